Source: an optimization exercise on an open RTL-to-GDS flow (aim: a short achievable clock period and few clock cycles). Production flows keep margins and buffers that such runs may drop.
At most, simulation tests tie the RTL to the original design; equivalence was not proved.
Runs are listed by start time; runs that overlapped did not see each other's results, and the first one shown may already differ from the original design.
The series may have gaps, and a smaller design here may also do less where the tests do not look.
Function not checked in runs 3 to 5, 7 to 12, 16 to 18 and 25: the RTL went through the layout flow alone.
Power is estimated from default activity; no workload was simulated.

===== flow/run.sh =====
#!/bin/bash
# synth_recipe.tcl (not shown) runs the flow's synth.tcl, then flattens the netlist and writes it again
# the make line also repeats each setting of config.mk as NAME=value (left out here)
make -C /OpenROAD-flow-scripts/flow DESIGN_CONFIG=/design/flow/config.mk WORK_HOME=/design/flow/orfs CLKGATE_MAP_FILE= SYNTH_SCRIPT=/design/flow/synth_recipe.tcl finish

===== flow/config.mk =====
export PLATFORM = sky130hd
export DESIGN_NAME = axi_qspi_controller
export DESIGN_NICKNAME = axi_qspi_controller
export VERILOG_FILES = /design/flow/design.v
export SDC_FILE = /design/flow/constraint.sdc
export NUM_CORES = 4
export LEC_CHECK = 0
export CAP_MARGIN = 20
export CORE_MARGIN = 2
export CORE_UTILIZATION = 40
export SLEW_MARGIN = 20

===== flow/constraint.sdc =====
create_clock -name core_clock -period 5.0 [get_ports {s_axi_aclk}]
set_input_delay 1.0000 -clock core_clock [delete_from_list [all_inputs] [get_ports {s_axi_aclk}]]
set_output_delay 1.0000 -clock core_clock [all_outputs]
set_load 0.01 [all_outputs]

===== flow/design.v =====
`timescale 1ns/1ns
package axi_lite_pkg;
  typedef logic [31:0] addr_t;
  typedef logic [31:0] data_t;
  typedef logic [3:0] strb_t;
  typedef enum logic [1:0] {
    RESP_OKAY   = 2'b00,
    RESP_SLVERR = 2'b10
  } resp_t;
endpackage
`timescale 1ns/1ns
package spi_flash_pkg;
  typedef logic [7:0]  opcode_t;
  typedef logic [23:0] flash_addr_t;
  typedef logic [3:0]  dummy_t;
  typedef logic [5:0]  data_len_t;
  typedef logic [7:0]  clkdiv_t;
  typedef logic        cs_idx_t;
  typedef enum logic [2:0] {
    ENG_IDLE,
    ENG_COMMAND,
    ENG_ADDRESS,
    ENG_DUMMY,
    ENG_DATA,
    ENG_FINISH
  } engine_state_t;
  typedef enum logic [1:0] {
    XIP_IDLE,
    XIP_WAIT,
    XIP_RESPOND
  } xip_state_t;
endpackage
`timescale 1ns/1ns
module qspi_regs
(
  input  logic        s_axi_aclk,
  input  logic        s_axi_aresetn,
  input  logic        awvalid_i,
  input  axi_lite_pkg::addr_t       awaddr_i,
  input  logic        wvalid_i,
  input  axi_lite_pkg::data_t       wdata_i,
  input  axi_lite_pkg::strb_t       wstrb_i,
  input  logic        bready_i,
  input  logic        arvalid_i,
  input  axi_lite_pkg::addr_t       araddr_i,
  input  logic        rready_i,
  input  logic        busy_i,
  input  axi_lite_pkg::data_t       rx_data_i,
  output logic        awready_o,
  output logic        wready_o,
  output logic        bvalid_o,
  output axi_lite_pkg::resp_t       bresp_o,
  output logic        arready_o,
  output logic        rvalid_o,
  output axi_lite_pkg::data_t       rdata_o,
  output axi_lite_pkg::resp_t       rresp_o,
  output spi_flash_pkg::clkdiv_t     clkdiv_o,
  output logic        cpol_o,
  output spi_flash_pkg::opcode_t     cmd_o,
  output spi_flash_pkg::flash_addr_t addr_o,
  output logic        addr_en_o,
  output spi_flash_pkg::dummy_t      dummy_o,
  output spi_flash_pkg::data_len_t   data_len_o,
  output logic        write_o,
  output axi_lite_pkg::data_t       tx_data_o,
  output logic        trigger_o,
  output spi_flash_pkg::cs_idx_t     cs_def_o,
  output axi_lite_pkg::addr_t       cs_a0_o,
  output axi_lite_pkg::addr_t       cs_m0_o,
  output axi_lite_pkg::addr_t       cs_a1_o,
  output axi_lite_pkg::addr_t       cs_m1_o
);
  logic        wr_go;
  logic        wr_ok;
  logic        rd_go;
  logic        rd_ok;
  logic [11:0] wr_off;
  logic [11:0] rd_off;
  axi_lite_pkg::data_t       wr_word;
  function automatic axi_lite_pkg::data_t reg_value(input logic [11:0] off);
    case (off)
      12'h000: reg_value = {23'h0, cpol_o, clkdiv_o};
      12'h004:    reg_value = {24'h0, cmd_o};
      12'h008:   reg_value = {8'h0, addr_o};
      12'h00C: begin
        reg_value = {15'h0, write_o, dummy_o, 3'h0, addr_en_o, 2'h0, data_len_o};
      end
      12'h010: reg_value = tx_data_o;
      12'h014: reg_value = rx_data_i;
      12'h018: reg_value = {31'h0, busy_i};
      12'h01C: reg_value = {31'h0, cs_def_o};
      12'h020:  reg_value = cs_a0_o;
      12'h024:  reg_value = cs_m0_o;
      12'h028:  reg_value = cs_a1_o;
      12'h02C:  reg_value = cs_m1_o;
      default:          reg_value = '0;
    endcase
  endfunction
  function automatic logic reg_mapped(input logic [11:0] off);
    reg_mapped = (off[1:0] == 2'b00) && (off <= 12'h02C);
  endfunction
  function automatic axi_lite_pkg::data_t merge(input axi_lite_pkg::data_t old, input axi_lite_pkg::data_t wr_val, input axi_lite_pkg::strb_t strb);
    axi_lite_pkg::data_t res;
    res = old;
    for (int i = 0; i < 4; i++) begin
      if (strb[i]) begin
        res[8*i +: 8] = wr_val[8*i +: 8];
      end
    end
    merge = res;
  endfunction
  assign wr_off  = awaddr_i[11:0];
  assign rd_off  = araddr_i[11:0];
  assign wr_ok   = (awaddr_i < 32'h0000_1000) && reg_mapped(wr_off);
  assign rd_ok   = (araddr_i < 32'h0000_1000) && reg_mapped(rd_off);
  assign wr_word = merge(reg_value(wr_off), wdata_i, wstrb_i);
  assign wr_go = awvalid_i && wvalid_i && !bvalid_o && !awready_o;
  assign rd_go = arvalid_i && !rvalid_o && !arready_o;
  always_ff @(posedge s_axi_aclk or negedge s_axi_aresetn) begin
    if (!s_axi_aresetn) begin
      awready_o  <= 1'b0;
      wready_o   <= 1'b0;
      bvalid_o   <= 1'b0;
      bresp_o    <= axi_lite_pkg::RESP_OKAY;
      trigger_o  <= 1'b0;
      clkdiv_o   <= 8'd4;
      cpol_o     <= 1'b0;
      cmd_o      <= '0;
      addr_o     <= '0;
      addr_en_o  <= 1'b0;
      dummy_o    <= '0;
      data_len_o <= '0;
      write_o    <= 1'b0;
      tx_data_o  <= '0;
      cs_def_o   <= 1'b0;
      cs_a0_o    <= '0;
      cs_m0_o    <= '0;
      cs_a1_o    <= '0;
      cs_m1_o    <= '0;
    end else begin
      awready_o <= wr_go;
      wready_o  <= wr_go;
      trigger_o <= 1'b0;
      if (bvalid_o && bready_i) begin
        bvalid_o <= 1'b0;
      end
      if (awready_o) begin
        bvalid_o <= 1'b1;
        bresp_o  <= wr_ok ? axi_lite_pkg::RESP_OKAY : axi_lite_pkg::RESP_SLVERR;
        if (wr_ok) begin
          case (wr_off)
            12'h000: begin
              clkdiv_o <= wr_word[7:0];
              cpol_o   <= wr_word[8];
            end
            12'h004:  cmd_o <= wr_word[7:0];
            12'h008: addr_o <= wr_word[23:0];
            12'h00C: begin
              data_len_o <= wr_word[5:0];
              addr_en_o  <= wr_word[8];
              dummy_o    <= wr_word[15:12];
              write_o    <= wr_word[16];
            end
            12'h010: tx_data_o <= wr_word;
            12'h018: trigger_o <= wstrb_i[0] & wdata_i[0];
            12'h01C: cs_def_o <= wr_word[0];
            12'h020:  cs_a0_o <= wr_word;
            12'h024:  cs_m0_o <= wr_word;
            12'h028:  cs_a1_o <= wr_word;
            12'h02C:  cs_m1_o <= wr_word;
            default: ;
          endcase
        end
      end
    end
  end
  always_ff @(posedge s_axi_aclk or negedge s_axi_aresetn) begin
    if (!s_axi_aresetn) begin
      arready_o <= 1'b0;
      rvalid_o  <= 1'b0;
      rdata_o   <= '0;
      rresp_o   <= axi_lite_pkg::RESP_OKAY;
    end else begin
      arready_o <= rd_go;
      if (rvalid_o && rready_i) begin
        rvalid_o <= 1'b0;
      end
      if (arready_o) begin
        rvalid_o <= 1'b1;
        rdata_o  <= rd_ok ? reg_value(rd_off) : '0;
        rresp_o  <= rd_ok ? axi_lite_pkg::RESP_OKAY : axi_lite_pkg::RESP_SLVERR;
      end
    end
  end
endmodule
`timescale 1ns/1ns
module qspi_xip_reader
(
  input  logic        s_axi_aclk,
  input  logic        s_axi_aresetn,
  input  logic        arvalid_i,
  input  axi_lite_pkg::addr_t       araddr_i,
  input  logic        rready_i,
  input  logic        busy_i,
  input  logic        done_i,
  input  axi_lite_pkg::data_t       rx_data_i,
  input  spi_flash_pkg::cs_idx_t     cs_def_i,
  input  axi_lite_pkg::addr_t       cs_a0_i,
  input  axi_lite_pkg::addr_t       cs_m0_i,
  input  axi_lite_pkg::addr_t       cs_a1_i,
  input  axi_lite_pkg::addr_t       cs_m1_i,
  output logic        arready_o,
  output logic        rvalid_o,
  output axi_lite_pkg::data_t       rdata_o,
  output logic        start_o,
  output logic        active_o,
  output spi_flash_pkg::flash_addr_t flash_addr_o,
  output spi_flash_pkg::cs_idx_t     cs_idx_o
);
  spi_flash_pkg::xip_state_t state;
  axi_lite_pkg::addr_t      offset;
  spi_flash_pkg::cs_idx_t    cs_pick;
  logic       accept;
  assign offset = araddr_i - 32'h0000_1000;
  assign cs_pick = ((araddr_i & cs_m0_i) == cs_a0_i) ? 1'b0 :
                   ((araddr_i & cs_m1_i) == cs_a1_i) ? 1'b1 : cs_def_i;
  assign accept   = (state == spi_flash_pkg::XIP_IDLE) && arvalid_i && !busy_i;
  assign rvalid_o = (state == spi_flash_pkg::XIP_RESPOND);
  assign active_o = (state != spi_flash_pkg::XIP_IDLE);
  always_ff @(posedge s_axi_aclk or negedge s_axi_aresetn) begin
    if (!s_axi_aresetn) begin
      state     <= spi_flash_pkg::XIP_IDLE;
      arready_o <= 1'b0;
      start_o   <= 1'b0;
    end else begin
      arready_o <= 1'b0;
      start_o   <= 1'b0;
      case (state)
        spi_flash_pkg::XIP_IDLE: begin
          if (accept) begin
            arready_o <= 1'b1;
            start_o   <= 1'b1;
            state     <= spi_flash_pkg::XIP_WAIT;
          end
        end
        spi_flash_pkg::XIP_WAIT: begin
          if (done_i) begin
            state <= spi_flash_pkg::XIP_RESPOND;
          end
        end
        spi_flash_pkg::XIP_RESPOND: begin
          if (rready_i) begin
            state <= spi_flash_pkg::XIP_IDLE;
          end
        end
        default: state <= spi_flash_pkg::XIP_IDLE;
      endcase
    end
  end
  always_ff @(posedge s_axi_aclk) begin
    if (accept) begin
      flash_addr_o <= offset[23:0];
      cs_idx_o     <= cs_pick;
    end
    if (state == spi_flash_pkg::XIP_WAIT && done_i) begin
      rdata_o <= {rx_data_i[7:0], rx_data_i[15:8], rx_data_i[23:16], rx_data_i[31:24]};
    end
  end
endmodule
`timescale 1ns/1ns
module spi_engine
(
  input  logic        s_axi_aclk,
  input  logic        s_axi_aresetn,
  input  logic        start_i,
  input  spi_flash_pkg::clkdiv_t     clkdiv_i,
  input  logic        cpol_i,
  input  spi_flash_pkg::opcode_t     cmd_i,
  input  spi_flash_pkg::flash_addr_t addr_i,
  input  logic        addr_en_i,
  input  spi_flash_pkg::dummy_t      dummy_i,
  input  spi_flash_pkg::data_len_t   data_len_i,
  input  logic        write_i,
  input  axi_lite_pkg::data_t       tx_data_i,
  input  spi_flash_pkg::cs_idx_t     cs_idx_i,
  input  logic        spi_sdi_i,
  output logic        busy_o,
  output logic        done_o,
  output axi_lite_pkg::data_t       rx_data_o,
  output logic        spi_clk_o,
  output logic [1:0]  spi_csn_o,
  output logic        spi_sdo_o
);
  spi_flash_pkg::engine_state_t state;
  spi_flash_pkg::engine_state_t next_phase;
  spi_flash_pkg::clkdiv_t       div_cnt;
  logic          sclk_q;
  spi_flash_pkg::data_len_t     bits_left;
  axi_lite_pkg::data_t         shift_q;
  assign busy_o    = (state != spi_flash_pkg::ENG_IDLE);
  assign done_o    = (state == spi_flash_pkg::ENG_FINISH);
  assign spi_clk_o = cpol_i ^ sclk_q;
  always_comb begin
    next_phase = spi_flash_pkg::ENG_FINISH;
    if (state == spi_flash_pkg::ENG_COMMAND && addr_en_i) begin
      next_phase = spi_flash_pkg::ENG_ADDRESS;
    end else if ((state == spi_flash_pkg::ENG_COMMAND || state == spi_flash_pkg::ENG_ADDRESS) && dummy_i != '0) begin
      next_phase = spi_flash_pkg::ENG_DUMMY;
    end else if (state != spi_flash_pkg::ENG_DATA && data_len_i != '0) begin
      next_phase = spi_flash_pkg::ENG_DATA;
    end
  end
  always_ff @(posedge s_axi_aclk or negedge s_axi_aresetn) begin
    if (!s_axi_aresetn) begin
      state     <= spi_flash_pkg::ENG_IDLE;
      div_cnt   <= '0;
      sclk_q    <= 1'b0;
      bits_left <= '0;
      shift_q   <= '0;
      rx_data_o <= '0;
      spi_csn_o <= 2'b11;
      spi_sdo_o <= 1'b0;
    end else begin
      case (state)
        spi_flash_pkg::ENG_IDLE: begin
          if (start_i) begin
            state     <= spi_flash_pkg::ENG_COMMAND;
            div_cnt   <= '0;
            bits_left <= 6'd8;
            shift_q   <= {cmd_i, 24'h0};
            rx_data_o <= '0;
            spi_csn_o <= ~(2'b01 << cs_idx_i);
          end
        end
        spi_flash_pkg::ENG_FINISH: begin
          state     <= spi_flash_pkg::ENG_IDLE;
          spi_csn_o <= 2'b11;
        end
        default: begin
          if (div_cnt != clkdiv_i) begin
            div_cnt <= div_cnt + 8'd1;
          end else begin
            div_cnt <= '0;
            sclk_q  <= ~sclk_q;
            if (!sclk_q) begin
              spi_sdo_o <= shift_q[31];
              shift_q   <= {shift_q[30:0], 1'b0};
            end else begin
              if (state == spi_flash_pkg::ENG_DATA && !write_i) begin
                rx_data_o <= {rx_data_o[30:0], spi_sdi_i};
              end
              if (bits_left != 6'd1) begin
                bits_left <= bits_left - 6'd1;
              end else begin
                state <= next_phase;
                case (next_phase)
                  spi_flash_pkg::ENG_ADDRESS: begin
                    bits_left <= 6'd24;
                    shift_q   <= {addr_i, 8'h0};
                  end
                  spi_flash_pkg::ENG_DUMMY: begin
                    bits_left <= {2'b00, dummy_i};
                    shift_q   <= '0;
                  end
                  spi_flash_pkg::ENG_DATA: begin
                    bits_left <= data_len_i;
                    shift_q   <= tx_data_i;
                  end
                  default: ;
                endcase
              end
            end
          end
        end
      endcase
    end
  end
endmodule
`timescale 1ns/1ns
module axi_qspi_controller
(
  input  logic       s_axi_aclk,
  input  logic       s_axi_aresetn,
  input  logic       s_axi_awvalid_i,
  input  axi_lite_pkg::addr_t      s_axi_awaddr_i,
  output logic       s_axi_awready_o,
  input  logic       s_axi_wvalid_i,
  input  axi_lite_pkg::data_t      s_axi_wdata_i,
  input  axi_lite_pkg::strb_t      s_axi_wstrb_i,
  output logic       s_axi_wready_o,
  output logic       s_axi_bvalid_o,
  output axi_lite_pkg::resp_t      s_axi_bresp_o,
  input  logic       s_axi_bready_i,
  input  logic       s_axi_arvalid_i,
  input  axi_lite_pkg::addr_t      s_axi_araddr_i,
  output logic       s_axi_arready_o,
  output logic       s_axi_rvalid_o,
  output axi_lite_pkg::data_t      s_axi_rdata_o,
  output axi_lite_pkg::resp_t      s_axi_rresp_o,
  input  logic       s_axi_rready_i,
  output logic       spi_clk_o,
  output logic [1:0] spi_csn_o,
  output logic       spi_sdo_o,
  input  logic       spi_sdi_i
);
  logic        reg_sel;
  logic        regs_arready;
  logic        regs_rvalid;
  axi_lite_pkg::data_t       regs_rdata;
  axi_lite_pkg::resp_t       regs_rresp;
  logic        xip_arready;
  logic        xip_rvalid;
  axi_lite_pkg::data_t       xip_rdata;
  logic        xip_start;
  logic        xip_active;
  spi_flash_pkg::flash_addr_t xip_addr;
  spi_flash_pkg::cs_idx_t     xip_cs;
  spi_flash_pkg::clkdiv_t     clkdiv;
  logic        cpol;
  spi_flash_pkg::opcode_t     reg_cmd;
  spi_flash_pkg::flash_addr_t reg_addr;
  logic        reg_addr_en;
  spi_flash_pkg::dummy_t      reg_dummy;
  spi_flash_pkg::data_len_t   reg_len;
  logic        reg_write;
  axi_lite_pkg::data_t       tx_data;
  logic        trigger;
  spi_flash_pkg::cs_idx_t     cs_def;
  axi_lite_pkg::addr_t       cs_a0;
  axi_lite_pkg::addr_t       cs_m0;
  axi_lite_pkg::addr_t       cs_a1;
  axi_lite_pkg::addr_t       cs_m1;
  logic        busy;
  logic        done;
  axi_lite_pkg::data_t       rx_data;
  assign reg_sel = (s_axi_araddr_i < 32'h0000_1000);
  assign s_axi_arready_o = reg_sel ? regs_arready : xip_arready;
  assign s_axi_rvalid_o = regs_rvalid | xip_rvalid;
  assign s_axi_rdata_o  = regs_rvalid ? regs_rdata : xip_rdata;
  assign s_axi_rresp_o  = regs_rvalid ? regs_rresp : axi_lite_pkg::RESP_OKAY;
  qspi_regs u_regs (
    .s_axi_aclk   (s_axi_aclk),
    .s_axi_aresetn(s_axi_aresetn),
    .awvalid_i    (s_axi_awvalid_i),
    .awaddr_i     (s_axi_awaddr_i),
    .wvalid_i     (s_axi_wvalid_i),
    .wdata_i      (s_axi_wdata_i),
    .wstrb_i      (s_axi_wstrb_i),
    .bready_i     (s_axi_bready_i),
    .arvalid_i    (s_axi_arvalid_i && reg_sel && !xip_rvalid),
    .araddr_i     (s_axi_araddr_i),
    .rready_i     (s_axi_rready_i),
    .busy_i       (busy),
    .rx_data_i    (rx_data),
    .awready_o    (s_axi_awready_o),
    .wready_o     (s_axi_wready_o),
    .bvalid_o     (s_axi_bvalid_o),
    .bresp_o      (s_axi_bresp_o),
    .arready_o    (regs_arready),
    .rvalid_o     (regs_rvalid),
    .rdata_o      (regs_rdata),
    .rresp_o      (regs_rresp),
    .clkdiv_o     (clkdiv),
    .cpol_o       (cpol),
    .cmd_o        (reg_cmd),
    .addr_o       (reg_addr),
    .addr_en_o    (reg_addr_en),
    .dummy_o      (reg_dummy),
    .data_len_o   (reg_len),
    .write_o      (reg_write),
    .tx_data_o    (tx_data),
    .trigger_o    (trigger),
    .cs_def_o     (cs_def),
    .cs_a0_o      (cs_a0),
    .cs_m0_o      (cs_m0),
    .cs_a1_o      (cs_a1),
    .cs_m1_o      (cs_m1)
  );
  qspi_xip_reader u_xip (
    .s_axi_aclk   (s_axi_aclk),
    .s_axi_aresetn(s_axi_aresetn),
    .arvalid_i    (s_axi_arvalid_i && !reg_sel && !regs_rvalid),
    .araddr_i     (s_axi_araddr_i),
    .rready_i     (s_axi_rready_i),
    .busy_i       (busy),
    .done_i       (done),
    .rx_data_i    (rx_data),
    .cs_def_i     (cs_def),
    .cs_a0_i      (cs_a0),
    .cs_m0_i      (cs_m0),
    .cs_a1_i      (cs_a1),
    .cs_m1_i      (cs_m1),
    .arready_o    (xip_arready),
    .rvalid_o     (xip_rvalid),
    .rdata_o      (xip_rdata),
    .start_o      (xip_start),
    .active_o     (xip_active),
    .flash_addr_o (xip_addr),
    .cs_idx_o     (xip_cs)
  );
  spi_engine u_engine (
    .s_axi_aclk   (s_axi_aclk),
    .s_axi_aresetn(s_axi_aresetn),
    .start_i      (xip_start | trigger),
    .clkdiv_i     (clkdiv),
    .cpol_i       (cpol),
    .cmd_i        (xip_active ? 8'h03 : reg_cmd),
    .addr_i       (xip_active ? xip_addr : reg_addr),
    .addr_en_i    (xip_active | reg_addr_en),
    .dummy_i      (xip_active ? 4'h0 : reg_dummy),
    .data_len_i   (xip_active ? 6'd32 : reg_len),
    .write_i      (!xip_active && reg_write),
    .tx_data_i    (tx_data),
    .cs_idx_i     (xip_active ? xip_cs : cs_def),
    .spi_sdi_i    (spi_sdi_i),
    .busy_o       (busy),
    .done_o       (done),
    .rx_data_o    (rx_data),
    .spi_clk_o    (spi_clk_o),
    .spi_csn_o    (spi_csn_o),
    .spi_sdo_o    (spi_sdo_o)
  );
endmodule

==> results of run 1 <==
-- cell usage in the layout (no fill, tap or decap), types with 34 or more instances in the layout --
cell             netlist  layout
a21oi_1               53      52
a22oi_1               62      62
buf_4                  4      73
clkbuf_16              0      48
clkdlybuf4s50_1        0     145
dfrtp_1              338     338
edfxtp_1              57      57
mux2_2               140     140
mux2i_1               63      63
nand2_1              396     392
nor2_1                62      61
nor3_1                36      34
o21ai_0              224     224
xor2_1                74      74
-- sequential cells by signal, indices dropped and copies added, names as in the netlist, 32 cells and up --
register            count
u_regs.tx_data_o       32
u_regs.cs_m1_o         32
u_engine.shift_q       32
u_regs.rdata_o         32
u_engine.rx_data_o     32
u_xip.rdata_o          32
u_regs.cs_a0_o         32
u_regs.cs_a1_o         32
u_regs.cs_m0_o         32
-- where the power goes --
part	internal, mW	switching, mW	total (mW)
Clock	2.11	1.46	3.57
Combinational	0.747	1.61	2.36
Sequential	3.53	0.189	3.72
-- worst max-delay path: stages --
cell and delay (ns):
clkdlybuf4s50_1 0.58, nor3_1 0.70, nand4_1 0.21, nor2_1 0.24, mux2_2 0.39, clkdlybuf4s50_1 0.49
-- area by class of cell --
class	count	area, sq um
clock inverters	14	161.4
flip-flops and latches	398	10250
repair buffers	226	2095
inverters	22	82.58
well taps	696	870.8
clock buffers	75	1423
fillers	4963	27940
multi-input cells	1573	10680
-- cell families after synthesis --
kind of cell	Yosys count	share of synthesized area, %
DFF	398	47.63
other	1	0.01743
xor gates and xnor gates	91	3.704
adders and majority gates	4	0.2326
buffers and inverters	169	3.222
AOI/OAI and AO/OA	581	17.75
muxes	230	13.05
and+or+nand+nor	665	14.39
-- per-stage QoR --
stage / cells / setup slack [ns] / utilization, % / total power, mW
5_1_grt: 3004 / 0.3278 / 47.77 / 10.03
3_5_place_dp: 2915 / 0.5491 / 44.81 / 6.108
3_3_place_gp: 2915 / 0.5721 / 44.81 / 6.073
6_report: 3004 / 0.4004 / 47.77 / 9.652
4_1_cts: 3004 / 0.5416 / 47.77 / 9.663
2_1_floorplan: 2140 / 1.209 / - / 5.098
-- routing by layer --
layer | routed length, um | vias up
met5 | 66 | -
li1 | - | 8145
met3 | 8128 | 254
met4 | 4975 | 10
met1 | 37650 | 9572
met2 | 39930 | 1052
-- final timing paths --
check / startpoint / endpoint / slack [ns]
min in group core_clock: u_regs.bvalid_o$_DFFE_PN0P_ / u_regs.awready_o$_DFF_PN0_ / 0.46
worst max register to register: u_xip.state[1]$_DFFE_PN0P_ / u_engine.shift_q[25]$_DFFE_PN0P_ / 1.92
worst min-delay path: s_axi_aresetn / u_engine.shift_q[17]$_DFFE_PN0P_ / 0.42
worst max-delay path: s_axi_araddr_i[20] / s_axi_arready_o / 0.40
worst min register to register: u_regs.bvalid_o$_DFFE_PN0P_ / u_regs.awready_o$_DFF_PN0_ / 0.46
max in group asynchronous: s_axi_aresetn / u_regs.cs_m1_o[30]$_DFFE_PN0P_ / 3.38
==> flow_summary.ini, run 1 <==
[outcome]
status = no timing/DRC/antenna violations

[sta]
finalSetupViolations = 0
fin_skew_ns = 0.03322
slew_viol_final = 0
relSlewSlack_pct = 26.59
finalCriticalPeriod_ns = 4.600
worst_slew_pin_slew_ns = 1.100
fin_crit_sh_pct = 91.99
finalHoldViolations = 0
hold_slack_ns = 0.4174
clock.fmax_mhz = 217.4
finalSetupTns_ns = 0
rsz0062_at_grt = false

[floorplan]
core_area_sq_um = 53500
chipHeight_um = 235.9
initial_core_util_pct = 40.22
ios = 153
fp.dieW_um = 235.9
dieArea_sq_um = 55660
rows = 85

[global_route]
grtUsageMet3_pct = 6.472
grt_pass1_wl_mm = 131.5
grt.overflow.total = 0
grt_max_degree = 113
antenna_found_initial = 5
first_global_vias = 18300
use_met1_pct = 44.22
busiest_layer = met2
use_met2_pct = 49.47
grt.total_usage_pct = 32.32

[synthesis]
ys_types = 86
synth_largest_area_cell = dfrtp_1
yosysSeqAreaShare_pct = 47.63
ys.flop_type = dfrtp_1
synth-seq-cells = 398
async_reset_ff_share_pct = 85.68
synth_edf_count = 57
synthTopCellsByCount = 396 x nand2_1, 338 x dfrtp_1, 224 x o21ai_0
synth_top_area_share_pct = 39.31
netlist_area_sq_um = 21520
ys_top_cells_by_area = dfrtp_1 39%, edfxtp_1 8.0%, mux2_2 7.3%, nand2_1 6.9%, o21ai_0 5.2%
syn_inst = 2139
yosysMostFrequentCell = nand2_1
syn_area_per_cell_sq_um = 10.06
yosysWarnings = 3

[drt]
first_pass_iters = 7
detail_route.wirelength_mm = 90.76
ant_nets = 0
dr.first_iter.drc_count = 2528
wire_per_inst_um = 30.21
via_count = 19030
viasPerCell = 6.336
drcViolationCount = 0

[clocking]
cts.sinks = 398
numCtsBuffers = 48
cts_root_buf = clkbuf_16
h-tree-depth = 2
ctsResizeCount = 0
post_cts_buffers = 0
clk_latency_ns = 0.61
clockBufferDepth = 3
cts_hold_buf = 0
path_clk_slew_ns = 0.06
cts_tree = built

[placed_design]
place_area_sq_um = 23970
portBuffers = 150
dp_hpwl_mm = 65.97
gp_congestion = 1.009

[critical_path]
crit_path_start_kind = primary input
worst-path-max-fanout = 7
reg2reg_depth = 6
critical_path_class = primary input to output port
cp.arrival_ns = 3.60
endpoint_kind = output port
required_ns = 4.00

[cells_and_area]
syn_to_final_growth_pct = 18.78
num_antenna_cells = 0
fin_nets = 2381
layout-drive-gt1-share_pct = 15.73
final_area_sq_um = 25560

[pwr]
power_density_nw_per_um2 = 377.7
p_leak_nw = 10.34
ir_drop_v = 0.0002906

[flow_run]
maxCapViolations = 0

[worst_hold_path]
hold_class = primary input to async pin
Testbench counts, summed over its fixed seeds: cycles 260,539.
==> run 2: changes to the inputs <==
==> flow/design.v (replaced) <==
`timescale 1ns/1ns
package axi_lite_pkg;
  typedef logic [31:0] addr_t;
  typedef logic [31:0] data_t;
  typedef logic [3:0] strb_t;
  typedef enum logic [1:0] {
    RESP_OKAY   = 2'b00,
    RESP_SLVERR = 2'b10
  } resp_t;
endpackage
`timescale 1ns/1ns
package spi_flash_pkg;
  typedef logic [7:0]  opcode_t;
  typedef logic [23:0] flash_addr_t;
  typedef logic [3:0]  dummy_t;
  typedef logic [5:0]  data_len_t;
  typedef logic [7:0]  clkdiv_t;
  typedef logic        cs_idx_t;
  typedef enum logic [2:0] {
    ENG_IDLE,
    ENG_COMMAND,
    ENG_ADDRESS,
    ENG_DUMMY,
    ENG_DATA,
    ENG_FINISH
  } engine_state_t;
  typedef enum logic [1:0] {
    XIP_IDLE,
    XIP_WAIT,
    XIP_RESPOND
  } xip_state_t;
endpackage
`timescale 1ns/1ns
module axi_qspi_controller
(
  input  logic       s_axi_aclk,
  input  logic       s_axi_aresetn,
  input  logic       s_axi_awvalid_i,
  input  axi_lite_pkg::addr_t      s_axi_awaddr_i,
  output logic       s_axi_awready_o,
  input  logic       s_axi_wvalid_i,
  input  axi_lite_pkg::data_t      s_axi_wdata_i,
  input  axi_lite_pkg::strb_t      s_axi_wstrb_i,
  output logic       s_axi_wready_o,
  output logic       s_axi_bvalid_o,
  output axi_lite_pkg::resp_t      s_axi_bresp_o,
  input  logic       s_axi_bready_i,
  input  logic       s_axi_arvalid_i,
  input  axi_lite_pkg::addr_t      s_axi_araddr_i,
  output logic       s_axi_arready_o,
  output logic       s_axi_rvalid_o,
  output axi_lite_pkg::data_t      s_axi_rdata_o,
  output axi_lite_pkg::resp_t      s_axi_rresp_o,
  input  logic       s_axi_rready_i,
  output logic       spi_clk_o,
  output logic [1:0] spi_csn_o,
  output logic       spi_sdo_o,
  input  logic       spi_sdi_i
);
  localparam logic [2:0] SEG_HDR = 3'd0;   
  localparam logic [2:0] SEG_DUM = 3'd1;   
  localparam logic [2:0] SEG_DAT = 3'd2;   
  localparam logic [2:0] SEG_XD  = 3'd3;   
  localparam logic [2:0] SEG_END = 3'd4;   
  logic [7:0]  clkdiv;
  logic        cpol;
  logic [7:0]  cmd;
  logic [23:0] addr;
  logic [5:0]  len;
  logic        aen;
  logic [3:0]  dummy;
  logic        wcmd;
  logic [31:0] txdata;
  logic        cs_def;
  logic [31:0] cs_a0, cs_m0, cs_a1, cs_m1;
  logic [31:0] cmd_rx;
  logic        cmd_pend;       
  logic        fr_open;        
  logic        fr_xip;         
  logic        st_cs;          
  logic [2:0]  seg;
  logic [5:0]  bl;             
  logic        ph;             
  logic [7:0]  wcnt;           
  logic [31:0] tx;
  logic [31:0] rx_sh;
  logic [23:0] sh_a;           
  logic [31:0] buf_d;          
  logic [23:0] buf_a;
  logic        buf_v;
  logic        want;           
  logic [31:0] ar_q;
  logic        dec;            
  logic        act;            
  logic        hb_q;           
  logic        hs_q;           
  logic        pend_new;       
  logic [23:0] new_a;
  logic [23:0] new_off;
  logic        new_cs;
  logic        rd_out;
  logic        wr_seen;
  logic        wr_go;
  logic [11:0] wq_sel;
  logic        wq_ok;
  logic [31:0] wq_d;
  logic [3:0]  wq_s;
  logic        busy;
  assign busy = cmd_pend | (fr_open & ~fr_xip);
  function automatic logic [31:0] bswap(input logic [31:0] w);
    bswap = {w[7:0], w[15:8], w[23:16], w[31:24]};
  endfunction
  function automatic logic [7:0] mb(input logic [7:0] o, input logic [7:0] d, input logic s);
    mb = s ? d : o;
  endfunction
  function automatic logic [31:0] mw(input logic [31:0] o, input logic [31:0] d, input logic [3:0] s);
    mw = {mb(o[31:24], d[31:24], s[3]), mb(o[23:16], d[23:16], s[2]),
          mb(o[15:8], d[15:8], s[1]), mb(o[7:0], d[7:0], s[0])};
  endfunction
  logic        d_win;
  logic        d_cs;
  logic        d_sto;
  logic        d_hb;
  logic        d_hs;
  logic        d_miss;
  logic        d_ok;
  logic [31:0] d_val;
  assign d_win  = (ar_q[31:12] != 20'h0);
  assign d_cs   = ((ar_q & cs_m0) == cs_a0) ? 1'b0 :
                  ((ar_q & cs_m1) == cs_a1) ? 1'b1 : cs_def;
  assign d_sto  = fr_open & fr_xip & (st_cs == d_cs);
  assign d_hb   = d_sto & buf_v & (buf_a == ar_q[23:0]);
  assign d_hs   = d_sto & ~d_hb & (sh_a == ar_q[23:0]);
  assign d_miss = dec & d_win & ~d_hb & ~d_hs;
  assign d_ok   = (ar_q[1:0] == 2'b00) && (ar_q[11:2] <= 10'd11);
  always_comb begin
    case (ar_q[5:2])
      4'd0:    d_val = {23'h0, cpol, clkdiv};
      4'd1:    d_val = {24'h0, cmd};
      4'd2:    d_val = {8'h0, addr};
      4'd3:    d_val = {15'h0, wcmd, dummy, 3'h0, aen, 2'h0, len};
      4'd4:    d_val = txdata;
      4'd5:    d_val = cmd_rx;
      4'd6:    d_val = {31'h0, busy};
      4'd7:    d_val = {31'h0, cs_def};
      4'd8:    d_val = cs_a0;
      4'd9:    d_val = cs_m0;
      4'd10:   d_val = cs_a1;
      4'd11:   d_val = cs_m1;
      default: d_val = '0;
    endcase
  end
  logic allow;
  logic close_now;
  logic lead_ok;
  logic trail_ok;
  logic last_bit;
  logic word_done;
  logic deliver;
  logic [31:0] word;
  assign allow     = (wcnt == 8'd0);
  assign last_bit  = (bl == 6'd1);
  assign close_now = fr_open & ~ph &
                     (fr_xip ? (pend_new | wr_seen | d_miss) : (seg == SEG_END));
  assign lead_ok   = fr_open & ~ph & ~close_now & allow &
                     ~(seg == SEG_XD && last_bit && buf_v);
  assign trail_ok  = fr_open & ph & allow & ~(seg == SEG_XD && last_bit && dec);
  assign word      = {rx_sh[30:0], spi_sdi_i};
  assign word_done = trail_ok & (seg == SEG_XD) & last_bit;
  assign deliver   = want | (act & hs_q);
  assign wr_go = s_axi_awvalid_i & s_axi_wvalid_i & ~s_axi_awready_o & ~s_axi_bvalid_o &
                 ~fr_open & ~cmd_pend & ~pend_new;
  always_ff @(posedge s_axi_aclk or negedge s_axi_aresetn) begin
    if (!s_axi_aresetn) begin
      clkdiv   <= 8'd4;
      cpol     <= 1'b0;
      cmd      <= '0;
      addr     <= '0;
      len      <= '0;
      aen      <= 1'b0;
      dummy    <= '0;
      wcmd     <= 1'b0;
      txdata   <= '0;
      cs_def   <= 1'b0;
      cs_a0    <= '0;
      cs_m0    <= '0;
      cs_a1    <= '0;
      cs_m1    <= '0;
      cmd_rx   <= '0;
      cmd_pend <= 1'b0;
      fr_open  <= 1'b0;
      fr_xip   <= 1'b0;
      st_cs    <= 1'b0;
      seg      <= SEG_HDR;
      bl       <= '0;
      ph       <= 1'b0;
      wcnt     <= '0;
      tx       <= '0;
      rx_sh    <= '0;
      sh_a     <= '0;
      buf_d    <= '0;
      buf_a    <= '0;
      buf_v    <= 1'b0;
      want     <= 1'b0;
      spi_clk_o <= 1'b0;
      spi_csn_o <= 2'b11;
      spi_sdo_o <= 1'b0;
      ar_q     <= '0;
      dec      <= 1'b0;
      act      <= 1'b0;
      hb_q     <= 1'b0;
      hs_q     <= 1'b0;
      pend_new <= 1'b0;
      new_a    <= '0;
      new_off  <= '0;
      new_cs   <= 1'b0;
      rd_out   <= 1'b0;
      s_axi_arready_o <= 1'b0;
      s_axi_rvalid_o  <= 1'b0;
      s_axi_rdata_o   <= '0;
      s_axi_rresp_o   <= axi_lite_pkg::RESP_OKAY;
      wr_seen  <= 1'b0;
      wq_sel   <= '0;
      wq_ok    <= 1'b0;
      wq_d     <= '0;
      wq_s     <= '0;
      s_axi_awready_o <= 1'b0;
      s_axi_wready_o  <= 1'b0;
      s_axi_bvalid_o  <= 1'b0;
      s_axi_bresp_o   <= axi_lite_pkg::RESP_OKAY;
    end else begin
      wr_seen <= s_axi_awvalid_i | s_axi_wvalid_i;
      s_axi_awready_o <= wr_go;
      s_axi_wready_o  <= wr_go;
      if (wr_go) begin
        for (int i = 0; i < 12; i++) begin
          wq_sel[i] <= (s_axi_awaddr_i[11:2] == 10'(i));
        end
        wq_ok <= (s_axi_awaddr_i[31:12] == 20'h0) && (s_axi_awaddr_i[1:0] == 2'b00) &&
                 (s_axi_awaddr_i[11:2] <= 10'd11);
        wq_d  <= s_axi_wdata_i;
        wq_s  <= s_axi_wstrb_i;
      end
      if (s_axi_bvalid_o && s_axi_bready_i) begin
        s_axi_bvalid_o <= 1'b0;
      end
      if (s_axi_awready_o) begin
        s_axi_bvalid_o <= 1'b1;
        s_axi_bresp_o  <= wq_ok ? axi_lite_pkg::RESP_OKAY : axi_lite_pkg::RESP_SLVERR;
        if (wq_ok) begin
          if (wq_sel[0]) begin
            clkdiv <= mb(clkdiv, wq_d[7:0], wq_s[0]);
            if (wq_s[1]) cpol <= wq_d[8];
          end
          if (wq_sel[1]) cmd <= mb(cmd, wq_d[7:0], wq_s[0]);
          if (wq_sel[2]) addr <= {mb(addr[23:16], wq_d[23:16], wq_s[2]),
                                 mb(addr[15:8], wq_d[15:8], wq_s[1]),
                                 mb(addr[7:0], wq_d[7:0], wq_s[0])};
          if (wq_sel[3]) begin
            if (wq_s[0]) len <= wq_d[5:0];
            if (wq_s[1]) begin
              aen   <= wq_d[8];
              dummy <= wq_d[15:12];
            end
            if (wq_s[2]) wcmd <= wq_d[16];
          end
          if (wq_sel[4]) txdata <= mw(txdata, wq_d, wq_s);
          if (wq_sel[6] && wq_s[0] && wq_d[0]) cmd_pend <= 1'b1;
          if (wq_sel[7] && wq_s[0]) cs_def <= wq_d[0];
          if (wq_sel[8])  cs_a0 <= mw(cs_a0, wq_d, wq_s);
          if (wq_sel[9])  cs_m0 <= mw(cs_m0, wq_d, wq_s);
          if (wq_sel[10]) cs_a1 <= mw(cs_a1, wq_d, wq_s);
          if (wq_sel[11]) cs_m1 <= mw(cs_m1, wq_d, wq_s);
        end
      end
      dec <= 1'b0;
      act <= 1'b0;
      if (s_axi_arvalid_i && s_axi_arready_o) begin
        ar_q <= s_axi_araddr_i;
        dec  <= 1'b1;
      end
      if (s_axi_arvalid_i && s_axi_arready_o) begin
        rd_out <= 1'b1;
        s_axi_arready_o <= 1'b0;
      end else if (s_axi_rvalid_o && s_axi_rready_i) begin
        rd_out <= 1'b0;
        s_axi_arready_o <= 1'b1;
      end else if (!rd_out) begin
        s_axi_arready_o <= 1'b1;
      end
      if (s_axi_rvalid_o && s_axi_rready_i) begin
        s_axi_rvalid_o <= 1'b0;
      end
      if (dec) begin
        if (!d_win) begin
          s_axi_rvalid_o <= 1'b1;
          s_axi_rdata_o  <= d_ok ? d_val : 32'h0;
          s_axi_rresp_o  <= d_ok ? axi_lite_pkg::RESP_OKAY : axi_lite_pkg::RESP_SLVERR;
        end else begin
          act  <= 1'b1;
          hb_q <= d_hb;
          hs_q <= d_hs;
          if (d_miss) begin
            pend_new <= 1'b1;
            new_a    <= ar_q[23:0];
            new_off  <= ar_q[23:0] - 24'h001000;
            new_cs   <= d_cs;
          end
        end
      end
      if (act && hb_q) begin
        s_axi_rvalid_o <= 1'b1;
        s_axi_rdata_o  <= bswap(buf_d);
        s_axi_rresp_o  <= axi_lite_pkg::RESP_OKAY;
      end
      if (!fr_open) begin
        spi_clk_o <= cpol;
        ph        <= 1'b0;
        wcnt      <= clkdiv;
        if (cmd_pend) begin
          cmd_pend  <= 1'b0;
          fr_open   <= 1'b1;
          fr_xip    <= 1'b0;
          spi_csn_o <= cs_def ? 2'b01 : 2'b10;
          seg       <= SEG_HDR;
          bl        <= aen ? 6'd32 : 6'd8;
          tx        <= {cmd, addr};
          cmd_rx    <= '0;
        end else if (pend_new) begin
          pend_new  <= 1'b0;
          fr_open   <= 1'b1;
          fr_xip    <= 1'b1;
          st_cs     <= new_cs;
          spi_csn_o <= new_cs ? 2'b01 : 2'b10;
          seg       <= SEG_HDR;
          bl        <= 6'd32;
          tx        <= {8'h03, new_off};
          sh_a      <= new_a;
          want      <= 1'b1;
          buf_v     <= 1'b0;
        end
      end else if (close_now) begin
        fr_open   <= 1'b0;
        fr_xip    <= 1'b0;
        spi_csn_o <= 2'b11;
        buf_v     <= 1'b0;
        want      <= 1'b0;
      end else if (lead_ok) begin
        spi_clk_o <= ~spi_clk_o;
        ph        <= 1'b1;
        wcnt      <= clkdiv;
        spi_sdo_o <= tx[31];
        tx        <= {tx[30:0], 1'b0};
      end else if (trail_ok) begin
        spi_clk_o <= ~spi_clk_o;
        ph        <= 1'b0;
        wcnt      <= clkdiv;
        if (seg == SEG_XD) begin
          rx_sh <= word;
        end
        if (seg == SEG_DAT && !wcmd) begin
          cmd_rx <= {cmd_rx[30:0], spi_sdi_i};
        end
        if (!last_bit) begin
          bl <= bl - 6'd1;
        end else begin
          case (seg)
            SEG_HDR: begin
              if (fr_xip) begin
                seg <= SEG_XD;
                bl  <= 6'd32;
              end else if (dummy != 4'h0) begin
                seg <= SEG_DUM;
                bl  <= {2'b00, dummy};
              end else if (len != 6'd0) begin
                seg <= SEG_DAT;
                bl  <= len;
                tx  <= txdata;
              end else begin
                seg <= SEG_END;
              end
            end
            SEG_DUM: begin
              if (len != 6'd0) begin
                seg <= SEG_DAT;
                bl  <= len;
                tx  <= txdata;
              end else begin
                seg <= SEG_END;
              end
            end
            SEG_XD: begin
              bl   <= 6'd32;
              sh_a <= sh_a + 24'd4;
            end
            default: seg <= SEG_END;
          endcase
        end
      end else if (wcnt != 8'd0) begin
        wcnt <= wcnt - 8'd1;
      end
      if (word_done) begin
        if (deliver) begin
          want           <= 1'b0;
          s_axi_rvalid_o <= 1'b1;
          s_axi_rdata_o  <= bswap(word);
          s_axi_rresp_o  <= axi_lite_pkg::RESP_OKAY;
        end else begin
          buf_d <= word;
          buf_a <= sh_a;
          buf_v <= 1'b1;
        end
      end else if (act && hs_q) begin
        want <= 1'b1;
      end
      if (act && (hb_q || hs_q)) begin
        buf_v <= 1'b0;
      end
    end
  end
endmodule
==> flow_summary.ini, run 2 <==
[outcome]
status = no timing/DRC/antenna violations

[synthesis]
ys_top_cells_by_area = dfrtp_1 52%, mux2_2 13%, nand2_1 6.1%, a22oi_1 2.9%, o21ai_0 2.3%
syn_area_per_cell_sq_um = 10.85
async_reset_ff_share_pct = 100.0
synth_largest_area_cell = dfrtp_1
synthTopCellsByCount = 577 x dfrtp_1, 448 x nand2_1, 321 x mux2_2
synth_top_area_share_pct = 52.04
synth_edf_count = 0
synth-seq-cells = 580
yosysWarnings = 1
netlist_area_sq_um = 27750
ys.flop_type = dfrtp_1
yosysMostFrequentCell = dfrtp_1
ys_types = 74
syn_inst = 2556
yosysSeqAreaShare_pct = 52.32

[global_route]
first_global_vias = 21850
grt.total_usage_pct = 28.03
grt_pass1_wl_mm = 146.8
grt_max_degree = 116
grt.overflow.total = 0
antenna_found_initial = 2

[cells_and_area]
layout-drive-gt1-share_pct = 20.25
fin_nets = 2780
regArea_sq_um = 14520
multi_input_area_sq_um = 12500
layout_commonest_cell = dfrtp_1
fillers = 6161
mostFrequentLayoutCells = 575 x dfrtp_1, 446 x nand2_1, 321 x mux2_2
syn_to_final_growth_pct = 17.52
final_area_sq_um = 32610

[placed_design]
dp_slack_ns = -0.06015
portBuffers = 151
gp_congestion = 0.9673
dp_hpwl_mm = 70.16
place_area_sq_um = 30350

[drt]
via_count = 21840
drcViolationCount = 0
first_pass_iters = 6
wire_per_inst_um = 27.20
viasPerCell = 5.986
detail_route.wirelength_mm = 99.26
ant_nets = 0
dr.first_iter.drc_count = 2223

[clocking]
cts_root_buf = clkbuf_16
path_clk_slew_ns = 0.06
cts_hold_buf = 0
h-tree-depth = 3
clk_latency_ns = 0.63
clockBufferDepth = 3
numCtsBuffers = 66
cts.sinks = 580
cts_tree = built

[floorplan]
dieArea_sq_um = 71490
core_area_sq_um = 68590
fp.dieW_um = 267.4
ios = 153
rows = 96
chipHeight_um = 267.4
initial_core_util_pct = 40.45

[sta]
finalCriticalPeriod_ns = 4.854
finalSetupViolations = 0
clock.fmax_mhz = 206.0
slew_viol_final = 0
hold_slack_ns = 0.4531
relSlewSlack_pct = 19.38
rsz0062_at_grt = false
fin_skew_ns = 0.03456
setup_ws_ns = 0.1463
finalHoldViolations = 0
fin_crit_sh_pct = 97.07
worst_slew_pin_slew_ns = 1.206

[critical_path]
endpoint_kind = flip-flop
worst-path-max-fanout = 32
cp.arrival_ns = 5.34
reg2reg_depth = 9
required_ns = 5.48
critical_path_class = flip-flop to flip-flop
crit_path_start_kind = flip-flop

[pwr]
p_leak_nw = 15.15
power_density_nw_per_um2 = 467.5
ir_drop_v = 0.0003846

[flow_run]
maxCapViolations = 0

[worst_hold_path]
hold_class = primary input to async pin
## run 2: layout make-up
cell class	instances	area share [%]
Sequential cell	580	44.54
Tap cell	931	3.573
Multi-Input combinational cell	1783	38.34
Inverter	22	0.2533
Antenna cell	2	0.01535
Clock inverter	17	0.8097
Clock buffer	101	6.086
Timing Repair Buffer	213	6.386
## run 2: report_power, final
part	internal, mW	switching [mW]
Sequential	5.37	1.36
Combinational	1.45	2.02
Clock	3.01	2.03
Total	9.83	5.41
## run 2: timing repair
| item | in CTS | in global routing |
|---|---|---|
| endpoints found under the setup margin | 30 | 0 |
| setup buffers | 0 | 0 |
| resized for setup | 1 | 0 |
## run 2: cells by family (layout without fill, tap and decap cells)
| logic type | after synthesis | in the layout | share of synthesized area, % |
|---|---|---|---|
| AND/OR/NAND/NOR | 779 | 779 | 12.79 |
| flip-flops | 580 | 580 | 52.32 |
| AO/OA/AOI/OAI | 557 | 557 | 14.04 |
| multiplexers | 379 | 379 | 15.63 |
| buffers and inverters | 193 | 353 | 3.003 |
| XOR/XNOR | 61 | 61 | 1.926 |
| adder cells (fa/ha/maj) | 6 | 6 | 0.2706 |
| other | 1 | 3 | 0.01352 |
## run 2: metrics by stage
step | total power, mW | utilization, % | setup TNS, ns | std cells
floorplan | 8.582 | - | 0 | 2556
global placement | 10.11 | 44.21 | -0.1732 | 3528
detailed placement | 10.20 | 44.24 | -1.296 | 3529
CTS | 15.23 | 47.53 | 0 | 3647
global route | 15.88 | 47.53 | 0 | 3647
finish | 15.24 | 47.54 | 0 | 3649
## run 2: per-layer routing
metal,GRT usage [%],vias up,part of all wire (%)
met5,0,-,0
met4,13.57,0,4.9
met3,4.588,183,7.2
met2,43.90,965,46
met1,37.88,11160,42
li1,-,9539,-
## run 2: worst max-delay path, stage by stage (launching register included)
cell and delay [ns]:
dfrtp_1 0.76, a21boi_0 0.19, a211oi_1 0.52, nand4_1 0.19, nor4_2 0.62, nor3_1 0.21, o41a_1 0.64, o211a_4 0.48
a211o_4 0.67, mux2_4 0.41
## run 2: final timing paths
kind	startpoint	slack, ns	to
max reg2reg	ar_q[22]$_DFFE_PN0P_	0.15	tx[20]$_DFFE_PN0P_
min	s_axi_aresetn	0.45	wq_d[19]$_DFFE_PN0P_
max	ar_q[22]$_DFFE_PN0P_	0.15	tx[20]$_DFFE_PN0P_
min in group core_clock	wq_s[3]$_DFFE_PN0P_	0.48	wq_s[3]$_DFFE_PN0P_
min reg2reg	wq_s[3]$_DFFE_PN0P_	0.48	wq_s[3]$_DFFE_PN0P_
max in group asynchronous	s_axi_aresetn	3.24	cmd_pend$_DFF_PN0_
Testbench counts for the RTL of run 2, summed over its fixed seeds: cycles 141,600.
==> run 3: changes to the inputs <==
--- a/flow/design.v
+++ b/flow/design.v
@@ -82,4 +82,6 @@
   logic [5:0]  bl;             
+  logic        last;           
   logic        ph;             
   logic [7:0]  wcnt;           
+  logic        allow;          
   logic [31:0] tx;
@@ -87,15 +89,13 @@
   logic [23:0] sh_a;           
-  logic [31:0] buf_d;          
-  logic [23:0] buf_a;
-  logic        buf_v;
+  logic [23:0] sh_n;           
   logic        want;           
   logic [31:0] ar_q;
+  logic        win_q;          
+  logic        ok_q;           
+  logic        cs_q;           
+  logic        e0_q;           
   logic        dec;            
-  logic        act;            
-  logic        hb_q;           
   logic        hs_q;           
   logic        pend_new;       
-  logic [23:0] new_a;
-  logic [23:0] new_off;
-  logic        new_cs;
+  logic [23:0] off_q;
   logic        rd_out;
@@ -119,18 +119,12 @@
   endfunction
-  logic        d_win;
-  logic        d_cs;
-  logic        d_sto;
-  logic        d_hb;
-  logic        d_hs;
+  function automatic logic mapped(input logic [31:0] a);
+    mapped = (a[31:12] == 20'h0) && (a[1:0] == 2'b00) && (a[11:2] <= 10'd11);
+  endfunction
+  logic        ar_hs;
+  logic        d_hit;
   logic        d_miss;
-  logic        d_ok;
   logic [31:0] d_val;
-  assign d_win  = (ar_q[31:12] != 20'h0);
-  assign d_cs   = ((ar_q & cs_m0) == cs_a0) ? 1'b0 :
-                  ((ar_q & cs_m1) == cs_a1) ? 1'b1 : cs_def;
-  assign d_sto  = fr_open & fr_xip & (st_cs == d_cs);
-  assign d_hb   = d_sto & buf_v & (buf_a == ar_q[23:0]);
-  assign d_hs   = d_sto & ~d_hb & (sh_a == ar_q[23:0]);
-  assign d_miss = dec & d_win & ~d_hb & ~d_hs;
-  assign d_ok   = (ar_q[1:0] == 2'b00) && (ar_q[11:2] <= 10'd11);
+  assign ar_hs  = s_axi_arvalid_i & s_axi_arready_o;
+  assign d_hit  = dec & win_q & fr_open & fr_xip & (st_cs == cs_q) & e0_q;
+  assign d_miss = dec & win_q & ~(fr_open & fr_xip & (st_cs == cs_q) & e0_q);
   always_comb begin
@@ -152,7 +146,8 @@
   end
-  logic allow;
+  logic close_st;
   logic close_now;
-  logic lead_ok;
-  logic trail_ok;
-  logic last_bit;
+  logic xhold;
+  logic lead;
+  logic lead_clk;
+  logic trail;
   logic word_done;
@@ -160,14 +155,59 @@
   logic [31:0] word;
-  assign allow     = (wcnt == 8'd0);
-  assign last_bit  = (bl == 6'd1);
-  assign close_now = fr_open & ~ph &
-                     (fr_xip ? (pend_new | wr_seen | d_miss) : (seg == SEG_END));
-  assign lead_ok   = fr_open & ~ph & ~close_now & allow &
-                     ~(seg == SEG_XD && last_bit && buf_v);
-  assign trail_ok  = fr_open & ph & allow & ~(seg == SEG_XD && last_bit && dec);
+  assign close_st  = fr_xip ? (pend_new | wr_seen) : (seg == SEG_END);
+  assign close_now = fr_open & ~ph & (close_st | (d_miss & fr_xip));
+  assign xhold     = (seg == SEG_XD) & last & ~want & ~hs_q;
+  assign lead      = fr_open & ~ph & allow & ~close_st;
+  assign lead_clk  = lead & ~(d_miss & fr_xip);
+  assign trail     = fr_open & ph & allow & (~xhold | close_st);
   assign word      = {rx_sh[30:0], spi_sdi_i};
-  assign word_done = trail_ok & (seg == SEG_XD) & last_bit;
-  assign deliver   = want | (act & hs_q);
+  assign word_done = trail & (seg == SEG_XD) & last;
+  assign deliver   = word_done & (want | hs_q);
   assign wr_go = s_axi_awvalid_i & s_axi_wvalid_i & ~s_axi_awready_o & ~s_axi_bvalid_o &
                  ~fr_open & ~cmd_pend & ~pend_new;
+  always_ff @(posedge s_axi_aclk) begin
+    if (ar_hs) begin
+      ar_q <= s_axi_araddr_i;
+    end
+    if (dec) begin
+      off_q <= ar_q[23:0] - 24'h001000;
+    end
+    if (wr_go) begin
+      for (int i = 0; i < 12; i++) begin
+        wq_sel[i] <= (s_axi_awaddr_i[11:2] == 10'(i));
+      end
+      wq_ok <= mapped(s_axi_awaddr_i);
+      wq_d  <= s_axi_wdata_i;
+      wq_s  <= s_axi_wstrb_i;
+    end
+    sh_n <= sh_a + 24'd4;
+    if (!fr_open) begin
+      if (cmd_pend) begin
+        tx <= {cmd, addr};
+      end else begin
+        tx   <= {8'h03, off_q};
+        sh_a <= ar_q[23:0];
+      end
+    end else begin
+      if (lead) begin
+        spi_sdo_o <= tx[31];
+        tx        <= {tx[30:0], 1'b0};
+      end
+      if (trail) begin
+        if (seg == SEG_XD) begin
+          rx_sh <= word;
+        end
+        if (last && (seg == SEG_HDR || seg == SEG_DUM)) begin
+          tx <= txdata;
+        end
+        if (last && seg == SEG_XD) begin
+          sh_a <= sh_n;
+        end
+      end
+    end
+    if (dec && !win_q) begin
+      s_axi_rdata_o <= ok_q ? d_val : 32'h0;
+    end else if (deliver) begin
+      s_axi_rdata_o <= bswap(word);
+    end
+  end
   always_ff @(posedge s_axi_aclk or negedge s_axi_aresetn) begin
@@ -195,10 +235,6 @@
       bl       <= '0;
+      last     <= 1'b0;
       ph       <= 1'b0;
       wcnt     <= '0;
-      tx       <= '0;
-      rx_sh    <= '0;
-      sh_a     <= '0;
-      buf_d    <= '0;
-      buf_a    <= '0;
-      buf_v    <= 1'b0;
+      allow    <= 1'b0;
       want     <= 1'b0;
@@ -206,12 +242,9 @@
       spi_csn_o <= 2'b11;
-      spi_sdo_o <= 1'b0;
-      ar_q     <= '0;
+      win_q    <= 1'b0;
+      ok_q     <= 1'b0;
+      cs_q     <= 1'b0;
+      e0_q     <= 1'b0;
       dec      <= 1'b0;
-      act      <= 1'b0;
-      hb_q     <= 1'b0;
       hs_q     <= 1'b0;
       pend_new <= 1'b0;
-      new_a    <= '0;
-      new_off  <= '0;
-      new_cs   <= 1'b0;
       rd_out   <= 1'b0;
@@ -219,9 +252,4 @@
       s_axi_rvalid_o  <= 1'b0;
-      s_axi_rdata_o   <= '0;
       s_axi_rresp_o   <= axi_lite_pkg::RESP_OKAY;
       wr_seen  <= 1'b0;
-      wq_sel   <= '0;
-      wq_ok    <= 1'b0;
-      wq_d     <= '0;
-      wq_s     <= '0;
       s_axi_awready_o <= 1'b0;
@@ -234,11 +262,2 @@
       s_axi_wready_o  <= wr_go;
-      if (wr_go) begin
-        for (int i = 0; i < 12; i++) begin
-          wq_sel[i] <= (s_axi_awaddr_i[11:2] == 10'(i));
-        end
-        wq_ok <= (s_axi_awaddr_i[31:12] == 20'h0) && (s_axi_awaddr_i[1:0] == 2'b00) &&
-                 (s_axi_awaddr_i[11:2] <= 10'd11);
-        wq_d  <= s_axi_wdata_i;
-        wq_s  <= s_axi_wstrb_i;
-      end
       if (s_axi_bvalid_o && s_axi_bready_i) begin
@@ -256,4 +275,4 @@
           if (wq_sel[2]) addr <= {mb(addr[23:16], wq_d[23:16], wq_s[2]),
-                                 mb(addr[15:8], wq_d[15:8], wq_s[1]),
-                                 mb(addr[7:0], wq_d[7:0], wq_s[0])};
+                                  mb(addr[15:8], wq_d[15:8], wq_s[1]),
+                                  mb(addr[7:0], wq_d[7:0], wq_s[0])};
           if (wq_sel[3]) begin
@@ -275,9 +294,12 @@
       end
-      dec <= 1'b0;
-      act <= 1'b0;
-      if (s_axi_arvalid_i && s_axi_arready_o) begin
-        ar_q <= s_axi_araddr_i;
-        dec  <= 1'b1;
+      dec  <= ar_hs;
+      hs_q <= d_hit;
+      if (ar_hs) begin
+        win_q <= (s_axi_araddr_i[31:12] != 20'h0);
+        ok_q  <= mapped(s_axi_araddr_i);
+        cs_q  <= ((s_axi_araddr_i & cs_m0) == cs_a0) ? 1'b0 :
+                 ((s_axi_araddr_i & cs_m1) == cs_a1) ? 1'b1 : cs_def;
+        e0_q  <= (s_axi_araddr_i[23:0] == sh_a);
       end
-      if (s_axi_arvalid_i && s_axi_arready_o) begin
+      if (ar_hs) begin
         rd_out <= 1'b1;
@@ -293,24 +315,13 @@
       end
-      if (dec) begin
-        if (!d_win) begin
-          s_axi_rvalid_o <= 1'b1;
-          s_axi_rdata_o  <= d_ok ? d_val : 32'h0;
-          s_axi_rresp_o  <= d_ok ? axi_lite_pkg::RESP_OKAY : axi_lite_pkg::RESP_SLVERR;
-        end else begin
-          act  <= 1'b1;
-          hb_q <= d_hb;
-          hs_q <= d_hs;
-          if (d_miss) begin
-            pend_new <= 1'b1;
-            new_a    <= ar_q[23:0];
-            new_off  <= ar_q[23:0] - 24'h001000;
-            new_cs   <= d_cs;
-          end
-        end
+      if (dec && !win_q) begin
+        s_axi_rvalid_o <= 1'b1;
+        s_axi_rresp_o  <= ok_q ? axi_lite_pkg::RESP_OKAY : axi_lite_pkg::RESP_SLVERR;
       end
-      if (act && hb_q) begin
+      if (deliver) begin
         s_axi_rvalid_o <= 1'b1;
-        s_axi_rdata_o  <= bswap(buf_d);
         s_axi_rresp_o  <= axi_lite_pkg::RESP_OKAY;
       end
+      if (d_miss) begin
+        pend_new <= 1'b1;
+      end
       if (!fr_open) begin
@@ -319,2 +330,3 @@
         wcnt      <= clkdiv;
+        allow     <= (clkdiv == 8'd0);
         if (cmd_pend) begin
@@ -326,3 +338,3 @@
           bl        <= aen ? 6'd32 : 6'd8;
-          tx        <= {cmd, addr};
+          last      <= 1'b0;
           cmd_rx    <= '0;
@@ -332,88 +344,76 @@
           fr_xip    <= 1'b1;
-          st_cs     <= new_cs;
-          spi_csn_o <= new_cs ? 2'b01 : 2'b10;
+          st_cs     <= cs_q;
+          spi_csn_o <= cs_q ? 2'b01 : 2'b10;
           seg       <= SEG_HDR;
           bl        <= 6'd32;
-          tx        <= {8'h03, new_off};
-          sh_a      <= new_a;
+          last      <= 1'b0;
           want      <= 1'b1;
-          buf_v     <= 1'b0;
         end
-      end else if (close_now) begin
-        fr_open   <= 1'b0;
-        fr_xip    <= 1'b0;
-        spi_csn_o <= 2'b11;
-        buf_v     <= 1'b0;
-        want      <= 1'b0;
-      end else if (lead_ok) begin
-        spi_clk_o <= ~spi_clk_o;
-        ph        <= 1'b1;
-        wcnt      <= clkdiv;
-        spi_sdo_o <= tx[31];
-        tx        <= {tx[30:0], 1'b0};
-      end else if (trail_ok) begin
-        spi_clk_o <= ~spi_clk_o;
-        ph        <= 1'b0;
-        wcnt      <= clkdiv;
-        if (seg == SEG_XD) begin
-          rx_sh <= word;
+      end else begin
+        if (close_now) begin
+          fr_open   <= 1'b0;
+          fr_xip    <= 1'b0;
+          spi_csn_o <= 2'b11;
+          want      <= 1'b0;
         end
-        if (seg == SEG_DAT && !wcmd) begin
-          cmd_rx <= {cmd_rx[30:0], spi_sdi_i};
+        if (lead_clk || trail) begin
+          spi_clk_o <= ~spi_clk_o;
+          ph        <= ~ph;
         end
-        if (!last_bit) begin
-          bl <= bl - 6'd1;
+        if (lead || trail) begin
+          wcnt  <= clkdiv;
+          allow <= (clkdiv == 8'd0);
         end else begin
-          case (seg)
-            SEG_HDR: begin
-              if (fr_xip) begin
-                seg <= SEG_XD;
-                bl  <= 6'd32;
-              end else if (dummy != 4'h0) begin
-                seg <= SEG_DUM;
-                bl  <= {2'b00, dummy};
-              end else if (len != 6'd0) begin
-                seg <= SEG_DAT;
-                bl  <= len;
-                tx  <= txdata;
-              end else begin
-                seg <= SEG_END;
+          if (wcnt != 8'd0) wcnt <= wcnt - 8'd1;
+          allow <= (wcnt <= 8'd1);
+        end
+        if (trail) begin
+          if (seg == SEG_DAT && !wcmd) begin
+            cmd_rx <= {cmd_rx[30:0], spi_sdi_i};
+          end
+          if (!last) begin
+            bl   <= bl - 6'd1;
+            last <= (bl == 6'd2);
+          end else begin
+            case (seg)
+              SEG_HDR: begin
+                if (fr_xip) begin
+                  seg  <= SEG_XD;
+                  bl   <= 6'd32;
+                  last <= 1'b0;
+                end else if (dummy != 4'h0) begin
+                  seg  <= SEG_DUM;
+                  bl   <= {2'b00, dummy};
+                  last <= (dummy == 4'd1);
+                end else if (len != 6'd0) begin
+                  seg  <= SEG_DAT;
+                  bl   <= len;
+                  last <= (len == 6'd1);
+                end else begin
+                  seg  <= SEG_END;
+                end
               end
-            end
-            SEG_DUM: begin
-              if (len != 6'd0) begin
-                seg <= SEG_DAT;
-                bl  <= len;
-                tx  <= txdata;
-              end else begin
-                seg <= SEG_END;
+              SEG_DUM: begin
+                if (len != 6'd0) begin
+                  seg  <= SEG_DAT;
+                  bl   <= len;
+                  last <= (len == 6'd1);
+                end else begin
+                  seg  <= SEG_END;
+                end
               end
-            end
-            SEG_XD: begin
-              bl   <= 6'd32;
-              sh_a <= sh_a + 24'd4;
-            end
-            default: seg <= SEG_END;
-          endcase
+              SEG_XD: begin
+                bl   <= 6'd32;
+                last <= 1'b0;
+              end
+              default: seg <= SEG_END;
+            endcase
+          end
         end
-      end else if (wcnt != 8'd0) begin
-        wcnt <= wcnt - 8'd1;
       end
-      if (word_done) begin
-        if (deliver) begin
-          want           <= 1'b0;
-          s_axi_rvalid_o <= 1'b1;
-          s_axi_rdata_o  <= bswap(word);
-          s_axi_rresp_o  <= axi_lite_pkg::RESP_OKAY;
-        end else begin
-          buf_d <= word;
-          buf_a <= sh_a;
-          buf_v <= 1'b1;
-        end
-      end else if (act && hs_q) begin
+      if (deliver) begin
+        want <= 1'b0;
+      end else if (hs_q) begin
         want <= 1'b1;
       end
-      if (act && (hb_q || hs_q)) begin
-        buf_v <= 1'b0;
-      end
     end
--- a/flow/config.mk
+++ b/flow/config.mk
@@ -10,2 +10,3 @@
 export CORE_UTILIZATION = 40
+export SETUP_SLACK_MARGIN = 2.5
 export SLEW_MARGIN = 20
==> flow_summary.ini, run 3 <==
[critical_path]
required_ns = 5.49
reg2reg_depth = 6
cp_cell_sequence = buf_4 > nor4bb_4 > buf_4 > a22oi_1 > nand4_1 > a22o_1
critical_path_class = flip-flop to flip-flop
cp.arrival_ns = 2.99
endpoint_kind = flip-flop
crit_path_start_kind = flip-flop
path_depth = 6
slowest_stage = nor4bb_4
critPathTopFamily = simple AND/OR/NAND/NOR gates
worst_path_largest_cell_delay_ns = 0.60
worst-path-max-fanout = 20
crit_path_frequent_cell = buf_4
critPathBufInv = 2

[synthesis]
syn_inst = 1922
yosysMostFrequentCell = dfrtp_1
async_reset_ff_share_pct = 54.63
synthTopCellsByCount = 286 x dfrtp_1, 271 x mux2_2, 184 x edfxtp_1
yosysSeqAreaShare_pct = 58.35
syn_area_per_cell_sq_um = 12.38
ys_top_cells_by_area = dfrtp_1 30%, edfxtp_1 23%, mux2_2 13%, dfxtp_1 4.7%, nand2_1 2.7%
synth_edf_count = 184
ys_types = 70
netlist_area_sq_um = 23790
yosysWarnings = 1
synth_top_area_share_pct = 30.08
synth-seq-cells = 529
synth_largest_area_cell = dfrtp_1
ys.flop_type = dfrtp_1

[sta]
slew_viol_final = 0
finalSetupTns_ns = 0
finalCriticalPeriod_ns = 2.495
fin_skew_ns = 0.01895
worst_slew_pin_slew_ns = 0.8968
finalSetupViolations = 0
rsz0062_at_grt = true
fin_crit_sh_pct = 49.91
finalHoldViolations = 0
clock.fmax_mhz = 400.8
setup_ws_ns = 2.505
relSlewSlack_pct = 39.71

[global_route]
first_global_vias = 17210
grt_pass1_wl_mm = 115.2
grt.total_usage_pct = 25.50
grt_max_degree = 114
antenna_found_initial = 4
grt.overflow.total = 0

[outcome]
status = no timing/DRC/antenna violations

[clocking]
clk_latency_ns = 0.63
clockBufferDepth = 3
cts.sinks = 529
path_clk_slew_ns = 0.06
cts_root_buf = clkbuf_16
cts_tree = built
numCtsBuffers = 57
cts_hold_buf = 0
h-tree-depth = 2

[drt]
detail_route.wirelength_mm = 78.78
dr.first_iter.drc_count = 1618
ant_nets = 0
wire_per_inst_um = 26.95
drcViolationCount = 0
first_pass_iters = 8
viasPerCell = 5.989
via_count = 17510

[pwr]
p_leak_nw = 11.90
ir_drop_v = 0.0003282
power_density_nw_per_um2 = 556.1
total_power_mw = 15.90

[cells_and_area]
fin_nets = 2215
regArea_sq_um = 13890
multi_input_area_sq_um = 9647
fillers = 5215
layout_commonest_cell = dfrtp_1
num_antenna_cells = 0
mostFrequentLayoutCells = 278 x dfrtp_1, 271 x mux2_2, 184 x edfxtp_1
layout-drive-gt1-share_pct = 22.23
post-route-util_pct = 48.53
final_area_sq_um = 28590
syn_to_final_growth_pct = 20.16

[floorplan]
ios = 153
dieArea_sq_um = 61450
core_area_sq_um = 58910
rows = 89
initial_core_util_pct = 40.39
chipHeight_um = 247.9
fp.dieW_um = 247.9

[placed_design]
place_area_sq_um = 26240
gp_congestion = 0.9256
portBuffers = 150
dp_hpwl_mm = 54.89
dp_slack_ns = 1.593

[worst_hold_path]
hold_class = primary input to async pin

[flow_run]
maxCapViolations = 0
-- run 3: path summary, 6_finish.rpt --
kind	from	endpoint	slack, ns
max	ar_q[2]$_DFFE_PP_	s_axi_rdata_o[12]$_DFFE_PP_	2.50
min in group core_clock	tx[31]$_DFF_P_	spi_sdo_o$_DFFE_PP_	0.44
max in group asynchronous	s_axi_aresetn	s_axi_awready_o$_DFF_PN0_	3.55
max reg2reg	ar_q[2]$_DFFE_PP_	s_axi_rdata_o[12]$_DFFE_PP_	2.50
min	s_axi_aresetn	bl[1]$_DFFE_PN0P_	0.36
min reg2reg	tx[31]$_DFF_P_	spi_sdo_o$_DFFE_PP_	0.44
-- run 3: repair_timing --
item	4_1_cts	5_1_grt
pin swaps	5	3
setup buffers	19	3
resized for setup	72	29
hold endpoints to repair	0	0
cloned	1	2
endpoints found under the setup margin	198	88
-- run 3: metrics by stage --
step,cells,hold slack (ns)
floorplan,1923,0.3677
global placement,2790,0.4031
detailed placement,2790,0.4012
CTS,2918,0.3637
global route,2923,0.3890
finish,2923,0.3553
-- run 3: where the power goes --
part	internal [mW]	total (mW)	switching (mW)
registers	5.88	7.22	1.34
logic	1.98	4.24	2.26
clock network	2.59	4.43	1.84
total	10.5	15.9	5.44
-- run 3: cell families after synthesis --
| logic type | Yosys count | synth area share (%) |
|---|---|---|
| flip-flops | 529 | 58.35 |
| AND/OR/NAND/NOR | 482 | 10.47 |
| AO/OA/AOI/OAI | 424 | 12.27 |
| multiplexers | 308 | 14.38 |
| buffers and inverters | 112 | 1.988 |
| XOR/XNOR | 60 | 2.209 |
| adder cells (fa/ha/maj) | 6 | 0.3155 |
| other | 1 | 0.01576 |
-- run 3: worst reg2reg max path: stages (launching register included) --
cell	delay (ns)
edfxtp_1	0.45
buf_4	0.27
nor4bb_4	0.60
buf_4	0.33
a22oi_1	0.14
nand4_1	0.37
a22o_1	0.19
-- run 3: cell type report --
type / instances / share of cell area (%)
clock buffers: 70 / 5.449
repair buffers: 207 / 6.989
well taps: 773 / 3.383
flip-flops and latches: 529 / 48.60
inverters: 23 / 0.3414
clock inverters: 38 / 1.492
multi-input cells: 1283 / 33.74
-- run 3: per-layer routing --
metal	wire length, um	track usage (%)	part of all wire, %	up-vias
met5	40	0	0.051	-
met4	3628	10.58	4.6	6
met3	6306	4.790	8.0	196
met2	36010	40.30	46	820
met1	32800	34.49	42	8815
li1	-	-	-	7669
==> run 4: changes to the inputs <==
--- a/flow/config.mk
+++ b/flow/config.mk
@@ -10,3 +10,3 @@
 export CORE_UTILIZATION = 40
-export SETUP_SLACK_MARGIN = 2.5
+export SETUP_SLACK_MARGIN = 3.0
 export SLEW_MARGIN = 20
==> flow_summary.ini, run 4 <==
[outcome]
status = no timing/DRC/antenna violations

[clocking]
clk_latency_ns = 0.63
numCtsBuffers = 57
cts_hold_buf = 0
cts_tree = built
cts_root_buf = clkbuf_16
cts.sinks = 529
h-tree-depth = 2
clockBufferDepth = 3
path_clk_slew_ns = 0.06

[synthesis]
synth_compound_area_share_pct = 12.27
synth_fa_ha_area_share_pct = 0.3155
syn_inst = 1922
synth_top_area_share_pct = 30.08
yosysSeqAreaShare_pct = 58.35
muxShareOfSynthArea_pct = 14.38
netlist_area_sq_um = 23790
yosysMostFrequentCell = dfrtp_1
synth_xor_area_share_pct = 2.209
ys.flop_type = dfrtp_1
synthSimpleGateAreaFrac_pct = 10.47
synthTopCellsByCount = 286 x dfrtp_1, 271 x mux2_2, 184 x edfxtp_1
synth_comb_area_leader = multiplexers
syn_area_per_cell_sq_um = 12.38
ys_types = 70
yosysWarnings = 1
ys_top_cells_by_area = dfrtp_1 30%, edfxtp_1 23%, mux2_2 13%, dfxtp_1 4.7%, nand2_1 2.7%
synth_largest_area_cell = dfrtp_1
async_reset_ff_share_pct = 54.63
synth-seq-cells = 529
synth_edf_count = 184

[drt]
detail_route.wirelength_mm = 93.51
dr.first_iter.drc_count = 1969
wire_per_inst_um = 30.39
drcViolationCount = 0
first_pass_iters = 6
via_count = 19100
viasPerCell = 6.208
ant_nets = 0

[critical_path]
worst-path-max-fanout = 7
critical_path_class = primary input to flip-flop
cp_cell_sequence = clkdlybuf4s50_1 > and3_1 > o22a_1 > nand4_1 > or4_1 > a31o_2
worst_path_largest_cell_delay_ns = 0.76
crit_path_start_kind = primary input
r2r_start = fr_xip$_DFFE_PN0P_
worst_r2r_endpoint = tx[19]$_DFF_P_
slowest_stage = clkdlybuf4s50_1
path_depth = 6
critPathTopFamily = buffers and inverters
required_ns = 5.51
reg2reg_depth = 6
cp.arrival_ns = 2.97
critPathBufInv = 1
endpoint_kind = flip-flop
regToRegSetupSlack_ns = 2.55

[sta]
fin_crit_sh_pct = 49.24
relSlewSlack_pct = 33.67
clock.fmax_mhz = 406.2
finalCriticalPeriod_ns = 2.462
setup_ws_ns = 2.538
finalHoldViolations = 0
worst_slew_pin_slew_ns = 0.9924
hold_slack_ns = 0.4080
finalSetupTns_ns = 0
slew_viol_final = 0
finalSetupViolations = 0
rsz0062_at_grt = true
fin_skew_ns = 0.01646

[global_route]
grt_max_degree = 91
antenna_found_initial = 3
grt.overflow.total = 0
first_global_vias = 18780
grt_pass1_wl_mm = 130.8
grt.total_usage_pct = 29.62

[cells_and_area]
fin_nets = 2371
final_area_sq_um = 31610
fillers = 4878
multi_input_area_sq_um = 10780
post-route-util_pct = 53.66
layout-drive-gt1-share_pct = 35.76
num_antenna_cells = 0
layout_commonest_cell = dfrtp_1
fin_cells = 3077
syn_to_final_growth_pct = 32.86
mostFrequentLayoutCells = 276 x dfrtp_1, 269 x mux2_2, 184 x edfxtp_1
regArea_sq_um = 13900

[placed_design]
placedCellCount = 2777
place_area_sq_um = 26240
portBuffers = 150
gp_congestion = 0.9184
dp_hpwl_mm = 55.39
dp_slack_ns = 1.699

[pwr]
p_leak_nw = 13.48
power_density_nw_per_um2 = 538.1
ir_drop_v = 0.0003393
total_power_mw = 17.01

[worst_hold_path]
worstHoldEndpoint = sh_n[0]$_DFF_P_
hold_class = flip-flop to flip-flop
hold_depth = 0
min_from = sh_a[0]$_DFFE_PP_

[floorplan]
fp.dieW_um = 247.9
initial_core_util_pct = 40.39
chipHeight_um = 247.9
dieArea_sq_um = 61450
ios = 153
rows = 89
core_area_sq_um = 58910

[flow_run]
maxCapViolations = 0
run 4: logic make-up after synthesis:
| logic type | count (synthesis) |
|---|---|
| and+or+nand+nor | 482 |
| AOI/OAI and AO/OA | 424 |
| adders and majority gates | 6 |
| xor gates and xnor gates | 60 |
| other | 1 |
| buffers and inverters | 112 |
| DFF | 529 |
| muxes | 308 |
run 4: where the power goes:
| group | leakage (nW) | total, mW | internal (mW) | switching, mW |
|---|---|---|---|---|
| Clock | 0.920 | 4.39 | 2.58 | 1.81 |
| Combinational | 6.61 | 5.23 | 2.53 | 2.71 |
| Sequential | 5.95 | 7.38 | 5.89 | 1.50 |
| Total | 13.5 | 17.0 | 11.0 | 6.02 |
run 4: area by class of cell:
type	instances	share of cell area, %
inverters	23	0.3206
multi-input cells	1298	34.09
clock inverters	23	0.8985
flip-flops and latches	529	43.98
well taps	773	3.060
repair buffers	347	12.45
clock buffers	83	5.177
repair inverters	1	0.02375
run 4: per-layer routing:
metal  track usage, %  share of wire [%]
met2            45.79                 45
met4            17.31                6.8
met3            6.801                 11
met5                0              0.039
met1            38.11                 38
run 4: timing repair:
item | 4_1_cts | 5_1_grt
pin swaps | 96 | 120
setup buffers | 108 | 41
resized for setup | 388 | 216
setup endpoints to repair | 402 | 285
cloned | 36 | 9
hold endpoints to repair | 0 | 0
run 4: worst reg2reg max path: stages (launching register included):
cell and delay (ns):
dfrtp_2 0.42, or4b_4 0.55, a41o_4 0.29, or4_4 0.60, buf_12 0.20, mux2i_1 0.18, a21oi_1 0.08
run 4: how the worst max path moves through the flow:
stage | endpoint | startpoint | slack (ns)
floorplan | tx[10]$_DFF_P_ | seg[0]$_DFFE_PN0P_ | 2.70
global placement | ok_q$_DFFE_PN0P_ | s_axi_araddr_i[27] | 1.70
global route | cs_q$_DFFE_PN0P_ | s_axi_araddr_i[3] | 2.48
CTS | tx[4]$_DFF_P_ | fr_xip$_DFFE_PN0P_ | 2.52
finish | cs_q$_DFFE_PN0P_ | s_axi_araddr_i[4] | 2.54
detailed placement | ok_q$_DFFE_PN0P_ | s_axi_araddr_i[27] | 1.70
==> run 5: changes to the inputs <==
--- a/flow/design.v
+++ b/flow/design.v
@@ -92,7 +92,8 @@
   logic [31:0] ar_q;
+  logic [31:0] mm0_q;          
+  logic [31:0] mm1_q;          
+  logic [23:0] x0_q;           
   logic        win_q;          
-  logic        ok_q;           
-  logic        cs_q;           
-  logic        e0_q;           
   logic        dec;            
+  logic        cs_q;           
   logic        hs_q;           
@@ -101,2 +102,5 @@
   logic        rd_out;
+  logic        rv_go;          
+  logic [31:0] rv_q;
+  logic        rr_q;           
   logic        wr_seen;
@@ -122,3 +126,4 @@
   endfunction
-  logic        ar_hs;
+  logic        d_cs;
+  logic        d_on;
   logic        d_hit;
@@ -126,5 +131,6 @@
   logic [31:0] d_val;
-  assign ar_hs  = s_axi_arvalid_i & s_axi_arready_o;
-  assign d_hit  = dec & win_q & fr_open & fr_xip & (st_cs == cs_q) & e0_q;
-  assign d_miss = dec & win_q & ~(fr_open & fr_xip & (st_cs == cs_q) & e0_q);
+  assign d_cs   = (mm0_q == 32'h0) ? 1'b0 : (mm1_q == 32'h0) ? 1'b1 : cs_def;
+  assign d_on   = fr_open & fr_xip & (st_cs == d_cs) & (x0_q == 24'h0);
+  assign d_hit  = dec & win_q & d_on;
+  assign d_miss = dec & win_q & ~d_on;
   always_comb begin
@@ -148,7 +154,7 @@
   logic close_now;
+  logic xd_last;
   logic xhold;
-  logic lead;
+  logic step;
   logic lead_clk;
   logic trail;
-  logic word_done;
   logic deliver;
@@ -157,9 +163,9 @@
   assign close_now = fr_open & ~ph & (close_st | (d_miss & fr_xip));
-  assign xhold     = (seg == SEG_XD) & last & ~want & ~hs_q;
-  assign lead      = fr_open & ~ph & allow & ~close_st;
-  assign lead_clk  = lead & ~(d_miss & fr_xip);
+  assign xd_last   = (seg == SEG_XD) & last;
+  assign xhold     = xd_last & ~want & ~hs_q;
+  assign step      = fr_open & ~ph & allow;
+  assign lead_clk  = step & ~close_st & ~(d_miss & fr_xip);
   assign trail     = fr_open & ph & allow & (~xhold | close_st);
   assign word      = {rx_sh[30:0], spi_sdi_i};
-  assign word_done = trail & (seg == SEG_XD) & last;
-  assign deliver   = word_done & (want | hs_q);
+  assign deliver   = fr_open & ph & allow & xd_last & (want | hs_q);
   assign wr_go = s_axi_awvalid_i & s_axi_wvalid_i & ~s_axi_awready_o & ~s_axi_bvalid_o &
@@ -167,4 +173,7 @@
   always_ff @(posedge s_axi_aclk) begin
-    if (ar_hs) begin
-      ar_q <= s_axi_araddr_i;
+    if (s_axi_arready_o) begin
+      ar_q  <= s_axi_araddr_i;
+      mm0_q <= (s_axi_araddr_i & cs_m0) ^ cs_a0;
+      mm1_q <= (s_axi_araddr_i & cs_m1) ^ cs_a1;
+      x0_q  <= s_axi_araddr_i[23:0] ^ sh_a;
     end
@@ -172,4 +181,7 @@
       off_q <= ar_q[23:0] - 24'h001000;
+      cs_q  <= d_cs;
+      rv_q  <= mapped(ar_q) ? d_val : 32'h0;
+      rr_q  <= ~mapped(ar_q);
     end
-    if (wr_go) begin
+    if (!s_axi_awready_o) begin
       for (int i = 0; i < 12; i++) begin
@@ -190,3 +202,3 @@
     end else begin
-      if (lead) begin
+      if (step) begin
         spi_sdo_o <= tx[31];
@@ -201,3 +213,3 @@
         end
-        if (last && seg == SEG_XD) begin
+        if (xd_last) begin
           sh_a <= sh_n;
@@ -206,4 +218,4 @@
     end
-    if (dec && !win_q) begin
-      s_axi_rdata_o <= ok_q ? d_val : 32'h0;
+    if (rv_go) begin
+      s_axi_rdata_o <= rv_q;
     end else if (deliver) begin
@@ -243,5 +255,2 @@
       win_q    <= 1'b0;
-      ok_q     <= 1'b0;
-      cs_q     <= 1'b0;
-      e0_q     <= 1'b0;
       dec      <= 1'b0;
@@ -250,2 +259,3 @@
       rd_out   <= 1'b0;
+      rv_go    <= 1'b0;
       s_axi_arready_o <= 1'b0;
@@ -294,12 +304,9 @@
       end
-      dec  <= ar_hs;
-      hs_q <= d_hit;
-      if (ar_hs) begin
+      dec   <= s_axi_arvalid_i & s_axi_arready_o;
+      hs_q  <= d_hit;
+      rv_go <= dec & ~win_q;
+      if (s_axi_arready_o) begin
         win_q <= (s_axi_araddr_i[31:12] != 20'h0);
-        ok_q  <= mapped(s_axi_araddr_i);
-        cs_q  <= ((s_axi_araddr_i & cs_m0) == cs_a0) ? 1'b0 :
-                 ((s_axi_araddr_i & cs_m1) == cs_a1) ? 1'b1 : cs_def;
-        e0_q  <= (s_axi_araddr_i[23:0] == sh_a);
       end
-      if (ar_hs) begin
+      if (s_axi_arvalid_i && s_axi_arready_o) begin
         rd_out <= 1'b1;
@@ -315,5 +322,5 @@
       end
-      if (dec && !win_q) begin
+      if (rv_go) begin
         s_axi_rvalid_o <= 1'b1;
-        s_axi_rresp_o  <= ok_q ? axi_lite_pkg::RESP_OKAY : axi_lite_pkg::RESP_SLVERR;
+        s_axi_rresp_o  <= rr_q ? axi_lite_pkg::RESP_SLVERR : axi_lite_pkg::RESP_OKAY;
       end
@@ -362,3 +369,3 @@
         end
-        if (lead || trail) begin
+        if (step || trail) begin
           wcnt  <= clkdiv;
--- a/flow/config.mk
+++ b/flow/config.mk
@@ -10,3 +10,3 @@
 export CORE_UTILIZATION = 40
-export SETUP_SLACK_MARGIN = 3.0
+export SETUP_SLACK_MARGIN = 2.7
 export SLEW_MARGIN = 20
==> flow_summary.ini, run 5 <==
[outcome]
status = no timing/DRC/antenna violations

[critical_path]
endpoint_kind = flip-flop
required_ns = 5.50
worst_r2r_endpoint = spi_clk_o$_DFFE_PN0P_
worst-path-max-fanout = 4
crit_path_end = spi_clk_o$_DFFE_PN0P_
crit_path_start_kind = flip-flop
startpoint = fr_xip$_DFFE_PN0P_
r2r_start = fr_xip$_DFFE_PN0P_
regToRegSetupSlack_ns = 2.59
cp.arrival_ns = 2.91
critical_path_class = flip-flop to flip-flop
reg2reg_depth = 7

[worst_hold_path]
hold_class = primary input to async pin

[cells_and_area]
num_antenna_cells = 0
fin_cells = 3206
fillers = 5795
layout-drive-gt1-share_pct = 24.95
fin_nets = 2394
final_area_sq_um = 33510
layout_commonest_cell = edfxtp_1
mostFrequentLayoutCells = 314 x edfxtp_1, 281 x nand2_1, 272 x dfrtp_1
syn_to_final_growth_pct = 22.42

[synthesis]
yosysWarnings = 1
synth-seq-cells = 657
yosysMostFrequentCell = edfxtp_1
syn_area_per_cell_sq_um = 13.39
async_reset_ff_share_pct = 43.68
synth_top_area_share_pct = 34.45
ys_top_cells_by_area = edfxtp_1 34%, dfrtp_1 26%, mux2_2 11%, dfxtp_1 4.1%, nand2_1 3.9%
synthTopCellsByCount = 314 x edfxtp_1, 284 x dfrtp_1, 284 x nand2_1
netlist_area_sq_um = 27370
ys.flop_type = edfxtp_1
ys_types = 68
synth_edf_count = 314
synth_largest_area_cell = edfxtp_1
yosysSeqAreaShare_pct = 64.79
syn_inst = 2044

[drt]
drcViolationCount = 0
wire_per_inst_um = 26.41
dr.first_iter.drc_count = 2156
ant_nets = 0
first_pass_iters = 6
viasPerCell = 5.758
via_count = 18460
detail_route.wirelength_mm = 84.67

[global_route]
grt_max_degree = 99
grt.overflow.total = 0
antenna_found_initial = 6
grt.total_usage_pct = 23.67
grt_pass1_wl_mm = 122.0
first_global_vias = 18380

[floorplan]
core_area_sq_um = 67510
ios = 153
rows = 95
fp.dieW_um = 265.6
initial_core_util_pct = 40.54
chipHeight_um = 265.6
dieArea_sq_um = 70540

[sta]
fin_crit_sh_pct = 48.23
finalHoldViolations = 0
clock.fmax_mhz = 414.7
slew_viol_final = 0
setup_ws_ns = 2.588
finalSetupTns_ns = 0
finalSetupViolations = 0
worst_slew_pin_slew_ns = 0.9300
finalCriticalPeriod_ns = 2.412
rsz0062_at_grt = true
relSlewSlack_pct = 38.00
fin_skew_ns = 0.01826

[clocking]
cts.sinks = 657
path_clk_slew_ns = 0.06
cts_hold_buf = 0
cts_tree = built
clockBufferDepth = 3
numCtsBuffers = 70
cts_root_buf = clkbuf_16
clk_latency_ns = 0.60
h-tree-depth = 3

[placed_design]
place_area_sq_um = 29880
dp_hpwl_mm = 54.31
placedCellCount = 3006
gp_congestion = 0.8976
dp_slack_ns = 1.998
portBuffers = 150

[pwr]
p_leak_nw = 13.22
ir_drop_v = 0.0003173
power_density_nw_per_um2 = 442.4
total_power_mw = 14.82

[flow_run]
maxCapViolations = 0
==> run 5: changes by cell type after synthesis, moves of 17 or more <==
cell      previous run  this run
a21oi_1             78        13
nor2_1              48        74
a211oi_1            41         0
a31oi_1              4        35
nor2b_1             26         9
xnor2_1             24        88
and3_1              41        14
nand2_1            172       284
a311o_1              0        24
edfxtp_1           184       314
==> run 5: critical path, stage by stage (launching register included) <==
cell        delay (ns)
dfrtp_2           0.42
clkinvlp_4        0.22
nor4_4            0.36
nand4_1           0.36
nor2_4            0.30
a311oi_4          0.13
or4_1             0.43
o311ai_2          0.09
==> run 5: power by group <==
group          internal (mW)  total (mW)  switching (mW)
sequential              6.51        7.17           0.659
combinational           1.10        2.57            1.47
clock                   2.99        5.08            2.09
total                   10.6        14.8            4.22
==> run 5: per-stage QoR <==
| step | util [%] | hold slack (ns) |
|---|---|---|
| floorplan | - | 0.3677 |
| global placement | 44.23 | 0.3806 |
| detailed placement | 44.26 | 0.3813 |
| CTS | 48.76 | 0.3992 |
| global route | 49.63 | 0.4260 |
| finish | 49.63 | 0.3859 |
==> run 5: worst min path at each step <==
| stage | startpoint | to | cells past startpoint |
|---|---|---|---|
| 2_1_floorplan | sh_a[0]$_DFFE_PP_ | sh_n[0]$_DFF_P_ | 0 |
| 3_3_place_gp | sh_a[1]$_DFFE_PP_ | sh_n[1]$_DFF_P_ | 0 |
| 3_5_place_dp | sh_a[1]$_DFFE_PP_ | sh_n[1]$_DFF_P_ | 0 |
| 4_1_cts | sh_a[1]$_DFFE_PP_ | sh_n[1]$_DFF_P_ | 0 |
| 5_1_grt | s_axi_aresetn | cs_a1[9]$_DFFE_PN0P_ | 1 |
| 6_report | s_axi_aresetn | cs_a1[9]$_DFFE_PN0P_ | 1 |
==> run 5: cell families after synthesis <==
family,Yosys count,synth area share (%)
fa+ha+maj,7,0.3200
other cells,1,0.01370
xor+xnor,122,3.904
mux,298,12.13
flops,657,64.79
compound gates,293,7.835
buf+inv,106,1.632
simple gates,560,9.371
==> run 5: final cells by class <==
class / count / area, sq um / area share (%)
Multi-Input combinational cell: 1291 / 9874 / 29.47
Inverter: 19 / 78.83 / 0.2352
Sequential cell: 657 / 17760 / 52.99
Clock buffer: 110 / 2067 / 6.169
Tap cell: 873 / 1092 / 3.260
Clock inverter: 16 / 153.9 / 0.4593
Timing Repair Buffer: 240 / 2486 / 7.419
==> run 5: timing repair <==
| item | 4_1_cts | 5_1_grt |
|---|---|---|
| cloned | 9 | 7 |
| pin swaps | 19 | 34 |
| endpoints found under the hold margin | 0 | 0 |
| gates resized for setup | 162 | 78 |
| endpoints found under the setup margin | 219 | 172 |
| setup buffers | 35 | 23 |
==> run 5: per-layer routing <==
metal	vias to the layer above	wire length, um	global-route usage [%]
met5	-	38	0
met4	6	3722	10.84
met3	198	7180	5.758
met2	788	38670	36.41
met1	9400	35060	31.77
li1	8069	-	-
==> run 6: changes to the inputs <==
--- a/flow/design.v
+++ b/flow/design.v
@@ -75,3 +75,2 @@
   logic [31:0] cs_a0, cs_m0, cs_a1, cs_m1;
-  logic [31:0] cmd_rx;
   logic        cmd_pend;       
@@ -87,11 +86,12 @@
   logic [31:0] tx;
-  logic [31:0] rx_sh;
+  logic [31:0] rx;
   logic [23:0] sh_a;           
-  logic [23:0] sh_n;           
   logic        want;           
-  logic [31:0] ar_q;
-  logic [31:0] mm0_q;          
-  logic [31:0] mm1_q;          
-  logic [23:0] x0_q;           
+  logic        rd_out;         
+  logic [23:0] ar_q;
+  logic [7:0]  g0_q;           
+  logic [7:0]  g1_q;           
+  logic [5:0]  ge_q;           
   logic        win_q;          
+  logic        ok_q;           
   logic        dec;            
@@ -100,9 +100,7 @@
   logic        pend_new;       
-  logic [23:0] off_q;
-  logic        rd_out;
   logic        rv_go;          
-  logic [31:0] rv_q;
-  logic        rr_q;           
+  logic        wr_busy;        
   logic        wr_seen;
   logic        wr_go;
+  logic        wr_app;         
   logic [11:0] wq_sel;
@@ -126,2 +124,12 @@
   endfunction
+  function automatic logic [7:0] grp_eq(input logic [31:0] a, input logic [31:0] m,
+                                        input logic [31:0] v);
+    logic [31:0] x;
+    x = (a & m) ^ v;
+    for (int i = 0; i < 8; i++) begin
+      grp_eq[i] = (x[4*i +: 4] == 4'h0);
+    end
+  endfunction
+  logic [7:0]  ge_w;
+  assign ge_w = grp_eq({8'h0, s_axi_araddr_i[23:0]}, 32'h00FF_FFFF, {8'h0, sh_a});
   logic        d_cs;
@@ -131,4 +139,4 @@
   logic [31:0] d_val;
-  assign d_cs   = (mm0_q == 32'h0) ? 1'b0 : (mm1_q == 32'h0) ? 1'b1 : cs_def;
-  assign d_on   = fr_open & fr_xip & (st_cs == d_cs) & (x0_q == 24'h0);
+  assign d_cs   = (&g0_q) ? 1'b0 : (&g1_q) ? 1'b1 : cs_def;
+  assign d_on   = fr_open & fr_xip & (st_cs == d_cs) & (&ge_q);
   assign d_hit  = dec & win_q & d_on;
@@ -142,3 +150,3 @@
       4'd4:    d_val = txdata;
-      4'd5:    d_val = cmd_rx;
+      4'd5:    d_val = rx;
       4'd6:    d_val = {31'h0, busy};
@@ -160,2 +168,3 @@
   logic deliver;
+  logic rx_en;
   logic [31:0] word;
@@ -168,20 +177,17 @@
   assign trail     = fr_open & ph & allow & (~xhold | close_st);
-  assign word      = {rx_sh[30:0], spi_sdi_i};
-  assign deliver   = fr_open & ph & allow & xd_last & (want | hs_q);
-  assign wr_go = s_axi_awvalid_i & s_axi_wvalid_i & ~s_axi_awready_o & ~s_axi_bvalid_o &
-                 ~fr_open & ~cmd_pend & ~pend_new;
+  assign word      = {rx[30:0], spi_sdi_i};
+  assign deliver   = ph & allow & xd_last & (want | hs_q);
+  assign rx_en     = ph & allow & ((seg == SEG_XD && !last) || (seg == SEG_DAT && !wcmd));
+  assign wr_go = s_axi_awvalid_i & s_axi_wvalid_i & ~wr_busy & ~fr_open & ~cmd_pend & ~pend_new;
   always_ff @(posedge s_axi_aclk) begin
-    if (s_axi_arready_o) begin
-      ar_q  <= s_axi_araddr_i;
-      mm0_q <= (s_axi_araddr_i & cs_m0) ^ cs_a0;
-      mm1_q <= (s_axi_araddr_i & cs_m1) ^ cs_a1;
-      x0_q  <= s_axi_araddr_i[23:0] ^ sh_a;
+    if (!rd_out) begin
+      ar_q <= s_axi_araddr_i[23:0];
+      g0_q <= grp_eq(s_axi_araddr_i, cs_m0, cs_a0);
+      g1_q <= grp_eq(s_axi_araddr_i, cs_m1, cs_a1);
+      ge_q <= ge_w[5:0];
     end
     if (dec) begin
-      off_q <= ar_q[23:0] - 24'h001000;
-      cs_q  <= d_cs;
-      rv_q  <= mapped(ar_q) ? d_val : 32'h0;
-      rr_q  <= ~mapped(ar_q);
+      cs_q <= d_cs;
     end
-    if (!s_axi_awready_o) begin
+    if (!wr_busy) begin
       for (int i = 0; i < 12; i++) begin
@@ -193,3 +199,2 @@
     end
-    sh_n <= sh_a + 24'd4;
     if (!fr_open) begin
@@ -198,4 +203,4 @@
       end else begin
-        tx   <= {8'h03, off_q};
-        sh_a <= ar_q[23:0];
+        tx   <= {8'h03, ar_q[23:12] - 12'h001, ar_q[11:0]};
+        sh_a <= ar_q;
       end
@@ -206,12 +211,7 @@
       end
-      if (trail) begin
-        if (seg == SEG_XD) begin
-          rx_sh <= word;
-        end
-        if (last && (seg == SEG_HDR || seg == SEG_DUM)) begin
-          tx <= txdata;
-        end
-        if (xd_last) begin
-          sh_a <= sh_n;
-        end
+      if (ph && allow && last && seg[2:1] == 2'b00) begin
+        tx <= txdata;
+      end
+      if (deliver) begin
+        sh_a <= sh_a + 24'd4;
       end
@@ -219,3 +219,3 @@
     if (rv_go) begin
-      s_axi_rdata_o <= rv_q;
+      s_axi_rdata_o <= ok_q ? d_val : 32'h0;
     end else if (deliver) begin
@@ -240,3 +240,2 @@
       cs_m1    <= '0;
-      cmd_rx   <= '0;
       cmd_pend <= 1'b0;
@@ -251,2 +250,3 @@
       allow    <= 1'b0;
+      rx       <= '0;
       want     <= 1'b0;
@@ -254,3 +254,5 @@
       spi_csn_o <= 2'b11;
+      rd_out   <= 1'b0;
       win_q    <= 1'b0;
+      ok_q     <= 1'b0;
       dec      <= 1'b0;
@@ -258,8 +260,9 @@
       pend_new <= 1'b0;
-      rd_out   <= 1'b0;
       rv_go    <= 1'b0;
-      s_axi_arready_o <= 1'b0;
+      s_axi_arready_o <= 1'b1;
       s_axi_rvalid_o  <= 1'b0;
       s_axi_rresp_o   <= axi_lite_pkg::RESP_OKAY;
+      wr_busy  <= 1'b0;
       wr_seen  <= 1'b0;
+      wr_app   <= 1'b0;
       s_axi_awready_o <= 1'b0;
@@ -272,2 +275,8 @@
       s_axi_wready_o  <= wr_go;
+      wr_app <= s_axi_awready_o;
+      if (wr_go) begin
+        wr_busy <= 1'b1;
+      end else if (s_axi_bvalid_o && s_axi_bready_i) begin
+        wr_busy <= 1'b0;
+      end
       if (s_axi_bvalid_o && s_axi_bready_i) begin
@@ -275,3 +284,3 @@
       end
-      if (s_axi_awready_o) begin
+      if (wr_app) begin
         s_axi_bvalid_o <= 1'b1;
@@ -304,9 +313,10 @@
       end
-      dec   <= s_axi_arvalid_i & s_axi_arready_o;
+      dec   <= s_axi_arvalid_i & ~rd_out;
       hs_q  <= d_hit;
       rv_go <= dec & ~win_q;
-      if (s_axi_arready_o) begin
+      if (!rd_out) begin
         win_q <= (s_axi_araddr_i[31:12] != 20'h0);
+        ok_q  <= mapped(s_axi_araddr_i);
       end
-      if (s_axi_arvalid_i && s_axi_arready_o) begin
+      if (s_axi_arvalid_i && !rd_out) begin
         rd_out <= 1'b1;
@@ -316,4 +326,2 @@
         s_axi_arready_o <= 1'b1;
-      end else if (!rd_out) begin
-        s_axi_arready_o <= 1'b1;
       end
@@ -324,3 +332,3 @@
         s_axi_rvalid_o <= 1'b1;
-        s_axi_rresp_o  <= rr_q ? axi_lite_pkg::RESP_SLVERR : axi_lite_pkg::RESP_OKAY;
+        s_axi_rresp_o  <= ok_q ? axi_lite_pkg::RESP_OKAY : axi_lite_pkg::RESP_SLVERR;
       end
@@ -346,3 +354,3 @@
           last      <= 1'b0;
-          cmd_rx    <= '0;
+          rx        <= '0;
         end else if (pend_new) begin
@@ -376,6 +384,6 @@
         end
+        if (rx_en) begin
+          rx <= word;
+        end
         if (trail) begin
-          if (seg == SEG_DAT && !wcmd) begin
-            cmd_rx <= {cmd_rx[30:0], spi_sdi_i};
-          end
           if (!last) begin
--- a/flow/config.mk
+++ b/flow/config.mk
@@ -10,3 +10,3 @@
 export CORE_UTILIZATION = 40
-export SETUP_SLACK_MARGIN = 2.7
+export SETUP_SLACK_MARGIN = 2.8
 export SLEW_MARGIN = 20
==> flow_summary.ini, run 6 <==
[floorplan]
dieArea_sq_um = 57600
initial_core_util_pct = 40.43
chipHeight_um = 240.0
fp.dieW_um = 240.0
core_area_sq_um = 55090
rows = 86
ios = 153

[synthesis]
netlist_area_sq_um = 22280
syn_area_per_cell_sq_um = 12.16
ys_top_cells_by_area = dfrtp_1 32%, edfxtp_1 25%, mux2_2 11%, nand2_1 3.2%, xnor2_1 3.2%
synth-seq-cells = 474
yosysWarnings = 1
synth_top_area_share_pct = 32.13
yosysSeqAreaShare_pct = 57.40
async_reset_ff_share_pct = 61.18
yosysMostFrequentCell = dfrtp_1
ys.flop_type = dfrtp_1
syn_inst = 1832
synth_edf_count = 184
ys_types = 80
synth_largest_area_cell = dfrtp_1
synthTopCellsByCount = 286 x dfrtp_1, 225 x mux2_2, 189 x nand2_1

[placed_design]
portBuffers = 150
gp_congestion = 0.8683
dp_slack_ns = 1.912
dp_hpwl_mm = 48.79

[global_route]
antenna_found_initial = 2
first_global_vias = 16400
grt.overflow.total = 0
grt.total_usage_pct = 24.28
grt_max_degree = 109
grt_pass1_wl_mm = 103.7

[critical_path]
required_ns = 4.00
r2r_start = fr_open$_DFF_PN0_
regToRegSetupSlack_ns = 2.75
cp.arrival_ns = 1.26
critPathTopFamily = flip-flops
cp_cell_sequence = buf_2
slowest_stage = edfxtp_1
worst_r2r_endpoint = tx[6]$_DFFE_PP_
reg2reg_depth = 3
worst_path_largest_cell_delay_ns = 0.47
endpoint_kind = output port
critical_path_class = flip-flop to output port
crit_path_start_kind = flip-flop
critPathBufInv = 1
worst-path-max-fanout = 1

[clocking]
h-tree-depth = 2
clockBufferDepth = 3
cts_tree = built
cts_root_buf = clkbuf_16
numCtsBuffers = 51
clk_latency_ns = 0.61
cts.sinks = 474
path_clk_slew_ns = 0.06

[sta]
finalSetupTns_ns = 0
finalSetupViolations = 0
rsz0062_at_grt = true
fin_crit_sh_pct = 45.18
finalCriticalPeriod_ns = 2.259
worst_slew_pin_slew_ns = 0.9522
hold_slack_ns = 0.4052
fin_skew_ns = 0.03083
clock.fmax_mhz = 442.6
slew_viol_final = 0
finalHoldViolations = 0
relSlewSlack_pct = 36.52
setup_ws_ns = 2.741

[cells_and_area]
fillers = 4971
regArea_sq_um = 12790
layout-drive-gt1-share_pct = 23.45
syn_to_final_growth_pct = 21.30
layout_commonest_cell = dfrtp_1
fin_nets = 2148
mostFrequentLayoutCells = 283 x dfrtp_1, 225 x mux2_2, 189 x nand2_1
multi_input_area_sq_um = 9186
num_antenna_cells = 0

[pwr]
p_clk_share_pct = 30.9
p_leak_nw = 11.03
intPower_mw = 8.675
total_power_mw = 12.74
ir_drop_v = 0.0002405
p_seq_share_pct = 47.9
p_sw_share_pct = 31.89
comb_power_share_pct = 21.2
power_density_nw_per_um2 = 471.3
p_sw_mw = 4.061

[drt]
ant_nets = 0
viasPerCell = 5.794
via_count = 16370
first_pass_iters = 5
detail_route.wirelength_mm = 70.81
dr.first_iter.drc_count = 1707
wire_per_inst_um = 25.07
drcViolationCount = 0

[worst_hold_path]
min_from = s_axi_awready_o$_DFF_PN0_
worstHoldEndpoint = wr_app$_DFF_PN0_
hold_depth = 0
hold_class = flip-flop to flip-flop

[outcome]
status = no timing/DRC/antenna violations

[flow_run]
maxCapViolations = 0
## run 6: how the worst max path moves through the flow
stage                          startpoint                 end  slack (ns)  cells past startpoint
6_report       s_axi_rdata_o[0]$_DFFE_PP_    s_axi_rdata_o[0]        2.74                      1
5_1_grt                  last$_DFFE_PN0P_    tx[31]$_DFFE_PP_        2.68                      5
4_1_cts                 fr_open$_DFF_PN0_    tx[13]$_DFFE_PP_        2.66                      3
3_5_place_dp           s_axi_araddr_i[18]    ok_q$_DFFE_PN0N_        1.91                      5
3_3_place_gp           s_axi_araddr_i[17]    ok_q$_DFFE_PN0N_        2.01                      5
2_1_floorplan          seg[2]$_DFFE_PN0P_  sh_a[10]$_DFFE_PP_        2.88                      4
## run 6: power groups by stage
stage                     logic [mW]  clock network (mW)  registers (mW)
after CTS                       2.54                4.00            6.10
final                           2.69                3.94            6.10
after global placement          2.38                   0            6.17
after floorplan                 1.88                   0            5.65
after global routing            2.96                4.15            6.20
after detailed placement        2.44                   0            6.19
## run 6: cells by family after synthesis
group | count (synthesis) | synth area share [%]
XOR/XNOR | 121 | 4.757
adder cells (fa/ha/maj) | 6 | 0.3370
AND/OR/NAND/NOR | 454 | 10.08
multiplexers | 265 | 13.20
AO/OA/AOI/OAI | 366 | 11.43
buffers and inverters | 145 | 2.780
flip-flops | 474 | 57.40
other | 1 | 0.01683
## run 6: stage by stage
stage	utilization, %	cells	cell area [sq um]
after floorplan	-	1833	22310
after global placement	44.70	2677	24620
after detailed placement	44.70	2677	24630
after CTS	48.18	2801	26550
after global routing	49.05	2825	27020
final	49.05	2825	27020
## run 6: layer usage
metal,share of wire [%],global-route usage (%)
met4,4.0,9.957
met1,42,32.94
met3,7.8,4.546
met5,0,0
met2,46,38.38
## run 6: area by class of cell
| class | instances | share of cell area [%] |
|---|---|---|
| inverters | 64 | 0.9075 |
| well taps | 748 | 3.463 |
| clock buffers | 86 | 5.862 |
| clock inverters | 10 | 0.5973 |
| flip-flops and latches | 474 | 47.34 |
| repair buffers | 228 | 7.830 |
| multi-input cells | 1215 | 34.00 |
## run 6: repair_timing
action | 4_1_cts | 5_1_grt
hold endpoints to repair | 0 | 0
pin swaps | 8 | 15
setup buffers | 28 | 21
resized for setup | 202 | 41
setup endpoints to repair | 225 | 158
cloned | 0 | 3
hold buffers | 0 | 0
Testbench counts for the RTL of run 6, summed over its fixed seeds: cycles 141,600.
==> run 7: changes to the inputs <==
--- a/flow/design.v
+++ b/flow/design.v
@@ -101,2 +101,7 @@
   logic        rv_go;          
+  logic [31:0] rd_h;           
+  logic        ar_n;           
+  logic [1:0]  cs_sel;         
+  assign s_axi_arready_o = ~ar_n;
+  assign spi_csn_o       = ~cs_sel;
   logic        wr_busy;        
@@ -218,2 +223,5 @@
     end
+    if (rv_go || deliver) begin
+      rd_h <= rv_go ? (ok_q ? d_val : 32'h0) : bswap(word);
+    end
     if (rv_go) begin
@@ -222,2 +230,4 @@
       s_axi_rdata_o <= bswap(word);
+    end else begin
+      s_axi_rdata_o <= rd_h;
     end
@@ -253,3 +263,3 @@
       spi_clk_o <= 1'b0;
-      spi_csn_o <= 2'b11;
+      cs_sel    <= 2'b00;
       rd_out   <= 1'b0;
@@ -261,3 +271,3 @@
       rv_go    <= 1'b0;
-      s_axi_arready_o <= 1'b1;
+      ar_n     <= 1'b0;
       s_axi_rvalid_o  <= 1'b0;
@@ -322,6 +332,6 @@
         rd_out <= 1'b1;
-        s_axi_arready_o <= 1'b0;
+        ar_n   <= 1'b1;
       end else if (s_axi_rvalid_o && s_axi_rready_i) begin
         rd_out <= 1'b0;
-        s_axi_arready_o <= 1'b1;
+        ar_n   <= 1'b0;
       end
@@ -350,3 +360,3 @@
           fr_xip    <= 1'b0;
-          spi_csn_o <= cs_def ? 2'b01 : 2'b10;
+          cs_sel    <= cs_def ? 2'b10 : 2'b01;
           seg       <= SEG_HDR;
@@ -360,3 +370,3 @@
           st_cs     <= cs_q;
-          spi_csn_o <= cs_q ? 2'b01 : 2'b10;
+          cs_sel    <= cs_q ? 2'b10 : 2'b01;
           seg       <= SEG_HDR;
@@ -370,3 +380,3 @@
           fr_xip    <= 1'b0;
-          spi_csn_o <= 2'b11;
+          cs_sel    <= 2'b00;
           want      <= 1'b0;
--- a/flow/config.mk
+++ b/flow/config.mk
@@ -10,3 +10,3 @@
 export CORE_UTILIZATION = 40
-export SETUP_SLACK_MARGIN = 2.8
+export SETUP_SLACK_MARGIN = 2.85
 export SLEW_MARGIN = 20
==> flow_summary.ini, run 7 <==
[outcome]
status = no timing/DRC/antenna violations

[critical_path]
crit_path_start_kind = flip-flop
slowest_stage = dfrtp_2
endpoint_kind = output port
required_ns = 4.00
worst_path_largest_cell_delay_ns = 0.42
critPathBufInv = 2
critical_path_class = flip-flop to output port
cp.arrival_ns = 1.38
critPathTopFamily = flip-flops
worst-path-max-fanout = 2
cp_cell_sequence = clkinvlp_4 > buf_6

[synthesis]
synth_edf_count = 184
yosysSeqAreaShare_pct = 56.82
ys_top_cells_by_area = dfrtp_1 31%, edfxtp_1 23%, mux2_2 11%, nand2_1 3.6%, mux2i_1 3.2%
syn_area_per_cell_sq_um = 11.83
synth_top_area_share_pct = 30.56
ys_types = 78
synth-seq-cells = 505
async_reset_ff_share_pct = 57.23
ys.flop_type = dfrtp_1
synth_largest_area_cell = dfrtp_1
yosysWarnings = 1
syn_inst = 1994
yosysMostFrequentCell = dfrtp_1
netlist_area_sq_um = 23580
synthTopCellsByCount = 288 x dfrtp_1, 228 x mux2_2, 226 x nand2_1

[sta]
finalSetupTns_ns = 0
finalSetupViolations = 0
worst_slew_pin_slew_ns = 0.9781
slew_viol_final = 0
relSlewSlack_pct = 34.79
fin_skew_ns = 0.03773
rsz0062_at_grt = true
clock.fmax_mhz = 420.1
fin_crit_sh_pct = 47.60
hold_slack_ns = 0.3925
finalCriticalPeriod_ns = 2.380
setup_ws_ns = 2.620
finalHoldViolations = 0

[cells_and_area]
num_antenna_cells = 0
post-route-util_pct = 49.48
fin_nets = 2331
fin_cells = 3036
syn_to_final_growth_pct = 23.13
mostFrequentLayoutCells = 281 x dfrtp_1, 228 x mux2_2, 224 x nand2_1
layout-drive-gt1-share_pct = 25.59
fillers = 5216
final_area_sq_um = 29040
layout_commonest_cell = dfrtp_1

[drt]
drcViolationCount = 0
via_count = 17780
dr.first_iter.drc_count = 2012
wire_per_inst_um = 26.42
first_pass_iters = 8
ant_nets = 0
detail_route.wirelength_mm = 80.23
viasPerCell = 5.855

[floorplan]
rows = 89
initial_core_util_pct = 40.18
core_area_sq_um = 58690
dieArea_sq_um = 60910
ios = 153
fp.dieW_um = 246.8
chipHeight_um = 246.8

[clocking]
cts_tree = built
clockBufferDepth = 3
clk_latency_ns = 0.64
cts.sinks = 505
h-tree-depth = 2
numCtsBuffers = 55
path_clk_slew_ns = 0.06
cts_root_buf = clkbuf_16

[pwr]
total_power_mw = 15.23
power_density_nw_per_um2 = 524.6
ir_drop_v = 0.0003234
p_leak_nw = 11.91

[placed_design]
portBuffers = 150
place_area_sq_um = 25900
placedCellCount = 2849
dp_slack_ns = 1.744
dp_hpwl_mm = 53.67
gp_congestion = 0.8991

[global_route]
antenna_found_initial = 0
grt_max_degree = 105
busiest_layer = met2
use_met2_pct = 41.90
grt_pass1_wl_mm = 116.0
grtUsageMet3_pct = 3.994
grt.total_usage_pct = 25.74
first_global_vias = 17480
grt.overflow.total = 0
use_met1_pct = 35.02

[flow_run]
maxCapViolations = 0

[worst_hold_path]
hold_class = flip-flop to flip-flop
-- run 7: cell count changes in the layout (fill, tap and decap cells not counted), moves of 11 or more --
cell | previous run | this run
a221oi_1 | 14 | 3
a222oi_1 | 6 | 30
a22oi_1 | 80 | 36
buf_6 | 11 | 28
clkinv_2 | 1 | 13
dfxtp_2 | 0 | 21
mux2i_1 | 38 | 76
nand2_1 | 189 | 224
nor2_1 | 74 | 92
o21ai_0 | 46 | 76
o21ai_1 | 2 | 19
o22ai_1 | 23 | 3
-- run 7: worst paths after layout --
kind,startpoint,end,slack (ns),cells after the start
max reg2reg,ar_q[2]$_DFFE_PN_,rd_h[0]$_DFFE_PP_,2.78,9
max,rd_out$_DFFE_PN0P_,s_axi_arready_o,2.62,2
min reg2reg,s_axi_awready_o$_DFF_PN0_,wr_app$_DFF_PN0_,0.39,0
min in group asynchronous,s_axi_aresetn,bl[2]$_DFFE_PN0P_,0.43,1
min,s_axi_awready_o$_DFF_PN0_,wr_app$_DFF_PN0_,0.39,0
max in group asynchronous,s_axi_aresetn,rv_go$_DFF_PN0_,3.44,2
-- run 7: layout make-up --
cell class	instances	area, sq um	area share [%]
well taps	773	967.2	3.331
clock inverters	25	267.8	0.9221
multi-input cells	1338	9981	34.37
repair buffers	258	2604	8.967
flip-flops and latches	505	13450	46.33
inverters	59	232.7	0.8015
clock buffers	78	1533	5.279
-- run 7: cells by family after synthesis --
group	synth area share (%)
multiplexers	14.21
AND/OR/NAND/NOR	10.71
flip-flops	56.82
buffers and inverters	2.743
XOR/XNOR	4.494
adder cells (fa/ha/maj)	0.3183
AO/OA/AOI/OAI	10.69
other	0.01590
-- run 7: routing by layer --
metal,vias to the layer above,part of all wire (%)
li1,7797,-
met1,9034,41
met2,807,48
met3,139,7.5
met4,0,3.3
met5,-,0
-- run 7: timing repair --
item | 4_1_cts | 5_1_grt
cloned | 3 | 8
hold buffers | 0 | 0
setup endpoints to repair | 284 | 141
gates resized for setup | 281 | 88
setup buffers | 28 | 45
pin swaps | 6 | 45
-- run 7: where the power goes --
group	switching (mW)	internal, mW	leakage [nW]
logic	1.91	1.90	5.12
registers	1.55	5.78	5.90
clock network	1.74	2.35	0.890
==> run 8: changes to the inputs <==
--- a/flow/design.v
+++ b/flow/design.v
@@ -148,18 +148,16 @@
   assign d_miss = dec & win_q & ~d_on;
+  logic [11:0] rsel_q;
   always_comb begin
-    case (ar_q[5:2])
-      4'd0:    d_val = {23'h0, cpol, clkdiv};
-      4'd1:    d_val = {24'h0, cmd};
-      4'd2:    d_val = {8'h0, addr};
-      4'd3:    d_val = {15'h0, wcmd, dummy, 3'h0, aen, 2'h0, len};
-      4'd4:    d_val = txdata;
-      4'd5:    d_val = rx;
-      4'd6:    d_val = {31'h0, busy};
-      4'd7:    d_val = {31'h0, cs_def};
-      4'd8:    d_val = cs_a0;
-      4'd9:    d_val = cs_m0;
-      4'd10:   d_val = cs_a1;
-      4'd11:   d_val = cs_m1;
-      default: d_val = '0;
-    endcase
+    d_val = ({32{rsel_q[0]}}  & {23'h0, cpol, clkdiv}) |
+            ({32{rsel_q[1]}}  & {24'h0, cmd}) |
+            ({32{rsel_q[2]}}  & {8'h0, addr}) |
+            ({32{rsel_q[3]}}  & {15'h0, wcmd, dummy, 3'h0, aen, 2'h0, len}) |
+            ({32{rsel_q[4]}}  & txdata) |
+            ({32{rsel_q[5]}}  & rx) |
+            ({32{rsel_q[6]}}  & {31'h0, busy}) |
+            ({32{rsel_q[7]}}  & {31'h0, cs_def}) |
+            ({32{rsel_q[8]}}  & cs_a0) |
+            ({32{rsel_q[9]}}  & cs_m0) |
+            ({32{rsel_q[10]}} & cs_a1) |
+            ({32{rsel_q[11]}} & cs_m1);
   end
@@ -195,2 +193,5 @@
       cs_q <= d_cs;
+      for (int i = 0; i < 12; i++) begin
+        rsel_q[i] <= ok_q && (ar_q[5:2] == 4'(i));
+      end
     end
@@ -224,6 +225,6 @@
     if (rv_go || deliver) begin
-      rd_h <= rv_go ? (ok_q ? d_val : 32'h0) : bswap(word);
+      rd_h <= rv_go ? d_val : bswap(word);
     end
     if (rv_go) begin
-      s_axi_rdata_o <= ok_q ? d_val : 32'h0;
+      s_axi_rdata_o <= d_val;
     end else if (deliver) begin
@@ -332,6 +333,9 @@
         rd_out <= 1'b1;
-        ar_n   <= 1'b1;
       end else if (s_axi_rvalid_o && s_axi_rready_i) begin
         rd_out <= 1'b0;
-        ar_n   <= 1'b0;
+      end
+      if (s_axi_arvalid_i && !ar_n) begin
+        ar_n <= 1'b1;
+      end else if (s_axi_rvalid_o && s_axi_rready_i) begin
+        ar_n <= 1'b0;
       end
==> flow_summary.ini, run 8 <==
[drt]
dr.first_iter.drc_count = 1993
wire_per_inst_um = 25.11
via_count = 17420
ant_nets = 0
detail_route.wirelength_mm = 75.31
viasPerCell = 5.808
drcViolationCount = 0
first_pass_iters = 6

[sta]
finalCriticalPeriod_ns = 2.267
slew_viol_final = 0
relSlewSlack_pct = 37.37
clock.fmax_mhz = 441.0
finalSetupTns_ns = 0
worst_slew_pin_slew_ns = 0.9394
finalHoldViolations = 0
rsz0062_at_grt = true
fin_skew_ns = 0.02500
fin_crit_sh_pct = 45.35
finalSetupViolations = 0

[critical_path]
startpoint = cs_sel[0]$_DFFE_PN0P_
crit_path_start_kind = flip-flop
worst-path-max-fanout = 2
endpoint_kind = output port
r2r_start = ar_q[12]$_DFFE_PN_
cp.arrival_ns = 1.27
required_ns = 4.00
reg2reg_depth = 9
critical_path_class = flip-flop to output port

[outcome]
status = no timing/DRC/antenna violations

[clocking]
h-tree-depth = 2
clk_latency_ns = 0.63
cts_tree = built
path_clk_slew_ns = 0.06
cts_root_buf = clkbuf_16
cts_hold_buf = 0
numCtsBuffers = 56
cts.sinks = 518
clockBufferDepth = 3

[synthesis]
async_reset_ff_share_pct = 55.98
yosysMostFrequentCell = dfrtp_1
syn_inst = 1998
ys_types = 74
syn_area_per_cell_sq_um = 11.86
synth_top_area_share_pct = 30.52
ys.flop_type = dfrtp_1
yosysSeqAreaShare_pct = 58.17
synth_edf_count = 196
ys_top_cells_by_area = dfrtp_1 31%, edfxtp_1 25%, mux2_2 11%, nand2_1 3.7%, xnor2_1 3.0%
netlist_area_sq_um = 23700
yosysWarnings = 1
synth_largest_area_cell = dfrtp_1
synth-seq-cells = 518
synthTopCellsByCount = 289 x dfrtp_1, 236 x nand2_1, 224 x mux2_2

[cells_and_area]
post-route-util_pct = 48.24
final_area_sq_um = 28360
mostFrequentLayoutCells = 282 x dfrtp_1, 235 x nand2_1, 224 x mux2_2
syn_to_final_growth_pct = 19.69
layout-drive-gt1-share_pct = 21.52
num_antenna_cells = 0
layout_commonest_cell = dfrtp_1
fillers = 5383
fin_nets = 2292

[floorplan]
initial_core_util_pct = 40.30
fp.dieW_um = 247.4
core_area_sq_um = 58800
ios = 153
rows = 89
dieArea_sq_um = 61210
chipHeight_um = 247.4

[placed_design]
place_area_sq_um = 26020
dp_hpwl_mm = 51.97
portBuffers = 150
gp_congestion = 0.8738

[global_route]
grt_pass1_wl_mm = 112.4
grt.overflow.total = 0
antenna_found_initial = 0
grt_max_degree = 113
grt.total_usage_pct = 24.60
first_global_vias = 17300

[flow_run]
maxCapViolations = 0

[worst_hold_path]
min_from = s_axi_awready_o$_DFF_PN0_
hold_depth = 0
hold_class = flip-flop to flip-flop

[pwr]
power_density_nw_per_um2 = 547.7
ir_drop_v = 0.0002855
p_leak_nw = 11.59
run 8: changes by cell type after synthesis, sizes merged, moves of 16 or more:
| cell | previous run | this run |
|---|---|---|
| a211oi | 22 | 42 |
| a21oi | 82 | 63 |
| a221oi | 3 | 20 |
| and2 | 6 | 29 |
| and4 | 1 | 17 |
| buf | 42 | 25 |
| inv | 59 | 27 |
| mux2i | 76 | 38 |
| nor2 | 95 | 157 |
| o21a | 0 | 16 |
| o21ai | 101 | 64 |
| o31ai | 36 | 9 |
run 8: cell type report:
type	instances	area, sq um	share of cell area (%)
clock buffer	93	1758	6.198
clock inverter	13	178.9	0.6308
inverter	27	103.9	0.3661
multi-input combinational	1363	9625	33.94
sequential	518	13800	48.67
tap	773	967.2	3.410
timing repair buffer	212	1926	6.789
run 8: cells by family (layout without fill, tap and decap cells):
logic type / Yosys count / in the layout / synth area share (%)
AND/OR/NAND/NOR: 632 / 632 / 12.76
XOR/XNOR: 126 / 126 / 4.657
multiplexers: 265 / 265 / 12.41
buffers and inverters: 118 / 345 / 2.049
flip-flops: 518 / 518 / 58.17
other: 1 / 2 / 0.01582
AO/OA/AOI/OAI: 332 / 332 / 9.625
adder cells (fa/ha/maj): 6 / 6 / 0.3168
run 8: path summary, 6_finish.rpt:
check	endpoint	slack (ns)
worst max-delay path	spi_csn_o[0]	2.73
worst min-delay path	wr_app$_DFF_PN0_	0.43
min in group asynchronous	rx[30]$_DFFE_PN0P_	0.47
worst max register to register	tx[18]$_DFFE_PP_	2.74
max in group asynchronous	cs_m0[30]$_DFFE_PN0P_	3.39
worst min register to register	wr_app$_DFF_PN0_	0.43
run 8: critical path: stages, from the launching register on:
cell	delay, ns
dfrtp_1	0.39
inv_2	0.13
buf_6	0.12
run 8: where the power goes:
part           internal, mW  switching (mW)  total, mW
clock                  2.60            1.76       4.36
sequential             5.90            1.49       7.39
combinational          1.97            1.81       3.78
run 8: repair_timing:
item	4_1_cts	5_1_grt
endpoints found under the setup margin	230	101
resized for setup	212	34
pin swaps	9	11
setup buffers	26	12
gates cloned	0	1
endpoints found under the hold margin	0	0
run 8: layer usage:
layer	vias up	GRT usage (%)	wire, um
li1	7698	-	-
met1	8859	34.88	32820
met2	734	38.28	34720
met3	127	3.947	5307
met4	0	8.683	2461
met5	-	0	0
run 8: through the flow:
stage | hold slack (ns) | total power [mW] | setup slack, ns | std cells
floorplan | 0.4003 | 9.555 | 2.890 | 1999
global placement | 0.4046 | 10.89 | 1.686 | 2854
detailed placement | 0.4133 | 11.01 | 1.756 | 2854
CTS | 0.4235 | 15.46 | 2.702 | 2986
global route | 0.4387 | 16.30 | 2.664 | 2999
finish | 0.4262 | 15.53 | 2.733 | 2999
==> run 9: changes to the inputs <==
--- a/flow/config.mk
+++ b/flow/config.mk
@@ -10,3 +10,3 @@
 export CORE_UTILIZATION = 40
-export SETUP_SLACK_MARGIN = 2.85
+export SETUP_SLACK_MARGIN = 2.9
 export SLEW_MARGIN = 20
==> flow_summary.ini, run 9 <==
[placed_design]
dp_hpwl_mm = 52.07
gp_congestion = 0.9256
placedCellCount = 2858
portBuffers = 150

[cells_and_area]
num_antenna_cells = 0
syn_to_final_growth_pct = 20.16
fin_cells = 3007
layout_commonest_cell = dfrtp_1
mostFrequentLayoutCells = 280 x dfrtp_1, 232 x nand2_1, 224 x mux2_2
layout-drive-gt1-share_pct = 23.14
fin_nets = 2301

[global_route]
grt.total_usage_pct = 24.67
grtUsageMet3_pct = 4.325
busiest_layer = met2
use_met2_pct = 38.47
first_global_vias = 17460
grt_max_degree = 104
antenna_found_initial = 1
use_met1_pct = 34.80
grt.overflow.total = 0
grt_pass1_wl_mm = 112.8

[sta]
fin_crit_sh_pct = 44.77
relSlewSlack_pct = 38.02
rsz0062_at_grt = true
slew_viol_final = 0
finalHoldViolations = 0
finalSetupTns_ns = 0
finalSetupViolations = 0
finalCriticalPeriod_ns = 2.239
clock.fmax_mhz = 446.7
worst_slew_pin_slew_ns = 0.9297
fin_skew_ns = 0.02526

[critical_path]
worst-path-max-fanout = 2
required_ns = 4.00
critical_path_class = flip-flop to output port
reg2reg_depth = 8
regToRegSetupSlack_ns = 2.77
worst_r2r_endpoint = tx[20]$_DFFE_PP_
crit_path_start_kind = flip-flop
endpoint_kind = output port
r2r_start = ar_q[13]$_DFFE_PN_
cp.arrival_ns = 1.24

[drt]
wire_per_inst_um = 24.90
first_pass_iters = 6
viasPerCell = 5.846
drcViolationCount = 0
dr.first_iter.drc_count = 1906
detail_route.wirelength_mm = 74.88
ant_nets = 0
via_count = 17580

[synthesis]
async_reset_ff_share_pct = 55.98
yosysSeqAreaShare_pct = 58.17
synth-seq-cells = 518
syn_inst = 1998
ys_types = 74
synth_largest_area_cell = dfrtp_1
yosysMostFrequentCell = dfrtp_1
synthTopCellsByCount = 289 x dfrtp_1, 236 x nand2_1, 224 x mux2_2
syn_area_per_cell_sq_um = 11.86
synth_edf_count = 196
ys.flop_type = dfrtp_1
ys_top_cells_by_area = dfrtp_1 31%, edfxtp_1 25%, mux2_2 11%, nand2_1 3.7%, xnor2_1 3.0%
synth_top_area_share_pct = 30.52
netlist_area_sq_um = 23700
yosysWarnings = 1

[pwr]
p_sw_mw = 5.130
power_density_nw_per_um2 = 544.5
p_clk_share_pct = 27.1
p_leak_nw = 11.66
comb_power_share_pct = 25.2
intPower_mw = 10.37
ir_drop_v = 0.0002779
p_seq_share_pct = 47.7
p_sw_share_pct = 33.09

[floorplan]
dieArea_sq_um = 61210
fp.dieW_um = 247.4
ios = 153
chipHeight_um = 247.4
initial_core_util_pct = 40.30
core_area_sq_um = 58800
rows = 89

[clocking]
cts.sinks = 518
clk_latency_ns = 0.63
cts_tree = built
h-tree-depth = 2
path_clk_slew_ns = 0.06
cts_root_buf = clkbuf_16
clockBufferDepth = 3
numCtsBuffers = 56

[outcome]
status = no timing/DRC/antenna violations

[flow_run]
maxCapViolations = 0

[worst_hold_path]
hold_class = primary input to async pin
## run 9: cell types whose count changed in the layout (fill, tap and decap cells not counted), moves of 4 or more
cell	delta
clkbuf_16	-7
dfrtp_2	+5
buf_4	+7
nor2_1	-4
dfxtp_2	+8
clkbuf_1	-12
clkinv_2	+5
clkinv_1	+4
dfxtp_1	-8
buf_6	+4
## run 9: cell type report
class / instances / area, sq um
fill: 5334 / 30320
sequential: 518 / 13810
multi-input combinational: 1364 / 9729
timing repair buffer: 220 / 2008
clock buffer: 77 / 1590
tap: 773 / 967.2
clock inverter: 28 / 267.8
inverter: 27 / 103.9
## run 9: power by group through the flow
stage	clock network, mW	logic (mW)	registers (mW)
6_report	4.20	3.90	7.40
5_1_grt	4.43	4.27	7.54
4_1_cts	4.27	3.80	7.35
3_5_place_dp	0	3.60	7.45
3_3_place_gp	0	3.50	7.41
2_1_floorplan	0	2.79	6.76
## run 9: timing repair
action	CTS	global route
setup buffers	24	18
endpoints found under the hold margin	0	0
resized for setup	242	42
endpoints found under the setup margin	263	125
cloned	2	0
pin swaps	13	10
hold buffers	0	0
## run 9: critical path, stage by stage (launching register included)
cell	delay, ns
dfrtp_1	0.39
inv_2	0.12
buf_6	0.12
## run 9: worst max-delay path by stage
stage,startpoint,endpoint,slack [ns],cells after the start
3_3_place_gp,s_axi_araddr_i[24],ok_q$_DFFE_PN0N_,1.67,6
5_1_grt,ar_q[12]$_DFFE_PN_,tx[22]$_DFFE_PP_,2.64,8
3_5_place_dp,s_axi_araddr_i[24],ok_q$_DFFE_PN0N_,1.65,6
2_1_floorplan,ar_q[12]$_DFFE_PN_,tx[20]$_DFFE_PP_,2.90,8
4_1_cts,cs_sel[0]$_DFFE_PN0P_,spi_csn_o[0],2.74,2
6_report,cs_sel[0]$_DFFE_PN0P_,spi_csn_o[0],2.76,2
## run 9: cell families after synthesis
group                      count (synthesis)  share of synthesized area, %
other                                      1                       0.01582
adders and majority gates                  6                        0.3168
AOI/OAI and AO/OA                        332                         9.625
xor gates and xnor gates                 126                         4.657
muxes                                    265                         12.41
DFF                                      518                         58.17
buffers and inverters                    118                         2.049
and+or+nand+nor                          632                         12.76
## run 9: per-stage QoR
stage	cell area (sq um)	total power [mW]	hold slack [ns]	setup slack (ns)	utilization, %
floorplan	23730	9.555	0.4003	2.897	-
global placement	26040	10.91	0.4142	1.667	44.29
detailed placement	26040	11.05	0.4080	1.646	44.29
CTS	28200	15.43	0.4524	2.738	47.96
global route	28480	16.23	0.4660	2.641	48.43
finish	28480	15.50	0.4041	2.761	48.43
## run 9: per-layer routing
metal  up-vias  part of all wire (%)
met2       775                    46
met1      8931                    43
met3       155                   7.7
met4         0                   3.7
li1       7719                     -
met5         -                     0
==> run 10: changes to the inputs <==
--- a/flow/design.v
+++ b/flow/design.v
@@ -91,5 +91,6 @@
   logic [23:0] ar_q;
-  logic [7:0]  g0_q;           
-  logic [7:0]  g1_q;           
-  logic [5:0]  ge_q;           
+  logic [15:0] g0_q;           
+  logic [15:0] g1_q;           
+  logic [11:0] ge_q;           
+  logic [11:0] off_hi;         
   logic        win_q;          
@@ -101,2 +102,3 @@
   logic        rv_go;          
+  logic        rv_int;         
   logic [31:0] rd_h;           
@@ -129,11 +131,11 @@
   endfunction
-  function automatic logic [7:0] grp_eq(input logic [31:0] a, input logic [31:0] m,
-                                        input logic [31:0] v);
+  function automatic logic [15:0] grp_eq(input logic [31:0] a, input logic [31:0] m,
+                                         input logic [31:0] v);
     logic [31:0] x;
     x = (a & m) ^ v;
-    for (int i = 0; i < 8; i++) begin
-      grp_eq[i] = (x[4*i +: 4] == 4'h0);
+    for (int i = 0; i < 16; i++) begin
+      grp_eq[i] = (x[2*i +: 2] == 2'h0);
     end
   endfunction
-  logic [7:0]  ge_w;
+  logic [15:0] ge_w;
   assign ge_w = grp_eq({8'h0, s_axi_araddr_i[23:0]}, 32'h00FF_FFFF, {8'h0, sh_a});
@@ -189,6 +191,7 @@
       g1_q <= grp_eq(s_axi_araddr_i, cs_m1, cs_a1);
-      ge_q <= ge_w[5:0];
+      ge_q <= ge_w[11:0];
     end
     if (dec) begin
-      cs_q <= d_cs;
+      cs_q   <= d_cs;
+      off_hi <= ar_q[23:12] - 12'h001;
       for (int i = 0; i < 12; i++) begin
@@ -209,3 +212,3 @@
       end else begin
-        tx   <= {8'h03, ar_q[23:12] - 12'h001, ar_q[11:0]};
+        tx   <= {8'h03, off_hi, ar_q[11:0]};
         sh_a <= ar_q;
@@ -274,2 +277,3 @@
       s_axi_rvalid_o  <= 1'b0;
+      rv_int   <= 1'b0;
       s_axi_rresp_o   <= axi_lite_pkg::RESP_OKAY;
@@ -333,3 +337,3 @@
         rd_out <= 1'b1;
-      end else if (s_axi_rvalid_o && s_axi_rready_i) begin
+      end else if (rv_int && s_axi_rready_i) begin
         rd_out <= 1'b0;
@@ -338,3 +342,3 @@
         ar_n <= 1'b1;
-      end else if (s_axi_rvalid_o && s_axi_rready_i) begin
+      end else if (rv_int && s_axi_rready_i) begin
         ar_n <= 1'b0;
@@ -344,4 +348,10 @@
       end
-      if (rv_go) begin
+      if (rv_int && s_axi_rready_i) begin
+        rv_int <= 1'b0;
+      end
+      if (rv_go || deliver) begin
         s_axi_rvalid_o <= 1'b1;
+        rv_int         <= 1'b1;
+      end
+      if (rv_go) begin
         s_axi_rresp_o  <= ok_q ? axi_lite_pkg::RESP_OKAY : axi_lite_pkg::RESP_SLVERR;
@@ -349,3 +359,2 @@
       if (deliver) begin
-        s_axi_rvalid_o <= 1'b1;
         s_axi_rresp_o  <= axi_lite_pkg::RESP_OKAY;
--- a/flow/config.mk
+++ b/flow/config.mk
@@ -10,3 +10,3 @@
 export CORE_UTILIZATION = 40
-export SETUP_SLACK_MARGIN = 2.9
+export SETUP_SLACK_MARGIN = 2.95
 export SLEW_MARGIN = 20
==> flow_summary.ini, run 10 <==
[global_route]
first_global_vias = 17880
antenna_found_initial = 0
grt_pass1_wl_mm = 116.0
grt.total_usage_pct = 24.37
grt.overflow.total = 0
grt_max_degree = 104

[drt]
ant_nets = 0
first_pass_iters = 6
detail_route.wirelength_mm = 77.93
dr.first_iter.drc_count = 1915
viasPerCell = 5.797
drcViolationCount = 0
via_count = 17970
wire_per_inst_um = 25.15

[sta]
hold_slack_ns = 0.3965
finalHoldViolations = 0
relSlewSlack_pct = 35.37
rsz0062_at_grt = true
finalCriticalPeriod_ns = 2.223
setup_ws_ns = 2.777
clock.fmax_mhz = 449.9
finalSetupTns_ns = 0
slew_viol_final = 0
fin_skew_ns = 0.03570
worst_slew_pin_slew_ns = 0.9695
finalSetupViolations = 0
fin_crit_sh_pct = 44.45

[pwr]
intPower_mw = 10.82
p_sw_share_pct = 33.43
p_leak_nw = 12.22
power_density_nw_per_um2 = 545.7
ir_drop_v = 0.0003299
p_seq_share_pct = 47.2
p_clk_share_pct = 27.0
p_sw_mw = 5.433
comb_power_share_pct = 25.8

[synthesis]
yosysMostFrequentCell = dfrtp_1
syn_area_per_cell_sq_um = 11.95
synth-seq-cells = 553
synth_top_area_share_pct = 29.25
yosysSeqAreaShare_pct = 59.77
synth_largest_area_cell = dfrtp_1
syn_inst = 2077
ys_top_cells_by_area = dfrtp_1 29%, edfxtp_1 28%, mux2_2 10%, nand2_1 3.7%, nor2_1 3.0%
yosysWarnings = 1
netlist_area_sq_um = 24810
ys_types = 61
synthTopCellsByCount = 290 x dfrtp_1, 243 x nand2_1, 230 x edfxtp_1
ys.flop_type = dfrtp_1
async_reset_ff_share_pct = 52.62
synth_edf_count = 230

[critical_path]
required_ns = 4.00
critical_path_class = flip-flop to output port
endpoint_kind = output port
critPathBufInv = 1
critPathTopFamily = flip-flops
worst_path_largest_cell_delay_ns = 0.42
cp.arrival_ns = 1.22
crit_path_start_kind = flip-flop
worst-path-max-fanout = 1
slowest_stage = edfxtp_1
cp_cell_sequence = buf_2

[cells_and_area]
fin_cells = 3099
syn_to_final_growth_pct = 20.03
layout_commonest_cell = dfrtp_1
fin_nets = 2373
mostFrequentLayoutCells = 280 x dfrtp_1, 241 x nand2_1, 230 x edfxtp_1
num_antenna_cells = 0
final_area_sq_um = 29780
layout-drive-gt1-share_pct = 21.74

[floorplan]
fp.dieW_um = 253.1
rows = 91
initial_core_util_pct = 40.35
core_area_sq_um = 61480
dieArea_sq_um = 64040
chipHeight_um = 253.1
ios = 153

[clocking]
path_clk_slew_ns = 0.06
cts_hold_buf = 0
numCtsBuffers = 58
cts_tree = built
h-tree-depth = 2
cts_root_buf = clkbuf_16
clockBufferDepth = 3
clk_latency_ns = 0.64
cts.sinks = 553

[placed_design]
gp_congestion = 0.9220
placedCellCount = 2948
dp_slack_ns = 1.594
place_area_sq_um = 27160
portBuffers = 150
dp_hpwl_mm = 52.53

[worst_hold_path]
hold_class = primary input to async pin

[outcome]
status = no timing/DRC/antenna violations

[flow_run]
maxCapViolations = 0
run 10: changes by cell type after synthesis, moves of 7 or more:
cell	change
nor2_1	+42
nor2b_1	+37
edfxtp_1	+34
nand3_1	+32
o21ai_0	-29
and2_1	-27
nor4_1	-19
a211oi_1	+7
nand2_1	+7
run 10: kinds of logic after synthesis:
| group | count (synthesis) | share of synthesized area [%] |
|---|---|---|
| XOR/XNOR | 124 | 4.377 |
| AND/OR/NAND/NOR | 705 | 13.25 |
| adder cells (fa/ha/maj) | 6 | 0.3026 |
| buffers and inverters | 124 | 2.068 |
| other | 1 | 0.01511 |
| multiplexers | 258 | 11.53 |
| flip-flops | 553 | 59.77 |
| AO/OA/AOI/OAI | 306 | 8.684 |
run 10: metal layers:
| layer | routed length, um | track usage [%] | vias up |
|---|---|---|---|
| li1 | - | - | 7940 |
| met5 | 0 | 0 | - |
| met4 | 3045 | 9.670 | 0 |
| met3 | 6041 | 3.968 | 164 |
| met1 | 32880 | 33.54 | 9089 |
| met2 | 35970 | 38.56 | 772 |
run 10: final timing paths:
kind	slack [ns]	cells past startpoint	start	endpoint
hold / removal	0.40	1	s_axi_aresetn	fr_open$_DFF_PN0_
min in group core_clock	0.41	0	tx[31]$_DFFE_PP_	spi_sdo_o$_DFFE_PP_
setup / recovery	2.78	1	spi_sdo_o$_DFFE_PP_	spi_sdo_o
max in group asynchronous	3.36	2	s_axi_aresetn	addr[12]$_DFFE_PN0P_
setup reg to reg	2.79	7	g0_q[14]$_DFFE_PN_	spi_clk_o$_DFFE_PN0P_
hold reg to reg	0.41	0	tx[31]$_DFFE_PP_	spi_sdo_o$_DFFE_PP_
run 10: stage by stage:
step           power (mW)  utilization (%)
3_5_place_dp        11.62            44.18
4_1_cts             16.18            47.98
2_1_floorplan       9.993                -
5_1_grt             17.03            48.44
6_report            16.25            48.44
3_3_place_gp        11.47            44.18
run 10: power groups by stage:
stage               clock [mW]  sequential [mW]  combinational [mW]
finish                    4.39             7.67                4.19
global route              4.64             7.82                4.57
CTS                       4.45             7.63                4.09
detailed placement           0             7.75                3.86
global placement             0             7.71                3.77
floorplan                    0             7.09                2.91
run 10: cell type report:
class                      count  area, sq um
clock buffer                  91         1749
tap                          790        988.4
timing repair buffer         212         2076
multi-input combinational   1402         9759
clock inverter                19        196.4
timing repair inverter         1        7.507
sequential                   553        14880
inverter                      31        123.9
fill                        5486        31700
run 10: timing repair:
item / in CTS / in global routing
setup buffers: 22 / 16
pin swaps: 22 / 11
setup endpoints to repair: 298 / 178
gates resized for setup: 267 / 46
cloned: 3 / 0
==> run 11: changes to the inputs <==
--- a/flow/config.mk
+++ b/flow/config.mk
@@ -10,3 +10,3 @@
 export CORE_UTILIZATION = 40
-export SETUP_SLACK_MARGIN = 2.95
+export SETUP_SLACK_MARGIN = 2.9
 export SLEW_MARGIN = 20
==> flow_summary.ini, run 11 <==
[outcome]
status = no timing/DRC/antenna violations

[synthesis]
netlist_area_sq_um = 24810
synth_largest_area_cell = dfrtp_1
synth-seq-cells = 553
synth_comb_area_leader = simple AND/OR/NAND/NOR gates
synthTopCellsByCount = 290 x dfrtp_1, 243 x nand2_1, 230 x edfxtp_1
synthSimpleGateAreaFrac_pct = 13.25
synth_xor_area_share_pct = 4.377
yosysWarnings = 1
yosysSeqAreaShare_pct = 59.77
yosysMostFrequentCell = dfrtp_1
syn_area_per_cell_sq_um = 11.95
ys_types = 61
synth_fa_ha_area_share_pct = 0.3026
ys.flop_type = dfrtp_1
syn_inst = 2077
ys_top_cells_by_area = dfrtp_1 29%, edfxtp_1 28%, mux2_2 10%, nand2_1 3.7%, nor2_1 3.0%
synth_compound_area_share_pct = 8.684
synth_edf_count = 230
async_reset_ff_share_pct = 52.62
synth_top_area_share_pct = 29.25
muxShareOfSynthArea_pct = 11.53

[critical_path]
endpoint_kind = flip-flop
reg2reg_depth = 7
required_ns = 5.54
regToRegSetupSlack_ns = 2.75
worst_r2r_endpoint = fr_xip$_DFFE_PN0P_
crit_path_start_kind = flip-flop
critical_path_class = flip-flop to flip-flop
r2r_start = g0_q[2]$_DFFE_PN_
cp.arrival_ns = 2.79
worst-path-max-fanout = 3

[placed_design]
portBuffers = 150
dp_hpwl_mm = 52.25
dp_slack_ns = 1.747
placedCellCount = 2947
place_area_sq_um = 27160
gp_congestion = 0.9478

[floorplan]
dieArea_sq_um = 64040
ios = 153
fp.dieW_um = 253.1
rows = 91
core_area_sq_um = 61480
initial_core_util_pct = 40.35
chipHeight_um = 253.1

[sta]
finalCriticalPeriod_ns = 2.249
fin_crit_sh_pct = 44.98
rsz0062_at_grt = true
relSlewSlack_pct = 29.77
fin_skew_ns = 0.02794
hold_slack_ns = 0.4032
slew_viol_final = 0
finalSetupTns_ns = 0
finalSetupViolations = 0
setup_ws_ns = 2.751
finalHoldViolations = 0
clock.fmax_mhz = 444.7
worst_slew_pin_slew_ns = 1.053

[global_route]
grt_max_degree = 105
grt_pass1_wl_mm = 116.9
grt.overflow.total = 0
first_global_vias = 17740
antenna_found_initial = 2
grt.total_usage_pct = 24.66

[drt]
detail_route.wirelength_mm = 79.05
viasPerCell = 5.846
wire_per_inst_um = 25.44
dr.first_iter.drc_count = 1761
first_pass_iters = 7
ant_nets = 0
drcViolationCount = 0
via_count = 18170

[pwr]
power_density_nw_per_um2 = 548.3
p_sw_share_pct = 33.48
ir_drop_v = 0.0003156
comb_power_share_pct = 25.7
p_leak_nw = 12.30
p_sw_mw = 5.481
p_clk_share_pct = 27.3
p_seq_share_pct = 47.1
intPower_mw = 10.89

[cells_and_area]
fin_cells = 3108
num_antenna_cells = 0
mostFrequentLayoutCells = 283 x dfrtp_1, 242 x nand2_1, 230 x edfxtp_1
layout-drive-gt1-share_pct = 21.79
layout_commonest_cell = dfrtp_1
syn_to_final_growth_pct = 20.35
fillers = 5511
fin_nets = 2381
final_area_sq_um = 29860

[worst_hold_path]
hold_depth = 0
hold_class = flip-flop to flip-flop
worstHoldEndpoint = wr_app$_DFF_PN0_
min_from = s_axi_awready_o$_DFF_PN0_

[clocking]
numCtsBuffers = 60
cts.sinks = 553
clockBufferDepth = 3
h-tree-depth = 2
cts_hold_buf = 0
cts_root_buf = clkbuf_16
path_clk_slew_ns = 0.06
clk_latency_ns = 0.64
cts_tree = built

[flow_run]
maxCapViolations = 0
## run 11: cell counts after synthesis
No cell type changed its count.
## run 11: logic make-up after synthesis
logic type / count (synthesis)
AOI/OAI and AO/OA: 306
DFF: 553
buffers and inverters: 124
and+or+nand+nor: 705
other: 1
muxes: 258
xor gates and xnor gates: 124
adders and majority gates: 6
## run 11: timing repair
item                       CTS  global route
setup buffers               30            13
cloned                       5             0
resized for setup          256            44
setup endpoints to repair  284           167
pin swaps                   16            15
## run 11: cell type report
type	count	area [sq um]	share of cell area [%]
inverters	31	127.6	0.4274
well taps	790	988.4	3.310
flip-flops and latches	553	14870	49.81
clock buffers	89	1740	5.829
repair inverters	2	12.51	0.04190
multi-input cells	1403	9783	32.76
clock inverters	24	235.2	0.7878
repair buffers	216	2101	7.035
## run 11: worst max-delay path, stage by stage, from the launching register on
cell and delay, ns:
edfxtp_1 0.49, nand4_1 0.20, or4_4 0.57, and3b_2 0.28
nor3_4 0.25, a21oi_4 0.12, buf_12 0.16, nor3_4 0.10
## run 11: worst max-delay path by stage
stage                   startpoint            endpoint  slack, ns  depth (start not counted)
2_1_floorplan   seg[2]$_DFFE_PN0P_   rd_h[0]$_DFFE_PP_       2.82                          6
3_3_place_gp    s_axi_araddr_i[28]    ok_q$_DFFE_PN0N_       1.83                          6
3_5_place_dp    s_axi_araddr_i[28]    ok_q$_DFFE_PN0N_       1.75                          6
4_1_cts        spi_sdo_o$_DFFE_PP_           spi_sdo_o       2.75                          1
5_1_grt         g0_q[14]$_DFFE_PN_  fr_xip$_DFFE_PN0P_       2.75                          7
6_report         g0_q[2]$_DFFE_PN_  fr_xip$_DFFE_PN0P_       2.75                          7
## run 11: per-layer routing
| layer | vias to the layer above | GRT usage [%] | wire (um) |
|---|---|---|---|
| li1 | 7966 | - | - |
| met1 | 9154 | 34.48 | 33520 |
| met2 | 851 | 38.16 | 35900 |
| met3 | 193 | 4.184 | 6372 |
| met4 | 4 | 10.04 | 3236 |
| met5 | - | 0 | 27 |
## run 11: power by group through the flow
stage / Combinational (mW) / Clock, mW / Sequential, mW
final: 4.21 / 4.46 / 7.70
after global routing: 4.61 / 4.71 / 7.83
after CTS: 4.09 / 4.52 / 7.65
after detailed placement: 3.82 / 0 / 7.75
after global placement: 3.73 / 0 / 7.69
after floorplan: 2.91 / 0 / 7.09
## run 11: metrics by stage
stage | utilization, % | total power, mW
2_1_floorplan | - | 9.992
5_1_grt | 48.57 | 17.15
3_5_place_dp | 44.17 | 11.57
4_1_cts | 48.12 | 16.26
3_3_place_gp | 44.17 | 11.43
6_report | 48.57 | 16.37
==> run 12: changes to the inputs <==
==> flow/flow/run.sh (new file) <==
#!/bin/bash
# The standard layout, with plain buffers (not delay cells) on the ports.
set -euo pipefail
export BUFFER_PORTS_ARGS="-buffer_cell sky130_fd_sc_hd__buf_2"
bash standard.sh > standard_flow.log 2>&1
==> flow/standard.sh (new file) <==
#!/bin/bash
# synth_recipe.tcl (not shown) runs the flow's synth.tcl, then flattens the netlist and writes it again
# the make line also repeats each setting of config.mk as NAME=value (left out here)
make -C /OpenROAD-flow-scripts/flow DESIGN_CONFIG=/design/flow/config.mk WORK_HOME=/design/flow/orfs CLKGATE_MAP_FILE= SYNTH_SCRIPT=/design/flow/synth_recipe.tcl "${@:-finish}"
removed: flow/run.sh
==> flow_summary.ini, run 12 <==
[outcome]
status = no timing/DRC/antenna violations

[global_route]
first_global_vias = 17980
grt_max_degree = 109
grt.overflow.total = 0
grt_pass1_wl_mm = 115.8
antenna_found_initial = 3
grt.total_usage_pct = 24.47

[drt]
ant_nets = 0
via_count = 18090
viasPerCell = 5.822
top_layer = met4
drt-met1-wl_mm = 33.65
dr_wl_met2_mm = 35.97
met3_length_mm = 5.866
detail_route.wirelength_mm = 78.90
dr.first_iter.drc_count = 2001
drcViolationCount = 0
wire_per_inst_um = 25.39
first_pass_iters = 7

[pwr]
power_density_nw_per_um2 = 558.8
p_clk_share_pct = 27.7
ir_drop_v = 0.0002786
intPower_mw = 10.87
p_seq_share_pct = 47.1
comb_power_share_pct = 25.1
p_sw_share_pct = 33.44
p_leak_nw = 12.23
p_sw_mw = 5.462

[synthesis]
synth_top_area_share_pct = 29.25
synthTopCellsByCount = 290 x dfrtp_1, 243 x nand2_1, 230 x edfxtp_1
ys_types = 61
synth_largest_area_cell = dfrtp_1
yosysMostFrequentCell = dfrtp_1
synth_edf_count = 230
synth-seq-cells = 553
yosysSeqAreaShare_pct = 59.77
netlist_area_sq_um = 24810
async_reset_ff_share_pct = 52.62
ys.flop_type = dfrtp_1
yosysWarnings = 1
syn_area_per_cell_sq_um = 11.95
syn_inst = 2077
ys_top_cells_by_area = dfrtp_1 29%, edfxtp_1 28%, mux2_2 10%, nand2_1 3.7%, nor2_1 3.0%

[cells_and_area]
syn_to_final_growth_pct = 17.83
fillers = 5496
fin_cells = 3107
fin_nets = 2380
multi_input_area_sq_um = 9724
regArea_sq_um = 14860
layout_commonest_cell = dfrtp_1
mostFrequentLayoutCells = 283 x dfrtp_1, 242 x nand2_1, 230 x edfxtp_1
post-route-util_pct = 47.55
layout-drive-gt1-share_pct = 25.90
num_antenna_cells = 0

[clocking]
h-tree-depth = 2
cts_root_buf = clkbuf_16
clk_latency_ns = 0.63
numCtsBuffers = 59
cts.sinks = 553
clockBufferDepth = 3
cts_hold_buf = 0
cts_tree = built
path_clk_slew_ns = 0.06

[floorplan]
dieArea_sq_um = 64040
initial_core_util_pct = 40.35
rows = 91
fp.dieW_um = 253.1
core_area_sq_um = 61480
ios = 153
chipHeight_um = 253.1

[critical_path]
endpoint_kind = output port
required_ns = 4.00
slowest_stage = edfxtp_1
critPathBufInv = 1
cp_cell_sequence = buf_6
cp.arrival_ns = 1.23
crit_path_start_kind = flip-flop
worst_path_largest_cell_delay_ns = 0.45
critical_path_class = flip-flop to output port
critPathTopFamily = flip-flops
worst-path-max-fanout = 1

[sta]
slew_viol_final = 0
setup_ws_ns = 2.765
fin_skew_ns = 0.02204
finalCriticalPeriod_ns = 2.235
finalHoldViolations = 0
relSlewSlack_pct = 42.98
hold_slack_ns = 0.3724
clock.fmax_mhz = 447.5
finalSetupTns_ns = 0
fin_crit_sh_pct = 44.69
rsz0062_at_grt = true
finalSetupViolations = 0
worst_slew_pin_slew_ns = 0.8554

[placed_design]
gp_congestion = 0.8701
placedCellCount = 2945
dp_hpwl_mm = 52.28
portBuffers = 150
dp_slack_ns = 1.832

[flow_run]
maxCapViolations = 0

[worst_hold_path]
hold_class = primary input to async pin
run 12: cell counts after synthesis:
No cell type changed its count.
run 12: final timing paths:
path	slack [ns]	to	startpoint	cells past startpoint
hold / removal	0.37	fr_open$_DFF_PN0_	s_axi_aresetn	1
hold reg to reg	0.49	ar_n$_DFFE_PN0P_	rv_int$_DFFE_PN0P_	1
setup reg to reg	2.84	cs_sel[0]$_DFFE_PN0P_	g0_q[9]$_DFFE_PN_	6
max in group asynchronous	3.53	cs_a1[25]$_DFFE_PN0P_	s_axi_aresetn	2
min in group core_clock	0.49	ar_n$_DFFE_PN0P_	rv_int$_DFFE_PN0P_	1
setup / recovery	2.77	spi_sdo_o	spi_sdo_o$_DFFE_PP_	1
run 12: metrics by stage:
| stage | power (mW) | instance area, sq um |
|---|---|---|
| 6_report | 16.34 | 29230 |
| 5_1_grt | 17.12 | 29230 |
| 4_1_cts | 16.24 | 28990 |
| 3_5_place_dp | 11.51 | 26400 |
| 3_3_place_gp | 11.38 | 26400 |
| 2_1_floorplan | 9.992 | 24850 |
run 12: what timing repair did:
action / CTS / global route
pin swaps: 16 / 12
endpoints found under the setup margin: 346 / 132
resized for setup: 57 / 27
setup buffers: 28 / 16
gates cloned: 5 / 1
run 12: layout make-up:
class	count	area share (%)
clock buffer	82	5.992
timing repair inverter	3	0.06848
timing repair buffer	215	5.102
inverter	31	0.4365
clock inverter	30	0.9287
sequential	553	50.83
multi-input combinational	1403	33.26
tap	790	3.381
run 12: cell families (layout without fill, tap and decap cells):
| group | Yosys count | in the layout | share of synthesized area [%] |
|---|---|---|---|
| xor gates and xnor gates | 124 | 124 | 4.377 |
| DFF | 553 | 553 | 59.77 |
| and+or+nand+nor | 705 | 707 | 13.25 |
| muxes | 258 | 258 | 11.53 |
| buffers and inverters | 124 | 361 | 2.068 |
| AOI/OAI and AO/OA | 306 | 306 | 8.684 |
| other | 1 | 2 | 0.01511 |
| adders and majority gates | 6 | 6 | 0.3026 |
run 12: power by group through the flow:
stage / logic [mW] / registers, mW / clock network, mW
after global placement: 3.68 / 7.70 / 0
after global routing: 4.51 / 7.83 / 4.78
after floorplan: 2.91 / 7.09 / 0
final: 4.10 / 7.70 / 4.53
after detailed placement: 3.76 / 7.75 / 0
after CTS: 3.99 / 7.65 / 4.60
run 12: metal layers:
metal	up-vias	GRT usage (%)
li1	7956	-
met1	9190	33.90
met2	772	38.49
met3	171	3.845
met4	0	9.924
met5	-	0
==> run 13: changes to the inputs <==
--- a/flow/design.v
+++ b/flow/design.v
@@ -145,2 +145,3 @@
   logic        d_miss;
+  logic        d_far;
   logic [31:0] d_val;
@@ -150,2 +151,3 @@
   assign d_miss = dec & win_q & ~d_on;
+  assign d_far  = dec & win_q & fr_xip & ~(&ge_q);
   logic [11:0] rsel_q;
@@ -176,3 +178,3 @@
   assign close_st  = fr_xip ? (pend_new | wr_seen) : (seg == SEG_END);
-  assign close_now = fr_open & ~ph & (close_st | (d_miss & fr_xip));
+  assign close_now = fr_open & ~ph & (close_st | d_far);
   assign xd_last   = (seg == SEG_XD) & last;
@@ -180,3 +182,3 @@
   assign step      = fr_open & ~ph & allow;
-  assign lead_clk  = step & ~close_st & ~(d_miss & fr_xip);
+  assign lead_clk  = step & ~close_st & ~d_far;
   assign trail     = fr_open & ph & allow & (~xhold | close_st);
==> flow/run.sh (new file) <==
#!/bin/bash
# synth_recipe.tcl (not shown) runs the flow's synth.tcl, then flattens the netlist and writes it again
# the make line also repeats each setting of config.mk as NAME=value (left out here)
make -C /OpenROAD-flow-scripts/flow DESIGN_CONFIG=/design/flow/config.mk WORK_HOME=/design/flow/orfs CLKGATE_MAP_FILE= SYNTH_SCRIPT=/design/flow/synth_recipe.tcl finish
removed: flow/flow/run.sh
removed: flow/standard.sh
==> flow_summary.ini, run 13 <==
[cells_and_area]
mostFrequentLayoutCells = 283 x dfrtp_1, 264 x nand2_1, 230 x edfxtp_1
layout-drive-gt1-share_pct = 22.19
syn_to_final_growth_pct = 20.19
post-route-util_pct = 48.45
regArea_sq_um = 14860
final_area_sq_um = 29790
multi_input_area_sq_um = 9828
fin_nets = 2378
layout_commonest_cell = dfrtp_1
num_antenna_cells = 0
fillers = 5517

[sta]
rsz0062_at_grt = true
relSlewSlack_pct = 32.19
fin_crit_sh_pct = 45.32
slew_viol_final = 0
finalSetupViolations = 0
clock.fmax_mhz = 441.3
fin_skew_ns = 0.01214
worst_slew_pin_slew_ns = 1.017
finalHoldViolations = 0
finalCriticalPeriod_ns = 2.266
finalSetupTns_ns = 0

[drt]
wire_per_inst_um = 26.16
drcViolationCount = 0
first_pass_iters = 5
ant_nets = 0
detail_route.wirelength_mm = 81.14
via_count = 18250
dr.first_iter.drc_count = 1940
viasPerCell = 5.882

[critical_path]
endpoint_kind = output port
crit_path_start_kind = flip-flop
worst_path_largest_cell_delay_ns = 0.46
r2r_start = rsel_q[8]$_DFFE_PP_
critPathBufInv = 2
slowest_stage = dfrtp_2
required_ns = 4.00
critical_path_class = flip-flop to output port
path_depth = 2
startpoint = cs_sel[1]$_DFFE_PN0P_
cp.arrival_ns = 1.27
critPathTopFamily = flip-flops
reg2reg_depth = 5
worst-path-max-fanout = 2
cp_cell_sequence = inv_1 > buf_2

[clocking]
path_clk_slew_ns = 0.06
numCtsBuffers = 57
h-tree-depth = 2
clockBufferDepth = 3
cts_tree = built
clk_latency_ns = 0.63
cts_root_buf = clkbuf_16
cts.sinks = 553

[synthesis]
async_reset_ff_share_pct = 52.62
synth-seq-cells = 553
synth_largest_area_cell = dfrtp_1
ys.flop_type = dfrtp_1
ys_top_cells_by_area = dfrtp_1 29%, edfxtp_1 28%, mux2_2 9.9%, nand2_1 4.1%, xnor2_1 2.8%
syn_inst = 2066
synth_edf_count = 230
yosysMostFrequentCell = dfrtp_1
yosysSeqAreaShare_pct = 59.84
synthTopCellsByCount = 290 x dfrtp_1, 271 x nand2_1, 230 x edfxtp_1
netlist_area_sq_um = 24780
ys_types = 74
yosysWarnings = 1
syn_area_per_cell_sq_um = 12.00
synth_top_area_share_pct = 29.28

[placed_design]
gp_congestion = 0.9307
dp_hpwl_mm = 55.31
place_area_sq_um = 27170
portBuffers = 150

[worst_hold_path]
min_from = s_axi_awready_o$_DFF_PN0_
hold_depth = 0
hold_class = flip-flop to flip-flop

[pwr]
ir_drop_v = 0.0003158
total_power_mw = 15.90
power_density_nw_per_um2 = 533.7
p_leak_nw = 12.50

[global_route]
grt_max_degree = 115
first_global_vias = 17720
grt.overflow.total = 0
grt.total_usage_pct = 24.94
grt_pass1_wl_mm = 117.2
antenna_found_initial = 2

[floorplan]
rows = 91
fp.dieW_um = 252.9
initial_core_util_pct = 40.31
ios = 153
chipHeight_um = 252.9
core_area_sq_um = 61480
dieArea_sq_um = 63960

[flow_run]
maxCapViolations = 0

[outcome]
status = no timing/DRC/antenna violations
[run 13: logic make-up (layout without fill, tap and decap cells)]
logic type / Yosys count / after routing / synth area share [%]
AOI/OAI and AO/OA: 319 / 320 / 9.148
xor gates and xnor gates: 126 / 126 / 4.453
adders and majority gates: 6 / 6 / 0.3029
buffers and inverters: 121 / 364 / 2.065
DFF: 553 / 553 / 59.84
muxes: 265 / 265 / 11.82
other: 1 / 2 / 0.01513
and+or+nand+nor: 675 / 676 / 12.35
[run 13: final cells by class]
| type | count | share of cell area [%] |
|---|---|---|
| sequential | 553 | 49.89 |
| multi-input combinational | 1395 | 33.00 |
| tap | 790 | 3.318 |
| timing repair inverter | 3 | 0.05881 |
| clock inverter | 19 | 0.5545 |
| clock buffer | 88 | 5.902 |
| inverter | 28 | 0.4033 |
| timing repair buffer | 226 | 6.881 |
[run 13: stage by stage]
stage,cells,hold slack [ns],setup slack (ns)
5_1_grt,3102,0.4369,2.721
3_5_place_dp,2946,0.3945,1.753
4_1_cts,3078,0.4079,2.707
3_3_place_gp,2946,0.4016,1.761
2_1_floorplan,2067,0.4003,2.922
6_report,3102,0.4007,2.734
[run 13: repair_timing]
action                                  in CTS  in global routing
hold endpoints to repair                     0                  0
setup buffers                               22                 20
endpoints found under the setup margin     247                244
resized for setup                          235                 56
hold buffers                                 0                  0
gates cloned                                 3                  4
pin swaps                                    1                 13
[run 13: per-layer routing]
| metal | track usage [%] | part of all wire, % |
|---|---|---|
| met5 | 0 | 0.025 |
| met4 | 10.38 | 4.0 |
| met3 | 6.682 | 10 |
| met2 | 37.79 | 45 |
| met1 | 33.86 | 41 |
[run 13: path summary, 6_finish.rpt]
kind	to	slack, ns
setup / recovery	spi_csn_o[1]	2.73
hold / removal	wr_app$_DFF_PN0_	0.40
setup reg to reg	rd_h[22]$_DFFE_PP_	2.91
hold reg to reg	wr_app$_DFF_PN0_	0.40
max in group asynchronous	cs_a1[17]$_DFFE_PN0P_	3.43
min in group asynchronous	rx[31]$_DFFE_PN0P_	0.46
[run 13: power by group]
group	leakage, nW	switching, mW	internal (mW)
Clock	0.949	1.82	2.56
Sequential	6.34	1.29	6.10
Combinational	5.21	2.23	1.91
Total	12.5	5.33	10.6
Testbench counts for the RTL of run 13, summed over its fixed seeds: cycles 141,600.
==> run 14: changes to the inputs <==
--- a/flow/config.mk
+++ b/flow/config.mk
@@ -10,2 +10,4 @@
 export CORE_UTILIZATION = 40
+export CTS_CLUSTER_DIAMETER = 60
+export CTS_CLUSTER_SIZE = 24
 export SETUP_SLACK_MARGIN = 2.9
==> flow_summary.ini, run 14 <==
[outcome]
status = no timing/DRC/antenna violations

[drt]
drcViolationCount = 0
first_pass_iters = 8
dr.first_iter.drc_count = 2011
ant_nets = 0
viasPerCell = 5.862
via_count = 18000
wire_per_inst_um = 26.20
detail_route.wirelength_mm = 80.47

[clocking]
clockBufferDepth = 3
cts_hold_buf = 0
cts_tree = built
numCtsBuffers = 44
cts.sinks = 553
path_clk_slew_ns = 0.08
clk_latency_ns = 0.61
h-tree-depth = 2
cts_root_buf = clkbuf_16

[sta]
clock.fmax_mhz = 447.1
fin_crit_sh_pct = 44.74
worst_slew_pin_slew_ns = 0.9999
finalSetupTns_ns = 0
rsz0062_at_grt = true
relSlewSlack_pct = 33.34
finalSetupViolations = 0
setup_ws_ns = 2.763
fin_skew_ns = 0.03289
slew_viol_final = 0
hold_slack_ns = 0.4062
finalHoldViolations = 0
finalCriticalPeriod_ns = 2.237

[critical_path]
r2r_start = rsel_q[5]$_DFFE_PP_
reg2reg_depth = 6
regToRegSetupSlack_ns = 2.92
worst_path_largest_cell_delay_ns = 0.46
worst_r2r_endpoint = rd_h[7]$_DFFE_PP_
crit_path_start_kind = flip-flop
slowest_stage = dfrtp_2
worst-path-max-fanout = 2
cp.arrival_ns = 1.24
critical_path_class = flip-flop to output port
startpoint = cs_sel[1]$_DFFE_PN0P_
required_ns = 4.00
crit_path_end = spi_csn_o[1]
cp_cell_sequence = inv_1 > buf_2
endpoint_kind = output port

[worst_hold_path]
hold_class = flip-flop to flip-flop

[synthesis]
yosysWarnings = 1
ys_types = 74
syn_inst = 2066
ys.flop_type = dfrtp_1
synthTopCellsByCount = 290 x dfrtp_1, 271 x nand2_1, 230 x edfxtp_1
yosysMostFrequentCell = dfrtp_1
synth_fa_ha_area_share_pct = 0.3029
synth-seq-cells = 553
async_reset_ff_share_pct = 52.62
synth_comb_area_leader = simple AND/OR/NAND/NOR gates
netlist_area_sq_um = 24780
synth_top_area_share_pct = 29.28
synth_edf_count = 230
synth_compound_area_share_pct = 9.148
ys_top_cells_by_area = dfrtp_1 29%, edfxtp_1 28%, mux2_2 9.9%, nand2_1 4.1%, xnor2_1 2.8%
yosysSeqAreaShare_pct = 59.84
synth_largest_area_cell = dfrtp_1
synth_xor_area_share_pct = 4.453
muxShareOfSynthArea_pct = 11.82
syn_area_per_cell_sq_um = 12.00
synthSimpleGateAreaFrac_pct = 12.35

[global_route]
grt_pass1_wl_mm = 116.0
use_met1_pct = 34.16
busiest_layer = met2
use_met2_pct = 37.11
grtUsageMet3_pct = 5.911
grt.total_usage_pct = 24.68
first_global_vias = 17430
antenna_found_initial = 2
grt.overflow.total = 0
grt_max_degree = 115

[pwr]
p_leak_nw = 12.30
comb_power_share_pct = 26.6
p_sw_mw = 5.415
p_clk_share_pct = 25.2
p_seq_share_pct = 48.2
ir_drop_v = 0.0002989
p_sw_share_pct = 35.41
total_power_mw = 15.29
intPower_mw = 9.876
power_density_nw_per_um2 = 520.1

[floorplan]
core_area_sq_um = 61480
fp.dieW_um = 252.9
rows = 91
chipHeight_um = 252.9
ios = 153
initial_core_util_pct = 40.31
dieArea_sq_um = 63960

[cells_and_area]
syn_to_final_growth_pct = 18.64
num_antenna_cells = 0
fillers = 5576
fin_nets = 2361
post-route-util_pct = 47.82
layout-drive-gt1-share_pct = 21.79
mostFrequentLayoutCells = 281 x dfrtp_1, 266 x nand2_1, 230 x edfxtp_1
layout_commonest_cell = dfrtp_1
final_area_sq_um = 29400
fin_cells = 3071

[placed_design]
dp_hpwl_mm = 55.31
portBuffers = 150
dp_slack_ns = 1.753
placedCellCount = 2946
place_area_sq_um = 27170
gp_congestion = 0.9307

[flow_run]
maxCapViolations = 0
## run 14: cell counts after synthesis
No cell type changed its count.
## run 14: repair_timing
action,4_1_cts,5_1_grt
resized for setup,241,50
setup buffers,23,15
pin swaps,1,11
endpoints found under the hold margin,0,0
cloned,2,5
endpoints found under the setup margin,248,201
## run 14: worst min-delay path by stage
stage / cells after the start / from / slack [ns] / to
after floorplan: 0 / tx[31]$_DFFE_PP_ / 0.40 / spi_sdo_o$_DFFE_PP_
after global placement: 0 / s_axi_awready_o$_DFF_PN0_ / 0.40 / wr_app$_DFF_PN0_
after detailed placement: 0 / s_axi_awready_o$_DFF_PN0_ / 0.39 / wr_app$_DFF_PN0_
after CTS: 0 / s_axi_awready_o$_DFF_PN0_ / 0.41 / wr_app$_DFF_PN0_
after global routing: 0 / s_axi_awready_o$_DFF_PN0_ / 0.44 / wr_app$_DFF_PN0_
final: 0 / s_axi_awready_o$_DFF_PN0_ / 0.41 / wr_app$_DFF_PN0_
## run 14: power by group through the flow
stage	sequential [mW]	clock, mW	combinational, mW
after detailed placement	7.44	0	3.75
after floorplan	6.84	0	2.78
after global routing	7.50	4.09	4.43
after CTS	7.35	3.92	3.91
after global placement	7.40	0	3.68
final	7.37	3.85	4.07
## run 14: metal layers
layer  vias to the layer above  routed length [um]
met1                      9101               33420
met5                         -                  13
met4                         2                3238
li1                       7928                   -
met3                       137                7610
met2                       835               36190
## run 14: worst max-delay path: cells and delay by family (launching register included)
family                 cells  cell delay [ns]
buffers and inverters      2             0.18
DFF                        1             0.46
## run 14: cells by family after synthesis
group | count (synthesis)
AND/OR/NAND/NOR | 675
buffers and inverters | 121
other | 1
flip-flops | 553
AO/OA/AOI/OAI | 319
adder cells (fa/ha/maj) | 6
multiplexers | 265
XOR/XNOR | 126
## run 14: layout make-up
| cell class | instances | area [sq um] | share of cell area, % |
|---|---|---|---|
| sequential | 553 | 14860 | 50.53 |
| multi-input combinational | 1395 | 9822 | 33.41 |
| timing repair buffer | 222 | 2018 | 6.864 |
| clock buffer | 48 | 1169 | 3.975 |
| tap | 790 | 988.4 | 3.362 |
| clock inverter | 32 | 411.6 | 1.400 |
| inverter | 28 | 120.1 | 0.4085 |
| timing repair inverter | 3 | 17.52 | 0.05958 |
==> run 15: changes to the inputs <==
--- a/flow/config.mk
+++ b/flow/config.mk
@@ -10,4 +10,4 @@
 export CORE_UTILIZATION = 40
-export CTS_CLUSTER_DIAMETER = 60
-export CTS_CLUSTER_SIZE = 24
+export CTS_CLUSTER_DIAMETER = 80
+export CTS_CLUSTER_SIZE = 30
 export SETUP_SLACK_MARGIN = 2.9
==> flow_summary.ini, run 15 <==
[worst_hold_path]
hold_depth = 0
hold_class = flip-flop to flip-flop
min_from = s_axi_awready_o$_DFF_PN0_
worstHoldEndpoint = wr_app$_DFF_PN0_

[critical_path]
required_ns = 4.00
crit_path_start_kind = flip-flop
cp.arrival_ns = 1.29
worst_r2r_endpoint = rd_h[8]$_DFFE_PP_
critical_path_class = flip-flop to output port
reg2reg_depth = 4
worst-path-max-fanout = 2
endpoint_kind = output port
regToRegSetupSlack_ns = 2.89
r2r_start = rsel_q[0]$_DFFE_PP_

[sta]
worst_slew_pin_slew_ns = 0.9898
relSlewSlack_pct = 34.01
finalHoldViolations = 0
fin_crit_sh_pct = 45.84
finalCriticalPeriod_ns = 2.292
slew_viol_final = 0
finalSetupTns_ns = 0
setup_ws_ns = 2.708
rsz0062_at_grt = true
clock.fmax_mhz = 436.3
fin_skew_ns = 0.02460
finalSetupViolations = 0

[global_route]
first_global_vias = 17400
antenna_found_initial = 2
grt.total_usage_pct = 24.49
grt_max_degree = 115
grt_pass1_wl_mm = 115.8
grt.overflow.total = 0

[floorplan]
core_area_sq_um = 61480
ios = 153
dieArea_sq_um = 63960
fp.dieW_um = 252.9
initial_core_util_pct = 40.31
chipHeight_um = 252.9
rows = 91

[clocking]
numCtsBuffers = 30
h-tree-depth = 1
clockBufferDepth = 3
path_clk_slew_ns = 0.10
cts_root_buf = clkbuf_16
cts_tree = built
cts.sinks = 553
clk_latency_ns = 0.64

[placed_design]
dp_slack_ns = 1.753
dp_hpwl_mm = 55.31
gp_congestion = 0.9307
portBuffers = 150

[synthesis]
ys_top_cells_by_area = dfrtp_1 29%, edfxtp_1 28%, mux2_2 9.9%, nand2_1 4.1%, xnor2_1 2.8%
ys.flop_type = dfrtp_1
synth_largest_area_cell = dfrtp_1
ys_types = 74
yosysSeqAreaShare_pct = 59.84
synth_top_area_share_pct = 29.28
synth-seq-cells = 553
syn_area_per_cell_sq_um = 12.00
syn_inst = 2066
synth_edf_count = 230
synthTopCellsByCount = 290 x dfrtp_1, 271 x nand2_1, 230 x edfxtp_1
async_reset_ff_share_pct = 52.62
netlist_area_sq_um = 24780
yosysWarnings = 1
yosysMostFrequentCell = dfrtp_1

[pwr]
p_sw_mw = 5.207
comb_power_share_pct = 28.2
p_seq_share_pct = 50.7
p_sw_share_pct = 35.85
power_density_nw_per_um2 = 499.6
p_clk_share_pct = 21.2
total_power_mw = 14.52
intPower_mw = 9.318
ir_drop_v = 0.0003391
p_leak_nw = 12.09

[cells_and_area]
syn_to_final_growth_pct = 17.31
mostFrequentLayoutCells = 283 x dfrtp_1, 265 x nand2_1, 230 x edfxtp_1
num_antenna_cells = 0
fin_nets = 2352
layout-drive-gt1-share_pct = 21.62
layout_commonest_cell = dfrtp_1

[drt]
first_pass_iters = 7
dr.first_iter.drc_count = 2002
ant_nets = 0
detail_route.wirelength_mm = 79.55
via_count = 17900
wire_per_inst_um = 26.06
drcViolationCount = 0
viasPerCell = 5.865

[outcome]
status = no timing/DRC/antenna violations

[flow_run]
maxCapViolations = 0
run 15: final cells by class:
class | instances | area [sq um]
Clock buffer | 32 | 779.5
Clock inverter | 24 | 349.1
Fill cell | 5614 | 32410
Inverter | 28 | 120.1
Multi-Input combinational cell | 1394 | 9803
Sequential cell | 553 | 14870
Tap cell | 790 | 988.4
Timing Repair Buffer | 228 | 2147
Timing Repair inverter | 3 | 17.52
run 15: layer usage:
layer	wire length (um)	share of wire [%]	global-route usage [%]	vias up
li1	-	-	-	7884
met1	33250	42	33.97	9062
met2	36310	46	37.79	831
met3	7087	8.9	5.315	121
met4	2881	3.6	8.977	2
met5	13	0.016	0	-
run 15: repair_timing:
action | 4_1_cts | 5_1_grt
gates resized for setup | 256 | 52
gates cloned | 3 | 3
pin swaps | 1 | 13
hold buffers | 0 | 0
setup buffers | 23 | 21
setup endpoints to repair | 246 | 210
run 15: logic make-up (layout without fill, tap and decap cells):
group,Yosys count,after routing,synth area share [%]
AND/OR/NAND/NOR,675,675,12.35
flip-flops,553,553,59.84
AO/OA/AOI/OAI,319,320,9.148
multiplexers,265,265,11.82
XOR/XNOR,126,126,4.453
buffers and inverters,121,315,2.065
adder cells (fa/ha/maj),6,6,0.3029
other,1,2,0.01513
run 15: worst max-delay path, stage by stage, from the launching register on:
cell	delay [ns]
dfrtp_2	0.47
inv_1	0.06
buf_2	0.12
run 15: how the worst max path moves through the flow:
stage | startpoint | endpoint | slack [ns] | cells after the start
2_1_floorplan | seg[2]$_DFFE_PN0P_ | rd_h[0]$_DFFE_PP_ | 2.92 | 6
3_3_place_gp | s_axi_araddr_i[24] | ok_q$_DFFE_PN0N_ | 1.76 | 5
3_5_place_dp | s_axi_araddr_i[24] | ok_q$_DFFE_PN0N_ | 1.75 | 5
4_1_cts | cs_sel[1]$_DFFE_PN0P_ | spi_csn_o[1] | 2.68 | 2
5_1_grt | cs_sel[1]$_DFFE_PN0P_ | spi_csn_o[1] | 2.69 | 2
6_report | cs_sel[1]$_DFFE_PN0P_ | spi_csn_o[1] | 2.71 | 2
run 15: metrics by stage:
stage          instances  hold WS (ns)  utilization, %  instance area (sq um)
2_1_floorplan       2067        0.4003               -                  24820
3_3_place_gp        2946        0.4016           44.19                  27170
3_5_place_dp        2946        0.3945           44.20                  27170
4_1_cts             3028        0.4200           46.53                  28610
5_1_grt             3052        0.4493           47.29                  29070
6_report            3052        0.4126           47.29                  29070
run 15: power by group through the flow:
stage | combinational [mW] | sequential, mW | clock [mW]
3_5_place_dp | 3.75 | 7.44 | 0
6_report | 4.09 | 7.36 | 3.07
4_1_cts | 3.92 | 7.34 | 3.13
3_3_place_gp | 3.68 | 7.40 | 0
5_1_grt | 4.44 | 7.48 | 3.30
2_1_floorplan | 2.78 | 6.84 | 0
==> run 16: changes to the inputs <==
--- a/flow/design.v
+++ b/flow/design.v
@@ -219,4 +219,3 @@
       if (step) begin
-        spi_sdo_o <= tx[31];
-        tx        <= {tx[30:0], 1'b0};
+        tx <= {tx[30:0], 1'b0};
       end
@@ -270,2 +269,3 @@
       cs_sel    <= 2'b00;
+      spi_sdo_o <= 1'b0;
       rd_out   <= 1'b0;
@@ -398,2 +398,5 @@
         end
+        if (step) begin
+          spi_sdo_o <= tx[31];
+        end
         if (lead_clk || trail) begin
--- a/flow/config.mk
+++ b/flow/config.mk
@@ -10,4 +10,4 @@
 export CORE_UTILIZATION = 40
-export CTS_CLUSTER_DIAMETER = 80
-export CTS_CLUSTER_SIZE = 30
+export CTS_CLUSTER_DIAMETER = 60
+export CTS_CLUSTER_SIZE = 24
 export SETUP_SLACK_MARGIN = 2.9
==> flow_summary.ini, run 16 <==
[placed_design]
dp_hpwl_mm = 52.72
portBuffers = 150
dp_slack_ns = 1.715
gp_congestion = 0.8998

[synthesis]
syn_inst = 2069
ys.flop_type = dfrtp_1
yosysMostFrequentCell = dfrtp_1
ys_top_cells_by_area = dfrtp_1 29%, edfxtp_1 28%, mux2_2 10%, nand2_1 4.4%, xnor2_1 2.8%
synth_top_area_share_pct = 29.43
yosysWarnings = 1
syn_area_per_cell_sq_um = 11.96
synth_edf_count = 229
async_reset_ff_share_pct = 52.80
synth-seq-cells = 553
synthTopCellsByCount = 291 x dfrtp_1, 290 x nand2_1, 229 x edfxtp_1
synth_largest_area_cell = dfrtp_1
ys_types = 71
yosysSeqAreaShare_pct = 59.92
netlist_area_sq_um = 24740

[drt]
dr.first_iter.drc_count = 1905
ant_nets = 0
first_pass_iters = 8
wire_per_inst_um = 25.51
drcViolationCount = 0
viasPerCell = 5.840
via_count = 17850
detail_route.wirelength_mm = 77.97

[floorplan]
fp.dieW_um = 252.7
core_area_sq_um = 61480
initial_core_util_pct = 40.24
rows = 91
dieArea_sq_um = 63860
chipHeight_um = 252.7
ios = 153

[critical_path]
worst-path-max-fanout = 2
critical_path_class = flip-flop to output port
reg2reg_depth = 2
critPathBufInv = 1
worst_path_largest_cell_delay_ns = 0.47
slowest_stage = dfrtp_2
worst_r2r_endpoint = ar_q[21]$_DFFE_PN_
r2r_start = rd_out$_DFFE_PN0P_
critPathTopFamily = flip-flops
startpoint = s_axi_rresp_o[1]$_DFFE_PN0P_
crit_path_start_kind = flip-flop
cp_cell_sequence = buf_6
cp.arrival_ns = 1.22
required_ns = 4.00
endpoint_kind = output port
regToRegSetupSlack_ns = 2.87

[sta]
clock.fmax_mhz = 450.9
setup_ws_ns = 2.782
finalSetupTns_ns = 0
rsz0062_at_grt = true
relSlewSlack_pct = 47.60
fin_crit_sh_pct = 44.35
fin_skew_ns = 0.03162
worst_slew_pin_slew_ns = 0.7841
slew_viol_final = 0
finalHoldViolations = 0
finalSetupViolations = 0
finalCriticalPeriod_ns = 2.218

[global_route]
antenna_found_initial = 0
first_global_vias = 17260
grt.total_usage_pct = 24.15
grt_pass1_wl_mm = 114.1
grt_max_degree = 90
grt.overflow.total = 0

[pwr]
total_power_mw = 14.84
p_leak_nw = 12.08
power_density_nw_per_um2 = 511.3
ir_drop_v = 0.0002668

[cells_and_area]
multi_input_area_sq_um = 9652
fin_nets = 2347
syn_to_final_growth_pct = 17.34
mostFrequentLayoutCells = 290 x nand2_1, 285 x dfrtp_1, 229 x edfxtp_1
num_antenna_cells = 0
regArea_sq_um = 14860
fillers = 5552
layout_commonest_cell = nand2_1
layout-drive-gt1-share_pct = 20.83

[clocking]
clockBufferDepth = 3
cts_root_buf = clkbuf_16
h-tree-depth = 2
numCtsBuffers = 41
cts_tree = built
path_clk_slew_ns = 0.10
cts.sinks = 553
cts_hold_buf = 0
clk_latency_ns = 0.61

[flow_run]
maxCapViolations = 0

[worst_hold_path]
hold_class = primary input to async pin

[outcome]
status = no timing/DRC/antenna violations
==> run 16: cell count changes after synthesis, sizes merged, moves of 5 or more <==
cell / delta
nand2: +19
mux2i: -7
nand3: -7
buf: -6
mux2: +6
and3: -5
clkbuf: +5
==> run 16: logic make-up (layout without fill, tap and decap cells) <==
kind of cell             after synthesis  after routing  synth area share [%]
multiplexers                         264            264                 11.81
AND/OR/NAND/NOR                      682            683                 12.48
adder cells (fa/ha/maj)                6              6                0.3034
XOR/XNOR                             123            123                 4.354
other                                  1              2               0.01516
AO/OA/AOI/OAI                        317            317                 9.032
buffers and inverters                123            318                 2.083
flip-flops                           553            553                 59.92
==> run 16: final cells by class <==
type / instances / share of cell area, %
sequential: 553 / 51.19
inverter: 31 / 0.4310
clock buffer: 46 / 3.818
timing repair inverter: 2 / 0.05172
multi-input combinational: 1395 / 33.24
tap: 790 / 3.405
clock inverter: 30 / 1.263
timing repair buffer: 209 / 6.602
==> run 16: where the power goes <==
part           switching (mW)  internal, mW  leakage (nW)
logic                    1.95          1.77          5.03
registers                1.33          6.11          6.34
clock network            1.91          1.78         0.717
==> run 16: what timing repair did <==
action,4_1_cts,5_1_grt
resized for setup,236,42
endpoints found under the setup margin,290,125
pin swaps,4,8
setup buffers,18,11
gates cloned,3,1
==> run 16: how the worst max path moves through the flow <==
stage,end,slack [ns],depth (start not counted)
after global routing,s_axi_rresp_o[1],2.77,1
after CTS,s_axi_rresp_o[1],2.76,1
final,s_axi_rresp_o[1],2.78,1
after detailed placement,ok_q$_DFFE_PN0N_,1.71,5
after global placement,ok_q$_DFFE_PN0N_,1.73,5
after floorplan,tx[0]$_DFFE_PP_,2.72,5
==> run 16: metal layers <==
metal	vias to the layer above	GRT usage [%]	part of all wire [%]
met5	-	0	0
met4	0	7.709	3.0
met3	130	3.872	8.0
met2	810	38.16	46
met1	9038	34.08	43
li1	7869	-	-
==> run 16: through the flow <==
| stage | instances | hold slack, ns | area [sq um] | utilization [%] |
|---|---|---|---|---|
| after floorplan | 2070 | 0.4249 | 24820 | - |
| after global placement | 2947 | 0.4257 | 27120 | 44.11 |
| final | 3056 | 0.3892 | 29030 | 47.22 |
| after detailed placement | 2947 | 0.4121 | 27120 | 44.11 |
| after global routing | 3056 | 0.4513 | 29030 | 47.22 |
| after CTS | 3044 | 0.4151 | 28760 | 46.78 |
==> run 17: changes to the inputs <==
==> flow/flow/run.sh (new file) <==
#!/bin/bash
# The standard layout, with plain buffers (not delay cells) on the ports.
set -euo pipefail
export BUFFER_PORTS_ARGS="-buffer_cell sky130_fd_sc_hd__buf_2"
bash standard.sh > standard_flow.log 2>&1
==> flow/standard.sh (new file) <==
#!/bin/bash
# synth_recipe.tcl (not shown) runs the flow's synth.tcl, then flattens the netlist and writes it again
# the make line also repeats each setting of config.mk as NAME=value (left out here)
make -C /OpenROAD-flow-scripts/flow DESIGN_CONFIG=/design/flow/config.mk WORK_HOME=/design/flow/orfs CLKGATE_MAP_FILE= SYNTH_SCRIPT=/design/flow/synth_recipe.tcl "${@:-finish}"
removed: flow/run.sh
==> flow_summary.ini, run 17 <==
[outcome]
status = no timing/DRC/antenna violations

[floorplan]
fp.dieW_um = 252.7
rows = 91
chipHeight_um = 252.7
core_area_sq_um = 61480
initial_core_util_pct = 40.24
ios = 153
dieArea_sq_um = 63860

[sta]
clock.fmax_mhz = 453.9
finalSetupViolations = 0
finalSetupTns_ns = 0
finalCriticalPeriod_ns = 2.203
fin_crit_sh_pct = 44.06
worst_slew_pin_slew_ns = 0.7946
fin_skew_ns = 0.04259
rsz0062_at_grt = true
slew_viol_final = 0
relSlewSlack_pct = 47.02
finalHoldViolations = 0

[synthesis]
ys_types = 71
yosysWarnings = 1
synthTopCellsByCount = 291 x dfrtp_1, 290 x nand2_1, 229 x edfxtp_1
yosysMostFrequentCell = dfrtp_1
synth-seq-cells = 553
yosysSeqAreaShare_pct = 59.92
ys_top_cells_by_area = dfrtp_1 29%, edfxtp_1 28%, mux2_2 10%, nand2_1 4.4%, xnor2_1 2.8%
async_reset_ff_share_pct = 52.80
synth_edf_count = 229
synth_largest_area_cell = dfrtp_1
syn_area_per_cell_sq_um = 11.96
ys.flop_type = dfrtp_1
netlist_area_sq_um = 24740
synth_top_area_share_pct = 29.43
syn_inst = 2069

[clocking]
cts_root_buf = clkbuf_16
cts_hold_buf = 0
numCtsBuffers = 42
clockBufferDepth = 3
path_clk_slew_ns = 0.09
cts_tree = built
clk_latency_ns = 0.60
cts.sinks = 553
h-tree-depth = 2

[critical_path]
worst-path-max-fanout = 2
required_ns = 4.00
regToRegSetupSlack_ns = 2.93
slowest_stage = dfrtp_2
critPathBufInv = 1
reg2reg_depth = 6
worst_r2r_endpoint = rd_h[27]$_DFFE_PP_
cp.arrival_ns = 1.20
critical_path_class = flip-flop to output port
endpoint_kind = output port
worst_path_largest_cell_delay_ns = 0.46
critPathTopFamily = flip-flops
cp_cell_sequence = buf_6
r2r_start = want$_DFFE_PN0P_
crit_path_start_kind = flip-flop

[pwr]
power_density_nw_per_um2 = 519.1
p_leak_nw = 11.98
ir_drop_v = 0.0002888

[placed_design]
portBuffers = 150
dp_hpwl_mm = 52.25
place_area_sq_um = 26360
gp_congestion = 0.8717

[drt]
ant_nets = 0
wire_per_inst_um = 25.61
detail_route.wirelength_mm = 78.14
dr.first_iter.drc_count = 2172
viasPerCell = 5.863
first_pass_iters = 5
drcViolationCount = 0
via_count = 17890

[global_route]
grt_pass1_wl_mm = 113.7
first_global_vias = 17160
grt_max_degree = 117
antenna_found_initial = 4
grt.total_usage_pct = 24.21
grt.overflow.total = 0

[cells_and_area]
fin_nets = 2342
fillers = 5610
multi_input_area_sq_um = 9592
syn_to_final_growth_pct = 14.77
layout_commonest_cell = nand2_1
regArea_sq_um = 14880
post-route-util_pct = 46.18
layout-drive-gt1-share_pct = 24.99
mostFrequentLayoutCells = 288 x nand2_1, 285 x dfrtp_1, 229 x edfxtp_1
final_area_sq_um = 28400
num_antenna_cells = 0

[flow_run]
maxCapViolations = 0

[worst_hold_path]
hold_class = primary input to async pin
[run 17: cell counts after synthesis]
No cell type changed its count.
[run 17: worst max path at each step]
stage,from,end,cells past startpoint
finish,s_axi_rresp_o[1]$_DFFE_PN0P_,s_axi_rresp_o[1],1
global route,s_axi_rresp_o[1]$_DFFE_PN0P_,s_axi_rresp_o[1],1
CTS,s_axi_rresp_o[1]$_DFFE_PN0P_,s_axi_rresp_o[1],1
detailed placement,s_axi_araddr_i[24],ok_q$_DFFE_PN0N_,5
global placement,s_axi_araddr_i[24],ok_q$_DFFE_PN0N_,5
floorplan,ph$_DFFE_PN0P_,tx[0]$_DFFE_PP_,5
[run 17: per-stage QoR]
stage	worst slack (ns)	cells	power, mW	hold WS, ns
floorplan	2.722	2070	9.616	0.4249
global placement	2.161	2942	10.89	0.4025
detailed placement	2.136	2942	11.01	0.3970
CTS	2.777	3039	14.74	0.4191
global route	2.771	3051	15.44	0.4280
finish	2.797	3051	14.74	0.3853
[run 17: what timing repair did]
item	in CTS	in global routing
pin swaps	1	7
gates resized for setup	75	26
endpoints found under the setup margin	287	116
cloned	4	1
setup buffers	16	11
[run 17: area by class of cell]
class | instances | share of cell area [%]
Timing Repair Buffer | 202 | 4.834
Tap cell | 790 | 3.481
Inverter | 31 | 0.4627
Timing Repair inverter | 2 | 0.05288
Clock buffer | 46 | 3.829
Multi-Input combinational cell | 1396 | 33.78
Sequential cell | 553 | 52.40
Clock inverter | 31 | 1.163
[run 17: power by group]
| part | internal [mW] | switching (mW) |
|---|---|---|
| clock network | 1.70 | 1.89 |
| registers | 6.11 | 1.36 |
| logic | 1.74 | 1.94 |
[run 17: cell families (layout without fill, tap and decap cells)]
kind of cell | count (synthesis) | count (layout) | synth area share [%]
AOI/OAI and AO/OA | 317 | 318 | 9.032
buffers and inverters | 123 | 312 | 2.083
other | 1 | 2 | 0.01516
xor gates and xnor gates | 123 | 123 | 4.354
DFF | 553 | 553 | 59.92
and+or+nand+nor | 682 | 683 | 12.48
muxes | 264 | 264 | 11.81
adders and majority gates | 6 | 6 | 0.3034
[run 17: layer usage]
metal	track usage, %	wire, um
met1	33.13	32390
met2	38.30	36080
met3	5.294	7036
met4	7.878	2592
met5	0	36
==> run 18: changes to the inputs <==
--- a/flow/design.v
+++ b/flow/design.v
@@ -104,6 +104,6 @@
   logic [31:0] rd_h;           
-  logic        ar_n;           
+  logic        rv_go2;         
+  logic        rd_out_nx;
   logic [1:0]  cs_sel;         
-  assign s_axi_arready_o = ~ar_n;
-  assign spi_csn_o       = ~cs_sel;
+  assign spi_csn_o = ~cs_sel;
   logic        wr_busy;        
@@ -187,2 +187,3 @@
   assign rx_en     = ph & allow & ((seg == SEG_XD && !last) || (seg == SEG_DAT && !wcmd));
+  assign rd_out_nx = (s_axi_arvalid_i & ~rd_out) | (rd_out & ~(rv_int & s_axi_rready_i));
   assign wr_go = s_axi_awvalid_i & s_axi_wvalid_i & ~wr_busy & ~fr_open & ~cmd_pend & ~pend_new;
@@ -231,9 +232,10 @@
     end
-    if (rv_go) begin
-      s_axi_rdata_o <= d_val;
-    end else if (deliver) begin
-      s_axi_rdata_o <= bswap(word);
-    end else begin
-      s_axi_rdata_o <= rd_h;
-    end
+    s_axi_rdata_o <= deliver ? bswap(word) : rd_h;
+    s_axi_rresp_o <= (~win_q & ~ok_q) ? axi_lite_pkg::RESP_SLVERR : axi_lite_pkg::RESP_OKAY;
+    s_axi_bresp_o <= wq_ok ? axi_lite_pkg::RESP_OKAY : axi_lite_pkg::RESP_SLVERR;
+    s_axi_awready_o <= wr_go;
+    s_axi_wready_o  <= wr_go;
+    s_axi_arready_o <= ~rd_out_nx;
+    spi_clk_o <= fr_open ? (spi_clk_o ^ (lead_clk | trail)) : cpol;
+    spi_sdo_o <= fr_open & (step ? tx[31] : spi_sdo_o);
   end
@@ -267,5 +269,3 @@
       want     <= 1'b0;
-      spi_clk_o <= 1'b0;
       cs_sel    <= 2'b00;
-      spi_sdo_o <= 1'b0;
       rd_out   <= 1'b0;
@@ -277,6 +277,5 @@
       rv_go    <= 1'b0;
-      ar_n     <= 1'b0;
+      rv_go2   <= 1'b0;
       s_axi_rvalid_o  <= 1'b0;
       rv_int   <= 1'b0;
-      s_axi_rresp_o   <= axi_lite_pkg::RESP_OKAY;
       wr_busy  <= 1'b0;
@@ -284,10 +283,5 @@
       wr_app   <= 1'b0;
-      s_axi_awready_o <= 1'b0;
-      s_axi_wready_o  <= 1'b0;
       s_axi_bvalid_o  <= 1'b0;
-      s_axi_bresp_o   <= axi_lite_pkg::RESP_OKAY;
     end else begin
       wr_seen <= s_axi_awvalid_i | s_axi_wvalid_i;
-      s_axi_awready_o <= wr_go;
-      s_axi_wready_o  <= wr_go;
       wr_app <= s_axi_awready_o;
@@ -303,3 +297,2 @@
         s_axi_bvalid_o <= 1'b1;
-        s_axi_bresp_o  <= wq_ok ? axi_lite_pkg::RESP_OKAY : axi_lite_pkg::RESP_SLVERR;
         if (wq_ok) begin
@@ -332,3 +325,4 @@
       hs_q  <= d_hit;
-      rv_go <= dec & ~win_q;
+      rv_go  <= dec & ~win_q;
+      rv_go2 <= rv_go;
       if (!rd_out) begin
@@ -337,12 +331,3 @@
       end
-      if (s_axi_arvalid_i && !rd_out) begin
-        rd_out <= 1'b1;
-      end else if (rv_int && s_axi_rready_i) begin
-        rd_out <= 1'b0;
-      end
-      if (s_axi_arvalid_i && !ar_n) begin
-        ar_n <= 1'b1;
-      end else if (rv_int && s_axi_rready_i) begin
-        ar_n <= 1'b0;
-      end
+      rd_out <= rd_out_nx;
       if (s_axi_rvalid_o && s_axi_rready_i) begin
@@ -353,3 +338,3 @@
       end
-      if (rv_go || deliver) begin
+      if (rv_go2 || deliver) begin
         s_axi_rvalid_o <= 1'b1;
@@ -357,8 +342,2 @@
       end
-      if (rv_go) begin
-        s_axi_rresp_o  <= ok_q ? axi_lite_pkg::RESP_OKAY : axi_lite_pkg::RESP_SLVERR;
-      end
-      if (deliver) begin
-        s_axi_rresp_o  <= axi_lite_pkg::RESP_OKAY;
-      end
       if (d_miss) begin
==> flow/run.sh (new file) <==
#!/bin/bash
# synth_recipe.tcl (not shown) runs the flow's synth.tcl, then flattens the netlist and writes it again
# the make line also repeats each setting of config.mk as NAME=value (left out here)
make -C /OpenROAD-flow-scripts/flow DESIGN_CONFIG=/design/flow/config.mk WORK_HOME=/design/flow/orfs CLKGATE_MAP_FILE= SYNTH_SCRIPT=/design/flow/synth_recipe.tcl finish
removed: flow/flow/run.sh
removed: flow/standard.sh
==> flow_summary.ini, run 18 <==
[outcome]
haltStage = synthesis (1_2_yosys)
first-error = ERROR: Found 2 problems in 'check -assert'.
status = stopped before the end

[synthesis]
yosysSeqAreaShare_pct = 60.69
synth_largest_area_cell = dfrtp_1
ys_types = 69
yosysMostFrequentCell = dfrtp_1
ys.flop_type = dfrtp_1
synth_stat.cells = 1972
synth_edf_count = 231
synth-area-yosys_sq_um = 24520
synth_top_area_share_pct = 29.19
synth-seq-cells = 556
synthTopCellsByCount = 286 x dfrtp_1, 255 x mux2_2, 231 x edfxtp_1
ys_top_cells_by_area = dfrtp_1 29%, edfxtp_1 28%, mux2_2 12%, nand2_1 3.2%, dfxtp_1 3.1%
async_reset_ff_share_pct = 51.62
yosysWarnings = 1
==> run 18: kinds of logic after synthesis <==
family | count (synthesis) | synth area share, %
flip-flops | 556 | 60.69
AND/OR/NAND/NOR | 554 | 10.20
multiplexers | 284 | 12.91
other | 1 | 0.01529
adder cells (fa/ha/maj) | 6 | 0.3062
XOR/XNOR | 128 | 4.572
AO/OA/AOI/OAI | 330 | 9.374
buffers and inverters | 113 | 1.939
==> run 19: changes to the inputs <==
--- a/flow/design.v
+++ b/flow/design.v
@@ -346,3 +346,2 @@
       if (!fr_open) begin
-        spi_clk_o <= cpol;
         ph        <= 1'b0;
@@ -377,7 +376,3 @@
         end
-        if (step) begin
-          spi_sdo_o <= tx[31];
-        end
         if (lead_clk || trail) begin
-          spi_clk_o <= ~spi_clk_o;
           ph        <= ~ph;
==> flow_summary.ini, run 19 <==
[global_route]
grt.total_usage_pct = 24.88
grt_pass1_wl_mm = 116.5
first_global_vias = 17660
grt_max_degree = 94
grt.overflow.total = 0
antenna_found_initial = 5

[pwr]
ir_drop_v = 0.0002368
p_leak_nw = 11.80
total_power_mw = 11.36
power_density_nw_per_um2 = 395.7

[clocking]
cts_tree = built
numCtsBuffers = 41
h-tree-depth = 2
clk_latency_ns = 0.62
cts_root_buf = clkbuf_16
cts.sinks = 554
cts_hold_buf = 0
clockBufferDepth = 3
path_clk_slew_ns = 0.08

[synthesis]
synth_top_area_share_pct = 29.19
ys_types = 68
ys_top_cells_by_area = dfrtp_1 29%, edfxtp_1 28%, mux2_2 12%, nand2_1 3.2%, dfxtp_1 3.1%
ys.flop_type = dfrtp_1
syn_area_per_cell_sq_um = 12.52
synth_xor_area_share_pct = 4.357
synthSimpleGateAreaFrac_pct = 10.50
synthTopCellsByCount = 286 x dfrtp_1, 253 x mux2_2, 229 x edfxtp_1
netlist_area_sq_um = 24520
synth_compound_area_share_pct = 9.041
yosysWarnings = 1
async_reset_ff_share_pct = 51.81
synth_fa_ha_area_share_pct = 0.3061
synth_edf_count = 229
synth_largest_area_cell = dfrtp_1
syn_inst = 1959
yosysSeqAreaShare_pct = 60.44
synth_comb_area_leader = multiplexers
synth-seq-cells = 554
yosysMostFrequentCell = dfrtp_1
muxShareOfSynthArea_pct = 13.35

[critical_path]
cp.arrival_ns = 1.17
crit_path_start_kind = flip-flop
worst-path-max-fanout = 2
required_ns = 4.00
endpoint_kind = output port
critical_path_class = flip-flop to output port

[sta]
setup_ws_ns = 2.830
worst_slew_pin_slew_ns = 0.9107
hold_slack_ns = 0.4007
finalHoldViolations = 0
finalSetupTns_ns = 0
rsz0062_at_grt = true
relSlewSlack_pct = 39.16
slew_viol_final = 0
finalCriticalPeriod_ns = 2.170
fin_crit_sh_pct = 43.40
clock.fmax_mhz = 460.8
finalSetupViolations = 0
fin_skew_ns = 0.02181

[drt]
drt-met1-wl_mm = 32.87
ant_nets = 0
wire_per_inst_um = 26.58
dr.first_iter.drc_count = 1825
viasPerCell = 5.875
drcViolationCount = 0
via_count = 17270
dr_wl_met2_mm = 36.85
top_layer = met5
first_pass_iters = 7
detail_route.wirelength_mm = 78.12
met3_length_mm = 4.830

[placed_design]
placedCellCount = 2831
portBuffers = 150
gp_congestion = 0.8915
dp_slack_ns = 1.589
dp_hpwl_mm = 52.88

[floorplan]
ios = 153
core_area_sq_um = 60470
rows = 90
fp.dieW_um = 251.6
chipHeight_um = 251.6
dieArea_sq_um = 63300
initial_core_util_pct = 40.55

[worst_hold_path]
hold_class = flip-flop to flip-flop

[cells_and_area]
layout-drive-gt1-share_pct = 22.38
fin_cells = 2939
layout_commonest_cell = dfrtp_1
fin_nets = 2235
syn_to_final_growth_pct = 17.02
mostFrequentLayoutCells = 279 x dfrtp_1, 253 x mux2_2, 229 x edfxtp_1
fillers = 5295

[flow_run]
maxCapViolations = 0

[outcome]
status = no timing/DRC/antenna violations
run 19: metal layers:
layer  vias to the layer above  global-route usage, %
met3                       176                  3.838
met5                         -                      0
met2                       656                  40.58
met1                      8857                  32.93
met4                         2                  11.12
li1                       7575                      -
run 19: metrics by stage:
step | utilization, % | area [sq um]
2_1_floorplan | - | 24550
6_report | 47.45 | 28700
5_1_grt | 47.45 | 28690
4_1_cts | 47.26 | 28580
3_3_place_gp | 44.43 | 26870
3_5_place_dp | 44.43 | 26870
run 19: layout make-up:
class	count	area, sq um	share of cell area, %
antenna	3	7.507	0.02616
clock buffer	46	1110	3.868
timing repair inverter	1	7.507	0.02616
inverter	29	112.6	0.3924
sequential	554	14840	51.73
clock inverter	30	376.6	1.312
multi-input combinational	1293	9415	32.81
timing repair buffer	201	1843	6.423
tap	782	978.4	3.410
run 19: cells by family after synthesis:
logic type      after synthesis
compound gates              305
xor+xnor                    122
fa+ha+maj                     6
buf+inv                     116
flops                       554
mux                         295
other cells                   1
simple gates                560
run 19: worst max-delay path, stage by stage (launching register included):
cell	delay [ns]
dfrtp_1	0.39
inv_1	0.06
buf_2	0.13
run 19: worst paths after layout:
| kind | start | to | slack [ns] | cells after the start |
|---|---|---|---|---|
| worst min-delay path | s_axi_awready_o$_DFF_P_ | wr_app$_DFF_PN0_ | 0.40 | 0 |
| min in group asynchronous | s_axi_aresetn | cs_a0[13]$_DFFE_PN0P_ | 0.42 | 1 |
| worst max register to register | wr_app$_DFF_PN0_ | cs_m0[1]$_DFFE_PN0P_ | 2.91 | 3 |
| max in group asynchronous | s_axi_aresetn | txdata[16]$_DFFE_PN0P_ | 3.45 | 2 |
| worst max-delay path | cs_sel[1]$_DFFE_PN0P_ | spi_csn_o[1] | 2.83 | 2 |
| worst min register to register | s_axi_awready_o$_DFF_P_ | wr_app$_DFF_PN0_ | 0.40 | 0 |
run 19: power by group:
group	switching, mW	total [mW]	internal [mW]
clock	1.88	3.71	1.82
sequential	0.392	5.67	5.28
combinational	1.22	1.98	0.762
total	3.49	11.4	7.86
run 19: what timing repair did:
item                                    CTS  global route
setup buffers                            20             5
gates resized for setup                 224            23
gates cloned                              4             0
endpoints found under the setup margin  254           122
pin swaps                                 8             5
Testbench counts for the RTL of run 19, summed over its fixed seeds: cycles 141,600.
==> run 20: changes to the inputs <==
==> flow/flow/run.sh (new file) <==
#!/bin/bash
# The standard layout, with plain buffers (not delay cells) on the ports.
set -euo pipefail
export BUFFER_PORTS_ARGS="-buffer_cell sky130_fd_sc_hd__buf_2"
bash standard.sh > standard_flow.log 2>&1
==> flow/standard.sh (new file) <==
#!/bin/bash
# synth_recipe.tcl (not shown) runs the flow's synth.tcl, then flattens the netlist and writes it again
# the make line also repeats each setting of config.mk as NAME=value (left out here)
make -C /OpenROAD-flow-scripts/flow DESIGN_CONFIG=/design/flow/config.mk WORK_HOME=/design/flow/orfs CLKGATE_MAP_FILE= SYNTH_SCRIPT=/design/flow/synth_recipe.tcl "${@:-finish}"
removed: flow/run.sh
==> flow_summary.ini, run 20 <==
[synthesis]
ys_types = 68
synth_edf_count = 229
ys.flop_type = dfrtp_1
yosysSeqAreaShare_pct = 60.44
netlist_area_sq_um = 24520
syn_inst = 1959
yosysMostFrequentCell = dfrtp_1
synthTopCellsByCount = 286 x dfrtp_1, 253 x mux2_2, 229 x edfxtp_1
syn_area_per_cell_sq_um = 12.52
synth_top_area_share_pct = 29.19
async_reset_ff_share_pct = 51.81
yosysWarnings = 1
ys_top_cells_by_area = dfrtp_1 29%, edfxtp_1 28%, mux2_2 12%, nand2_1 3.2%, dfxtp_1 3.1%
synth-seq-cells = 554
synth_largest_area_cell = dfrtp_1

[sta]
worst_slew_pin_slew_ns = 0.9015
hold_slack_ns = 0.3664
fin_skew_ns = 0.03893
slew_viol_final = 0
rsz0062_at_grt = true
relSlewSlack_pct = 39.78
finalSetupTns_ns = 0
finalCriticalPeriod_ns = 2.138
finalHoldViolations = 0
finalSetupViolations = 0
fin_crit_sh_pct = 42.76
setup_ws_ns = 2.862
clock.fmax_mhz = 467.8

[clocking]
cts_hold_buf = 0
cts.sinks = 554
clk_latency_ns = 0.61
cts_root_buf = clkbuf_16
clockBufferDepth = 3
h-tree-depth = 2
cts_tree = built
path_clk_slew_ns = 0.09
numCtsBuffers = 41

[pwr]
p_leak_nw = 11.66
power_density_nw_per_um2 = 399.9
total_power_mw = 11.23
ir_drop_v = 0.0002519

[floorplan]
fp.dieW_um = 251.6
rows = 90
initial_core_util_pct = 40.55
dieArea_sq_um = 63300
core_area_sq_um = 60470
chipHeight_um = 251.6
ios = 153

[global_route]
grt_max_degree = 95
grtUsageMet3_pct = 4.436
grt.total_usage_pct = 23.92
first_global_vias = 16980
grt.overflow.total = 0
antenna_found_initial = 2
use_met2_pct = 38.26
grt_pass1_wl_mm = 111.6
use_met1_pct = 31.76
busiest_layer = met2

[cells_and_area]
fin_cells = 2923
syn_to_final_growth_pct = 14.49
regArea_sq_um = 14880
post-route-util_pct = 46.43
mostFrequentLayoutCells = 277 x dfrtp_1, 253 x mux2_2, 229 x edfxtp_1
final_area_sq_um = 28070
fin_nets = 2220
fillers = 5366
layout-drive-gt1-share_pct = 27.82
multi_input_area_sq_um = 9345
layout_commonest_cell = dfrtp_1

[drt]
first_pass_iters = 5
wire_per_inst_um = 25.97
drcViolationCount = 0
ant_nets = 0
viasPerCell = 5.824
via_count = 17020
dr.first_iter.drc_count = 1693
detail_route.wirelength_mm = 75.90

[critical_path]
cp_cell_sequence = buf_2
endpoint_kind = output port
worst-path-max-fanout = 3
slowest_stage = dfrtp_1
cp.arrival_ns = 1.14
crit_path_start_kind = flip-flop
critPathBufInv = 1
worst_path_largest_cell_delay_ns = 0.40
critPathTopFamily = flip-flops
critical_path_class = flip-flop to output port
required_ns = 4.00

[placed_design]
portBuffers = 150
dp_hpwl_mm = 52.35
gp_congestion = 0.8637
placedCellCount = 2830
dp_slack_ns = 1.954
place_area_sq_um = 26120

[outcome]
status = no timing/DRC/antenna violations

[worst_hold_path]
hold_class = flip-flop to flip-flop

[flow_run]
maxCapViolations = 0
==> run 20: report_power, final <==
part / switching (mW) / leakage, nW / internal (mW)
Combinational: 1.12 / 4.65 / 0.686
Sequential: 0.434 / 6.30 / 5.28
Clock: 1.90 / 0.716 / 1.81
==> run 20: worst paths after layout <==
| path | start | end | slack [ns] | cells after the start |
|---|---|---|---|---|
| hold reg to reg | s_axi_awready_o$_DFF_P_ | wr_app$_DFF_PN0_ | 0.37 | 0 |
| hold / removal | s_axi_awready_o$_DFF_P_ | wr_app$_DFF_PN0_ | 0.37 | 0 |
| max in group asynchronous | s_axi_aresetn | len[0]$_DFFE_PN0P_ | 3.46 | 2 |
| setup / recovery | s_axi_bvalid_o$_DFFE_PN0P_ | s_axi_bvalid_o | 2.86 | 1 |
| setup reg to reg | fr_open$_DFF_PN0_ | bl[5]$_DFFE_PN0P_ | 2.93 | 7 |
| min in group asynchronous | s_axi_aresetn | allow$_DFF_PN0_ | 0.39 | 1 |
==> run 20: final cells by class <==
cell class                 count  share of cell area [%]
timing repair buffer         188                   4.461
timing repair inverter         1                 0.02674
multi-input combinational   1291                   33.29
sequential                   554                   53.01
clock buffer                  45                   3.860
tap                          782                   3.485
antenna                        2                 0.01783
inverter                      29                  0.4011
clock inverter                31                   1.453
==> run 20: repair_timing <==
action                     CTS  global route
setup endpoints to repair  254           171
cloned                       2             0
setup buffers               10             3
gates resized for setup     68            27
pin swaps                    3             4
==> run 20: kinds of logic after synthesis <==
family	count (synthesis)	share of synthesized area, %
other cells	1	0.01529
compound gates	305	9.041
fa+ha+maj	6	0.3061
flops	554	60.44
simple gates	560	10.50
mux	295	13.35
xor+xnor	122	4.357
buf+inv	116	2.000
==> run 20: metal layers <==
layer  vias to the layer above  part of all wire (%)
met5                         -                 0.014
met2                       723                    47
met4                         2                   4.6
met1                      8608                    41
met3                       151                   7.4
li1                       7540                     -
==> run 21: changes to the inputs <==
==> flow/run.sh (new file) <==
#!/bin/bash
# synth_recipe.tcl (not shown) runs the flow's synth.tcl, then flattens the netlist and writes it again
# the make line also repeats each setting of config.mk as NAME=value (left out here)
make -C /OpenROAD-flow-scripts/flow DESIGN_CONFIG=/design/flow/config.mk WORK_HOME=/design/flow/orfs CLKGATE_MAP_FILE= SYNTH_SCRIPT=/design/flow/synth_recipe.tcl finish
--- a/flow/config.mk
+++ b/flow/config.mk
@@ -12,3 +12,3 @@
 export CTS_CLUSTER_SIZE = 24
-export SETUP_SLACK_MARGIN = 2.9
+export SETUP_SLACK_MARGIN = 3.0
 export SLEW_MARGIN = 20
removed: flow/flow/run.sh
removed: flow/standard.sh
==> flow_summary.ini, run 21 <==
[outcome]
status = no timing/DRC/antenna violations

[synthesis]
yosysWarnings = 1
synth_largest_area_cell = dfrtp_1
synthTopCellsByCount = 286 x dfrtp_1, 253 x mux2_2, 229 x edfxtp_1
syn_inst = 1959
yosysMostFrequentCell = dfrtp_1
async_reset_ff_share_pct = 51.81
synth-seq-cells = 554
syn_area_per_cell_sq_um = 12.52
ys_top_cells_by_area = dfrtp_1 29%, edfxtp_1 28%, mux2_2 12%, nand2_1 3.2%, dfxtp_1 3.1%
yosysSeqAreaShare_pct = 60.44
synth_top_area_share_pct = 29.19
ys.flop_type = dfrtp_1
synth_edf_count = 229
ys_types = 68
netlist_area_sq_um = 24520

[clocking]
numCtsBuffers = 42
cts_root_buf = clkbuf_16
h-tree-depth = 2
clk_latency_ns = 0.62
cts_hold_buf = 0
path_clk_slew_ns = 0.08
cts.sinks = 554
cts_tree = built
clockBufferDepth = 3

[placed_design]
portBuffers = 150
dp_slack_ns = 1.733
gp_congestion = 0.8973
placedCellCount = 2831
dp_hpwl_mm = 52.94

[pwr]
power_density_nw_per_um2 = 390.8
p_sw_mw = 3.582
p_clk_share_pct = 32.6
p_sw_share_pct = 31.39
p_seq_share_pct = 49.6
comb_power_share_pct = 17.7
p_leak_nw = 11.98
ir_drop_v = 0.0002366
intPower_mw = 7.831

[sta]
fin_crit_sh_pct = 43.06
rsz0062_at_grt = true
finalCriticalPeriod_ns = 2.153
relSlewSlack_pct = 39.73
finalSetupTns_ns = 0
setup_ws_ns = 2.847
fin_skew_ns = 0.03149
worst_slew_pin_slew_ns = 0.9040
finalSetupViolations = 0
clock.fmax_mhz = 464.5
finalHoldViolations = 0
slew_viol_final = 0

[drt]
wire_per_inst_um = 26.60
detail_route.wirelength_mm = 78.70
dr_wl_met2_mm = 36.97
dr.first_iter.drc_count = 1800
drt-met1-wl_mm = 33.02
met3_length_mm = 5.342
drcViolationCount = 0
ant_nets = 0
viasPerCell = 5.860
top_layer = met5
first_pass_iters = 5
via_count = 17340

[critical_path]
critPathTopFamily = flip-flops
endpoint_kind = output port
critPathBufInv = 2
worst_path_largest_cell_delay_ns = 0.38
required_ns = 4.00
critical_path_class = flip-flop to output port
cp_cell_sequence = inv_1 > buf_2
slowest_stage = dfrtp_1
worst-path-max-fanout = 2
crit_path_start_kind = flip-flop
cp.arrival_ns = 1.15

[global_route]
grt_max_degree = 105
first_global_vias = 17600
antenna_found_initial = 3
grt.total_usage_pct = 24.77
grt_pass1_wl_mm = 116.1
grt.overflow.total = 0

[cells_and_area]
fin_cells = 2959
layout_commonest_cell = dfrtp_1
mostFrequentLayoutCells = 274 x dfrtp_1, 253 x mux2_2, 229 x edfxtp_1
syn_to_final_growth_pct = 19.09
post-route-util_pct = 48.30
fin_nets = 2255
layout-drive-gt1-share_pct = 25.24

[flow_run]
maxCapViolations = 0

[floorplan]
core_area_sq_um = 60470
ios = 153
dieArea_sq_um = 63300
initial_core_util_pct = 40.55
fp.dieW_um = 251.6
chipHeight_um = 251.6
rows = 90

[worst_hold_path]
hold_class = flip-flop to flip-flop
[run 21: cell counts after synthesis]
No cell type changed its count.
[run 21: worst paths after layout]
check	slack (ns)	cells after the start	to	from
worst max-delay path	2.85	2	spi_csn_o[0]	cs_sel[0]$_DFFE_PN0P_
worst min-delay path	0.38	0	wr_app$_DFF_PN0_	s_axi_awready_o$_DFF_P_
worst max register to register	3.01	6	sh_a[19]$_DFFE_PP_	fr_open$_DFF_PN0_
worst min register to register	0.38	0	wr_app$_DFF_PN0_	s_axi_awready_o$_DFF_P_
max in group asynchronous	3.44	2	addr[16]$_DFFE_PN0P_	s_axi_aresetn
min in group asynchronous	0.41	1	bl[1]$_DFFE_PN0P_	s_axi_aresetn
[run 21: final cells by class]
cell class	instances	area (sq um)
antenna	2	5.005
timing repair inverter	1	7.507
fill	5314	31270
inverter	29	116.4
clock inverter	34	430.4
clock buffer	44	1080
timing repair buffer	220	2195
multi-input combinational	1293	9492
tap	782	978.4
sequential	554	14900
[run 21: what timing repair did]
action	CTS	global route
resized for setup	299	50
cloned	2	3
setup endpoints to repair	361	144
setup buffers	28	15
pin swaps	9	10
[run 21: logic make-up (layout without fill, tap and decap cells)]
kind of cell             Yosys count  count (layout)  share of synthesized area (%)
adder cells (fa/ha/maj)            6               6                         0.3061
AND/OR/NAND/NOR                  560             563                          10.50
buffers and inverters            116             328                          2.000
other                              1               4                        0.01529
AO/OA/AOI/OAI                    305             305                          9.041
flip-flops                       554             554                          60.44
XOR/XNOR                         122             122                          4.357
multiplexers                     295             295                          13.35
[run 21: power groups by stage]
stage          Combinational [mW]  Sequential [mW]  Clock, mW
2_1_floorplan                1.22             5.58          0
3_3_place_gp                 1.64             5.82          0
3_5_place_dp                 1.68             5.83          0
4_1_cts                      1.92             5.66       3.78
5_1_grt                      2.20             5.71       3.94
6_report                     2.02             5.67       3.72
[run 21: per-layer routing]
metal  track usage (%)  up-vias
met4             11.19        2
met2             39.57      700
li1                  -     7619
met5                 0        -
met1             33.03     8865
met3             4.436      155
[run 21: metrics by stage]
stage	instance area (sq um)	hold slack [ns]	total power, mW
after floorplan	24570	0.3704	6.799
after global placement	26900	0.3555	7.453
after detailed placement	26900	0.3624	7.510
after CTS	28860	0.3823	11.36
after global routing	29200	0.3889	11.85
final	29200	0.3803	11.41
==> run 22: changes to the inputs <==
--- a/flow/config.mk
+++ b/flow/config.mk
@@ -12,3 +12,3 @@
 export CTS_CLUSTER_SIZE = 24
-export SETUP_SLACK_MARGIN = 3.0
+export SETUP_SLACK_MARGIN = 2.95
 export SLEW_MARGIN = 20
==> flow_summary.ini, run 22 <==
[outcome]
status = no timing/DRC/antenna violations

[sta]
relSlewSlack_pct = 30.23
finalSetupTns_ns = 0
slew_viol_final = 0
rsz0062_at_grt = true
finalSetupViolations = 0
finalHoldViolations = 0
fin_skew_ns = 0.02616
finalCriticalPeriod_ns = 2.156
fin_crit_sh_pct = 43.13
worst_slew_pin_slew_ns = 1.044
clock.fmax_mhz = 463.7

[clocking]
numCtsBuffers = 39
clockBufferDepth = 3
cts.sinks = 554
cts_tree = built
clk_latency_ns = 0.59
path_clk_slew_ns = 0.09
cts_root_buf = clkbuf_16
cts_hold_buf = 0
h-tree-depth = 2

[critical_path]
worst-path-max-fanout = 3
critical_path_class = flip-flop to output port
worst_path_largest_cell_delay_ns = 0.41
cp_cell_sequence = inv_2 > buf_6
endpoint_kind = output port
worst_r2r_endpoint = rd_h[14]$_DFFE_PP_
slowest_stage = dfrtp_1
reg2reg_depth = 6
r2r_start = allow$_DFF_PN0_
required_ns = 4.00
regToRegSetupSlack_ns = 2.99
cp.arrival_ns = 1.16
crit_path_start_kind = flip-flop

[synthesis]
syn_inst = 1959
ys.flop_type = dfrtp_1
synth-seq-cells = 554
syn_area_per_cell_sq_um = 12.52
ys_types = 68
synth_compound_area_share_pct = 9.041
async_reset_ff_share_pct = 51.81
synth_top_area_share_pct = 29.19
synthSimpleGateAreaFrac_pct = 10.50
ys_top_cells_by_area = dfrtp_1 29%, edfxtp_1 28%, mux2_2 12%, nand2_1 3.2%, dfxtp_1 3.1%
synth_xor_area_share_pct = 4.357
synthTopCellsByCount = 286 x dfrtp_1, 253 x mux2_2, 229 x edfxtp_1
muxShareOfSynthArea_pct = 13.35
yosysMostFrequentCell = dfrtp_1
synth_fa_ha_area_share_pct = 0.3061
netlist_area_sq_um = 24520
synth_largest_area_cell = dfrtp_1
synth_comb_area_leader = multiplexers
synth_edf_count = 229
yosysWarnings = 1
yosysSeqAreaShare_pct = 60.44

[pwr]
p_clk_share_pct = 31.6
p_leak_nw = 11.83
p_sw_mw = 3.435
power_density_nw_per_um2 = 387.3
p_sw_share_pct = 30.64
total_power_mw = 11.21
comb_power_share_pct = 17.8
intPower_mw = 7.777
p_seq_share_pct = 50.6
ir_drop_v = 0.0002602

[cells_and_area]
fin_nets = 2242
fillers = 5339
post-route-util_pct = 47.88
syn_to_final_growth_pct = 18.06
layout_commonest_cell = dfrtp_1
fin_cells = 2942
mostFrequentLayoutCells = 275 x dfrtp_1, 253 x mux2_2, 229 x edfxtp_1
layout-drive-gt1-share_pct = 24.14

[global_route]
grt.overflow.total = 0
grt_max_degree = 108
antenna_found_initial = 3
first_global_vias = 17310
grt.total_usage_pct = 24.35
grt_pass1_wl_mm = 114.1

[drt]
dr.first_iter.drc_count = 1810
detail_route.wirelength_mm = 77.96
viasPerCell = 5.913
drcViolationCount = 0
via_count = 17400
first_pass_iters = 7
wire_per_inst_um = 26.50
ant_nets = 0

[placed_design]
dp_hpwl_mm = 52.74
portBuffers = 150
placedCellCount = 2829
gp_congestion = 0.9005

[floorplan]
fp.dieW_um = 251.6
dieArea_sq_um = 63300
core_area_sq_um = 60470
rows = 90
chipHeight_um = 251.6
initial_core_util_pct = 40.55
ios = 153

[worst_hold_path]
worstHoldEndpoint = wr_app$_DFF_PN0_
hold_class = flip-flop to flip-flop
min_from = s_axi_awready_o$_DFF_P_
hold_depth = 0

[flow_run]
maxCapViolations = 0
==> run 22: what timing repair did <==
action,in CTS,in global routing
pin swaps,9,7
setup buffers,23,13
resized for setup,246,65
endpoints found under the setup margin,282,248
cloned,3,1
==> run 22: layout make-up <==
type / instances / area, sq um / area share [%]
multi-input cells: 1292 / 9448 / 32.63
clock inverters: 27 / 334.1 / 1.154
inverters: 29 / 118.9 / 0.4106
repair inverters: 1 / 7.507 / 0.02593
clock buffers: 44 / 1069 / 3.691
diodes: 2 / 5.005 / 0.01729
well taps: 782 / 978.4 / 3.380
repair buffers: 211 / 2110 / 7.287
flip-flops and latches: 554 / 14880 / 51.40
==> run 22: metrics by stage <==
| step | worst slack (ns) | instance area (sq um) | hold slack [ns] |
|---|---|---|---|
| finish | 2.844 | 28950 | 0.3980 |
| global route | 2.791 | 28950 | 0.4079 |
| global placement | 1.718 | 26870 | 0.3547 |
| floorplan | 2.952 | 24560 | 0.3704 |
| CTS | 2.784 | 28600 | 0.3865 |
| detailed placement | 1.680 | 26890 | 0.3617 |
==> run 22: how the worst max path moves through the flow <==
stage / cells past startpoint / to / slack [ns] / start
finish: 2 / spi_csn_o[0] / 2.84 / cs_sel[0]$_DFFE_PN0P_
global route: 2 / spi_csn_o[0] / 2.79 / cs_sel[0]$_DFFE_PN0P_
CTS: 2 / spi_csn_o[0] / 2.78 / cs_sel[0]$_DFFE_PN0P_
detailed placement: 5 / ok_q$_DFFE_PN0N_ / 1.68 / s_axi_araddr_i[17]
global placement: 5 / ok_q$_DFFE_PN0N_ / 1.72 / s_axi_araddr_i[17]
floorplan: 5 / rd_h[0]$_DFFE_PP_ / 2.95 / seg[2]$_DFFE_PN0P_
==> run 22: critical path: cells and delay by family, from the launching register on <==
kind / cells / cell delay, ns
DFF: 1 / 0.41
buffers and inverters: 2 / 0.16
==> run 22: cell families after synthesis <==
| group | Yosys count |
|---|---|
| xor+xnor | 122 |
| buf+inv | 116 |
| simple gates | 560 |
| other cells | 1 |
| fa+ha+maj | 6 |
| compound gates | 305 |
| mux | 295 |
| flops | 554 |
==> run 22: power by group through the flow <==
stage	Clock [mW]	Sequential, mW	Combinational (mW)
2_1_floorplan	0	5.58	1.22
3_3_place_gp	0	5.83	1.64
3_5_place_dp	0	5.84	1.67
4_1_cts	3.61	5.65	1.95
5_1_grt	3.77	5.71	2.17
6_report	3.55	5.67	2.00
==> run 22: per-layer routing <==
metal	global-route usage [%]	vias up	share of wire, %
met1	33.05	8906	42
met5	0	-	0
met3	3.477	142	6.8
met2	39.91	764	47
li1	-	7583	-
met4	8.810	0	3.8
==> run 23: changes to the inputs <==
--- a/flow/design.v
+++ b/flow/design.v
@@ -77,2 +77,3 @@
   logic        fr_open;        
+  logic        fr_open_d;      
   logic        fr_xip;         
@@ -113,2 +114,3 @@
   logic [11:0] wq_sel;
+  logic [11:0] we_q;           
   logic        wq_ok;
@@ -211,3 +213,3 @@
     end
-    if (!fr_open) begin
+    if (!fr_open_d) begin
       if (cmd_pend) begin
@@ -259,2 +261,3 @@
       fr_open  <= 1'b0;
+      fr_open_d <= 1'b0;
       fr_xip   <= 1'b0;
@@ -281,2 +284,3 @@
       wr_busy  <= 1'b0;
+      we_q     <= '0;
       wr_seen  <= 1'b0;
@@ -287,2 +291,10 @@
       wr_app <= s_axi_awready_o;
+      for (int i = 0; i < 12; i++) begin
+        we_q[i] <= s_axi_awready_o & wq_ok & wq_sel[i];
+      end
+      if (!fr_open_d) begin
+        fr_open_d <= cmd_pend | pend_new;
+      end else if (close_now) begin
+        fr_open_d <= 1'b0;
+      end
       if (wr_go) begin
@@ -297,4 +309,6 @@
         s_axi_bvalid_o <= 1'b1;
-        if (wq_ok) begin
-          if (wq_sel[0]) begin
+      end
+      begin
+        begin
+          if (we_q[0]) begin
             clkdiv <= mb(clkdiv, wq_d[7:0], wq_s[0]);
@@ -302,7 +316,7 @@
           end
-          if (wq_sel[1]) cmd <= mb(cmd, wq_d[7:0], wq_s[0]);
-          if (wq_sel[2]) addr <= {mb(addr[23:16], wq_d[23:16], wq_s[2]),
+          if (we_q[1]) cmd <= mb(cmd, wq_d[7:0], wq_s[0]);
+          if (we_q[2]) addr <= {mb(addr[23:16], wq_d[23:16], wq_s[2]),
                                   mb(addr[15:8], wq_d[15:8], wq_s[1]),
                                   mb(addr[7:0], wq_d[7:0], wq_s[0])};
-          if (wq_sel[3]) begin
+          if (we_q[3]) begin
             if (wq_s[0]) len <= wq_d[5:0];
@@ -314,9 +328,9 @@
           end
-          if (wq_sel[4]) txdata <= mw(txdata, wq_d, wq_s);
-          if (wq_sel[6] && wq_s[0] && wq_d[0]) cmd_pend <= 1'b1;
-          if (wq_sel[7] && wq_s[0]) cs_def <= wq_d[0];
-          if (wq_sel[8])  cs_a0 <= mw(cs_a0, wq_d, wq_s);
-          if (wq_sel[9])  cs_m0 <= mw(cs_m0, wq_d, wq_s);
-          if (wq_sel[10]) cs_a1 <= mw(cs_a1, wq_d, wq_s);
-          if (wq_sel[11]) cs_m1 <= mw(cs_m1, wq_d, wq_s);
+          if (we_q[4]) txdata <= mw(txdata, wq_d, wq_s);
+          if (we_q[6] && wq_s[0] && wq_d[0]) cmd_pend <= 1'b1;
+          if (we_q[7] && wq_s[0]) cs_def <= wq_d[0];
+          if (we_q[8])  cs_a0 <= mw(cs_a0, wq_d, wq_s);
+          if (we_q[9])  cs_m0 <= mw(cs_m0, wq_d, wq_s);
+          if (we_q[10]) cs_a1 <= mw(cs_a1, wq_d, wq_s);
+          if (we_q[11]) cs_m1 <= mw(cs_m1, wq_d, wq_s);
         end
--- a/flow/config.mk
+++ b/flow/config.mk
@@ -12,3 +12,3 @@
 export CTS_CLUSTER_SIZE = 24
-export SETUP_SLACK_MARGIN = 2.95
+export SETUP_SLACK_MARGIN = 3.0
 export SLEW_MARGIN = 20
==> flow_summary.ini, run 23 <==
[sta]
slew_viol_final = 0
finalCriticalPeriod_ns = 2.153
relSlewSlack_pct = 35.28
finalSetupTns_ns = 0
finalHoldViolations = 0
hold_slack_ns = 0.4389
fin_crit_sh_pct = 43.06
worst_slew_pin_slew_ns = 0.9708
fin_skew_ns = 0.02679
finalSetupViolations = 0
clock.fmax_mhz = 464.5
rsz0062_at_grt = true

[floorplan]
rows = 91
initial_core_util_pct = 40.40
ios = 153
core_area_sq_um = 61600
chipHeight_um = 253.4
fp.dieW_um = 253.4
dieArea_sq_um = 64230

[pwr]
ir_drop_v = 0.0003095
p_sw_mw = 5.017
p_seq_share_pct = 49.2
comb_power_share_pct = 24.5
p_clk_share_pct = 26.3
p_leak_nw = 11.96
power_density_nw_per_um2 = 490.5
p_sw_share_pct = 34.61
total_power_mw = 14.50
intPower_mw = 9.479

[synthesis]
ys_types = 71
netlist_area_sq_um = 24890
yosysSeqAreaShare_pct = 60.76
syn_area_per_cell_sq_um = 12.61
async_reset_ff_share_pct = 52.83
synth_largest_area_cell = dfrtp_1
ys_top_cells_by_area = dfrtp_1 30%, edfxtp_1 28%, mux2_2 12%, nand2_1 3.1%, xnor2_1 3.1%
syn_inst = 1974
ys.flop_type = dfrtp_1
synth_top_area_share_pct = 29.96
synth_edf_count = 229
yosysMostFrequentCell = dfrtp_1
synthTopCellsByCount = 298 x dfrtp_1, 256 x mux2_2, 229 x edfxtp_1
synth-seq-cells = 566
yosysWarnings = 1

[drt]
viasPerCell = 5.739
drcViolationCount = 0
first_pass_iters = 6
detail_route.wirelength_mm = 79.10
top_layer = met4
dr.first_iter.drc_count = 1449
dr_wl_met2_mm = 38.56
via_count = 17320
ant_nets = 0
met3_length_mm = 4.539
wire_per_inst_um = 26.21
drt-met1-wl_mm = 33.38

[cells_and_area]
layout-drive-gt1-share_pct = 24.37
syn_to_final_growth_pct = 18.74
fin_cells = 3018
fin_nets = 2259
layout_commonest_cell = dfrtp_1
fillers = 5509
final_area_sq_um = 29550
mostFrequentLayoutCells = 288 x dfrtp_1, 256 x mux2_2, 229 x edfxtp_1

[clocking]
numCtsBuffers = 43
clockBufferDepth = 3
clk_latency_ns = 0.60
cts_root_buf = clkbuf_16
path_clk_slew_ns = 0.10
h-tree-depth = 2
cts_tree = built
cts_hold_buf = 0
cts.sinks = 566

[critical_path]
worst-path-max-fanout = 2
required_ns = 4.00
endpoint_kind = output port
cp.arrival_ns = 1.15
critical_path_class = flip-flop to output port
crit_path_start_kind = flip-flop

[placed_design]
dp_hpwl_mm = 52.53
portBuffers = 150
gp_congestion = 0.8690
placedCellCount = 2896
place_area_sq_um = 27260

[global_route]
grt.total_usage_pct = 24.46
grt_max_degree = 109
grt.overflow.total = 0
grt_pass1_wl_mm = 115.6
first_global_vias = 17550
antenna_found_initial = 4

[flow_run]
maxCapViolations = 0

[outcome]
status = no timing/DRC/antenna violations

[worst_hold_path]
hold_class = primary input to async pin
==> run 23: cell types whose count changed after synthesis, sizes merged, moves of 6 or more <==
| cell | change |
|---|---|
| nand4 | -8 |
| dfrtp | +12 |
| mux2i | -12 |
| xnor2 | +11 |
| nand3 | -26 |
| nor3 | +6 |
| o21ai | +18 |
==> run 23: what timing repair did <==
| item | in CTS | in global routing |
|---|---|---|
| gates resized for setup | 285 | 43 |
| setup buffers | 18 | 16 |
| pin swaps | 9 | 5 |
| gates cloned | 5 | 2 |
| endpoints found under the setup margin | 327 | 223 |
==> run 23: worst paths after layout <==
path	startpoint	endpoint	slack, ns	depth (start not counted)
min in group core_clock	wr_app$_DFF_PN0_	s_axi_bvalid_o$_DFFE_PN0P_	0.44	1
worst min-delay path	s_axi_aresetn	want$_DFFE_PN0P_	0.44	1
worst max-delay path	cs_sel[1]$_DFFE_PN0P_	spi_csn_o[1]	2.85	2
max in group asynchronous	s_axi_aresetn	rv_go$_DFF_PN0_	3.32	2
worst max register to register	seg[2]$_DFFE_PN0P_	rd_h[25]$_DFFE_PP_	3.05	4
worst min register to register	wr_app$_DFF_PN0_	s_axi_bvalid_o$_DFFE_PN0P_	0.44	1
==> run 23: stage by stage <==
| stage | utilization (%) | setup slack (ns) |
|---|---|---|
| final | 47.98 | 2.847 |
| after global routing | 47.97 | 2.801 |
| after CTS | 47.42 | 2.732 |
| after detailed placement | 44.25 | 1.778 |
| after global placement | 44.25 | 1.719 |
| after floorplan | - | 2.981 |
==> run 23: cells by family after synthesis <==
kind of cell               count (synthesis)  synth area share, %
adders and majority gates                  6               0.3016
other                                      1              0.01507
and+or+nand+nor                          531                9.849
AOI/OAI and AO/OA                        344                9.788
buffers and inverters                    114                2.071
muxes                                    284                12.71
DFF                                      566                60.76
xor gates and xnor gates                 128                4.505
==> run 23: layout make-up <==
type	instances	area [sq um]	area share, %
inverter	27	106.4	0.3599
timing repair inverter	1	7.507	0.02540
clock inverter	33	416.7	1.410
clock buffer	46	1151	3.895
tap	837	1047	3.544
antenna	2	5.005	0.01694
timing repair buffer	207	2096	7.092
sequential	566	15190	51.40
multi-input combinational	1299	9532	32.25
==> run 23: power groups by stage <==
stage | Combinational (mW) | Sequential (mW) | Clock (mW)
after floorplan | 2.40 | 6.68 | 0
after global placement | 3.11 | 7.18 | 0
after detailed placement | 3.17 | 7.22 | 0
after CTS | 3.34 | 7.12 | 3.89
after global routing | 3.87 | 7.24 | 4.05
final | 3.55 | 7.14 | 3.81
==> run 23: layer usage <==
layer / vias up / GRT usage (%)
met5: - / 0
met4: 0 / 8.014
met3: 144 / 2.724
met2: 612 / 41.24
met1: 8928 / 32.97
li1: 7636 / -
==> run 23: critical path, stage by stage, from the launching register on <==
cell and delay, ns:
dfrtp_1 0.39, inv_1 0.06, buf_2 0.12
Testbench counts for the RTL of run 23, summed over its fixed seeds: cycles 141,600.
==> run 24: changes to the inputs <==
==> flow/flow/run.sh (new file) <==
#!/bin/bash
# The standard layout, with plain buffers (not delay cells) on the ports.
set -euo pipefail
export BUFFER_PORTS_ARGS="-buffer_cell sky130_fd_sc_hd__buf_2"
bash standard.sh > standard_flow.log 2>&1
==> flow/standard.sh (new file) <==
#!/bin/bash
# synth_recipe.tcl (not shown) runs the flow's synth.tcl, then flattens the netlist and writes it again
# the make line also repeats each setting of config.mk as NAME=value (left out here)
make -C /OpenROAD-flow-scripts/flow DESIGN_CONFIG=/design/flow/config.mk WORK_HOME=/design/flow/orfs CLKGATE_MAP_FILE= SYNTH_SCRIPT=/design/flow/synth_recipe.tcl "${@:-finish}"
removed: flow/run.sh
==> flow_summary.ini, run 24 <==
[global_route]
grt_pass1_wl_mm = 111.9
grt_max_degree = 108
grt.total_usage_pct = 23.86
grt.overflow.total = 0
antenna_found_initial = 2
first_global_vias = 16890

[synthesis]
netlist_area_sq_um = 24890
synthTopCellsByCount = 298 x dfrtp_1, 256 x mux2_2, 229 x edfxtp_1
yosysWarnings = 1
ys.flop_type = dfrtp_1
synth_top_area_share_pct = 29.96
yosysMostFrequentCell = dfrtp_1
async_reset_ff_share_pct = 52.83
ys_top_cells_by_area = dfrtp_1 30%, edfxtp_1 28%, mux2_2 12%, nand2_1 3.1%, xnor2_1 3.1%
ys_types = 71
synth_edf_count = 229
yosysSeqAreaShare_pct = 60.76
synth-seq-cells = 566
syn_area_per_cell_sq_um = 12.61
syn_inst = 1974
synth_largest_area_cell = dfrtp_1

[critical_path]
critPathTopFamily = flip-flops
crit_path_start_kind = flip-flop
regToRegSetupSlack_ns = 3.02
worst_path_largest_cell_delay_ns = 0.39
critPathBufInv = 2
required_ns = 4.00
endpoint_kind = output port
cp_cell_sequence = inv_2 > buf_6
cp.arrival_ns = 1.12
critical_path_class = flip-flop to output port
path_depth = 2
reg2reg_depth = 4
worst-path-max-fanout = 2
r2r_start = rsel_q[8]$_DFFE_PP_
worst_r2r_endpoint = rd_h[12]$_DFFE_PP_
slowest_stage = dfrtp_1

[sta]
finalHoldViolations = 0
fin_crit_sh_pct = 42.37
finalSetupTns_ns = 0
slew_viol_final = 0
worst_slew_pin_slew_ns = 0.8470
relSlewSlack_pct = 43.53
fin_skew_ns = 0.02524
finalCriticalPeriod_ns = 2.118
clock.fmax_mhz = 472.1
finalSetupViolations = 0
rsz0062_at_grt = true

[drt]
dr.first_iter.drc_count = 1451
viasPerCell = 5.691
ant_nets = 0
first_pass_iters = 6
via_count = 17150
wire_per_inst_um = 25.43
detail_route.wirelength_mm = 76.61
drcViolationCount = 0

[placed_design]
dp_hpwl_mm = 51.91
portBuffers = 150
gp_congestion = 0.8716

[outcome]
status = no timing/DRC/antenna violations

[clocking]
path_clk_slew_ns = 0.07
cts.sinks = 566
clk_latency_ns = 0.60
cts_root_buf = clkbuf_16
numCtsBuffers = 41
h-tree-depth = 2
cts_tree = built
clockBufferDepth = 3
cts_hold_buf = 0

[worst_hold_path]
hold_class = flip-flop to flip-flop
min_from = wr_app$_DFF_PN0_
worstHoldEndpoint = s_axi_bvalid_o$_DFFE_PN0P_
hold_depth = 1

[floorplan]
core_area_sq_um = 61600
rows = 91
dieArea_sq_um = 64230
fp.dieW_um = 253.4
ios = 153
chipHeight_um = 253.4
initial_core_util_pct = 40.40

[pwr]
total_power_mw = 14.14
power_density_nw_per_um2 = 490.6
ir_drop_v = 0.0002789
p_leak_nw = 11.81

[cells_and_area]
fin_nets = 2259
layout_commonest_cell = dfrtp_1
syn_to_final_growth_pct = 15.78
layout-drive-gt1-share_pct = 28.55
mostFrequentLayoutCells = 289 x dfrtp_1, 256 x mux2_2, 229 x edfxtp_1

[flow_run]
maxCapViolations = 0
[run 24: cell count changes in the layout (fill, tap and decap cells not counted), moves of 4 or more]
cell | before | now
clkbuf_16 | 47 | 43
buf_2 | 11 | 115
dlygate4sd2_1 | 16 | 0
clkinv_8 | 8 | 4
buf_4 | 40 | 46
buf_12 | 6 | 10
clkdlybuf4s50_1 | 87 | 0
[run 24: logic make-up (layout without fill, tap and decap cells)]
family | Yosys count | count (layout) | share of synthesized area [%]
other cells | 1 | 3 | 0.01507
buf+inv | 114 | 310 | 2.071
compound gates | 344 | 346 | 9.788
xor+xnor | 128 | 128 | 4.505
mux | 284 | 284 | 12.71
fa+ha+maj | 6 | 6 | 0.3016
simple gates | 531 | 533 | 9.849
flops | 566 | 566 | 60.76
[run 24: worst max path at each step]
stage | startpoint | endpoint
floorplan | s_axi_araddr_i[14] | ok_q$_DFFE_PN0N_
detailed placement | s_axi_araddr_i[24] | ok_q$_DFFE_PN0N_
global route | cs_sel[0]$_DFFE_PN0P_ | spi_csn_o[0]
global placement | s_axi_araddr_i[17] | ok_q$_DFFE_PN0N_
CTS | rd_out$_DFF_PN0_ | ar_q[9]$_DFFE_PN_
finish | cs_sel[0]$_DFFE_PN0P_ | spi_csn_o[0]
[run 24: routing by layer]
layer | vias to the layer above | track usage (%) | share of wire (%)
met3 | 134 | 3.279 | 6.4
met2 | 658 | 38.63 | 47
met5 | - | 0 | 0.014
met4 | 2 | 10.45 | 4.3
met1 | 8726 | 32.06 | 42
li1 | 7626 | - | -
[run 24: cell type report]
| type | count | area, sq um |
|---|---|---|
| Antenna cell | 1 | 2.502 |
| Inverter | 27 | 106.4 |
| Clock inverter | 28 | 344.1 |
| Timing Repair Buffer | 209 | 1592 |
| Tap cell | 837 | 1047 |
| Timing Repair inverter | 1 | 7.507 |
| Sequential cell | 566 | 15190 |
| Multi-Input combinational cell | 1299 | 9464 |
| Clock buffer | 45 | 1062 |
| Fill cell | 5482 | 32780 |
[run 24: per-stage QoR]
stage	setup WS, ns	instance area, sq um	hold WS, ns	utilization (%)	instances
floorplan	2.981	24940	0.3704	-	1975
global placement	2.156	26510	0.4136	43.04	2894
detailed placement	2.069	26510	0.4353	43.04	2894
CTS	2.815	28540	0.4493	46.34	2998
global route	2.851	28810	0.4675	46.78	3013
finish	2.882	28810	0.4469	46.78	3013
[run 24: timing repair]
| item | CTS | global route |
|---|---|---|
| hold endpoints to repair | 0 | 0 |
| gates cloned | 6 | 1 |
| pin swaps | 3 | 1 |
| setup buffers | 25 | 13 |
| gates resized for setup | 81 | 38 |
| setup endpoints to repair | 308 | 155 |
[run 24: worst reg2reg max path: stages, from the launching register on]
cell and delay, ns:
edfxtp_1 0.36, buf_4 0.32, a22o_1 0.30, a221oi_1 0.58, a31oi_1 0.17
[run 24: where the power goes]
group	internal, mW	leakage [nW]	switching, mW
logic	1.48	4.56	1.91
registers	6.07	6.58	1.07
clock network	1.74	0.670	1.87
total	9.29	11.8	4.84
==> run 25: changes to the inputs <==
--- a/flow/design.v
+++ b/flow/design.v
@@ -107,4 +107,2 @@
   logic        rd_out_nx;
-  logic [1:0]  cs_sel;         
-  assign spi_csn_o = ~cs_sel;
   logic        wr_busy;        
@@ -272,3 +270,3 @@
       want     <= 1'b0;
-      cs_sel    <= 2'b00;
+      spi_csn_o <= 2'b11;
       rd_out   <= 1'b0;
@@ -367,3 +365,3 @@
           fr_xip    <= 1'b0;
-          cs_sel    <= cs_def ? 2'b10 : 2'b01;
+          spi_csn_o <= cs_def ? 2'b01 : 2'b10;
           seg       <= SEG_HDR;
@@ -377,3 +375,3 @@
           st_cs     <= cs_q;
-          cs_sel    <= cs_q ? 2'b10 : 2'b01;
+          spi_csn_o <= cs_q ? 2'b01 : 2'b10;
           seg       <= SEG_HDR;
@@ -387,3 +385,3 @@
           fr_xip    <= 1'b0;
-          cs_sel    <= 2'b00;
+          spi_csn_o <= 2'b11;
           want      <= 1'b0;
==> flow_summary.ini, run 25 <==
[outcome]
status = no timing/DRC/antenna violations

[synthesis]
ys_types = 80
netlist_area_sq_um = 24950
ys.flop_type = dfrtp_1
synth-seq-cells = 566
synth_top_area_share_pct = 29.69
yosysWarnings = 1
yosysMostFrequentCell = dfrtp_1
yosysSeqAreaShare_pct = 60.62
syn_area_per_cell_sq_um = 12.70
ys_top_cells_by_area = dfrtp_1 30%, edfxtp_1 28%, mux2_2 11%, dfxtp_1 3.0%, nand2_1 3.0%
synth_largest_area_cell = dfrtp_1
synth_edf_count = 229
async_reset_ff_share_pct = 52.83
syn_inst = 1964
synthTopCellsByCount = 296 x dfrtp_1, 253 x mux2_2, 229 x edfxtp_1

[sta]
finalHoldViolations = 0
fin_crit_sh_pct = 44.91
hold_slack_ns = 0.4044
clock.fmax_mhz = 445.4
finalCriticalPeriod_ns = 2.245
finalSetupViolations = 0
worst_slew_pin_slew_ns = 0.9919
relSlewSlack_pct = 33.87
rsz0062_at_grt = true
fin_skew_ns = 0.03381
finalSetupTns_ns = 0
slew_viol_final = 0

[placed_design]
place_area_sq_um = 26590
placedCellCount = 2887
dp_hpwl_mm = 51.07
gp_congestion = 0.8572
portBuffers = 150

[pwr]
p_seq_share_pct = 50.9
p_sw_mw = 4.420
comb_power_share_pct = 21.5
p_sw_share_pct = 33.35
intPower_mw = 8.832
p_clk_share_pct = 27.7
ir_drop_v = 0.0002288
power_density_nw_per_um2 = 460.4
p_leak_nw = 11.71

[clocking]
clk_latency_ns = 0.62
cts.sinks = 566
numCtsBuffers = 41
clockBufferDepth = 3
path_clk_slew_ns = 0.09
cts_tree = built
cts_hold_buf = 0
h-tree-depth = 2
cts_root_buf = clkbuf_16

[floorplan]
chipHeight_um = 253.7
rows = 91
core_area_sq_um = 61710
ios = 153
initial_core_util_pct = 40.43
fp.dieW_um = 253.7
dieArea_sq_um = 64390

[cells_and_area]
fin_cells = 2999
post-route-util_pct = 46.64
fin_nets = 2241
syn_to_final_growth_pct = 15.37
layout-drive-gt1-share_pct = 28.52
mostFrequentLayoutCells = 284 x dfrtp_1, 253 x mux2_2, 229 x edfxtp_1
final_area_sq_um = 28780
layout_commonest_cell = dfrtp_1

[critical_path]
slowest_stage = dfstp_2
required_ns = 4.00
crit_path_start_kind = flip-flop
endpoint_kind = output port
critical_path_class = flip-flop to output port
worst-path-max-fanout = 2
worst_path_largest_cell_delay_ns = 0.55
cp.arrival_ns = 1.25
critPathTopFamily = flip-flops
critPathBufInv = 1
cp_cell_sequence = buf_6

[global_route]
grt_pass1_wl_mm = 110.3
grt.overflow.total = 0
grt.total_usage_pct = 23.10
grt_max_degree = 115
antenna_found_initial = 3
first_global_vias = 17160

[drt]
viasPerCell = 5.703
detail_route.wirelength_mm = 74.63
via_count = 17100
dr.first_iter.drc_count = 1565
drcViolationCount = 0
first_pass_iters = 5
ant_nets = 0
wire_per_inst_um = 24.89

[worst_hold_path]
hold_class = flip-flop to flip-flop

[flow_run]
maxCapViolations = 0
run 25: final timing paths:
kind                                           from                    endpoint  slack (ns)  depth (start not counted)
setup / recovery           spi_csn_o[0]$_DFFE_PN1P_                spi_csn_o[0]        2.75                          1
hold / removal              s_axi_awready_o$_DFF_P_            wr_app$_DFF_PN0_        0.40                          0
setup reg to reg                rsel_q[9]$_DFFE_PP_          rd_h[16]$_DFFE_PP_        3.02                          6
hold reg to reg             s_axi_awready_o$_DFF_P_            wr_app$_DFF_PN0_        0.40                          0
max in group asynchronous             s_axi_aresetn       cs_m1[30]$_DFFE_PN0P_        3.33                          2
min in group asynchronous             s_axi_aresetn  s_axi_bvalid_o$_DFFE_PN0P_        0.45                          1
run 25: kinds of logic (layout without fill, tap and decap cells):
logic type / count (synthesis) / count (layout) / synth area share, %
flops: 566 / 566 / 60.62
simple gates: 532 / 533 / 10.12
compound gates: 338 / 340 / 9.774
mux: 284 / 284 / 12.68
xor+xnor: 128 / 128 / 4.493
buf+inv: 109 / 301 / 2.006
fa+ha+maj: 6 / 6 / 0.3009
other cells: 1 / 4 / 0.01503
run 25: cell type report:
type                       instances  area, sq um
fill                            5624        32930
sequential                       566        15210
multi-input combinational       1293         9474
timing repair buffer             203         1500
clock buffer                      45         1061
tap                              837         1047
clock inverter                    31        401.6
inverter                          22        86.33
antenna                            2        5.005
run 25: timing repair:
item,4_1_cts,5_1_grt
gates cloned,3,0
gates resized for setup,83,30
setup endpoints to repair,273,112
setup buffers,23,8
pin swaps,4,1
run 25: power by group through the flow:
stage                     Clock, mW  Sequential [mW]  Combinational (mW)
after floorplan                   0             6.38                2.06
after global placement            0             6.81                2.57
after detailed placement          0             6.84                2.63
after CTS                      3.74             6.72                2.83
after global routing           3.90             6.84                3.12
final                          3.66             6.74                2.84
run 25: stage by stage:
step	total power, mW	setup slack (ns)
floorplan	8.441	2.970
global placement	9.383	2.441
detailed placement	9.469	2.421
CTS	13.29	2.722
global route	13.86	2.716
finish	13.25	2.755
run 25: per-layer routing:
metal / track usage, % / routed length, um / up-vias
li1: - / - / 7618
met1: 30.76 / 31750 / 8792
met2: 38.18 / 36100 / 561
met3: 3.431 / 3885 / 131
met4: 8.908 / 2899 / 0
met5: 0 / 0 / -
==> run 26: changes to the inputs <==
--- a/flow/design.v
+++ b/flow/design.v
@@ -107,2 +107,4 @@
   logic        rd_out_nx;
+  logic [1:0]  cs_sel;         
+  assign spi_csn_o = ~cs_sel;
   logic        wr_busy;        
@@ -270,3 +272,3 @@
       want     <= 1'b0;
-      spi_csn_o <= 2'b11;
+      cs_sel    <= 2'b00;
       rd_out   <= 1'b0;
@@ -365,3 +367,3 @@
           fr_xip    <= 1'b0;
-          spi_csn_o <= cs_def ? 2'b01 : 2'b10;
+          cs_sel    <= cs_def ? 2'b10 : 2'b01;
           seg       <= SEG_HDR;
@@ -375,3 +377,3 @@
           st_cs     <= cs_q;
-          spi_csn_o <= cs_q ? 2'b01 : 2'b10;
+          cs_sel    <= cs_q ? 2'b10 : 2'b01;
           seg       <= SEG_HDR;
@@ -385,3 +387,3 @@
           fr_xip    <= 1'b0;
-          spi_csn_o <= 2'b11;
+          cs_sel    <= 2'b00;
           want      <= 1'b0;
--- a/flow/config.mk
+++ b/flow/config.mk
@@ -10,4 +10,4 @@
 export CORE_UTILIZATION = 40
-export CTS_CLUSTER_DIAMETER = 60
-export CTS_CLUSTER_SIZE = 24
+export CTS_CLUSTER_DIAMETER = 50
+export CTS_CLUSTER_SIZE = 20
 export SETUP_SLACK_MARGIN = 3.0
==> flow_summary.ini, run 26 <==
[cells_and_area]
mostFrequentLayoutCells = 289 x dfrtp_1, 256 x mux2_2, 229 x edfxtp_1
syn_to_final_growth_pct = 18.32
layout_commonest_cell = dfrtp_1
final_area_sq_um = 29450
fin_nets = 2276
multi_input_area_sq_um = 9485
fillers = 5423
fin_cells = 3047
layout-drive-gt1-share_pct = 29.71
regArea_sq_um = 15190

[sta]
relSlewSlack_pct = 40.28
finalSetupTns_ns = 0
finalSetupViolations = 0
finalHoldViolations = 0
fin_crit_sh_pct = 43.17
rsz0062_at_grt = true
setup_ws_ns = 2.842
finalCriticalPeriod_ns = 2.158
slew_viol_final = 0
fin_skew_ns = 0.01883
clock.fmax_mhz = 463.3
hold_slack_ns = 0.3904
worst_slew_pin_slew_ns = 0.8958

[floorplan]
fp.dieW_um = 253.4
core_area_sq_um = 61600
initial_core_util_pct = 40.40
ios = 153
chipHeight_um = 253.4
rows = 91
dieArea_sq_um = 64230

[placed_design]
dp_slack_ns = 2.069
portBuffers = 150
dp_hpwl_mm = 51.91
placedCellCount = 2894
place_area_sq_um = 26510
gp_congestion = 0.8716

[global_route]
grt_max_degree = 108
grt.overflow.total = 0
first_global_vias = 17190
grt_pass1_wl_mm = 114.7
antenna_found_initial = 2
grt.total_usage_pct = 24.32

[critical_path]
slowest_stage = dfrtp_1
reg2reg_depth = 6
cp_cell_sequence = inv_2 > buf_6
required_ns = 4.00
endpoint_kind = output port
critical_path_class = flip-flop to output port
cp.arrival_ns = 1.16
regToRegSetupSlack_ns = 3.04
crit_path_start_kind = flip-flop
worst_r2r_endpoint = rd_h[31]$_DFFE_PP_
worst-path-max-fanout = 2
worst_path_largest_cell_delay_ns = 0.39
critPathBufInv = 2
critPathTopFamily = flip-flops
r2r_start = seg[0]$_DFFE_PN0P_

[worst_hold_path]
hold_class = primary input to async pin

[clocking]
clockBufferDepth = 3
numCtsBuffers = 54
cts_tree = built
cts_root_buf = clkbuf_16
clk_latency_ns = 0.62
path_clk_slew_ns = 0.07
h-tree-depth = 2
cts_hold_buf = 0
cts.sinks = 566

[pwr]
p_leak_nw = 12.13
intPower_mw = 10.10
p_sw_mw = 5.086
power_density_nw_per_um2 = 515.7
p_clk_share_pct = 29.9
p_sw_share_pct = 33.49
ir_drop_v = 0.0002846
p_seq_share_pct = 47.0
comb_power_share_pct = 23.1

[synthesis]
async_reset_ff_share_pct = 52.83
yosysWarnings = 1
syn_inst = 1974
ys.flop_type = dfrtp_1
syn_area_per_cell_sq_um = 12.61
synth_largest_area_cell = dfrtp_1
netlist_area_sq_um = 24890
yosysSeqAreaShare_pct = 60.76
synth_edf_count = 229
synthTopCellsByCount = 298 x dfrtp_1, 256 x mux2_2, 229 x edfxtp_1
yosysMostFrequentCell = dfrtp_1
synth_top_area_share_pct = 29.96
synth-seq-cells = 566
ys_types = 71
ys_top_cells_by_area = dfrtp_1 30%, edfxtp_1 28%, mux2_2 12%, nand2_1 3.1%, xnor2_1 3.1%

[flow_run]
maxCapViolations = 0

[outcome]
status = no timing/DRC/antenna violations

[drt]
first_pass_iters = 6
viasPerCell = 5.698
detail_route.wirelength_mm = 77.65
wire_per_inst_um = 25.48
drcViolationCount = 0
ant_nets = 0
dr.first_iter.drc_count = 1649
via_count = 17360
==> run 26: cell count changes after synthesis, moves of 5 or more <==
| cell | before | now |
|---|---|---|
| o21ai_0 | 52 | 44 |
| o22ai_1 | 3 | 8 |
| a21oi_1 | 61 | 70 |
| xnor2_1 | 82 | 87 |
| nand2_1 | 197 | 206 |
| and3_1 | 22 | 17 |
| xor2_1 | 46 | 41 |
==> run 26: area by class of cell <==
type / count / area share [%]
antenna: 2 / 0.01700
clock buffer: 61 / 4.967
clock inverter: 41 / 1.717
inverter: 27 / 0.3611
multi-input combinational: 1300 / 32.21
sequential: 566 / 51.58
tap: 837 / 3.556
timing repair buffer: 212 / 5.570
timing repair inverter: 1 / 0.02549
==> run 26: cells by family (layout without fill, tap and decap cells) <==
family,Yosys count,count (layout),synth area share [%]
buffers and inverters,114,342,2.071
adder cells (fa/ha/maj),6,6,0.3016
other,1,4,0.01507
AO/OA/AOI/OAI,344,347,9.788
XOR/XNOR,128,128,4.505
multiplexers,284,284,12.71
AND/OR/NAND/NOR,531,533,9.849
flip-flops,566,566,60.76
==> run 26: routing by layer <==
metal	up-vias	track usage, %	part of all wire [%]
met2	668	39.66	48
li1	7684	-	-
met5	-	0	0
met4	0	9.653	4.0
met1	8877	33.20	42
met3	134	2.806	6.0
==> run 26: how the worst max path moves through the flow <==
stage	slack, ns	to	depth (start not counted)	startpoint
after floorplan	2.98	ok_q$_DFFE_PN0N_	3	s_axi_araddr_i[14]
after global placement	2.16	ok_q$_DFFE_PN0N_	5	s_axi_araddr_i[17]
after detailed placement	2.07	ok_q$_DFFE_PN0N_	5	s_axi_araddr_i[24]
after CTS	2.78	spi_csn_o[0]	2	cs_sel[0]$_DFFE_PN0P_
after global routing	2.80	spi_csn_o[0]	2	cs_sel[0]$_DFFE_PN0P_
final	2.84	spi_csn_o[0]	2	cs_sel[0]$_DFFE_PN0P_
==> run 26: timing repair <==
action	4_1_cts	5_1_grt
resized for setup	84	37
pin swaps	2	2
setup endpoints to repair	308	143
gates cloned	8	0
setup buffers	28	13
==> run 26: power by group through the flow <==
stage | clock network [mW] | logic, mW | registers, mW
finish | 4.54 | 3.51 | 7.14
global route | 4.79 | 3.81 | 7.25
CTS | 4.60 | 3.40 | 7.13
detailed placement | 0 | 3.09 | 7.23
global placement | 0 | 3.01 | 7.21
floorplan | 0 | 2.40 | 6.68
==> run 26: per-stage QoR <==
stage               power (mW)  util [%]
floorplan                9.080         -
global placement         10.22     43.04
detailed placement       10.32     43.04
CTS                      15.13     47.40
global route             15.86     47.80
finish                   15.19     47.81
Testbench counts for the RTL of run 26, summed over its fixed seeds: cycles 141,600.
==> run 27: changes to the inputs <==
--- a/flow/config.mk
+++ b/flow/config.mk
@@ -10,4 +10,4 @@
 export CORE_UTILIZATION = 40
-export CTS_CLUSTER_DIAMETER = 50
-export CTS_CLUSTER_SIZE = 20
+export CTS_CLUSTER_DIAMETER = 40
+export CTS_CLUSTER_SIZE = 16
 export SETUP_SLACK_MARGIN = 3.0
==> flow_summary.ini, run 27 <==
[sta]
finalSetupViolations = 0
fin_skew_ns = 0.01915
worst_slew_pin_slew_ns = 0.8445
hold_slack_ns = 0.4398
rsz0062_at_grt = true
fin_crit_sh_pct = 43.21
relSlewSlack_pct = 43.70
finalSetupTns_ns = 0
slew_viol_final = 0
finalHoldViolations = 0
clock.fmax_mhz = 462.8
finalCriticalPeriod_ns = 2.161

[synthesis]
synth-seq-cells = 566
yosysMostFrequentCell = dfrtp_1
ys_top_cells_by_area = dfrtp_1 30%, edfxtp_1 28%, mux2_2 12%, nand2_1 3.1%, xnor2_1 3.1%
async_reset_ff_share_pct = 52.83
yosysWarnings = 1
syn_area_per_cell_sq_um = 12.61
synth_top_area_share_pct = 29.96
ys_types = 71
synth_largest_area_cell = dfrtp_1
synth_edf_count = 229
syn_inst = 1974
yosysSeqAreaShare_pct = 60.76
netlist_area_sq_um = 24890
synthTopCellsByCount = 298 x dfrtp_1, 256 x mux2_2, 229 x edfxtp_1
ys.flop_type = dfrtp_1

[clocking]
cts_tree = built
path_clk_slew_ns = 0.06
numCtsBuffers = 85
clockBufferDepth = 3
cts_root_buf = clkbuf_16
h-tree-depth = 3
cts.sinks = 566
clk_latency_ns = 0.64

[cells_and_area]
fin_nets = 2303
mostFrequentLayoutCells = 288 x dfrtp_1, 256 x mux2_2, 229 x edfxtp_1
layout-drive-gt1-share_pct = 31.26
post-route-util_pct = 49.34
syn_to_final_growth_pct = 22.13
layout_commonest_cell = dfrtp_1
fin_cells = 3101

[pwr]
p_seq_share_pct = 42.9
comb_power_share_pct = 20.5
p_sw_share_pct = 32.47
p_leak_nw = 12.59
total_power_mw = 16.72
intPower_mw = 11.29
p_clk_share_pct = 36.7
power_density_nw_per_um2 = 550.2
ir_drop_v = 0.0002813
p_sw_mw = 5.430

[critical_path]
critical_path_class = flip-flop to output port
worst-path-max-fanout = 2
reg2reg_depth = 4
worst_path_largest_cell_delay_ns = 0.38
slowest_stage = dfrtp_1
required_ns = 4.00
cp.arrival_ns = 1.16
r2r_start = wcmd$_DFFE_PN0P_
cp_cell_sequence = inv_2 > buf_6
crit_path_start_kind = flip-flop
worst_r2r_endpoint = rx[0]$_DFFE_PN0P_
regToRegSetupSlack_ns = 3.04
endpoint_kind = output port

[global_route]
grt.total_usage_pct = 24.35
grt_pass1_wl_mm = 114.7
grt.overflow.total = 0
grt_max_degree = 108
first_global_vias = 17520
antenna_found_initial = 1

[floorplan]
ios = 153
rows = 91
core_area_sq_um = 61600
dieArea_sq_um = 64230
fp.dieW_um = 253.4
initial_core_util_pct = 40.40
chipHeight_um = 253.4

[drt]
detail_route.wirelength_mm = 77.75
ant_nets = 0
wire_per_inst_um = 25.07
dr.first_iter.drc_count = 1677
viasPerCell = 5.669
via_count = 17580
drcViolationCount = 0
first_pass_iters = 7

[outcome]
status = no timing/DRC/antenna violations

[flow_run]
maxCapViolations = 0

[placed_design]
placedCellCount = 2894
gp_congestion = 0.8716
dp_hpwl_mm = 51.91
portBuffers = 150

[worst_hold_path]
hold_class = primary input to async pin
## run 27: through the flow
stage,cell area [sq um],worst slack [ns]
2_1_floorplan,24940,2.981
3_3_place_gp,26510,2.156
3_5_place_dp,26510,2.069
4_1_cts,30170,2.773
5_1_grt,30390,2.795
6_report,30390,2.839
## run 27: worst max path at each step
stage | from | endpoint | slack [ns]
6_report | cs_sel[0]$_DFFE_PN0P_ | spi_csn_o[0] | 2.84
5_1_grt | cs_sel[0]$_DFFE_PN0P_ | spi_csn_o[0] | 2.79
4_1_cts | cs_sel[0]$_DFFE_PN0P_ | spi_csn_o[0] | 2.77
3_5_place_dp | s_axi_araddr_i[24] | ok_q$_DFFE_PN0N_ | 2.07
3_3_place_gp | s_axi_araddr_i[17] | ok_q$_DFFE_PN0N_ | 2.16
2_1_floorplan | s_axi_araddr_i[14] | ok_q$_DFFE_PN0N_ | 2.98
## run 27: final cells by class
type | count | area [sq um]
antenna | 2 | 5.005
clock buffer | 96 | 2283
clock inverter | 64 | 693.2
fill | 5317 | 31200
inverter | 27 | 106.4
multi-input combinational | 1299 | 9468
sequential | 566 | 15190
tap | 837 | 1047
timing repair buffer | 209 | 1594
timing repair inverter | 1 | 5.005
## run 27: cells by family (layout without fill, tap and decap cells)
group	after synthesis	count (layout)	share of synthesized area, %
DFF	566	566	60.76
and+or+nand+nor	531	533	9.849
AOI/OAI and AO/OA	344	346	9.788
muxes	284	284	12.71
xor gates and xnor gates	128	128	4.505
buffers and inverters	114	397	2.071
adders and majority gates	6	6	0.3016
other	1	4	0.01507
## run 27: metal layers
metal	GRT usage [%]	routed length (um)
met4	9.586	2861
met1	32.90	33490
met2	39.55	37110
met3	3.588	4286
met5	0	0
## run 27: timing repair
action | 4_1_cts | 5_1_grt
endpoints found under the setup margin | 308 | 159
resized for setup | 86 | 34
hold buffers | 0 | 0
cloned | 6 | 0
pin swaps | 2 | 2
setup buffers | 27 | 12
## run 27: power groups by stage
stage / Combinational [mW] / Sequential, mW / Clock [mW]
2_1_floorplan: 2.40 / 6.68 / 0
3_3_place_gp: 3.01 / 7.21 / 0
3_5_place_dp: 3.09 / 7.23 / 0
4_1_cts: 3.31 / 7.15 / 6.21
5_1_grt: 3.72 / 7.28 / 6.42
6_report: 3.42 / 7.17 / 6.13
## run 27: worst max-delay path, delay by kind of cell (launching register included)
kind / cells / cell delay [ns]
flops: 1 / 0.38
buf+inv: 2 / 0.15
==> run 28: changes to the inputs <==
--- a/flow/config.mk
+++ b/flow/config.mk
@@ -9,5 +9,5 @@
 export CORE_MARGIN = 2
-export CORE_UTILIZATION = 40
-export CTS_CLUSTER_DIAMETER = 40
-export CTS_CLUSTER_SIZE = 16
+export CORE_UTILIZATION = 60
+export CTS_CLUSTER_DIAMETER = 60
+export CTS_CLUSTER_SIZE = 24
 export SETUP_SLACK_MARGIN = 3.0
==> flow_summary.ini, run 28 <==
[cells_and_area]
fin_cells = 2699
syn_to_final_growth_pct = 13.52
num_antenna_cells = 0
mostFrequentLayoutCells = 288 x dfrtp_1, 256 x mux2_2, 229 x edfxtp_1
final_area_sq_um = 28250
layout-drive-gt1-share_pct = 28.15
fin_nets = 2251
layout_commonest_cell = dfrtp_1

[drt]
first_pass_iters = 6
via_count = 17230
dr.first_iter.drc_count = 1802
detail_route.wirelength_mm = 73.19
drcViolationCount = 0
wire_per_inst_um = 27.12
viasPerCell = 6.382
ant_nets = 0

[floorplan]
rows = 74
fp.dieW_um = 207.7
dieArea_sq_um = 43120
core_area_sq_um = 40920
chipHeight_um = 207.7
ios = 153
initial_core_util_pct = 60.81

[sta]
finalHoldViolations = 0
clock.fmax_mhz = 471.3
relSlewSlack_pct = 41.10
finalSetupViolations = 0
rsz0062_at_grt = true
finalCriticalPeriod_ns = 2.122
worst_slew_pin_slew_ns = 0.8835
finalSetupTns_ns = 0
fin_crit_sh_pct = 42.43
slew_viol_final = 0
hold_slack_ns = 0.4088
fin_skew_ns = 0.03013

[worst_hold_path]
hold_class = flip-flop to flip-flop
min_from = s_axi_awready_o$_DFF_P_
worstHoldEndpoint = wr_app$_DFF_PN0_
hold_depth = 0

[clocking]
h-tree-depth = 2
cts_root_buf = clkbuf_16
clk_latency_ns = 0.60
cts.sinks = 566
path_clk_slew_ns = 0.09
cts_tree = built
numCtsBuffers = 39
clockBufferDepth = 3

[placed_design]
dp_hpwl_mm = 49.06
portBuffers = 150
gp_congestion = 0.8944
place_area_sq_um = 26140
placedCellCount = 2591

[synthesis]
async_reset_ff_share_pct = 52.83
yosysSeqAreaShare_pct = 60.76
synthTopCellsByCount = 298 x dfrtp_1, 256 x mux2_2, 229 x edfxtp_1
netlist_area_sq_um = 24890
syn_area_per_cell_sq_um = 12.61
ys_types = 71
synth_edf_count = 229
yosysMostFrequentCell = dfrtp_1
syn_inst = 1974
ys_top_cells_by_area = dfrtp_1 30%, edfxtp_1 28%, mux2_2 12%, nand2_1 3.1%, xnor2_1 3.1%
ys.flop_type = dfrtp_1
synth_top_area_share_pct = 29.96
synth-seq-cells = 566
yosysWarnings = 1
synth_largest_area_cell = dfrtp_1

[critical_path]
required_ns = 4.00
worst-path-max-fanout = 2
crit_path_start_kind = flip-flop
slowest_stage = dfrtp_1
reg2reg_depth = 6
critical_path_class = flip-flop to output port
cp_cell_sequence = inv_1 > buf_2
endpoint_kind = output port
regToRegSetupSlack_ns = 3.03
critPathTopFamily = flip-flops
cp.arrival_ns = 1.12
r2r_start = sh_a[3]$_DFFE_PP_
worst_path_largest_cell_delay_ns = 0.38
critPathBufInv = 2
worst_r2r_endpoint = sh_a[22]$_DFFE_PP_

[pwr]
p_seq_share_pct = 51.3
total_power_mw = 13.99
power_density_nw_per_um2 = 495.1
p_clk_share_pct = 24.7
intPower_mw = 9.231
comb_power_share_pct = 24.1
ir_drop_v = 0.0003418
p_leak_nw = 11.77
p_sw_mw = 4.758
p_sw_share_pct = 34.01

[global_route]
antenna_found_initial = 2
grt_max_degree = 103
grt_pass1_wl_mm = 107.9
grt.total_usage_pct = 33.60
first_global_vias = 17170
grt.overflow.total = 0

[outcome]
status = no timing/DRC/antenna violations

[flow_run]
maxCapViolations = 0
==> run 28: logic make-up after synthesis <==
logic type	share of synthesized area, %
mux	12.71
other cells	0.01507
flops	60.76
fa+ha+maj	0.3016
xor+xnor	4.505
buf+inv	2.071
compound gates	9.788
simple gates	9.849
==> run 28: worst max-delay path by stage <==
stage | startpoint | endpoint | slack (ns) | cells past startpoint
3_5_place_dp | fr_open$_DFF_PN0_ | tx[18]$_DFFE_PP_ | 2.34 | 4
2_1_floorplan | s_axi_araddr_i[14] | ok_q$_DFFE_PN0N_ | 2.98 | 3
4_1_cts | rd_out$_DFF_PN0_ | ge_q[4]$_DFFE_PN_ | 2.81 | 1
5_1_grt | cs_sel[0]$_DFFE_PN0P_ | spi_csn_o[0] | 2.85 | 2
6_report | cs_sel[0]$_DFFE_PN0P_ | spi_csn_o[0] | 2.88 | 2
3_3_place_gp | s_axi_araddr_i[17] | ok_q$_DFFE_PN0N_ | 2.42 | 5
==> run 28: power groups by stage <==
stage / registers (mW) / clock network, mW / logic (mW)
after floorplan: 6.68 / 0 / 2.40
after global placement: 7.22 / 0 / 2.95
after detailed placement: 7.24 / 0 / 3.02
after CTS: 7.14 / 3.50 / 3.20
after global routing: 7.27 / 3.66 / 3.68
final: 7.17 / 3.45 / 3.37
==> run 28: layout make-up <==
cell class / instances / area (sq um)
sequential: 566 / 15180
fill: 2965 / 12670
multi-input combinational: 1298 / 9430
timing repair buffer: 204 / 1524
clock buffer: 46 / 1045
tap: 532 / 665.6
clock inverter: 25 / 292.8
inverter: 27 / 106.4
timing repair inverter: 1 / 7.507
==> run 28: repair_timing <==
action,in CTS,in global routing
cloned,3,2
endpoints found under the setup margin,303,230
resized for setup,72,34
hold buffers,0,0
setup buffers,22,10
pin swaps,4,1
==> run 28: metal layers <==
layer | global-route usage (%) | vias to the layer above | part of all wire [%]
met5 | 0 | - | 0
met4 | 16.29 | 0 | 5.6
met1 | 45.14 | 8627 | 40
met2 | 54.10 | 790 | 47
li1 | - | 7608 | -
met3 | 5.083 | 201 | 7.4
==> run 28: worst reg2reg max path: cells and delay by family (launching register included) <==
kind	cells	cell delay, ns
and+or+nand+nor	3	0.83
DFF	1	0.42
adders and majority gates	1	0.23
xor gates and xnor gates	1	0.15
AOI/OAI and AO/OA	1	0.09
==> run 28: per-stage QoR <==
stage	util [%]	worst slack (ns)
after floorplan	-	2.981
after global placement	63.88	2.424
after detailed placement	63.88	2.338
after CTS	68.35	2.809
after global routing	69.04	2.845
final	69.04	2.878
==> run 29: changes to the inputs <==
--- a/flow/config.mk
+++ b/flow/config.mk
@@ -9,3 +9,3 @@
 export CORE_MARGIN = 2
-export CORE_UTILIZATION = 60
+export CORE_UTILIZATION = 70
 export CTS_CLUSTER_DIAMETER = 60
==> flow_summary.ini, run 29 <==
[flow_run]
maxCapViolations = 0

[synthesis]
netlist_area_sq_um = 24890
synthTopCellsByCount = 298 x dfrtp_1, 256 x mux2_2, 229 x edfxtp_1
synth_largest_area_cell = dfrtp_1
synth_edf_count = 229
yosysMostFrequentCell = dfrtp_1
synth_top_area_share_pct = 29.96
ys_types = 71
yosysWarnings = 1
synth-seq-cells = 566
yosysSeqAreaShare_pct = 60.76
syn_inst = 1974
syn_area_per_cell_sq_um = 12.61
ys_top_cells_by_area = dfrtp_1 30%, edfxtp_1 28%, mux2_2 12%, nand2_1 3.1%, xnor2_1 3.1%
ys.flop_type = dfrtp_1
async_reset_ff_share_pct = 52.83

[critical_path]
worst-path-max-fanout = 2
worst_path_largest_cell_delay_ns = 0.39
critical_path_class = flip-flop to output port
critPathTopFamily = flip-flops
critPathBufInv = 2
regToRegSetupSlack_ns = 2.96
reg2reg_depth = 4
crit_path_start_kind = flip-flop
slowest_stage = dfrtp_1
cp_cell_sequence = inv_1 > buf_2
required_ns = 4.00
endpoint_kind = output port
worst_r2r_endpoint = rd_h[3]$_DFFE_PP_
r2r_start = rsel_q[11]$_DFFE_PP_
cp.arrival_ns = 1.15

[placed_design]
dp_hpwl_mm = 47.86
portBuffers = 150
gp_congestion = 0.9418

[worst_hold_path]
hold_class = flip-flop to flip-flop
min_from = wr_app$_DFF_PN0_
hold_depth = 1
worstHoldEndpoint = s_axi_bvalid_o$_DFFE_PN0P_

[drt]
via_count = 17810
first_pass_iters = 9
wire_per_inst_um = 27.52
dr.first_iter.drc_count = 2000
detail_route.wirelength_mm = 72.14
viasPerCell = 6.795
drcViolationCount = 0
ant_nets = 0

[cells_and_area]
layout_commonest_cell = dfrtp_1
post-route-util_pct = 79.47
fin_nets = 2245
mostFrequentLayoutCells = 291 x dfrtp_1, 256 x mux2_2, 229 x edfxtp_1
syn_to_final_growth_pct = 12.75
num_antenna_cells = 0
layout-drive-gt1-share_pct = 28.19

[sta]
finalHoldViolations = 0
finalSetupViolations = 0
relSlewSlack_pct = 38.42
finalSetupTns_ns = 0
worst_slew_pin_slew_ns = 0.9238
clock.fmax_mhz = 465.9
rsz0062_at_grt = true
finalCriticalPeriod_ns = 2.146
slew_viol_final = 0
fin_crit_sh_pct = 42.93
fin_skew_ns = 0.02860

[floorplan]
rows = 69
dieArea_sq_um = 37080
ios = 153
core_area_sq_um = 35310
fp.dieW_um = 192.6
chipHeight_um = 192.6
initial_core_util_pct = 70.48

[global_route]
grt.overflow.total = 0
antenna_found_initial = 2
first_global_vias = 17500
grt_pass1_wl_mm = 105.7
grt.total_usage_pct = 39.24
grt_max_degree = 116

[clocking]
cts.sinks = 566
h-tree-depth = 2
cts_root_buf = clkbuf_16
numCtsBuffers = 37
cts_hold_buf = 0
clk_latency_ns = 0.59
path_clk_slew_ns = 0.09
clockBufferDepth = 3
cts_tree = built

[outcome]
status = no timing/DRC/antenna violations

[pwr]
power_density_nw_per_um2 = 495.5
p_leak_nw = 11.71
total_power_mw = 13.90
ir_drop_v = 0.0004348
[run 29: worst reg2reg max path, stage by stage, from the launching register on]
cell and delay, ns:
edfxtp_1 0.47, buf_4 0.31, a22o_1 0.27, a221oi_1 0.52
a41oi_1 0.19
[run 29: layout make-up]
| cell class | count | area, sq um |
|---|---|---|
| Inverter | 27 | 106.4 |
| Sequential cell | 566 | 15180 |
| Clock inverter | 24 | 241.5 |
| Tap cell | 461 | 576.8 |
| Timing Repair inverter | 1 | 5.005 |
| Clock buffer | 44 | 1005 |
| Fill cell | 2137 | 7248 |
| Multi-Input combinational cell | 1300 | 9487 |
| Timing Repair Buffer | 198 | 1458 |
[run 29: how the worst max path moves through the flow]
stage | startpoint | to | slack, ns | cells after the start
floorplan | s_axi_araddr_i[14] | ok_q$_DFFE_PN0N_ | 2.98 | 3
global placement | s_axi_araddr_i[17] | ok_q$_DFFE_PN0N_ | 2.48 | 5
detailed placement | fr_open$_DFF_PN0_ | tx[18]$_DFFE_PP_ | 2.39 | 4
CTS | cs_sel[0]$_DFFE_PN0P_ | spi_csn_o[0] | 2.83 | 2
global route | cs_sel[1]$_DFFE_PN0P_ | spi_csn_o[1] | 2.81 | 2
finish | cs_sel[0]$_DFFE_PN0P_ | spi_csn_o[0] | 2.85 | 2
[run 29: layer usage]
metal	GRT usage, %	vias to the layer above	routed length, um	part of all wire [%]
met3	7.165	282	7145	9.9
met1	51.85	8825	26750	37
met4	22.14	2	4754	6.6
met2	61.88	1097	33490	46
li1	-	7603	-	-
met5	0	-	11	0.015
[run 29: cell families after synthesis]
| logic type | after synthesis | share of synthesized area, % |
|---|---|---|
| adders and majority gates | 6 | 0.3016 |
| AOI/OAI and AO/OA | 344 | 9.788 |
| DFF | 566 | 60.76 |
| and+or+nand+nor | 531 | 9.849 |
| xor gates and xnor gates | 128 | 4.505 |
| other | 1 | 0.01507 |
| muxes | 284 | 12.71 |
| buffers and inverters | 114 | 2.071 |
[run 29: what timing repair did]
action | in CTS | in global routing
resized for setup | 75 | 41
gates cloned | 3 | 3
setup endpoints to repair | 296 | 149
pin swaps | 1 | 2
setup buffers | 21 | 7
endpoints found under the hold margin | 0 | 0
[run 29: power breakdown]
group / switching (mW) / internal [mW] / total, mW
logic: 1.97 / 1.51 / 3.48
registers: 1.08 / 6.06 / 7.14
clock network: 1.71 / 1.57 / 3.28
[run 29: metrics by stage]
| step | hold slack [ns] | setup WS, ns | cell area, sq um | cells |
|---|---|---|---|---|
| floorplan | 0.3704 | 2.981 | 24940 | 1975 |
| global placement | 0.4092 | 2.476 | 26050 | 2519 |
| detailed placement | 0.4184 | 2.390 | 26050 | 2519 |
| CTS | 0.4382 | 2.828 | 27780 | 2611 |
| global route | 0.4619 | 2.815 | 28060 | 2621 |
| finish | 0.4354 | 2.854 | 28060 | 2621 |

==> port drivers added, routing unchanged <==
In the flow no input, the clock included, has a driving cell. The finished layouts below were timed again as built, in two steps. Step 1: set_driving_cell puts a clkbuf_16 on s_axi_aclk and a buf_2 on each other input, an assumption about the parent block. Step 2 adds t to the input delays and takes it off the output delays; t is the mean of the earliest and latest rising clock arrival at the registers after step 1. Input paths then give back, and output paths get back, about the clock's delay inside the block. a / b / c = no drivers / after step 1 / after step 2; a / b = the first two.
| run | t, ns | setup slack, ns | hold WS [ns] | worst data-port slew with drivers (ns) |
|---|---|---|---|---|
| run 1 | 0.651 | 0.400 / 0.359 / 0.359 | 0.417 / 0.405 / 0.458 | 0.08 |
| run 2 | 0.674 | 0.146 / 0.146 / 0.146 | 0.453 / 0.438 / 0.482 | 0.06 |
| run 3 | 0.689 | 2.505 / 2.505 / 1.870 | 0.355 / 0.343 / 0.436 | 0.05 |
| run 4 | 0.679 | 2.538 / 2.546 / 1.894 | 0.408 / 0.408 / 0.408 | 0.06 |
| run 5 | 0.657 | 2.588 / 2.588 / 2.176 | 0.386 / 0.378 / 0.399 | 0.05 |
| run 6 | 0.655 | 2.741 / 2.684 / 2.163 | 0.405 / 0.405 / 0.405 | 0.06 |
| run 7 | 0.684 | 2.620 / 2.559 / 2.201 | 0.392 / 0.392 / 0.392 | 0.05 |
| run 8 | 0.675 | 2.733 / 2.673 / 2.232 | 0.426 / 0.426 / 0.426 | 0.06 |
| run 9 | 0.673 | 2.761 / 2.703 / 2.222 | 0.404 / 0.396 / 0.469 | 0.05 |
| run 10 | 0.677 | 2.777 / 2.717 / 2.345 | 0.397 / 0.389 / 0.413 | 0.07 |
| run 11 | 0.687 | 2.751 / 2.737 / 2.291 | 0.403 / 0.403 / 0.403 | 0.06 |
| run 12 | 0.680 | 2.765 / 2.705 / 2.324 | 0.372 / 0.368 / 0.488 | 0.06 |
| run 13 | 0.682 | 2.734 / 2.672 / 2.237 | 0.401 / 0.401 / 0.401 | 0.05 |
| run 14 | 0.655 | 2.763 / 2.701 / 2.292 | 0.406 / 0.406 / 0.406 | 0.05 |
| run 15 | 0.695 | 2.708 / 2.646 / 2.257 | 0.413 / 0.413 / 0.413 | 0.05 |
| run 16 | 0.664 | 2.782 / 2.718 / 2.316 | 0.389 / 0.383 / 0.490 | 0.06 |
| run 17 | 0.646 | 2.797 / 2.736 / 2.491 | 0.385 / 0.392 / 0.429 | 0.08 |
| run 19 | 0.662 | 2.830 / 2.770 / 2.272 | 0.401 / 0.401 / 0.401 | 0.13 |
| run 20 | 0.651 | 2.862 / 2.801 / 2.334 | 0.366 / 0.366 / 0.366 | 0.07 |
| run 21 | 0.665 | 2.847 / 2.786 / 2.438 | 0.380 / 0.380 / 0.380 | 0.14 |
| run 22 | 0.640 | 2.844 / 2.786 / 2.369 | 0.398 / 0.398 / 0.398 | 0.15 |
| run 23 | 0.653 | 2.847 / 2.785 / 2.421 | 0.439 / 0.426 / 0.440 | 0.13 |
| run 24 | 0.647 | 2.882 / 2.820 / 2.494 | 0.447 / 0.447 / 0.447 | 0.13 |
| run 25 | 0.663 | 2.755 / 2.693 / 2.413 | 0.404 / 0.404 / 0.404 | 0.08 |
| run 26 | 0.676 | 2.842 / 2.781 / 2.512 | 0.390 / 0.383 / 0.439 | 0.13 |
| run 27 | 0.688 | 2.839 / 2.779 / 2.365 | 0.440 / 0.432 / 0.442 | 0.13 |
| run 28 | 0.642 | 2.878 / 2.821 / 2.425 | 0.409 / 0.409 / 0.409 | 0.07 |
| run 29 | 0.633 | 2.854 / 2.798 / 2.607 | 0.435 / 0.435 / 0.435 | 0.05 |
After both steps setup and hold are still met in every run listed. For run 4, which loses most, drivers alone change the setup slack by +0.008 ns; drivers and shift together by -0.644 ns.
